Context: an optimization exercise on an open-source flow, tuned for small area, a short achievable clock period and few clock cycles per item. The choices shown serve that exercise and are no tape-out recipe.
At most, simulation tests tie the RTL to the original design; equivalence was not proved.
Runs are listed by start time; runs that overlapped did not see each other's results, and the first one shown may already differ from the original design.
Not every run is shown, and edits may drop behaviour that the tests do not exercise.
Only the layout flow was run in runs 4, 7 to 9, 11, 15, 19, 20 and 22; the RTL was not checked for function there.
No activity file was given, so power comes from the tool's default toggle rates. No driver is modelled on the clock port, so clocking that relies on it looks cheaper here than on a real chip.

$ cat flow/run.sh
#!/bin/bash
# synth_recipe.tcl (not shown) runs the flow's synth.tcl, then flattens the netlist and writes it again
# the make line also repeats each setting of config.mk as NAME=value (left out here)
make -C /OpenROAD-flow-scripts/flow DESIGN_CONFIG=/design/flow/config.mk WORK_HOME=/design/flow/orfs CLKGATE_MAP_FILE= SYNTH_SCRIPT=/design/flow/synth_recipe.tcl finish
$ cat flow/config.mk
export PLATFORM = sky130hd
export DESIGN_NAME = byte_memory_ctrl
export DESIGN_NICKNAME = byte_memory_ctrl
export VERILOG_FILES = /design/flow/design.v
export SDC_FILE = /design/flow/constraint.sdc
export NUM_CORES = 4
export LEC_CHECK = 0
export CAP_MARGIN = 20
export CORE_MARGIN = 2
export CORE_UTILIZATION = 20
export GPL_ROUTABILITY_DRIVEN = 1
export PLACE_DENSITY = 0.4
export SLEW_MARGIN = 20
$ cat flow/constraint.sdc
create_clock -name core_clock -period 10.0 [get_ports {clk}]
set_input_delay 2.0000 -clock core_clock [delete_from_list [all_inputs] [get_ports {clk}]]
set_output_delay 2.0000 -clock core_clock [all_outputs]
set_load 0.01 [all_outputs]
$ cat flow/design.v
module byte_memory_ctrl #(
    parameter int    DEPTH     = 64,
    parameter int    ADDR_W    = 32,
    parameter int    LATENCY   = 1
) (
    input  logic              clk,
    input  logic              rst_n,
    input  logic              req_valid,
    output logic              req_ready,
    input  logic              req_write,
    input  logic [1:0]        req_size,
    input  logic              req_unsigned,
    input  logic [ADDR_W-1:0] req_addr,
    input  logic [31:0]       req_wdata,
    output logic              resp_valid,
    output logic              resp_err,
    output logic [31:0]       resp_rdata
);
    localparam int IDX_W = $clog2(DEPTH);
    localparam int ROWS  = DEPTH / 4;
    localparam int ROW_W = IDX_W - 2;
    logic              s1_valid;
    logic              s1_err;
    logic              s1_write;
    logic [1:0]        s1_size;
    logic              s1_uns;
    logic [IDX_W-1:0]  s1_addr;
    logic [31:0]       s1_wdata;
    logic              w_err;
    assign w_err = (req_size == 2'b11) ||
                   ((req_size == 2'b01) && req_addr[0]) ||
                   ((req_size == 2'b10) && (req_addr[1:0] != 2'b00)) ||
                   (|req_addr[ADDR_W-1:IDX_W]);
    always_ff @(posedge clk) begin
        s1_valid <= rst_n & req_valid;
        s1_err   <= w_err;
        s1_write <= req_write;
        s1_size  <= req_size;
        s1_uns   <= req_unsigned;
        s1_addr  <= req_addr[IDX_W-1:0];
        s1_wdata <= req_wdata;
    end
    assign req_ready = 1'b1;
    logic [31:0] r_mem [ROWS];       
    logic [ROW_W-1:0] w_row;
    logic [1:0]       w_off;
    logic [3:0]       w_lane_we;
    logic [31:0]      w_lane_data;
    logic             w_we;
    assign w_row = s1_addr[IDX_W-1:2];
    assign w_off = s1_addr[1:0];
    assign w_we  = s1_valid & s1_write & ~s1_err;
    always_comb begin
        w_lane_we   = 4'b0000;
        w_lane_data = {4{s1_wdata[7:0]}};
        case (s1_size)
            2'b00: w_lane_we = 4'b1000 >> w_off;
            2'b01: begin
                w_lane_we   = w_off[1] ? 4'b0011 : 4'b1100;
                w_lane_data = {2{s1_wdata[15:0]}};
            end
            default: begin
                w_lane_we   = 4'b1111;
                w_lane_data = s1_wdata;
            end
        endcase
    end
    always_ff @(posedge clk) begin
        for (int r = 0; r < ROWS; r++) begin
            for (int l = 0; l < 4; l++) begin
                if (w_we && (w_row == ROW_W'(r)) && w_lane_we[3-l])
                    r_mem[r][31-8*l -: 8] <= w_lane_data[31-8*l -: 8];
            end
        end
    end
    logic [31:0] w_word;
    logic [7:0]  w_b0, w_b1;
    logic        w_fill;
    logic [31:0] w_load;
    assign w_word = r_mem[w_row];
    always_comb begin
        w_b1 = w_word[7:0];
        case (w_off)
            2'b00: w_b0 = w_word[31:24];
            2'b01: w_b0 = w_word[23:16];
            2'b10: w_b0 = w_word[15:8];
            default: w_b0 = w_word[7:0];
        endcase
        if (!w_off[1]) w_b1 = w_word[23:16];
    end
    always_comb begin
        w_fill = ~s1_uns & w_b0[7];
        case (s1_size)
            2'b00:   w_load = {{24{w_fill}}, w_b0};
            2'b01:   w_load = {{16{w_fill}}, w_b0, w_b1};
            default: w_load = w_word;
        endcase
    end
    logic        r_resp_valid;
    logic        r_resp_err;
    logic [31:0] r_resp_rdata;
    always_ff @(posedge clk) begin
        r_resp_valid <= rst_n & s1_valid;
        r_resp_err   <= s1_err;
        r_resp_rdata <= (s1_err || s1_write) ? 32'd0 : w_load;
    end
    assign resp_valid = r_resp_valid;
    assign resp_err   = r_resp_err;
    assign resp_rdata = r_resp_rdata;
endmodule
==> results.cfg, run 1 <==
[route]
ant_nets = 0
routed_via_density = 4.654
vias = 15070
drc = 0
dr.pass1.iters = 6
detail_route.iter0.violations = 1883
wl_per_cell_microns = 28.65
wl_mm = 92.77

[worst_setup_path]
worstPathMaxFanout = 53
reg2reg_depth = 9
cp_data_arrival_time_ns = 5.12
start_kind = flip-flop
cp-end-kind = flip-flop
critical_path_class = reg2reg
required_ns = 10.52

[finish]
drive_above_1_share_pct = 16.63
antennaDiodeCount = 0
fillers = 11970
postLayoutCellArea_sq_um = 28570
syn_to_final_growth_pct = 22.94
multiInputGateArea_sq_um = 5827
seqCellArea_sq_um = 16950
layout.nets = 1732
final_cells = 3238

[die]
die_w_microns = 344.9
die_area_sq_um = 118900
initial_utilization_pct = 20.08
die_y_microns = 344.9
core_area_sq_um = 115700
row_count = 125
io_pins = 106

[synthesis]
synthMuxAreaShare_pct = 4.949
ys_ff_latch = 590
ys_warn_count = 2
synthTopCellsByArea = edfxtp_1, dfxtp_1, mux2_2, a22oi_1, nor2_1
syn_area_sq_um = 23240
synth_common_cells = edfxtp_1, nor2_1, dfxtp_1
synth_ff_type = edfxtp_1
synth_xor_area_share_pct = 0
synth_top_cell_by_area = edfxtp_1
synth_comb_area_leader = compound AO/OA/AOI/OAI gates
syn_inst = 1523
synth_fa_ha_area_share_pct = 0
async_flop_share_pct = 0
synthDominantCellAreaShare_pct = 66.17
avgSynthCellArea_sq_um = 15.26
synth_compound_area_share_pct = 11.60
yosysSeqAreaShare_pct = 72.89
syn-num-nets = 1594
synth-edff-count = 512
synthSimpleGateAreaFrac_pct = 7.899
synth_cell_type_count = 76
yosysMostFrequentCell = edfxtp_1

[outcome]
status = no timing/DRC/antenna violations

[clock_tree]
cts_post_setup_buffers_inserted = 0
cts_sinks = 590
cts_tree = done
cts.clk_slew.worst_paths_ns = 0.06
cts_max_path_buffers = 3
clk_latency_ns = 0.62
h-tree-depth = 3
cts_made_buffers = 70
ctsHoldBuffers = 0
root_buffer = clkbuf_16
cts_resized = 0

[power_and_ir_drop]
power.internal_mw = 4.343
p_seq_share_pct = 48.2
peakVddDrop_mv = 0.09190
p_sw_share_pct = 23.04
pwr-share-comb_pct = 6.6
p_leak_nw = 9.106
p_per_area_nw_per_um2 = 197.5
p_clk_share_pct = 45.2
switchingPower_mw = 1.300

[timing]
rsz0062_at_grt = no
worstMarginPinSlew_ns = 1.199
relSlewSlack_pct = 20.07
setup_violations = 0
fin_tns_setup_ns = 0
fmax_mhz = 217.3
finClkSkew_ns = 0.03142
holdWs_ns = 0.3961
period_minus_slack_ns = 4.602
slew_violations = 0
hold_viol_final = 0
finalCritPeriodShare_pct = 46.02
worst_slack_ns = 5.398

[worst_hold_path]
hold_depth = 0
hold_path.class = reg2reg

[flow_run]
cap_violations = 0

[place]
io_buffers = 104
dp_cells = 3111
dp_hpwl_mm = 61.85
placed_area_sq_um = 26260
place_congestion = 0.8623
post-place-ws_ns = 5.433

[global_routing]
grt_max_degree = 116
grt_pass1_wl_mm = 126.5
grt.total_usage_pct = 15.29
grt_pass1_vias = 15180
antenna_found_initial = 1
overflow = 0
## flip-flops by register name, summed over array words and instances, names as in the netlist
register and cells:
r_mem 512, s1_wdata 32, s1_write 1, s1_err 1
s1_valid 1, s1_uns 1, s1_addr 6, s1_size 2
r_resp_err 1, r_resp_valid 1, r_resp_rdata 32
## metal layers
layer	global-route usage [%]	up-vias	part of all wire, %
met5	0	-	0
li1	-	6341	-
met4	4.915	0	2.8
met2	25.12	614	48
met3	2.441	141	5.9
met1	20.54	7973	43
## through the flow
stage / total power [mW] / util (%)
finish: 5.643 / 24.68
global route: 5.785 / 24.68
CTS: 5.678 / 24.66
detailed placement: 3.140 / 22.69
global placement: 3.139 / 22.62
floorplan: 2.939 / -
## layout make-up
cell class / instances / share of cell area [%]
Clock buffer: 103 / 7.082
Clock inverter: 22 / 0.8935
Inverter: 12 / 0.1577
Multi-Input combinational cell: 816 / 20.40
Sequential cell: 590 / 59.34
Tap cell: 1524 / 6.675
Timing Repair Buffer: 171 / 5.449
## final timing paths
kind                                 start          endpoint  slack [ns]
worst max-delay path            s1_addr[5]  r_resp_rdata[26]        5.40
worst min-delay path                s1_err        r_resp_err        0.40
worst max register to register  s1_addr[5]  r_resp_rdata[26]        5.40
worst min register to register      s1_err        r_resp_err        0.40
## power by group through the flow
stage	logic [mW]	clock network, mW	registers [mW]
CTS	0.373	2.59	2.72
global placement	0.370	0	2.77
global route	0.389	2.68	2.72
finish	0.373	2.55	2.72
detailed placement	0.371	0	2.77
floorplan	0.184	0	2.76
## placed cells by master, fill, tap and decap left out, types with 8 or more instances in the layout
cell / count
edfxtp_1: 512
o22ai_1: 23
a32oi_1: 15
mux2_2: 56
a31oi_1: 9
clkdlybuf4s50_1: 104
and3b_1: 8
nor3b_1: 9
or3_1: 8
and3_1: 8
and2_1: 12
nand2_1: 71
clkbuf_16: 75
a21oi_1: 54
dfxtp_1: 73
o21ai_0: 37
buf_4: 66
inv_1: 12
a32o_1: 12
a222oi_1: 8
o221ai_1: 10
clkbuf_1: 23
o211ai_1: 11
nand3b_1: 10
nor2b_1: 12
nand2b_1: 13
a22o_1: 23
a221oi_1: 18
o32ai_1: 8
nor2_2: 27
a22oi_1: 71
mux2i_1: 41
nand3_1: 23
nor2_1: 85
nor4_1: 8
## cells by family after synthesis
family,after synthesis
compound gates,366
buf+inv,117
flops,590
mux,102
other cells,1
simple gates,347
## worst max-delay path, cell delays in order (launching register included)
cell and delay [ns]:
dfxtp_4 0.83, buf_4 0.71, nor4bb_4 0.56, buf_4 0.41, a22oi_1 0.11, o2111ai_1 0.16, o22ai_1 0.25, mux4_2 0.57
or3_1 0.58, a21oi_1 0.23
Testbench counts, summed over its fixed seeds: cycles 16,016, items 16,000.
==> run 2, diff against run 1 <==
--- a/flow/config.mk
+++ b/flow/config.mk
@@ -7,7 +7,7 @@
 export LEC_CHECK = 0
 export CAP_MARGIN = 20
 export CORE_MARGIN = 2
-export CORE_UTILIZATION = 20
+export CORE_UTILIZATION = 60
 export GPL_ROUTABILITY_DRIVEN = 1
-export PLACE_DENSITY = 0.4
+export PLACE_DENSITY = 0.75
 export SLEW_MARGIN = 20
==> run 2 against run 1 <==
Compared with the run above:
- still clean on timing, DRC and antenna
- hold slack improved by 0.0011 ns
- clock power decreased by 9.8%
- sequential share of layout area increased by 4.1 points
- non-clock buffer count decreased by 29
- sequential power about the same
- clock skew increased by 0.0027 ns
- count of clock-buffer cells in the layout decreased by 31
- wire length decreased by 19%
- combinational power decreased by 9.4%
- largest cell class unchanged
==> results.cfg, run 2 <==
[worst_setup_path]
start_kind = flip-flop
worstPathMaxFanout = 68
r2r_slack_ns = 5.31
path_cells = buf_4 > nor4bb_4 > a22oi_1 > o2111ai_1 > o22ai_1 > mux4_2 > or3_1 > a21oi_1
cpPeakStageDelay_ns = 1.07
required_ns = 10.54
worstReg2RegEnd = r_resp_rdata[23]
cp_data_arrival_time_ns = 5.23
reg2reg_depth = 8
cp-end-kind = flip-flop
cp_slowest_cell = nor4bb_4
critical_path_class = reg2reg
timing.rr.start = s1_addr[2]

[finish]
seqCellArea_sq_um = 16950
syn_to_final_growth_pct = 15.02
top_regs = r_mem: 512 flops, r_resp_rdata: 32 flops, s1_wdata: 32 flops
fillers = 2542
layout.nets = 1690
top_register = r_mem
largest_register_ffs = 512
final_cell_mix = edfxtp_1, clkdlybuf4s50_1, nor2_1
drive_above_1_share_pct = 13.68
multiInputGateArea_sq_um = 5739
final_common_cell = edfxtp_1

[global_routing]
grt_pass1_wl_mm = 107.2
antenna_found_initial = 1
overflow = 0
grt.total_usage_pct = 37.43
grt_max_degree = 70
grt_pass1_vias = 15020

[clock_tree]
cts_post_setup_buffers_inserted = 0
cts_made_buffers = 57
cts_max_path_buffers = 3
cts_resized = 0
cts_tree = done
clk_latency_ns = 0.63
ctsHoldBuffers = 0
root_buffer = clkbuf_16
cts_sinks = 590
cts.clk_slew.worst_paths_ns = 0.06
h-tree-depth = 2

[die]
die_w_microns = 200.8
die_area_sq_um = 40320
die_y_microns = 200.8
io_pins = 106
initial_utilization_pct = 60.41
core_area_sq_um = 38470
row_count = 72

[route]
wl_per_cell_microns = 34.52
drc = 0
routed_via_density = 7.190
ant_nets = 0
dr.pass1.iters = 8
detail_route.iter0.violations = 3216
vias = 15720
wl_mm = 75.45

[flow_run]
cap_violations = 0

[timing]
relSlewSlack_pct = 19.10
rsz0062_at_grt = no
finClkSkew_ns = 0.03413
slew_violations = 0
setup_violations = 0
holdWs_ns = 0.3972
worstMarginPinSlew_ns = 1.209
fmax_mhz = 213.2
hold_viol_final = 0
fin_tns_setup_ns = 0
period_minus_slack_ns = 4.690
finalCritPeriodShare_pct = 46.90

[synthesis]
ys_warn_count = 2
synth_top_cell_by_area = edfxtp_1
synth_compound_area_share_pct = 11.60
avgSynthCellArea_sq_um = 15.26
yosysSeqAreaShare_pct = 72.89
ys_ff_latch = 590
synthMuxAreaShare_pct = 4.949
synth-edff-count = 512
synth_ff_type = edfxtp_1
synth_xor_area_share_pct = 0
synth_cell_type_count = 76
yosysMostFrequentCell = edfxtp_1
synth_common_cells = edfxtp_1, nor2_1, dfxtp_1
syn-num-nets = 1594
async_flop_share_pct = 0
synthTopCellsByArea = edfxtp_1, dfxtp_1, mux2_2, a22oi_1, nor2_1
synthDominantCellAreaShare_pct = 66.17
synth_comb_area_leader = compound AO/OA/AOI/OAI gates
synth_fa_ha_area_share_pct = 0
syn_area_sq_um = 23240
syn_inst = 1523
synthSimpleGateAreaFrac_pct = 7.899

[outcome]
status = no timing/DRC/antenna violations

[power_and_ir_drop]
peakVddDrop_mv = 0.1409
p_leak_nw = 8.824
p_total_mw = 5.357
p_per_area_nw_per_um2 = 200.5

[worst_hold_path]
holdCritStartpoint = s1_err
hold_path.class = reg2reg
min_to = r_resp_err
hold_depth = 0

[place]
place_congestion = 1.023
dp_hpwl_mm = 48.83
io_buffers = 104
-- run 2: cell counts after synthesis --
Identical to the previous run, type by type.
-- run 2: critical path: cells and delay by family, from the launching register on --
kind / cells / cell delay (ns)
AND/OR/NAND/NOR: 2 / 1.64
AO/OA/AOI/OAI: 4 / 0.83
buffers and inverters: 1 / 0.80
flip-flops: 1 / 0.71
multiplexers: 1 / 0.56
-- run 2: how the worst max path moves through the flow --
stage / from / end / cells past startpoint
floorplan: s1_addr[2] / r_resp_rdata[10] / 12
global placement: s1_addr[2] / r_resp_rdata[17] / 8
detailed placement: s1_addr[2] / r_resp_rdata[23] / 8
CTS: s1_addr[2] / r_resp_rdata[19] / 8
global route: s1_addr[2] / r_resp_rdata[23] / 8
finish: s1_addr[2] / r_resp_rdata[23] / 8
-- run 2: through the flow --
step	setup slack [ns]	utilization [%]	instance area, sq um	instances
floorplan	7.250	-	23240	1523
global placement	5.627	64.17	24680	2078
detailed placement	5.516	64.18	24690	2078
CTS	5.519	69.42	26700	2185
global route	5.284	69.47	26720	2185
finish	5.310	69.48	26730	2186
-- run 2: cell families (layout without fill, tap and decap cells) --
logic type | after synthesis | after routing
buffers and inverters | 117 | 261
DFF | 590 | 590
and+or+nand+nor | 347 | 347
other | 1 | 2
muxes | 102 | 102
AOI/OAI and AO/OA | 366 | 366
-- run 2: report_power, final --
part,internal (mW),switching (mW)
Combinational,0.110,0.228
Clock,1.37,0.925
Sequential,2.69,0.0288
Total,4.18,1.18
-- run 2: area by class of cell --
type	instances	share of cell area, %
sequential	590	63.43
multi-input combinational	816	21.47
clock buffer	72	6.049
timing repair buffer	142	4.963
tap	518	2.425
clock inverter	35	1.479
inverter	12	0.1685
antenna	1	0.009363
-- run 2: per-layer routing --
layer / wire (microns) / vias up / global-route usage, %
met1: 26500 / 7604 / 51.66
li1: - / 6264 / -
met5: 0 / - / 0
met2: 32570 / 1549 / 54.35
met4: 4580 / 0 / 19.26
met3: 11810 / 301 / 11.30
==> run 3, diff against run 2 <==
--- a/flow/config.mk
+++ b/flow/config.mk
@@ -5,9 +5,12 @@
 export SDC_FILE = /design/flow/constraint.sdc
 export NUM_CORES = 4
 export LEC_CHECK = 0
+export ABC_CLOCK_PERIOD_IN_PS = 3000
 export CAP_MARGIN = 20
 export CORE_MARGIN = 2
 export CORE_UTILIZATION = 60
+export CTS_CLUSTER_DIAMETER = 60
+export CTS_CLUSTER_SIZE = 30
 export GPL_ROUTABILITY_DRIVEN = 1
 export PLACE_DENSITY = 0.75
 export SLEW_MARGIN = 20
==> run 3 against run 2 <==
Compared with the run above:
- still clean
- worst setup slack got worse by 0.034 ns
- fmax shrank 0.72%
- global-route usage shrank 0.42 points
- power decreased by 11%
- non-clock buffer count increased by 1
- largest cell class unchanged
- highest routed layer unchanged
==> results.cfg, run 3 <==
[synthesis]
synth_common_cells = edfxtp_1, nor2_1, dfxtp_1
avgSynthCellArea_sq_um = 15.26
ys_warn_count = 2
syn-num-nets = 1594
syn_area_sq_um = 23240
async_flop_share_pct = 0
yosysSeqAreaShare_pct = 72.89
synthDominantCellAreaShare_pct = 66.17
yosysMostFrequentCell = edfxtp_1
synth_top_cell_by_area = edfxtp_1
synth_cell_type_count = 76
synth-edff-count = 512
synthTopCellsByArea = edfxtp_1, dfxtp_1, mux2_2, a22oi_1, nor2_1
ys_ff_latch = 590
synth_ff_type = edfxtp_1
syn_inst = 1523

[finish]
final_cells = 2143
layout.nets = 1670
final_common_cell = edfxtp_1
final_cell_mix = edfxtp_1, clkdlybuf4s50_1, nor2_1
drive_above_1_share_pct = 12.31
top_regs = r_mem: 512 flops, r_resp_rdata: 32 flops, s1_wdata: 32 flops
largest_register_ffs = 512
fin_util_pct = 67.57
top_register = r_mem
syn_to_final_growth_pct = 11.86
antennaDiodeCount = 0

[timing]
rsz0062_at_grt = no
worstMarginPinSlew_ns = 1.200
holdWs_ns = 0.4008
period_minus_slack_ns = 4.723
fin_tns_setup_ns = 0
hold_viol_final = 0
finClkSkew_ns = 0.02587
finalCritPeriodShare_pct = 47.23
relSlewSlack_pct = 19.85
fmax_mhz = 211.7
slew_violations = 0
setup_violations = 0

[route]
wl_mm = 74.62
dr.pass1.iters = 7
detail_route.iter0.violations = 3283
vias = 15480
ant_nets = 0
wl_per_cell_microns = 34.82
routed_via_density = 7.222
drc = 0

[worst_setup_path]
r2r_slack_ns = 5.28
timing.rr.start = s1_addr[2]
cp_data_arrival_time_ns = 5.22
path_cells = buf_4 > nor4bb_4 > a22oi_1 > o2111ai_1 > o22ai_1 > mux4_2 > or3_1 > a21oi_1
start_kind = flip-flop
worstReg2RegEnd = r_resp_rdata[21]
cpPeakStageDelay_ns = 1.07
cp_slowest_cell = nor4bb_4
startpoint = s1_addr[2]
critical_path_class = reg2reg
worstPathMaxFanout = 68
required_ns = 10.50
reg2reg_depth = 8
cp-end-kind = flip-flop
endpoint = r_resp_rdata[21]

[clock_tree]
ctsHoldBuffers = 0
cts_sinks = 590
cts_resized = 0
cts_max_path_buffers = 3
cts_tree = done
cts_post_setup_buffers_inserted = 0
root_buffer = clkbuf_16
clk_latency_ns = 0.59
cts.clk_slew.worst_paths_ns = 0.09
cts_made_buffers = 36
h-tree-depth = 2

[global_routing]
grt.total_usage_pct = 37.01
overflow = 0
grt_max_degree = 70
grt_pass1_vias = 14680
antenna_found_initial = 0
grt_pass1_wl_mm = 105.8

[power_and_ir_drop]
pwr-share-comb_pct = 7.1
power.internal_mw = 3.569
p_leak_nw = 8.451
switchingPower_mw = 1.172
p_per_area_nw_per_um2 = 182.4
p_sw_share_pct = 24.72
p_seq_share_pct = 57.4
peakVddDrop_mv = 0.1425
p_total_mw = 4.741
p_clk_share_pct = 35.5

[die]
die_area_sq_um = 40320
initial_utilization_pct = 60.41
die_y_microns = 200.8
die_w_microns = 200.8
core_area_sq_um = 38470
row_count = 72
io_pins = 106

[place]
dp_hpwl_mm = 48.83
io_buffers = 104
dp_cells = 2078
place_congestion = 1.023

[outcome]
status = no timing/DRC/antenna violations

[flow_run]
cap_violations = 0

[worst_hold_path]
hold_path.class = reg2reg
==> run 3: cell counts after synthesis <==
No cell type changed its count.
==> run 3: cells by family after synthesis <==
family,synth area share (%)
AO/OA/AOI/OAI,11.60
buffers and inverters,2.644
flip-flops,72.89
multiplexers,4.949
other,0.01614
AND/OR/NAND/NOR,7.899
==> run 3: metal layers <==
metal / wire [microns] / part of all wire, % / track usage, % / vias up
met5: 0 / 0 / 0.3571 / -
met4: 4122 / 5.5 / 17.35 / 0
li1: - / - / - / 6190
met2: 32560 / 44 / 54.66 / 1484
met1: 25850 / 35 / 50.96 / 7539
met3: 12090 / 16 / 11.12 / 264
==> run 3: how the worst min path moves through the flow <==
stage | startpoint | endpoint | slack [ns] | cells after the start
after floorplan | s1_err | r_resp_err | 0.36 | 0
after global placement | s1_err | r_resp_err | 0.37 | 0
after detailed placement | s1_err | r_resp_err | 0.38 | 0
after CTS | s1_err | r_resp_err | 0.40 | 0
after global routing | s1_err | r_resp_err | 0.41 | 0
final | s1_err | r_resp_err | 0.40 | 0
==> run 3: cell type report <==
cell class / count / area [sq um]
clock buffer: 40 / 938.4
clock inverter: 24 / 334.1
fill: 2640 / 12480
inverter: 12 / 45.04
multi-input combinational: 816 / 5739
sequential: 590 / 16950
tap: 518 / 648.1
timing repair buffer: 143 / 1334
==> run 3: worst max-delay path, delay by kind of cell (launching register included) <==
kind | cells | cell delay [ns]
AO/OA/AOI/OAI | 4 | 0.86
buffers and inverters | 1 | 0.82
flip-flops | 1 | 0.72
multiplexers | 1 | 0.56
AND/OR/NAND/NOR | 2 | 1.63
==> run 3: stage by stage <==
step	worst slack [ns]	instance area, sq um
final	5.277	25990
after global routing	5.260	25990
after detailed placement	5.516	24690
after global placement	5.627	24680
after CTS	5.496	25960
after floorplan	7.250	23240
==> run 3: power groups by stage <==
stage	registers, mW	clock network, mW	logic [mW]
floorplan	2.76	0	0.184
global placement	2.77	0	0.314
detailed placement	2.77	0	0.318
CTS	2.72	1.67	0.319
global route	2.72	1.76	0.343
finish	2.72	1.69	0.336
==> run 4, diff against run 3 <==
==> flow/design.v (replaced) <==
module byte_memory_ctrl #(
    parameter int    DEPTH     = 64,
    parameter int    ADDR_W    = 32,
    parameter int    LATENCY   = 1
) (
    input  logic              clk,
    input  logic              rst_n,
    input  logic              req_valid,
    output logic              req_ready,
    input  logic              req_write,
    input  logic [1:0]        req_size,
    input  logic              req_unsigned,
    input  logic [ADDR_W-1:0] req_addr,
    input  logic [31:0]       req_wdata,
    output logic              resp_valid,
    output logic              resp_err,
    output logic [31:0]       resp_rdata
);
    localparam int IDX_W = $clog2(DEPTH);
    localparam int ROWS  = DEPTH / 4;
    localparam int ROW_W = IDX_W - 2;
    logic        w_err;
    logic [1:0]  w_off;
    logic [3:0]  w_lane_we;      
    logic [31:0] w_lane_data;
    assign w_err = (req_size == 2'b11) ||
                   ((req_size == 2'b01) && req_addr[0]) ||
                   ((req_size == 2'b10) && (req_addr[1:0] != 2'b00)) ||
                   (|req_addr[ADDR_W-1:IDX_W]);
    assign w_off = req_addr[1:0];
    always_comb begin
        w_lane_we   = 4'b0000;
        w_lane_data = {4{req_wdata[7:0]}};
        case (req_size)
            2'b00: w_lane_we = 4'b1000 >> w_off;
            2'b01: begin
                w_lane_we   = w_off[1] ? 4'b0011 : 4'b1100;
                w_lane_data = {2{req_wdata[15:0]}};
            end
            default: begin
                w_lane_we   = 4'b1111;
                w_lane_data = req_wdata;
            end
        endcase
        if (!(rst_n && req_valid && req_write && !w_err)) w_lane_we = 4'b0000;
    end
    logic              s1_valid;
    logic              s1_err;
    logic [3:0]        s1_lwe;
    logic [ROW_W-1:0]  s1_row;
    logic [1:0]        s1_off;
    logic [31:0]       s1_ldata;
    logic              s1_word;      
    logic              s1_half;      
    logic              s1_sgn;       
    logic              s1_zero;      
    always_ff @(posedge clk) begin
        s1_valid <= rst_n & req_valid;
        s1_err   <= w_err;
        s1_lwe   <= w_lane_we;
        s1_row   <= req_addr[IDX_W-1:2];
        s1_off   <= w_off;
        s1_ldata <= w_lane_data;
        s1_word  <= req_size[1];
        s1_half  <= req_size == 2'b01;
        s1_sgn   <= ~req_unsigned & ~req_size[1];
        s1_zero  <= w_err | req_write;
    end
    assign req_ready = 1'b1;
    logic [31:0] r_mem [ROWS];       
    logic [ROWS-1:0] w_row_hot;
    always_comb begin
        w_row_hot = '0;
        w_row_hot[s1_row] = 1'b1;
    end
    always_ff @(posedge clk) begin
        for (int r = 0; r < ROWS; r++) begin
            for (int l = 0; l < 4; l++) begin
                if (w_row_hot[r] && s1_lwe[3-l])
                    r_mem[r][31-8*l -: 8] <= s1_ldata[31-8*l -: 8];
            end
        end
    end
    logic [31:0] w_word;
    logic [7:0]  w_b0, w_b1;
    logic        w_fill;
    logic [31:0] w_load;
    assign w_word = r_mem[s1_row];
    always_comb begin
        case (s1_off)
            2'b00:   w_b0 = w_word[31:24];
            2'b01:   w_b0 = w_word[23:16];
            2'b10:   w_b0 = w_word[15:8];
            default: w_b0 = w_word[7:0];
        endcase
        w_b1 = s1_off[1] ? w_word[7:0] : w_word[23:16];
    end
    always_comb begin
        w_fill = s1_sgn & w_b0[7];
        if (s1_word)      w_load = w_word;
        else if (s1_half) w_load = {{16{w_fill}}, w_b0, w_b1};
        else              w_load = {{24{w_fill}}, w_b0};
    end
    logic        r_resp_valid;
    logic        r_resp_err;
    logic [31:0] r_resp_rdata;
    always_ff @(posedge clk) begin
        r_resp_valid <= rst_n & s1_valid;
        r_resp_err   <= s1_err;
        r_resp_rdata <= s1_zero ? 32'd0 : w_load;
    end
    assign resp_valid = r_resp_valid;
    assign resp_err   = r_resp_err;
    assign resp_rdata = r_resp_rdata;
endmodule
==> flow/flow/run.sh (new file) <==
#!/bin/bash
# Standard ORFS layout (standard.sh), with a tighter timing-repair
# target and small port buffers. Clock period and constraints are unchanged.
export SETUP_SLACK_MARGIN=7
export BUFFER_PORTS_ARGS="-buffer_cell sky130_fd_sc_hd__buf_1"
cp standard.sh standard_sh_copy.txt
bash standard.sh > standard.log 2>&1
==> flow/standard.sh (new file) <==
#!/bin/bash
# synth_recipe.tcl (not shown) runs the flow's synth.tcl, then flattens the netlist and writes it again
# the make line also repeats each setting of config.mk as NAME=value (left out here)
make -C /OpenROAD-flow-scripts/flow DESIGN_CONFIG=/design/flow/config.mk WORK_HOME=/design/flow/orfs CLKGATE_MAP_FILE= SYNTH_SCRIPT=/design/flow/synth_recipe.tcl "${@:-finish}"
==> flow/config.mk (replaced) <==
export PLATFORM = sky130hd
export DESIGN_NAME = byte_memory_ctrl
export DESIGN_NICKNAME = byte_memory_ctrl
export VERILOG_FILES = /design/flow/design.v
export SDC_FILE = /design/flow/constraint.sdc
export NUM_CORES = 4
export LEC_CHECK = 0
export CAP_MARGIN = 20
export CORE_MARGIN = 2
export CORE_UTILIZATION = 50
export CTS_CLUSTER_DIAMETER = 60
export CTS_CLUSTER_SIZE = 30
export GPL_ROUTABILITY_DRIVEN = 1
export PLACE_DENSITY = 0.65
export SLEW_MARGIN = 20
removed: flow/run.sh
==> run 4 against run 3 <==
Compared with the run above:
- area after synthesis is 0.36% lower
- final area is 3.6% higher
- critical endpoint is now r_resp_rdata[10]
- global-route usage is 7.3 points lower
- die area is 19% higher
- hold slack worse by 0.068 ns
- first-iteration DRC count is 16% lower
- sequential power is 2% higher
- highest routed layer unchanged
- still clean on timing, DRC and antenna
- via count is 1.0% lower
- critical path depth is 1 higher
- largest power group unchanged
- count of clock-buffer cells in the layout is 5 higher
==> results.cfg, run 4 <==
[route]
drc = 0
wl_mm = 72.64
ant_nets = 0
detail_route.iter0.violations = 2764
dr.pass1.iters = 6
wl_per_cell_microns = 31.78
vias = 15320
routed_via_density = 6.702

[power_and_ir_drop]
p_leak_nw = 9.018
p_clk_share_pct = 36.7
pwr-share-comb_pct = 7.6
switchingPower_mw = 1.242
peakVddDrop_mv = 0.1596
p_sw_share_pct = 24.98
p_per_area_nw_per_um2 = 184.6
p_seq_share_pct = 55.6
power.internal_mw = 3.729

[finish]
top_register = r_mem
syn_to_final_growth_pct = 16.29
largest_register_ffs = 512
drive_above_1_share_pct = 18.45
antennaDiodeCount = 0
fin_util_pct = 59.08
final_common_cell = edfxtp_1
top_regs = r_mem: 512 flops, r_resp_rdata: 32 flops, s1_ldata: 32 flops
layout.nets = 1731
final_cell_mix = edfxtp_1, nand2_1, buf_1
multiInputGateArea_sq_um = 5907
seqCellArea_sq_um = 17050
fillers = 3456

[timing]
fmax_mhz = 322.3
hold_viol_final = 0
relSlewSlack_pct = 36.18
finalCritPeriodShare_pct = 31.02
worst_slack_ns = 6.898
slew_violations = 0
period_minus_slack_ns = 3.102
fin_tns_setup_ns = 0
rsz0062_at_grt = yes
setup_violations = 0
finClkSkew_ns = 0.03123
worstMarginPinSlew_ns = 0.9560

[synthesis]
synth-edff-count = 512
ys_ff_latch = 594
yosysSeqAreaShare_pct = 73.49
yosysMostFrequentCell = edfxtp_1
syn_inst = 1533
async_flop_share_pct = 0
synthTopCellsByArea = edfxtp_1, dfxtp_1, mux2i_1, a22oi_1, mux2_2
syn_area_sq_um = 23150
synthDominantCellAreaShare_pct = 66.40
synth_cell_type_count = 70
synth_top_cell_by_area = edfxtp_1
ys_warn_count = 2
syn-num-nets = 1608
synth_ff_type = edfxtp_1
avgSynthCellArea_sq_um = 15.10
synth_common_cells = edfxtp_1, dfxtp_1, nand2_1

[clock_tree]
cts_made_buffers = 39
clk_latency_ns = 0.61
cts.clk_slew.worst_paths_ns = 0.09
h-tree-depth = 2
root_buffer = clkbuf_16
ctsHoldBuffers = 0
cts_max_path_buffers = 3
cts_sinks = 594
cts_tree = done

[worst_hold_path]
holdCritStartpoint = s1_err
hold_path.class = reg2reg

[worst_setup_path]
startpoint = s1_row[1]
worstPathMaxFanout = 40
cp-end-kind = flip-flop
start_kind = flip-flop
critical_path_class = reg2reg
timing.rr.start = s1_row[1]
required_ns = 10.43
cp_data_arrival_time_ns = 3.53

[die]
core_area_sq_um = 45580
die_y_microns = 219.2
io_pins = 106
die_w_microns = 219.2
initial_utilization_pct = 50.80
die_area_sq_um = 48040
row_count = 78

[global_routing]
grt_pass1_wl_mm = 100.8
grt_pass1_vias = 14190
grt_max_degree = 56
overflow = 0
grt.total_usage_pct = 29.74
antenna_found_initial = 5

[flow_run]
cap_violations = 0

[place]
io_buffers = 104
post-place-ws_ns = 5.622
dp_hpwl_mm = 42.10
place_congestion = 0.9099

[outcome]
status = no timing/DRC/antenna violations
[run 4: cell types whose count changed in the layout (fill, tap and decap cells not counted), moves of 25 or more]
| cell | change |
|---|---|
| clkdlybuf4s50_1 | -104 |
| and3_1 | +35 |
| buf_1 | +68 |
| mux2_2 | -28 |
| nor2_1 | -36 |
| buf_6 | +25 |
[run 4: worst paths after layout]
| check | to | slack, ns | cells after the start |
|---|---|---|---|
| max | r_resp_rdata[10] | 6.90 | 9 |
| min | r_resp_err | 0.33 | 0 |
| max reg2reg | r_resp_rdata[10] | 6.90 | 9 |
| min reg2reg | r_resp_err | 0.33 | 0 |
[run 4: kinds of logic (layout without fill, tap and decap cells)]
group                      Yosys count  count (layout)  share of synthesized area (%)
AOI/OAI and AO/OA                  395             395                          12.40
buffers and inverters              125             278                          2.567
DFF                                594             594                          73.49
xor gates and xnor gates             1               1                        0.03783
adders and majority gates            4               4                         0.2162
and+or+nand+nor                    328             328                          7.225
other                                1               1                        0.01620
muxes                               85              85                          4.042
[run 4: layout make-up]
type	count	share of cell area [%]
Clock inverter	26	1.464
Timing Repair Buffer	192	6.338
Clock buffer	45	3.903
Tap cell	600	2.788
Multi-Input combinational cell	814	21.94
Inverter	15	0.2370
Sequential cell	594	63.33
[run 4: power groups by stage]
stage	registers, mW	clock network, mW	logic, mW
2_1_floorplan	2.79	0	0.175
5_1_grt	2.77	1.92	0.391
3_5_place_dp	2.83	0	0.280
4_1_cts	2.76	1.84	0.336
6_report	2.77	1.83	0.379
3_3_place_gp	2.82	0	0.279
[run 4: what timing repair did]
item / 4_1_cts / 5_1_grt
setup endpoints to repair: 584 / 137
setup buffers: 29 / 31
pin swaps: 4 / 10
cloned: 6 / 3
resized for setup: 127 / 63
[run 4: per-stage QoR]
step | power, mW | cells | hold WS, ns | area [sq um]
6_report | 4.971 | 2286 | 0.3329 | 26930
4_1_cts | 4.938 | 2252 | 0.3428 | 26350
5_1_grt | 5.080 | 2286 | 0.3388 | 26930
3_3_place_gp | 3.102 | 2146 | 0.3133 | 23960
3_5_place_dp | 3.105 | 2146 | 0.3207 | 23960
2_1_floorplan | 2.965 | 1533 | 0.3096 | 23160
[run 4: routing by layer]
metal | track usage [%] | up-vias | wire length (microns)
met5 | 0 | - | 0
met4 | 13.02 | 0 | 3222
met3 | 7.346 | 182 | 9500
met2 | 44.62 | 1177 | 32220
met1 | 41.42 | 7626 | 27700
li1 | - | 6336 | -
[run 4: worst max-delay path, stage by stage, from the launching register on]
cell and delay, ns:
dfxtp_4 0.41, ha_2 0.30, buf_12 0.25, nor3b_4 0.39, a22oi_2 0.12, nand4_1 0.21, o22a_1 0.29, mux4_2 0.35
a31oi_4 0.14, a2111oi_0 0.45
==> run 5, diff against run 4 <==
--- a/flow/design.v
+++ b/flow/design.v
@@ -81,33 +81,47 @@
             end
         end
     end
-    logic [31:0] w_word;
+    logic              s2_valid;
+    logic              s2_err;
+    logic [31:0]       s2_word;      
+    logic [1:0]        s2_off;
+    logic              s2_word_ld;
+    logic              s2_half;
+    logic              s2_sgn;
+    always_ff @(posedge clk) begin
+        s2_valid   <= rst_n & s1_valid;
+        s2_err     <= s1_err;
+        s2_word    <= s1_zero ? 32'd0 : r_mem[s1_row];
+        s2_off     <= s1_off;
+        s2_word_ld <= s1_word;
+        s2_half    <= s1_half;
+        s2_sgn     <= s1_sgn;
+    end
     logic [7:0]  w_b0, w_b1;
     logic        w_fill;
     logic [31:0] w_load;
-    assign w_word = r_mem[s1_row];
     always_comb begin
-        case (s1_off)
-            2'b00:   w_b0 = w_word[31:24];
-            2'b01:   w_b0 = w_word[23:16];
-            2'b10:   w_b0 = w_word[15:8];
-            default: w_b0 = w_word[7:0];
+        case (s2_off)
+            2'b00:   w_b0 = s2_word[31:24];
+            2'b01:   w_b0 = s2_word[23:16];
+            2'b10:   w_b0 = s2_word[15:8];
+            default: w_b0 = s2_word[7:0];
         endcase
-        w_b1 = s1_off[1] ? w_word[7:0] : w_word[23:16];
+        w_b1 = s2_off[1] ? s2_word[7:0] : s2_word[23:16];
     end
     always_comb begin
-        w_fill = s1_sgn & w_b0[7];
-        if (s1_word)      w_load = w_word;
-        else if (s1_half) w_load = {{16{w_fill}}, w_b0, w_b1};
+        w_fill = s2_sgn & w_b0[7];
+        if (s2_word_ld)   w_load = s2_word;
+        else if (s2_half) w_load = {{16{w_fill}}, w_b0, w_b1};
         else              w_load = {{24{w_fill}}, w_b0};
     end
     logic        r_resp_valid;
     logic        r_resp_err;
     logic [31:0] r_resp_rdata;
     always_ff @(posedge clk) begin
-        r_resp_valid <= rst_n & s1_valid;
-        r_resp_err   <= s1_err;
-        r_resp_rdata <= s1_zero ? 32'd0 : w_load;
+        r_resp_valid <= rst_n & s2_valid;
+        r_resp_err   <= s2_err;
+        r_resp_rdata <= w_load;
     end
     assign resp_valid = r_resp_valid;
     assign resp_err   = r_resp_err;
==> run 5 against run 4 <==
Compared with the run above:
- still clean
- global-route usage fell by 2.6 points
- count of clock-buffer cells in the layout down 2
- first-iteration DRC count decreased by 16%
- flip-flop and latch count grew 39
- worst setup slack better by 0.073 ns
- final area decreased by 1.9%
- core utilization down 3.4 points
- sequential power grew 6%
- register-to-register slack improved by 0.12 ns
- largest cell class unchanged
==> results.cfg, run 5 <==
[outcome]
status = no timing/DRC/antenna violations

[finish]
largest_register_ffs = 512
final_cell_mix = edfxtp_1, dfxtp_1, nand2_1
top_register = r_mem
final_cells = 2250
multiInputGateArea_sq_um = 5700
final_common_cell = edfxtp_1
fillers = 3733
fin_util_pct = 55.66
syn_to_final_growth_pct = 10.44
layout.nets = 1680
drive_above_1_share_pct = 14.57
seqCellArea_sq_um = 17810

[synthesis]
synthDominantCellAreaShare_pct = 64.29
synth_common_cells = edfxtp_1, dfxtp_1, nand2_1
synth_cell_type_count = 64
syn-num-nets = 1627
yosysMostFrequentCell = edfxtp_1
avgSynthCellArea_sq_um = 15.42
syn_inst = 1551
synthTopCellsByArea = edfxtp_1, dfxtp_1, a22oi_1, nand2_1, mux2i_1
async_flop_share_pct = 0
syn_area_sq_um = 23910
ys_ff_latch = 633
synth_top_cell_by_area = edfxtp_1
synth-edff-count = 512
synth_ff_type = edfxtp_1
yosysSeqAreaShare_pct = 74.42
ys_warn_count = 2

[worst_setup_path]
critPathTopFamily = flip-flops
cpPeakStageDelay_ns = 0.33
worst-path-buf-inv = 1
critical_path_class = reg2out
cp_data_arrival_time_ns = 1.03
required_ns = 8.00
worstPathMaxFanout = 1
path_cells = buf_6
start_kind = flip-flop
cp_slowest_cell = dfxtp_2
cp-end-kind = primary output

[global_routing]
antenna_found_initial = 4
overflow = 0
grt_pass1_wl_mm = 97.75
grt_max_degree = 67
grt_pass1_vias = 14180
grt.total_usage_pct = 27.11

[power_and_ir_drop]
p_seq_share_pct = 59.7
pwr-share-comb_pct = 5.2
p_clk_share_pct = 35.1
power.internal_mw = 3.771
p_sw_share_pct = 23.48
switchingPower_mw = 1.157
peakVddDrop_mv = 0.1068
p_per_area_nw_per_um2 = 186.6
p_total_mw = 4.928
p_leak_nw = 8.591

[route]
dr.pass1.iters = 6
routed_via_density = 6.529
detail_route.iter0.violations = 2317
drc = 0
ant_nets = 0
wl_per_cell_microns = 30.20
wl_mm = 67.95
vias = 14690

[die]
die_y_microns = 222.7
initial_utilization_pct = 50.40
die_area_sq_um = 49590
row_count = 80
io_pins = 106
core_area_sq_um = 47450
die_w_microns = 222.7

[clock_tree]
cts_sinks = 633
cts_made_buffers = 37
cts.clk_slew.worst_paths_ns = 0.09
h-tree-depth = 2
clk_latency_ns = 0.60
ctsHoldBuffers = 0
cts_tree = done
root_buffer = clkbuf_16
cts_max_path_buffers = 3

[timing]
worst_slack_ns = 6.971
rsz0062_at_grt = yes
setup_violations = 0
fmax_mhz = 330.1
finClkSkew_ns = 0.02361
period_minus_slack_ns = 3.029
fin_tns_setup_ns = 0
relSlewSlack_pct = 33.88
worstMarginPinSlew_ns = 0.9918
finalCritPeriodShare_pct = 30.29
hold_viol_final = 0
slew_violations = 0

[worst_hold_path]
hold_path.class = reg2reg

[place]
place_congestion = 0.8812
post-place-ws_ns = 6.060
dp_cells = 2170
dp_hpwl_mm = 41.70
io_buffers = 104

[flow_run]
cap_violations = 0
-- run 5: cell count changes in the layout (fill, tap and decap cells not counted), moves of 13 or more --
cell / delta
nor2_1: -18
o22a_1: +15
dfxtp_1: +50
buf_4: -41
a22oi_1: +30
and3_1: -18
a311oi_1: +14
o21ai_0: -14
mux2i_1: -17
nand2_1: +24
and2_1: -20
and2_2: +33
buf_6: -13
-- run 5: worst paths after layout --
| kind | depth (start not counted) | end | slack [ns] | start |
|---|---|---|---|---|
| worst max-delay path | 1 | resp_rdata[10] | 6.97 | r_resp_rdata[10] |
| worst min-delay path | 0 | s2_err | 0.34 | s1_err |
| worst max register to register | 4 | r_mem[8][20] | 7.02 | s1_row[3] |
| worst min register to register | 0 | s2_err | 0.34 | s1_err |
-- run 5: metal layers --
layer	up-vias	share of wire [%]	global-route usage, %
met1	7297	40	38.92
li1	6239	-	-
met4	2	3.4	10.54
met2	1014	45	41.26
met5	-	0.021	0
met3	138	11	5.157
-- run 5: power by group through the flow --
stage                     sequential [mW]  clock [mW]  combinational [mW]
final                                2.94        1.73               0.257
after detailed placement             3.00           0               0.230
after floorplan                      2.96           0               0.155
after global routing                 2.95        1.82               0.270
after CTS                            2.94        1.74               0.247
after global placement               3.00           0               0.229
-- run 5: what timing repair did --
action	4_1_cts	5_1_grt
pin swaps	2	2
cloned	1	0
endpoints found under the hold margin	0	0
setup buffers	7	2
resized for setup	80	36
setup endpoints to repair	577	342
-- run 5: cell type report --
type | instances | share of cell area (%)
Inverter | 11 | 0.1563
Clock buffer | 43 | 3.913
Sequential cell | 633 | 67.45
Antenna cell | 2 | 0.01895
Multi-Input combinational cell | 792 | 21.58
Timing Repair Buffer | 129 | 2.985
Tap cell | 615 | 2.914
Clock inverter | 25 | 0.9759
-- run 5: cells by family after synthesis --
logic type	after synthesis	share of synthesized area (%)
AO/OA/AOI/OAI	395	12.30
other	1	0.01568
multiplexers	69	3.626
XOR/XNOR	2	0.07327
flip-flops	633	74.42
adder cells (fa/ha/maj)	5	0.2616
AND/OR/NAND/NOR	319	6.708
buffers and inverters	127	2.595
-- run 5: per-stage QoR --
stage	hold slack [ns]	area [sq um]
5_1_grt	0.3565	26410
3_5_place_dp	0.3192	24710
4_1_cts	0.3482	26280
6_report	0.3427	26410
2_1_floorplan	0.3096	23950
3_3_place_gp	0.3145	24700
Testbench counts for the RTL of run 5, summed over its fixed seeds: cycles 16,024, items 16,000.
==> run 6, diff against run 5 <==
--- a/flow/config.mk
+++ b/flow/config.mk
@@ -9,7 +9,7 @@
 export CORE_MARGIN = 2
 export CORE_UTILIZATION = 50
 export CTS_CLUSTER_DIAMETER = 60
-export CTS_CLUSTER_SIZE = 30
+export CTS_CLUSTER_SIZE = 36
 export GPL_ROUTABILITY_DRIVEN = 1
 export PLACE_DENSITY = 0.65
 export SLEW_MARGIN = 20
==> run 6 against run 5 <==
Compared with the run above:
- hold slack unchanged
- final area unchanged
- via count unchanged
- sequential power about the same
- count of clock-buffer cells in the layout unchanged
- wire length unchanged
- power unchanged
- synthesized cell count unchanged
- largest cell class unchanged
==> results.cfg, run 6 <==
[timing]
finClkSkew_ns = 0.02361
rsz0062_at_grt = yes
fmax_mhz = 330.1
fin_tns_setup_ns = 0
worstMarginPinSlew_ns = 0.9918
worst_slack_ns = 6.971
finalCritPeriodShare_pct = 30.29
hold_viol_final = 0
setup_violations = 0
period_minus_slack_ns = 3.029
slew_violations = 0
relSlewSlack_pct = 33.88

[worst_setup_path]
critical_path_class = reg2out
worst-path-buf-inv = 1
cp-end-kind = primary output
cp_slowest_cell = dfxtp_2
worstPathMaxFanout = 1
cpPeakStageDelay_ns = 0.33
critPathTopFamily = flip-flops
cp_data_arrival_time_ns = 1.03
required_ns = 8.00
start_kind = flip-flop
path_cells = buf_6

[place]
dp_cells = 2170
placed_area_sq_um = 24710
post-place-ws_ns = 6.060
io_buffers = 104
dp_hpwl_mm = 41.70
place_congestion = 0.8812

[synthesis]
synthDominantCellAreaShare_pct = 64.29
syn-num-nets = 1627
ys_ff_latch = 633
syn_area_sq_um = 23910
avgSynthCellArea_sq_um = 15.42
syn_inst = 1551
ys_warn_count = 2
yosysSeqAreaShare_pct = 74.42
yosysMostFrequentCell = edfxtp_1
synth_top_cell_by_area = edfxtp_1
synthTopCellsByArea = edfxtp_1, dfxtp_1, a22oi_1, nand2_1, mux2i_1
synth_cell_type_count = 64
synth-edff-count = 512
synth_ff_type = edfxtp_1
synth_common_cells = edfxtp_1, dfxtp_1, nand2_1
async_flop_share_pct = 0

[route]
wl_mm = 67.95
detail_route.iter0.violations = 2317
vias = 14690
wl_per_cell_microns = 30.20
routed_via_density = 6.529
drc = 0
ant_nets = 0
dr.pass1.iters = 6

[clock_tree]
ctsHoldBuffers = 0
root_buffer = clkbuf_16
cts.clk_slew.worst_paths_ns = 0.09
cts_max_path_buffers = 3
cts_made_buffers = 37
clk_latency_ns = 0.60
cts_sinks = 633
h-tree-depth = 2
cts_tree = done

[global_routing]
grt_max_degree = 67
grt.total_usage_pct = 27.11
grt_pass1_wl_mm = 97.75
overflow = 0
grt_pass1_vias = 14180
antenna_found_initial = 4

[die]
core_area_sq_um = 47450
die_w_microns = 222.7
die_area_sq_um = 49590
io_pins = 106
die_y_microns = 222.7
row_count = 80
initial_utilization_pct = 50.40

[finish]
layout.nets = 1680
final_cell_mix = edfxtp_1, dfxtp_1, nand2_1
postLayoutCellArea_sq_um = 26410
syn_to_final_growth_pct = 10.44
largest_register_ffs = 512
fin_util_pct = 55.66
top_register = r_mem
drive_above_1_share_pct = 14.57
final_common_cell = edfxtp_1
final_cells = 2250

[power_and_ir_drop]
pwr-share-comb_pct = 5.2
power.internal_mw = 3.771
p_seq_share_pct = 59.7
p_per_area_nw_per_um2 = 186.6
p_sw_share_pct = 23.48
peakVddDrop_mv = 0.1068
p_leak_nw = 8.591
switchingPower_mw = 1.157
p_clk_share_pct = 35.1

[outcome]
status = no timing/DRC/antenna violations

[flow_run]
cap_violations = 0

[worst_hold_path]
hold_path.class = reg2reg
[run 6: cell counts in the layout (fill, tap and decap cells not counted)]
No cell type changed its count.
[run 6: cell type report]
type,instances,area (sq um)
multi-input combinational,792,5700
fill,3733,21040
antenna,2,5.005
sequential,633,17810
inverter,11,41.29
timing repair buffer,129,788.3
clock inverter,25,257.7
tap,615,769.5
clock buffer,43,1033
[run 6: cells by family (layout without fill, tap and decap cells)]
group / Yosys count / in the layout / synth area share, %
and+or+nand+nor: 319 / 320 / 6.708
muxes: 69 / 69 / 3.626
buffers and inverters: 127 / 208 / 2.595
AOI/OAI and AO/OA: 395 / 395 / 12.30
DFF: 633 / 633 / 74.42
adders and majority gates: 5 / 5 / 0.2616
xor gates and xnor gates: 2 / 2 / 0.07327
other: 1 / 3 / 0.01568
[run 6: what timing repair did]
action,CTS,global route
setup endpoints to repair,577,342
setup buffers,7,2
hold endpoints to repair,0,0
gates resized for setup,80,36
pin swaps,2,2
cloned,1,0
[run 6: path summary, 6_finish.rpt]
path / to / cells after the start / from / slack, ns
hold reg to reg: s2_err / 0 / s1_err / 0.34
setup reg to reg: r_mem[8][20] / 4 / s1_row[3] / 7.02
setup / recovery: resp_rdata[10] / 1 / r_resp_rdata[10] / 6.97
hold / removal: s2_err / 0 / s1_err / 0.34
[run 6: per-stage QoR]
stage	hold WS, ns	power [mW]
global route	0.3565	5.034
detailed placement	0.3192	3.231
finish	0.3427	4.928
CTS	0.3482	4.926
global placement	0.3145	3.229
floorplan	0.3096	3.112
[run 6: layer usage]
metal  GRT usage, %  vias up  share of wire (%)  wire (microns)
li1               -     6239                  -               -
met1          38.92     7297                 40           27160
met2          41.26     1014                 45           30810
met3          5.157      138                 11            7635
met4          10.54        2                3.4            2329
met5              0        -              0.021              14
[run 6: power by group through the flow]
stage	Clock, mW	Sequential, mW	Combinational [mW]
finish	1.73	2.94	0.257
CTS	1.74	2.94	0.247
floorplan	0	2.96	0.155
global route	1.82	2.95	0.270
detailed placement	0	3.00	0.230
global placement	0	3.00	0.229
==> run 7, diff against run 6 <==
--- a/flow/design.v
+++ b/flow/design.v
@@ -19,14 +19,17 @@
     localparam int IDX_W = $clog2(DEPTH);
     localparam int ROWS  = DEPTH / 4;
     localparam int ROW_W = IDX_W - 2;
-    logic        w_err;
-    logic [1:0]  w_off;
-    logic [3:0]  w_lane_we;      
-    logic [31:0] w_lane_data;
+    assign req_ready = 1'b1;
+    logic              w_err;
+    logic [ROW_W-1:0]  w_row;
+    logic [1:0]        w_off;
+    logic [3:0]        w_lane_we;      
+    logic [31:0]       w_lane_data;
     assign w_err = (req_size == 2'b11) ||
                    ((req_size == 2'b01) && req_addr[0]) ||
                    ((req_size == 2'b10) && (req_addr[1:0] != 2'b00)) ||
                    (|req_addr[ADDR_W-1:IDX_W]);
+    assign w_row = req_addr[IDX_W-1:2];
     assign w_off = req_addr[1:0];
     always_comb begin
         w_lane_we   = 4'b0000;
@@ -44,12 +47,19 @@
         endcase
         if (!(rst_n && req_valid && req_write && !w_err)) w_lane_we = 4'b0000;
     end
+    logic [31:0] r_mem [ROWS];       
+    always_ff @(posedge clk) begin
+        for (int r = 0; r < ROWS; r++) begin
+            for (int l = 0; l < 4; l++) begin
+                if ((w_row == ROW_W'(r)) && w_lane_we[3-l])
+                    r_mem[r][31-8*l -: 8] <= w_lane_data[31-8*l -: 8];
+            end
+        end
+    end
     logic              s1_valid;
     logic              s1_err;
-    logic [3:0]        s1_lwe;
     logic [ROW_W-1:0]  s1_row;
     logic [1:0]        s1_off;
-    logic [31:0]       s1_ldata;
     logic              s1_word;      
     logic              s1_half;      
     logic              s1_sgn;       
@@ -57,29 +67,12 @@
     always_ff @(posedge clk) begin
         s1_valid <= rst_n & req_valid;
         s1_err   <= w_err;
-        s1_lwe   <= w_lane_we;
-        s1_row   <= req_addr[IDX_W-1:2];
+        s1_row   <= w_row;
         s1_off   <= w_off;
-        s1_ldata <= w_lane_data;
         s1_word  <= req_size[1];
         s1_half  <= req_size == 2'b01;
         s1_sgn   <= ~req_unsigned & ~req_size[1];
         s1_zero  <= w_err | req_write;
-    end
-    assign req_ready = 1'b1;
-    logic [31:0] r_mem [ROWS];       
-    logic [ROWS-1:0] w_row_hot;
-    always_comb begin
-        w_row_hot = '0;
-        w_row_hot[s1_row] = 1'b1;
-    end
-    always_ff @(posedge clk) begin
-        for (int r = 0; r < ROWS; r++) begin
-            for (int l = 0; l < 4; l++) begin
-                if (w_row_hot[r] && s1_lwe[3-l])
-                    r_mem[r][31-8*l -: 8] <= s1_ldata[31-8*l -: 8];
-            end
-        end
     end
     logic              s2_valid;
     logic              s2_err;
--- a/flow/config.mk
+++ b/flow/config.mk
@@ -9,7 +9,7 @@
 export CORE_MARGIN = 2
 export CORE_UTILIZATION = 50
 export CTS_CLUSTER_DIAMETER = 60
-export CTS_CLUSTER_SIZE = 36
+export CTS_CLUSTER_SIZE = 30
 export GPL_ROUTABILITY_DRIVEN = 1
 export PLACE_DENSITY = 0.65
 export SLEW_MARGIN = 20
==> run 7 against run 6 <==
Compared with the run above:
- synthesized cell count rose by 0.32%
- fmax down 7.5%
- still clean
- cell count rose by 2.0%
- global-route usage grew 5.8 points
- sequential power shrank 7.1%
- die area fell by 1.2%
- highest routed layer unchanged
- core utilization rose by 2.6 points
==> results.cfg, run 7 <==
[outcome]
status = no timing/DRC/antenna violations

[worst_setup_path]
start_kind = input port
cp_slowest_cell = nand4_1
path_cells = buf_6 > nor4_4 > nand4_1 > nor2_4 > buf_4 > nand3_4 > buf_12 > nor2_4
timing.rr.start = s1_row[0]
cpPeakStageDelay_ns = 0.28
reg2reg_depth = 6
cp_common_cell = nor2_4
required_ns = 10.30
worstPathMaxFanout = 16
worstReg2RegEnd = s2_word[27]
r2r_slack_ns = 6.97
cp-end-kind = flip-flop
cp_data_arrival_time_ns = 3.58
critical_path_class = in2reg

[timing]
fmax_mhz = 305.3
fin_tns_setup_ns = 0
relSlewSlack_pct = 19.76
period_minus_slack_ns = 3.276
hold_viol_final = 0
worstMarginPinSlew_ns = 1.199
finalCritPeriodShare_pct = 32.76
finClkSkew_ns = 0.03959
slew_violations = 0
rsz0062_at_grt = yes
setup_violations = 0
holdWs_ns = 0.3312

[route]
wl_mm = 81.98
drc = 0
routed_via_density = 6.878
wl_per_cell_microns = 35.72
ant_nets = 0
vias = 15790
detail_route.iter0.violations = 2943
dr.pass1.iters = 9

[clock_tree]
cts_made_buffers = 38
root_buffer = clkbuf_16
cts.clk_slew.worst_paths_ns = 0.09
h-tree-depth = 2
cts_tree = done
cts_sinks = 597
clk_latency_ns = 0.62
ctsHoldBuffers = 0
cts_max_path_buffers = 3

[die]
core_area_sq_um = 46560
initial_utilization_pct = 50.75
row_count = 79
die_area_sq_um = 49010
io_pins = 106
die_w_microns = 221.4
die_y_microns = 221.4

[place]
place_congestion = 0.9968
dp_hpwl_mm = 53.22
io_buffers = 104

[global_routing]
grt.total_usage_pct = 32.96
overflow = 0
grt_max_degree = 62
grt_pass1_vias = 14800
antenna_found_initial = 5
grt_pass1_wl_mm = 113.4

[synthesis]
yosysMostFrequentCell = edfxtp_1
avgSynthCellArea_sq_um = 15.18
async_flop_share_pct = 0
synthDominantCellAreaShare_pct = 65.07
syn-num-nets = 1627
synth_ff_type = edfxtp_1
synth_top_cell_by_area = edfxtp_1
ys_warn_count = 2
syn_area_sq_um = 23630
yosysSeqAreaShare_pct = 72.28
synth-edff-count = 512
ys_ff_latch = 597
synthTopCellsByArea = edfxtp_1, dfxtp_1, mux2i_1, nor2_1, mux2_2
synth_common_cells = edfxtp_1, nor2_1, nand2_1
syn_inst = 1556
synth_cell_type_count = 80

[finish]
fillers = 3566
layout.nets = 1730
multiInputGateArea_sq_um = 6775
drive_above_1_share_pct = 23.47
seqCellArea_sq_um = 17090
largest_register_ffs = 512
top_register = r_mem
final_cell_mix = edfxtp_1, nand2_1, dfxtp_1
syn_to_final_growth_pct = 14.84
top_regs = r_mem: 512 flops, r_resp_rdata: 32 flops, s2_word: 32 flops
final_common_cell = edfxtp_1

[power_and_ir_drop]
peakVddDrop_mv = 0.1733
p_per_area_nw_per_um2 = 179.4
p_leak_nw = 8.786

[worst_hold_path]
hold_depth = 0
holdCritStartpoint = s1_off[1]
hold_path.class = reg2reg
min_to = s2_off[1]

[flow_run]
cap_violations = 0
-- run 7: how the worst max path moves through the flow --
stage            startpoint       endpoint  slack, ns  depth (start not counted)
4_1_cts         req_addr[6]   r_mem[8][30]       6.74                          8
5_1_grt        req_addr[17]   r_mem[5][27]       6.68                          8
2_1_floorplan  req_addr[17]    r_mem[3][0]       6.46                          6
3_5_place_dp    req_size[0]   r_mem[10][9]       5.44                          6
3_3_place_gp    req_size[0]   r_mem[15][8]       5.53                          6
6_report       req_addr[17]  r_mem[10][13]       6.72                          8
-- run 7: metal layers --
layer	track usage (%)	part of all wire [%]	routed length (microns)
met5	0	0.051	42
met4	16.39	5.9	4870
met3	9.441	14	11360
met2	49.61	44	36090
met1	44.03	36	29610
-- run 7: layout make-up --
class,count,share of cell area [%]
well taps,607,2.799
inverters,7,0.1337
diodes,1,0.009223
flip-flops and latches,597,63.00
clock inverters,29,1.596
repair buffers,161,3.975
clock buffers,39,3.518
multi-input cells,854,24.97
-- run 7: power by group --
part	leakage (nW)	internal, mW	switching [mW]
Clock	0.670	0.790	1.00
Combinational	2.86	0.0944	0.252
Sequential	5.26	2.72	0.0139
Total	8.79	3.60	1.27
-- run 7: critical path, delay by kind of cell --
| family | cells | cell delay (ns) |
|---|---|---|
| buf+inv | 3 | 0.47 |
| simple gates | 5 | 1.07 |
-- run 7: repair_timing --
action                                  4_1_cts  5_1_grt
hold endpoints to repair                      0        0
resized for setup                           158       23
endpoints found under the setup margin      835      573
pin swaps                                    25       15
setup buffers                                20        9
-- run 7: cell families after synthesis --
group	Yosys count	share of synthesized area, %
compound gates	348	10.99
buf+inv	105	3.077
flops	597	72.28
mux	124	6.101
other cells	1	0.01587
simple gates	381	7.536
-- run 7: through the flow --
stage / power, mW / worst slack [ns] / std cells / util (%) / instance area, sq um
3_5_place_dp: 3.095 / 5.444 / 2197 / 53.22 / 24780
4_1_cts: 4.843 / 6.740 / 2285 / 57.95 / 26980
6_report: 4.868 / 6.724 / 2295 / 58.28 / 27130
3_3_place_gp: 3.094 / 5.529 / 2197 / 53.22 / 24780
5_1_grt: 4.953 / 6.678 / 2294 / 58.28 / 27130
2_1_floorplan: 2.958 / 6.458 / 1556 / - / 24180
==> run 8, diff against run 7 <==
--- a/flow/design.v
+++ b/flow/design.v
@@ -19,17 +19,14 @@
     localparam int IDX_W = $clog2(DEPTH);
     localparam int ROWS  = DEPTH / 4;
     localparam int ROW_W = IDX_W - 2;
-    assign req_ready = 1'b1;
-    logic              w_err;
-    logic [ROW_W-1:0]  w_row;
-    logic [1:0]        w_off;
-    logic [3:0]        w_lane_we;      
-    logic [31:0]       w_lane_data;
+    logic        w_err;
+    logic [1:0]  w_off;
+    logic [3:0]  w_lane_we;      
+    logic [31:0] w_lane_data;
     assign w_err = (req_size == 2'b11) ||
                    ((req_size == 2'b01) && req_addr[0]) ||
                    ((req_size == 2'b10) && (req_addr[1:0] != 2'b00)) ||
                    (|req_addr[ADDR_W-1:IDX_W]);
-    assign w_row = req_addr[IDX_W-1:2];
     assign w_off = req_addr[1:0];
     always_comb begin
         w_lane_we   = 4'b0000;
@@ -47,19 +44,12 @@
         endcase
         if (!(rst_n && req_valid && req_write && !w_err)) w_lane_we = 4'b0000;
     end
-    logic [31:0] r_mem [ROWS];       
-    always_ff @(posedge clk) begin
-        for (int r = 0; r < ROWS; r++) begin
-            for (int l = 0; l < 4; l++) begin
-                if ((w_row == ROW_W'(r)) && w_lane_we[3-l])
-                    r_mem[r][31-8*l -: 8] <= w_lane_data[31-8*l -: 8];
-            end
-        end
-    end
     logic              s1_valid;
     logic              s1_err;
+    logic [3:0]        s1_lwe;
     logic [ROW_W-1:0]  s1_row;
     logic [1:0]        s1_off;
+    logic [31:0]       s1_ldata;
     logic              s1_word;      
     logic              s1_half;      
     logic              s1_sgn;       
@@ -67,12 +57,29 @@
     always_ff @(posedge clk) begin
         s1_valid <= rst_n & req_valid;
         s1_err   <= w_err;
-        s1_row   <= w_row;
+        s1_lwe   <= w_lane_we;
+        s1_row   <= req_addr[IDX_W-1:2];
         s1_off   <= w_off;
+        s1_ldata <= w_lane_data;
         s1_word  <= req_size[1];
         s1_half  <= req_size == 2'b01;
         s1_sgn   <= ~req_unsigned & ~req_size[1];
         s1_zero  <= w_err | req_write;
+    end
+    assign req_ready = 1'b1;
+    logic [31:0] r_mem [ROWS];       
+    logic [ROWS-1:0] w_row_hot;
+    always_comb begin
+        w_row_hot = '0;
+        w_row_hot[s1_row] = 1'b1;
+    end
+    always_ff @(posedge clk) begin
+        for (int r = 0; r < ROWS; r++) begin
+            for (int l = 0; l < 4; l++) begin
+                if (w_row_hot[r] && s1_lwe[3-l])
+                    r_mem[r][31-8*l -: 8] <= s1_ldata[31-8*l -: 8];
+            end
+        end
     end
     logic              s2_valid;
     logic              s2_err;
@@ -81,10 +88,12 @@
     logic              s2_word_ld;
     logic              s2_half;
     logic              s2_sgn;
+    logic              s2_zero;
     always_ff @(posedge clk) begin
         s2_valid   <= rst_n & s1_valid;
         s2_err     <= s1_err;
-        s2_word    <= s1_zero ? 32'd0 : r_mem[s1_row];
+        s2_word    <= r_mem[s1_row];
+        s2_zero    <= s1_zero;
         s2_off     <= s1_off;
         s2_word_ld <= s1_word;
         s2_half    <= s1_half;
@@ -114,7 +123,7 @@
     always_ff @(posedge clk) begin
         r_resp_valid <= rst_n & s2_valid;
         r_resp_err   <= s2_err;
-        r_resp_rdata <= w_load;
+        r_resp_rdata <= s2_zero ? 32'd0 : w_load;
     end
     assign resp_valid = r_resp_valid;
     assign resp_err   = r_resp_err;
==> run 8 against run 7 <==
Compared with the run above:
- first-iteration DRC count decreased by 23%
- clock power about the same
- register-to-register slack about the same
- die area increased by 0.94%
- area after synthesis increased by 0.95%
- core utilization decreased by 2.6 points
- fmax increased by 7.8%
- final area decreased by 2.6%
- synthesized cell count decreased by 0.13%
- wire length decreased by 14%
- highest routed layer is now met4
==> results.cfg, run 8 <==
[worst_setup_path]
cp_data_arrival_time_ns = 3.50
path_cells = buf_8 > inv_1 > a221oi_1 > o31ai_1 > o32a_1
critPathTopFamily = compound AO/OA/AOI/OAI gates
cpPeakStageDelay_ns = 0.68
worstReg2RegEnd = s2_word[23]
reg2reg_depth = 5
timing.rr.start = s1_row[3]
r2r_slack_ns = 6.96
worstPathMaxFanout = 58
cp-end-kind = flip-flop
critical_path_class = reg2reg
start_kind = flip-flop
worst-path-buf-inv = 2
required_ns = 10.47
cp_slowest_cell = inv_1

[die]
die_area_sq_um = 49470
io_pins = 106
die_y_microns = 222.4
row_count = 80
initial_utilization_pct = 50.27
core_area_sq_um = 47450
die_w_microns = 222.4

[clock_tree]
h-tree-depth = 2
cts_max_path_buffers = 3
cts_made_buffers = 37
cts.clk_slew.worst_paths_ns = 0.09
root_buffer = clkbuf_16
clk_latency_ns = 0.59
cts_sinks = 634
cts_tree = done

[power_and_ir_drop]
pwr-share-comb_pct = 5.7
p_per_area_nw_per_um2 = 191.8
p_clk_share_pct = 35.2
power.internal_mw = 3.824
switchingPower_mw = 1.245
p_sw_share_pct = 24.56
peakVddDrop_mv = 0.09471
p_seq_share_pct = 59.1
p_leak_nw = 8.506

[finish]
fin_util_pct = 55.68
antennaDiodeCount = 0
syn_to_final_growth_pct = 10.76
largest_register_ffs = 512
top_register = r_mem
final_cell_mix = edfxtp_1, dfxtp_1, a21oi_1
final_common_cell = edfxtp_1
layout.nets = 1685
fillers = 3761
drive_above_1_share_pct = 13.55

[timing]
fmax_mhz = 329.0
finalCritPeriodShare_pct = 30.40
relSlewSlack_pct = 14.00
finClkSkew_ns = 0.02482
worstMarginPinSlew_ns = 1.289
slew_violations = 0
setup_violations = 0
hold_viol_final = 0
fin_tns_setup_ns = 0
period_minus_slack_ns = 3.040
rsz0062_at_grt = yes

[place]
dp_hpwl_mm = 42.94
place_congestion = 0.9015
io_buffers = 104

[flow_run]
cap_violations = 0

[worst_hold_path]
holdCritStartpoint = s1_half
hold_depth = 0
hold_path.class = reg2reg
min_to = s2_half

[route]
wl_mm = 70.49
wl_per_cell_microns = 31.29
vias = 15040
ant_nets = 0
routed_via_density = 6.674
drc = 0
detail_route.iter0.violations = 2272
dr.pass1.iters = 8

[synthesis]
synth-edff-count = 512
synthTopCellsByArea = edfxtp_1, dfxtp_1, a22oi_1, a21oi_1, a221oi_1
ys_warn_count = 2
synth_cell_type_count = 64
syn-num-nets = 1630
synth_ff_type = edfxtp_1
synthDominantCellAreaShare_pct = 64.46
syn_area_sq_um = 23850
avgSynthCellArea_sq_um = 15.35
ys_ff_latch = 634
yosysMostFrequentCell = edfxtp_1
syn_inst = 1554
synth_common_cells = edfxtp_1, dfxtp_1, a21oi_1
async_flop_share_pct = 0
synth_top_cell_by_area = edfxtp_1
yosysSeqAreaShare_pct = 74.70

[global_routing]
grt_pass1_wl_mm = 101.0
grt_pass1_vias = 14510
grt_max_degree = 77
antenna_found_initial = 0
overflow = 0
grt.total_usage_pct = 28.23

[outcome]
status = no timing/DRC/antenna violations
## run 8: power groups by stage
stage	sequential [mW]	clock (mW)	combinational, mW
6_report	3.00	1.78	0.290
5_1_grt	3.00	1.87	0.305
4_1_cts	2.99	1.79	0.283
3_5_place_dp	3.05	0	0.262
3_3_place_gp	3.05	0	0.260
2_1_floorplan	2.98	0	0.182
## run 8: metal layers
layer	share of wire (%)	global-route usage [%]
met5	0	0
met3	12	6.109
met4	5.4	14.89
met2	45	42.15
met1	38	39.11
## run 8: worst max-delay path by stage
stage / start / to / slack, ns / cells past startpoint
detailed placement: s1_row[0] / r_mem[2][0] / 5.99 / 6
global route: r_resp_rdata[29] / resp_rdata[29] / 6.95 / 1
CTS: s1_row[3] / s2_word[23] / 6.96 / 5
floorplan: req_addr[24] / s1_lwe[3] / 6.97 / 4
finish: s1_row[3] / s2_word[23] / 6.96 / 5
global placement: s1_row[0] / r_mem[2][3] / 6.08 / 6
## run 8: cell families after synthesis
| kind of cell | Yosys count | share of synthesized area [%] |
|---|---|---|
| multiplexers | 62 | 3.300 |
| buffers and inverters | 133 | 2.675 |
| AO/OA/AOI/OAI | 418 | 12.68 |
| flip-flops | 634 | 74.70 |
| AND/OR/NAND/NOR | 299 | 6.295 |
| XOR/XNOR | 2 | 0.07345 |
| adder cells (fa/ha/maj) | 5 | 0.2623 |
| other | 1 | 0.01572 |
## run 8: final cells by class
class	count	area (sq um)	area share [%]
Clock buffer	43	1033	3.912
Tap cell	615	769.5	2.913
Timing Repair Buffer	129	789.5	2.988
Clock inverter	25	321.6	1.217
Multi-Input combinational cell	788	5590	21.16
Sequential cell	634	17840	67.53
Inverter	19	75.07	0.2842
## run 8: stage by stage
stage	instances	cell area, sq um	total power [mW]	setup slack [ns]	hold slack (ns)
after floorplan	1554	23890	3.161	6.974	0.3096
after global placement	2174	24660	3.312	6.083	0.3156
after detailed placement	2174	24660	3.315	5.987	0.3121
after CTS	2253	26340	5.065	6.958	0.3328
after global routing	2253	26420	5.174	6.955	0.3416
final	2253	26420	5.068	6.960	0.3317
## run 8: timing repair
action / 4_1_cts / 5_1_grt
pin swaps: 2 / 2
hold buffers: 0 / 0
setup endpoints to repair: 578 / 274
resized for setup: 65 / 26
cloned: 1 / 0
setup buffers: 10 / 0
endpoints found under the hold margin: 0 / 0
## run 8: worst register-to-register path, stage by stage (launching register included)
cell and delay (ns):
dfxtp_4 0.59, buf_8 0.42, inv_1 0.70, a221oi_1 0.64
o31ai_1 0.24, o32a_1 0.34
==> run 9, diff against run 8 <==
==> flow/flow/run.sh (replaced) <==
#!/bin/bash
# Standard ORFS layout (standard.sh), with a tighter timing-repair
# target and small port buffers. Clock period and constraints are unchanged.
export SETUP_SLACK_MARGIN=7.3
export BUFFER_PORTS_ARGS="-buffer_cell sky130_fd_sc_hd__buf_1"
cp standard.sh standard_sh_copy.txt
bash standard.sh > standard.log 2>&1
==> run 9 against run 8 <==
Compared with the run above:
- critical endpoint is now resp_rdata[14]
- still clean on timing, DRC and antenna
- non-clock buffer count increased by 17
- critical path type is now reg2out
- flip-flop and latch count unchanged
- critical path depth decreased by 4
- sequential power about the same
- final area increased by 1.5%
- core utilization increased by 0.86 points
- clock power increased by 4%
==> results.cfg, run 9 <==
[timing]
finClkSkew_ns = 0.02308
rsz0062_at_grt = yes
worstMarginPinSlew_ns = 1.052
slew_violations = 0
finalCritPeriodShare_pct = 30.36
period_minus_slack_ns = 3.036
fin_tns_setup_ns = 0
setup_violations = 0
holdWs_ns = 0.3312
relSlewSlack_pct = 29.77
hold_viol_final = 0
fmax_mhz = 329.3

[synthesis]
synth-edff-count = 512
async_flop_share_pct = 0
synth_compound_area_share_pct = 12.68
synth_cell_type_count = 64
synthDominantCellAreaShare_pct = 64.46
synth_common_cells = edfxtp_1, dfxtp_1, a21oi_1
syn_inst = 1554
yosysSeqAreaShare_pct = 74.70
synthTopCellsByArea = edfxtp_1, dfxtp_1, a22oi_1, a21oi_1, a221oi_1
synth_xor_area_share_pct = 0.07344
synth_top_cell_by_area = edfxtp_1
synth_fa_ha_area_share_pct = 0.2623
syn-num-nets = 1630
synthSimpleGateAreaFrac_pct = 6.295
syn_area_sq_um = 23850
yosysMostFrequentCell = edfxtp_1
avgSynthCellArea_sq_um = 15.35
ys_warn_count = 2
ys_ff_latch = 634
synth_ff_type = edfxtp_1
synthMuxAreaShare_pct = 3.300
synth_comb_area_leader = compound AO/OA/AOI/OAI gates

[route]
vias = 15000
wl_mm = 69.71
detail_route.iter0.violations = 2468
ant_nets = 0
routed_via_density = 6.598
wl_per_cell_microns = 30.67
drc = 0
dr.pass1.iters = 5

[finish]
drive_above_1_share_pct = 17.01
layout.nets = 1703
top_register = r_mem
syn_to_final_growth_pct = 12.48
largest_register_ffs = 512
antennaDiodeCount = 0
final_common_cell = edfxtp_1
final_cell_mix = edfxtp_1, dfxtp_1, a21oi_1

[outcome]
status = no timing/DRC/antenna violations

[clock_tree]
h-tree-depth = 2
root_buffer = clkbuf_16
cts_sinks = 634
cts_max_path_buffers = 3
ctsHoldBuffers = 0
cts_made_buffers = 39
clk_latency_ns = 0.61
cts_tree = done
cts.clk_slew.worst_paths_ns = 0.08

[worst_hold_path]
hold_depth = 0
hold_path.class = reg2reg

[worst_setup_path]
cp_slowest_cell = dfxtp_2
cpPeakStageDelay_ns = 0.31
critical_path_class = reg2out
path_cells = buf_2
cp_data_arrival_time_ns = 1.04
cp-end-kind = primary output
critPathTopFamily = flip-flops
start_kind = flip-flop
required_ns = 8.00
r2r_slack_ns = 7.36
worst-path-buf-inv = 1
reg2reg_depth = 5
worstPathMaxFanout = 1
cp.depth = 1

[die]
initial_utilization_pct = 50.27
core_area_sq_um = 47450
io_pins = 106
die_w_microns = 222.4
row_count = 80
die_area_sq_um = 49470
die_y_microns = 222.4

[place]
io_buffers = 104
dp_hpwl_mm = 42.48
place_congestion = 0.8880

[global_routing]
grt_pass1_vias = 14230
grt.total_usage_pct = 27.87
grt_max_degree = 60
antenna_found_initial = 4
grt_pass1_wl_mm = 99.31
overflow = 0

[flow_run]
cap_violations = 0

[power_and_ir_drop]
p_per_area_nw_per_um2 = 191.6
peakVddDrop_mv = 0.1416
p_leak_nw = 8.712
==> run 9: cell count changes in the layout (fill, tap and decap cells not counted), sizes merged <==
cell and delta:
o2111ai -1, clkbuf +1, clkinvlp +3, bufinv +2, buf +15, inv -1, bufbuf +1
==> run 9: final cells by class <==
| type | count | area, sq um |
|---|---|---|
| clock inverter | 29 | 386.6 |
| clock buffer | 43 | 1022 |
| fill | 3760 | 20620 |
| multi-input combinational | 787 | 5753 |
| timing repair buffer | 146 | 989.7 |
| inverter | 19 | 78.83 |
| sequential | 634 | 17830 |
| tap | 615 | 769.5 |
==> run 9: layer usage <==
metal / wire length (microns) / global-route usage [%]
met1: 27610 / 40.21
met2: 32180 / 42.62
met4: 2053 / 8.833
met5: 13 / 0
met3: 7855 / 5.990
==> run 9: report_power, final <==
| group | switching (mW) | total (mW) | internal (mW) |
|---|---|---|---|
| Combinational | 0.196 | 0.314 | 0.117 |
| Sequential | 0.0932 | 2.98 | 2.89 |
| Clock | 0.969 | 1.85 | 0.876 |
| Total | 1.26 | 5.14 | 3.88 |
==> run 9: cell families after synthesis <==
group,count (synthesis)
flip-flops,634
AO/OA/AOI/OAI,418
AND/OR/NAND/NOR,299
multiplexers,62
other,1
buffers and inverters,133
adder cells (fa/ha/maj),5
XOR/XNOR,2
==> run 9: path summary, 6_finish.rpt <==
path,to,startpoint
max,resp_rdata[14],r_resp_rdata[14]
min,s2_sgn,s1_sgn
max reg2reg,r_mem[7][14],s1_row[2]
min reg2reg,s2_sgn,s1_sgn
==> run 9: stage by stage <==
step / setup WS, ns / instance area [sq um] / instances / power (mW) / utilization, %
4_1_cts: 6.946 / 26670 / 2266 / 5.131 / 56.22
3_5_place_dp: 6.040 / 24750 / 2176 / 3.310 / 52.16
3_3_place_gp: 6.113 / 24750 / 2176 / 3.307 / 52.16
6_report: 6.964 / 26830 / 2273 / 5.141 / 56.55
2_1_floorplan: 6.977 / 23970 / 1554 / 3.164 / -
5_1_grt: 6.932 / 26830 / 2273 / 5.257 / 56.55
==> run 9: timing repair <==
item	4_1_cts	5_1_grt
resized for setup	115	18
cloned	1	0
setup buffers	17	7
endpoints found under the setup margin	588	321
pin swaps	6	9
==> run 10, diff against run 9 <==
--- a/flow/design.v
+++ b/flow/design.v
@@ -88,12 +88,10 @@
     logic              s2_word_ld;
     logic              s2_half;
     logic              s2_sgn;
-    logic              s2_zero;
     always_ff @(posedge clk) begin
         s2_valid   <= rst_n & s1_valid;
         s2_err     <= s1_err;
-        s2_word    <= r_mem[s1_row];
-        s2_zero    <= s1_zero;
+        s2_word    <= s1_zero ? 32'd0 : r_mem[s1_row];
         s2_off     <= s1_off;
         s2_word_ld <= s1_word;
         s2_half    <= s1_half;
@@ -123,7 +121,7 @@
     always_ff @(posedge clk) begin
         r_resp_valid <= rst_n & s2_valid;
         r_resp_err   <= s2_err;
-        r_resp_rdata <= s2_zero ? 32'd0 : w_load;
+        r_resp_rdata <= w_load;
     end
     assign resp_valid = r_resp_valid;
     assign resp_err   = r_resp_err;
==> run 10 against run 9 <==
Compared with the run above:
- core utilization down 0.28 points
- combinational power down 17%
- first-iteration DRC count down 15%
- die area up 0.25%
- synthesized cell count down 0.19%
- via count down 2.5%
- cell count down 0.70%
- worst setup slack better by 0.011 ns
==> results.cfg, run 10 <==
[clock_tree]
h-tree-depth = 2
ctsHoldBuffers = 0
root_buffer = clkbuf_16
clk_latency_ns = 0.59
cts_made_buffers = 40
cts_sinks = 633
cts_tree = done
cts_max_path_buffers = 3
cts.clk_slew.worst_paths_ns = 0.09

[finish]
final_cells = 2257
final_common_cell = edfxtp_1
final_cell_mix = edfxtp_1, dfxtp_1, nand2_1
fillers = 3704
top_register = r_mem
drive_above_1_share_pct = 16.69
syn_to_final_growth_pct = 11.63
postLayoutCellArea_sq_um = 26690
antennaDiodeCount = 0
layout.nets = 1688
largest_register_ffs = 512

[global_routing]
grt_pass1_wl_mm = 96.26
grt.total_usage_pct = 27.03
antenna_found_initial = 3
overflow = 0
grt_pass1_vias = 13900
grt_max_degree = 67

[route]
wl_met2_mm = 31.07
ant_nets = 0
wl_met1_mm = 26.12
vias = 14630
routed_via_density = 6.480
dr.pass1.iters = 8
routed-wl-met3_mm = 8.808
detail_route.iter0.violations = 2092
wl_mm = 68.06
drc = 0
topRoutingLayerUsed = met5
wl_per_cell_microns = 30.16

[flow_run]
cap_violations = 0

[die]
initial_utilization_pct = 50.40
core_area_sq_um = 47450
die_w_microns = 222.7
row_count = 80
die_y_microns = 222.7
io_pins = 106
die_area_sq_um = 49590

[worst_setup_path]
cp.depth = 1
critPathTopFamily = flip-flops
reg2reg_depth = 5
worst-path-buf-inv = 1
cp-end-kind = primary output
cp_data_arrival_time_ns = 1.02
cp_slowest_cell = dfxtp_1
required_ns = 8.00
worstPathMaxFanout = 1
start_kind = flip-flop
critical_path_class = reg2out
cpPeakStageDelay_ns = 0.32
path_cells = buf_2

[synthesis]
syn-num-nets = 1627
yosysMostFrequentCell = edfxtp_1
async_flop_share_pct = 0
syn_area_sq_um = 23910
synth_common_cells = edfxtp_1, dfxtp_1, nand2_1
ys_ff_latch = 633
ys_warn_count = 2
synth-edff-count = 512
yosysSeqAreaShare_pct = 74.42
avgSynthCellArea_sq_um = 15.42
synth_top_cell_by_area = edfxtp_1
syn_inst = 1551
synth_cell_type_count = 64
synthDominantCellAreaShare_pct = 64.29
synthTopCellsByArea = edfxtp_1, dfxtp_1, a22oi_1, nand2_1, mux2i_1
synth_ff_type = edfxtp_1

[outcome]
status = no timing/DRC/antenna violations

[place]
io_buffers = 104
place_congestion = 0.8809
dp_hpwl_mm = 40.05
placed_area_sq_um = 24770
post-place-ws_ns = 6.488
dp_cells = 2170

[timing]
period_minus_slack_ns = 3.025
relSlewSlack_pct = 28.64
finalCritPeriodShare_pct = 30.25
fmax_mhz = 330.6
worstMarginPinSlew_ns = 1.068
worst_slack_ns = 6.975
slew_violations = 0
fin_tns_setup_ns = 0
rsz0062_at_grt = yes
finClkSkew_ns = 0.01531
hold_viol_final = 0
setup_violations = 0

[power_and_ir_drop]
p_total_mw = 5.017
switchingPower_mw = 1.194
p_leak_nw = 8.702
peakVddDrop_mv = 0.1065
p_clk_share_pct = 36.3
p_seq_share_pct = 58.5
pwr-share-comb_pct = 5.2
p_sw_share_pct = 23.80
p_per_area_nw_per_um2 = 187.9
power.internal_mw = 3.823

[worst_hold_path]
hold_depth = 0
hold_path.class = reg2reg
[run 10: cell types whose count changed in the layout (fill, tap and decap cells not counted), moves of 10 or more]
cell,previous run,this run
a21oi_1,82,57
a221oi_1,38,25
a311oi_1,8,19
a31oi_1,26,15
and3_1,18,6
and3_2,3,19
nand2_1,74,98
nor2b_1,5,15
o22a_1,1,17
[run 10: metal layers]
metal | GRT usage (%) | up-vias
li1 | - | 6257
met1 | 36.73 | 7346
met2 | 41.40 | 904
met3 | 8.609 | 114
met4 | 9.158 | 4
met5 | 0 | -
[run 10: path summary, 6_finish.rpt]
kind,slack (ns),start,end
max,6.98,r_resp_rdata[12],resp_rdata[12]
min,0.34,s1_err,s2_err
max reg2reg,7.23,s1_row[3],r_mem[13][24]
min reg2reg,0.34,s1_err,s2_err
[run 10: final cells by class]
type | count | area (sq um) | share of cell area, %
clock buffers | 42 | 1030 | 3.858
clock inverters | 30 | 365.4 | 1.369
inverters | 11 | 41.29 | 0.1547
multi-input cells | 791 | 5796 | 21.71
flip-flops and latches | 633 | 17810 | 66.73
well taps | 615 | 769.5 | 2.883
repair buffers | 135 | 878.3 | 3.291
[run 10: metrics by stage]
stage                     util, %  hold WS, ns
after floorplan                 -       0.3096
after global placement      52.20       0.3137
after detailed placement    52.20       0.3128
after CTS                   55.92       0.3378
after global routing        56.26       0.3422
final                       56.26       0.3375
[run 10: kinds of logic (layout without fill, tap and decap cells)]
kind of cell             Yosys count  after routing  share of synthesized area (%)
flip-flops                       633            633                          74.42
AO/OA/AOI/OAI                    395            395                          12.30
AND/OR/NAND/NOR                  319            319                          6.708
buffers and inverters            127            218                          2.595
multiplexers                      69             69                          3.626
adder cells (fa/ha/maj)            5              5                         0.2616
XOR/XNOR                           2              2                        0.07327
other                              1              1                        0.01568
[run 10: power by group through the flow]
stage | Sequential, mW | Combinational [mW] | Clock [mW]
floorplan | 2.96 | 0.158 | 0
global placement | 2.99 | 0.229 | 0
detailed placement | 2.99 | 0.231 | 0
CTS | 2.93 | 0.252 | 1.83
global route | 2.94 | 0.275 | 1.93
finish | 2.93 | 0.262 | 1.82
[run 10: what timing repair did]
item | 4_1_cts | 5_1_grt
setup buffers | 10 | 5
cloned | 0 | 0
resized for setup | 108 | 38
pin swaps | 4 | 6
endpoints found under the setup margin | 582 | 381
Testbench counts for the RTL of run 10, summed over its fixed seeds: cycles 16,024, items 16,000.
==> run 11, diff against run 10 <==
--- a/flow/design.v
+++ b/flow/design.v
@@ -88,10 +88,12 @@
     logic              s2_word_ld;
     logic              s2_half;
     logic              s2_sgn;
+    logic              s2_zero;
     always_ff @(posedge clk) begin
         s2_valid   <= rst_n & s1_valid;
         s2_err     <= s1_err;
-        s2_word    <= s1_zero ? 32'd0 : r_mem[s1_row];
+        s2_word    <= r_mem[s1_row];
+        s2_zero    <= s1_zero;
         s2_off     <= s1_off;
         s2_word_ld <= s1_word;
         s2_half    <= s1_half;
@@ -121,7 +123,7 @@
     always_ff @(posedge clk) begin
         r_resp_valid <= rst_n & s2_valid;
         r_resp_err   <= s2_err;
-        r_resp_rdata <= w_load;
+        r_resp_rdata <= s2_zero ? 32'd0 : w_load;
     end
     assign resp_valid = r_resp_valid;
     assign resp_err   = r_resp_err;
==> flow/flow/run.sh (replaced) <==
#!/bin/bash
# Standard ORFS layout (standard.sh), with a tighter timing-repair
# target and small port buffers. Clock period and constraints are unchanged.
export SETUP_SLACK_MARGIN=7
export BUFFER_PORTS_ARGS="-buffer_cell sky130_fd_sc_hd__buf_1"
cp standard.sh standard_sh_copy.txt
bash standard.sh > standard.log 2>&1
--- a/flow/config.mk
+++ b/flow/config.mk
@@ -8,7 +8,7 @@
 export CAP_MARGIN = 20
 export CORE_MARGIN = 2
 export CORE_UTILIZATION = 50
-export CTS_CLUSTER_DIAMETER = 60
+export CTS_CLUSTER_DIAMETER = 200
 export CTS_CLUSTER_SIZE = 30
 export GPL_ROUTABILITY_DRIVEN = 1
 export PLACE_DENSITY = 0.65
==> run 11 against run 10 <==
Compared with the run above:
- global-route usage increased by 1.0 points
- critical endpoint is now resp_rdata[10]
- sequential power increased by 2%
- cell count decreased by 1.1%
- combinational power increased by 11%
- worst setup slack got worse by 0.027 ns
- critical path type unchanged
- critical path depth unchanged
==> results.cfg, run 11 <==
[synthesis]
synth_xor_area_share_pct = 0.07344
syn_inst = 1554
synthSimpleGateAreaFrac_pct = 6.295
synth_common_cells = edfxtp_1, dfxtp_1, a21oi_1
yosysMostFrequentCell = edfxtp_1
synth_comb_area_leader = compound AO/OA/AOI/OAI gates
synth_ff_type = edfxtp_1
synthMuxAreaShare_pct = 3.300
yosysSeqAreaShare_pct = 74.70
synth-edff-count = 512
async_flop_share_pct = 0
ys_warn_count = 2
syn_area_sq_um = 23850
synth_top_cell_by_area = edfxtp_1
synthDominantCellAreaShare_pct = 64.46
syn-num-nets = 1630
synth_compound_area_share_pct = 12.68
synthTopCellsByArea = edfxtp_1, dfxtp_1, a22oi_1, a21oi_1, a221oi_1
synth_cell_type_count = 64
avgSynthCellArea_sq_um = 15.35
ys_ff_latch = 634
synth_fa_ha_area_share_pct = 0.2623

[global_routing]
overflow = 0
antenna_found_initial = 1
grt_pass1_wl_mm = 100.5
grt_pass1_vias = 14400
grt_max_degree = 77
grt.total_usage_pct = 28.03

[worst_setup_path]
cp_data_arrival_time_ns = 1.05
cpPeakStageDelay_ns = 0.33
critical_path_class = reg2out
critPathTopFamily = flip-flops
worst-path-buf-inv = 1
path_cells = buf_2
worstPathMaxFanout = 1
start_kind = flip-flop
cp-end-kind = primary output
required_ns = 8.00
cp_slowest_cell = dfxtp_1

[clock_tree]
cts_sinks = 634
cts_max_path_buffers = 3
cts.clk_slew.worst_paths_ns = 0.11
ctsHoldBuffers = 0
root_buffer = clkbuf_16
cts_made_buffers = 25
clk_latency_ns = 0.59
h-tree-depth = 1
cts_tree = done

[flow_run]
cap_violations = 0

[route]
vias = 14810
drc = 0
detail_route.iter0.violations = 2467
routed_via_density = 6.632
dr.pass1.iters = 6
wl_mm = 70.45
ant_nets = 0
wl_per_cell_microns = 31.55

[timing]
fmax_mhz = 327.7
worstMarginPinSlew_ns = 1.260
rsz0062_at_grt = yes
slew_violations = 0
hold_viol_final = 0
relSlewSlack_pct = 15.93
fin_tns_setup_ns = 0
finClkSkew_ns = 0.03699
finalCritPeriodShare_pct = 30.52
setup_violations = 0
period_minus_slack_ns = 3.052

[finish]
top_register = r_mem
syn_to_final_growth_pct = 8.330
drive_above_1_share_pct = 11.62
largest_register_ffs = 512
final_cell_mix = edfxtp_1, dfxtp_1, a21oi_1
layout.nets = 1676
antennaDiodeCount = 0
final_common_cell = edfxtp_1

[power_and_ir_drop]
p_total_mw = 4.549
peakVddDrop_mv = 0.1155
p_per_area_nw_per_um2 = 176.1
p_leak_nw = 8.210

[outcome]
status = no timing/DRC/antenna violations

[die]
io_pins = 106
initial_utilization_pct = 50.27
die_w_microns = 222.4
die_area_sq_um = 49470
row_count = 80
die_y_microns = 222.4
core_area_sq_um = 47450

[place]
io_buffers = 104
place_congestion = 0.9015
dp_hpwl_mm = 42.94

[worst_hold_path]
hold_path.class = reg2reg
==> run 11: cell count changes after synthesis, sizes merged, moves of 10 or more <==
cell,delta
nand2,-24
a311oi,-14
a31oi,+16
a21oi,+25
o22a,-16
a221oi,+14
nor2,+10
==> run 11: worst paths after layout <==
| check | slack (ns) | end | depth (start not counted) | start |
|---|---|---|---|---|
| worst max register to register | 7.00 | s2_word[23] | 5 | s1_row[3] |
| worst min-delay path | 0.34 | s2_sgn | 0 | s1_sgn |
| worst max-delay path | 6.95 | resp_rdata[10] | 1 | r_resp_rdata[10] |
| worst min register to register | 0.34 | s2_sgn | 0 | s1_sgn |
==> run 11: kinds of logic after synthesis <==
group	after synthesis
other	1
flip-flops	634
multiplexers	62
AO/OA/AOI/OAI	418
XOR/XNOR	2
AND/OR/NAND/NOR	299
buffers and inverters	133
adder cells (fa/ha/maj)	5
==> run 11: through the flow <==
step | area (sq um) | setup WS [ns] | utilization [%] | instances | hold WS (ns)
floorplan | 23890 | 6.974 | - | 1554 | 0.3096
global placement | 24660 | 6.083 | 51.98 | 2174 | 0.3156
detailed placement | 24660 | 5.987 | 51.98 | 2174 | 0.3121
CTS | 25710 | 6.937 | 54.18 | 2230 | 0.3377
global route | 25840 | 6.926 | 54.46 | 2233 | 0.3487
finish | 25840 | 6.948 | 54.46 | 2233 | 0.3373
==> run 11: final cells by class <==
cell class                 instances  area, sq um
fill                            3818        21610
tap                              615        769.5
clock inverter                     1        30.03
sequential                       634        17840
inverter                          19        75.07
clock buffer                      44        696.9
timing repair buffer             132        832.0
multi-input combinational        788         5593
==> run 11: what timing repair did <==
action | in CTS | in global routing
setup buffers | 10 | 3
resized for setup | 64 | 31
hold endpoints to repair | 0 | 0
cloned | 1 | 0
endpoints found under the setup margin | 578 | 268
pin swaps | 2 | 2
==> run 11: where the power goes <==
part / switching [mW] / total (mW) / internal, mW / leakage [nW]
clock: 0.774 / 1.26 / 0.487 / 0.342
sequential: 0.107 / 3.00 / 2.89 / 5.58
combinational: 0.187 / 0.292 / 0.105 / 2.29
==> run 11: routing by layer <==
metal  share of wire [%]  global-route usage (%)  vias to the layer above  routed length [microns]
li1                    -                       -                     6218                        -
met1                  37                   39.35                     7336                    26370
met5                   0                       0                        -                        0
met4                 5.3                   13.55                        0                     3723
met2                  45                   42.67                     1097                    31850
met3                  12                   4.999                      159                     8508
==> run 12, diff against run 11 <==
--- a/flow/design.v
+++ b/flow/design.v
@@ -88,12 +88,10 @@
     logic              s2_word_ld;
     logic              s2_half;
     logic              s2_sgn;
-    logic              s2_zero;
     always_ff @(posedge clk) begin
         s2_valid   <= rst_n & s1_valid;
         s2_err     <= s1_err;
-        s2_word    <= r_mem[s1_row];
-        s2_zero    <= s1_zero;
+        s2_word    <= s1_zero ? 32'd0 : r_mem[s1_row];
         s2_off     <= s1_off;
         s2_word_ld <= s1_word;
         s2_half    <= s1_half;
@@ -123,7 +121,7 @@
     always_ff @(posedge clk) begin
         r_resp_valid <= rst_n & s2_valid;
         r_resp_err   <= s2_err;
-        r_resp_rdata <= s2_zero ? 32'd0 : w_load;
+        r_resp_rdata <= w_load;
     end
     assign resp_valid = r_resp_valid;
     assign resp_err   = r_resp_err;
==> run 12 against run 11 <==
Compared with the run above:
- global-route usage is 1.2 points lower
- clock skew is 0.015 ns higher
- critical path depth stayed put
- count of clock-buffer cells in the layout stayed put
- synthesized cell count is 0.19% lower
- fmax hardly changed
- via count is 1.5% lower
- hold slack better by 0.0083 ns
- die area is 0.25% higher
- wire length is 3.8% lower
- clock power hardly changed
==> results.cfg, run 12 <==
[outcome]
status = no timing/DRC/antenna violations

[worst_hold_path]
holdCritStartpoint = s1_err
min_to = s2_err
hold_depth = 0
hold_path.class = reg2reg

[global_routing]
grt_pass1_vias = 13990
antenna_found_initial = 4
grt.total_usage_pct = 26.85
grt_pass1_wl_mm = 97.50
overflow = 0
grt_max_degree = 67

[synthesis]
synth_top_cell_by_area = edfxtp_1
synth-edff-count = 512
synth_common_cells = edfxtp_1, dfxtp_1, nand2_1
syn_inst = 1551
yosysMostFrequentCell = edfxtp_1
ys_ff_latch = 633
synth_cell_type_count = 64
async_flop_share_pct = 0
synth_ff_type = edfxtp_1
yosysSeqAreaShare_pct = 74.42
synthTopCellsByArea = edfxtp_1, dfxtp_1, a22oi_1, nand2_1, mux2i_1
avgSynthCellArea_sq_um = 15.42
synthDominantCellAreaShare_pct = 64.29
syn-num-nets = 1627
syn_area_sq_um = 23910
ys_warn_count = 2

[die]
core_area_sq_um = 47450
initial_utilization_pct = 50.40
die_w_microns = 222.7
row_count = 80
die_y_microns = 222.7
die_area_sq_um = 49590
io_pins = 106

[clock_tree]
cts_tree = done
clk_latency_ns = 0.60
cts.clk_slew.worst_paths_ns = 0.12
root_buffer = clkbuf_16
cts_made_buffers = 25
h-tree-depth = 1
cts_sinks = 633
ctsHoldBuffers = 0
cts_max_path_buffers = 3

[worst_setup_path]
reg2reg_depth = 4
startpoint = r_resp_rdata[8]
start_kind = flip-flop
path_cells = buf_2
worst-path-buf-inv = 1
cp-end-kind = primary output
r2r_slack_ns = 6.99
critPathTopFamily = flip-flops
worstPathMaxFanout = 1
worstReg2RegEnd = r_mem[8][22]
cpPeakStageDelay_ns = 0.33
required_ns = 8.00
timing.rr.start = s1_row[3]
critical_path_class = reg2out
cp_slowest_cell = dfxtp_1
cp_data_arrival_time_ns = 1.05

[power_and_ir_drop]
p_sw_share_pct = 22.68
pwr-share-comb_pct = 5.8
p_per_area_nw_per_um2 = 172.3
p_clk_share_pct = 28.2
switchingPower_mw = 1.012
peakVddDrop_mv = 0.1409
p_seq_share_pct = 66.0
p_leak_nw = 8.315
power.internal_mw = 3.449

[route]
routed_via_density = 6.546
dr.pass1.iters = 6
vias = 14590
wl_per_cell_microns = 30.40
ant_nets = 0
drc = 0
detail_route.iter0.violations = 2122
wl_mm = 67.77

[finish]
final_common_cell = edfxtp_1
final_cells = 2229
top_register = r_mem
syn_to_final_growth_pct = 8.246
largest_register_ffs = 512
layout.nets = 1670
final_cell_mix = edfxtp_1, dfxtp_1, nand2_1
drive_above_1_share_pct = 12.34

[timing]
period_minus_slack_ns = 3.050
worstMarginPinSlew_ns = 1.006
finalCritPeriodShare_pct = 30.50
finClkSkew_ns = 0.05172
fmax_mhz = 327.9
setup_violations = 0
hold_viol_final = 0
slew_violations = 0
fin_tns_setup_ns = 0
rsz0062_at_grt = yes
relSlewSlack_pct = 32.96

[place]
dp_hpwl_mm = 41.70
io_buffers = 104
dp_cells = 2170
place_congestion = 0.8812

[flow_run]
cap_violations = 0
[run 12: changes by cell type after synthesis, moves of 10 or more]
| cell | before | now |
|---|---|---|
| o22a_1 | 1 | 17 |
| a221oi_1 | 39 | 25 |
| a31oi_1 | 31 | 15 |
| a311oi_1 | 9 | 19 |
| a21oi_1 | 84 | 59 |
| nand2_1 | 74 | 98 |
| nor2_1 | 62 | 52 |
| buf_2 | 65 | 54 |
[run 12: worst max path at each step]
stage / end / slack [ns] / cells after the start
after floorplan: s1_lwe[3] / 6.97 / 4
after global placement: r_mem[15][24] / 6.22 / 6
after detailed placement: r_mem[15][0] / 6.06 / 6
after CTS: resp_rdata[8] / 6.93 / 1
after global routing: resp_rdata[9] / 6.92 / 1
final: resp_rdata[8] / 6.95 / 1
[run 12: cell type report]
cell class              instances  area, sq um
flip-flops and latches        633        17820
multi-input cells             792         5695
clock buffers                  44        696.9
diodes                          2        5.005
well taps                     615        769.5
fillers                      3771        21560
clock inverters                 1        30.03
inverters                      11        41.29
repair buffers                131        830.8
[run 12: worst reg2reg max path, delay by kind of cell, from the launching register on]
kind,cells,cell delay (ns)
AND/OR/NAND/NOR,2,1.21
buffers and inverters,1,0.38
flip-flops,1,0.48
AO/OA/AOI/OAI,1,0.57
[run 12: timing repair]
action                     CTS  global route
gates resized for setup     77            37
setup endpoints to repair  578           444
gates cloned                 1             0
setup buffers                6             5
hold endpoints to repair     0             0
pin swaps                    2             0
[run 12: logic make-up after synthesis]
| logic type | share of synthesized area [%] |
|---|---|
| flops | 74.42 |
| compound gates | 12.30 |
| simple gates | 6.708 |
| buf+inv | 2.595 |
| mux | 3.626 |
| fa+ha+maj | 0.2616 |
| xor+xnor | 0.07327 |
| other cells | 0.01568 |
[run 12: per-layer routing]
| layer | GRT usage, % | routed length [microns] | vias up |
|---|---|---|---|
| met5 | 0 | 10 | - |
| met4 | 8.205 | 2178 | 2 |
| met3 | 5.779 | 8154 | 134 |
| met2 | 41.27 | 30650 | 1019 |
| met1 | 38.64 | 26780 | 7255 |
| li1 | - | - | 6182 |
[run 12: power by group through the flow]
stage	Combinational, mW	Clock [mW]	Sequential, mW
final	0.259	1.26	2.94
after global routing	0.273	1.35	2.95
after CTS	0.247	1.27	2.94
after detailed placement	0.230	0	3.00
after global placement	0.229	0	3.00
after floorplan	0.155	0	2.96
[run 12: metrics by stage]
step	util [%]	cell area [sq um]	hold slack, ns	power [mW]	setup slack [ns]
after floorplan	-	23950	0.3096	3.112	6.974
after detailed placement	52.08	24710	0.3192	3.231	6.060
after CTS	54.19	25710	0.3511	4.453	6.934
after global routing	54.55	25880	0.3588	4.568	6.919
final	54.56	25880	0.3456	4.461	6.950
after global placement	52.07	24700	0.3145	3.229	6.224
Testbench counts for the RTL of run 12, summed over its fixed seeds: cycles 16,024, items 16,000.
==> run 13, diff against run 12 <==
==> flow/flow/run.sh (replaced) <==
#!/bin/bash
# Standard ORFS layout (standard.sh) with:
#  - a tighter timing-repair target (the clock period and constraints are unchanged),
#  - the smallest buffer on every port (repair upsizes the ones that need it),
#  - clock tree synthesis without dummy balancing loads.
export SETUP_SLACK_MARGIN=7
export BUFFER_PORTS_ARGS="-buffer_cell sky130_fd_sc_hd__buf_1"
export CTS_ARGS="-sink_clustering_enable -repair_clock_nets -sink_clustering_size 30 -sink_clustering_max_diameter 200 -dont_use_dummy_load"
bash standard.sh > standard.log 2>&1
==> run 13 against run 12 <==
Compared with the run above:
- still clean on timing, DRC and antenna
- core utilization down 0.20 points
- hold slack about the same
- via count fell by 0.53%
- critical path depth is the same
- register-to-register slack barely moved
- sequential power about the same
- sequential share of layout area increased by 0.25 points
- clock power is 6% lower
- fmax up 0.13%
==> results.cfg, run 13 <==
[worst_setup_path]
cpPeakStageDelay_ns = 0.33
start_kind = flip-flop
cp_data_arrival_time_ns = 1.05
critPathTopFamily = flip-flops
path_cells = buf_2
cp_slowest_cell = dfxtp_1
required_ns = 8.00
worst-path-buf-inv = 1
worstPathMaxFanout = 1
critical_path_class = reg2out
startpoint = r_resp_rdata[8]
cp-end-kind = primary output
timing.rr.start = s1_row[3]

[synthesis]
synth_top_cell_by_area = edfxtp_1
synth_common_cells = edfxtp_1, dfxtp_1, nand2_1
yosysMostFrequentCell = edfxtp_1
synth-edff-count = 512
synthDominantCellAreaShare_pct = 64.29
ys_warn_count = 2
syn_area_sq_um = 23910
synth_ff_type = edfxtp_1
synthTopCellsByArea = edfxtp_1, dfxtp_1, a22oi_1, nand2_1, mux2i_1
yosysSeqAreaShare_pct = 74.42
avgSynthCellArea_sq_um = 15.42
syn-num-nets = 1627
async_flop_share_pct = 0
ys_ff_latch = 633
syn_inst = 1551
synth_cell_type_count = 64

[place]
place_congestion = 0.8812
io_buffers = 104
post-place-ws_ns = 6.060
dp_hpwl_mm = 41.70
dp_cells = 2170
placed_area_sq_um = 24710

[route]
ant_nets = 0
drc = 0
vias = 14520
detail_route.iter0.violations = 2227
dr.pass1.iters = 6
wl_per_cell_microns = 30.60
routed_via_density = 6.568
wl_mm = 67.62

[power_and_ir_drop]
peakVddDrop_mv = 0.1379
p_per_area_nw_per_um2 = 170.5
p_leak_nw = 8.286
p_total_mw = 4.397

[finish]
syn_to_final_growth_pct = 7.854
postLayoutCellArea_sq_um = 25790
final_common_cell = edfxtp_1
top_register = r_mem
final_cells = 2210
final_cell_mix = edfxtp_1, dfxtp_1, nand2_1
largest_register_ffs = 512
layout.nets = 1671
drive_above_1_share_pct = 12.49
fillers = 3773
fin_util_pct = 54.36

[global_routing]
antenna_found_initial = 4
grt_max_degree = 67
overflow = 0
grt.total_usage_pct = 26.82
grt_pass1_wl_mm = 97.35
grt_pass1_vias = 13960

[worst_hold_path]
holdCritStartpoint = s1_err
hold_path.class = reg2reg

[timing]
fmax_mhz = 328.3
fin_tns_setup_ns = 0
relSlewSlack_pct = 33.16
setup_violations = 0
hold_viol_final = 0
worstMarginPinSlew_ns = 1.003
rsz0062_at_grt = yes
period_minus_slack_ns = 3.046
finClkSkew_ns = 0.08423
worst_slack_ns = 6.954
slew_violations = 0
finalCritPeriodShare_pct = 30.46
holdWs_ns = 0.3457

[die]
initial_utilization_pct = 50.40
die_w_microns = 222.7
die_y_microns = 222.7
row_count = 80
core_area_sq_um = 47450
io_pins = 106
die_area_sq_um = 49590

[clock_tree]
ctsHoldBuffers = 0
cts_tree = done
h-tree-depth = 1
cts_max_path_buffers = 3
cts_sinks = 633
cts_made_buffers = 25
clk_latency_ns = 0.60
cts.clk_slew.worst_paths_ns = 0.11
root_buffer = clkbuf_16

[outcome]
status = no timing/DRC/antenna violations

[flow_run]
cap_violations = 0
## run 13: cell counts after synthesis
Identical to the previous run, type by type.
## run 13: kinds of logic (layout without fill, tap and decap cells)
kind of cell	after synthesis	after routing	synth area share, %
buffers and inverters	127	168	2.595
XOR/XNOR	2	2	0.07327
AND/OR/NAND/NOR	319	320	6.708
AO/OA/AOI/OAI	395	395	12.30
other	1	3	0.01568
flip-flops	633	633	74.42
multiplexers	69	69	3.626
adder cells (fa/ha/maj)	5	5	0.2616
## run 13: final timing paths
| kind | to | slack, ns | cells after the start |
|---|---|---|---|
| worst max-delay path | resp_rdata[8] | 6.95 | 1 |
| worst min-delay path | s2_err | 0.35 | 0 |
| worst max register to register | r_mem[8][20] | 7.00 | 4 |
| worst min register to register | s2_err | 0.35 | 0 |
## run 13: where the power goes
| group | internal, mW | leakage, nW | switching [mW] |
|---|---|---|---|
| Clock | 0.451 | 0.308 | 0.742 |
| Sequential | 2.87 | 5.56 | 0.0716 |
| Combinational | 0.0910 | 2.42 | 0.169 |
## run 13: cell type report
class	instances	area, sq um	area share (%)
flip-flops and latches	633	17820	69.08
multi-input cells	792	5695	22.08
repair buffers	132	838.3	3.250
well taps	615	769.5	2.984
clock buffers	25	625.6	2.426
inverters	11	41.29	0.1601
diodes	2	5.005	0.01941
## run 13: repair_timing
action,4_1_cts,5_1_grt
setup buffers,6,6
gates cloned,1,0
hold endpoints to repair,0,0
endpoints found under the setup margin,578,431
gates resized for setup,78,36
pin swaps,2,0
## run 13: metal layers
layer	track usage (%)	share of wire (%)	up-vias
li1	-	-	6177
met1	38.74	40	7222
met2	41.25	45	978
met3	5.620	12	136
met4	8.054	3.1	2
met5	0	0.015	-
==> run 14, diff against run 13 <==
--- a/flow/design.v
+++ b/flow/design.v
@@ -18,7 +18,6 @@
 );
     localparam int IDX_W = $clog2(DEPTH);
     localparam int ROWS  = DEPTH / 4;
-    localparam int ROW_W = IDX_W - 2;
     logic        w_err;
     logic [1:0]  w_off;
     logic [3:0]  w_lane_we;      
@@ -47,7 +46,8 @@
     logic              s1_valid;
     logic              s1_err;
     logic [3:0]        s1_lwe;
-    logic [ROW_W-1:0]  s1_row;
+    logic [3:0]        s1_rlo;       
+    logic [3:0]        s1_rhi;       
     logic [1:0]        s1_off;
     logic [31:0]       s1_ldata;
     logic              s1_word;      
@@ -58,7 +58,8 @@
         s1_valid <= rst_n & req_valid;
         s1_err   <= w_err;
         s1_lwe   <= w_lane_we;
-        s1_row   <= req_addr[IDX_W-1:2];
+        s1_rlo   <= 4'b0001 << req_addr[3:2];
+        s1_rhi   <= 4'b0001 << req_addr[5:4];
         s1_off   <= w_off;
         s1_ldata <= w_lane_data;
         s1_word  <= req_size[1];
@@ -70,8 +71,19 @@
     logic [31:0] r_mem [ROWS];       
     logic [ROWS-1:0] w_row_hot;
     always_comb begin
-        w_row_hot = '0;
-        w_row_hot[s1_row] = 1'b1;
+        for (int r = 0; r < ROWS; r++)
+            w_row_hot[r] = s1_rhi[r/4] & s1_rlo[r%4];
+    end
+    logic [31:0] w_grp [4];
+    logic [31:0] w_row_word;
+    always_comb begin
+        w_row_word = '0;
+        for (int a = 0; a < 4; a++) begin
+            w_grp[a] = '0;
+            for (int b = 0; b < 4; b++)
+                w_grp[a] = w_grp[a] | ({32{s1_rlo[b]}} & r_mem[4*a+b]);
+            w_row_word = w_row_word | ({32{s1_rhi[a]}} & w_grp[a]);
+        end
     end
     always_ff @(posedge clk) begin
         for (int r = 0; r < ROWS; r++) begin
@@ -91,7 +103,7 @@
     always_ff @(posedge clk) begin
         s2_valid   <= rst_n & s1_valid;
         s2_err     <= s1_err;
-        s2_word    <= s1_zero ? 32'd0 : r_mem[s1_row];
+        s2_word    <= s1_zero ? 32'd0 : w_row_word;
         s2_off     <= s1_off;
         s2_word_ld <= s1_word;
         s2_half    <= s1_half;
==> run 14 against run 13 <==
Compared with the run above:
- still clean on timing, DRC and antenna
- first-iteration DRC count decreased by 38%
- clock skew decreased by 0.027 ns
- die area decreased by 3.1%
- wire length decreased by 21%
- sequential power about the same
- critical path depth unchanged
- combinational power decreased by 36%
- final area decreased by 4.1%
- clock power about the same
- flip-flop and latch count increased by 4
- critical path type unchanged
- largest power group unchanged
- highest routed layer is now met4
==> results.cfg, run 14 <==
[outcome]
status = no timing/DRC/antenna violations

[finish]
drive_above_1_share_pct = 7.827
largest_register_ffs = 512
syn_to_final_growth_pct = 6.831
fin_util_pct = 54.27
antennaDiodeCount = 0
layout.nets = 1504
final_common_cell = edfxtp_1
final_cell_mix = edfxtp_1, a22o_1, o21ai_0
top_register = r_mem

[synthesis]
ys_warn_count = 3
synthSimpleGateAreaFrac_pct = 3.680
synthMuxAreaShare_pct = 2.016
synth_comb_area_leader = compound AO/OA/AOI/OAI gates
synth_cell_type_count = 41
synthDominantCellAreaShare_pct = 66.40
synthTopCellsByArea = edfxtp_1, dfxtp_1, a22o_1, o21ai_0, and3_1
yosysSeqAreaShare_pct = 77.21
async_flop_share_pct = 0
synth_compound_area_share_pct = 14.95
synth_ff_type = edfxtp_1
ys_ff_latch = 637
syn_inst = 1397
synth_top_cell_by_area = edfxtp_1
yosysMostFrequentCell = edfxtp_1
synth_fa_ha_area_share_pct = 0
synth_xor_area_share_pct = 0.07566
avgSynthCellArea_sq_um = 16.57
synth-edff-count = 512
synth_common_cells = edfxtp_1, a22o_1, o21ai_0
syn_area_sq_um = 23150
syn-num-nets = 1468

[power_and_ir_drop]
p_per_area_nw_per_um2 = 174.0
p_total_mw = 4.304
peakVddDrop_mv = 0.1346
p_leak_nw = 8.268

[route]
dr.pass1.iters = 6
vias = 12710
wl_per_cell_microns = 26.18
ant_nets = 0
detail_route.iter0.violations = 1373
routed_via_density = 6.256
wl_mm = 53.17
drc = 0

[worst_setup_path]
required_ns = 8.00
startpoint = r_resp_valid
cp_slowest_cell = dfxtp_2
start_kind = flip-flop
cpPeakStageDelay_ns = 0.33
reg2reg_depth = 4
worst-path-buf-inv = 1
path_cells = buf_6
timing.rr.start = s1_rlo[2]
critPathTopFamily = flip-flops
cp-end-kind = primary output
worstReg2RegEnd = s2_word[26]
endpoint = resp_valid
worstPathMaxFanout = 1
cp.depth = 1
r2r_slack_ns = 7.12
cp_data_arrival_time_ns = 1.04
critical_path_class = reg2out

[timing]
period_minus_slack_ns = 3.040
worst_slack_ns = 6.960
rsz0062_at_grt = yes
setup_violations = 0
worstMarginPinSlew_ns = 0.9417
slew_violations = 0
finalCritPeriodShare_pct = 30.40
relSlewSlack_pct = 37.22
fmax_mhz = 329.0
fin_tns_setup_ns = 0
finClkSkew_ns = 0.05709
hold_viol_final = 0

[die]
io_pins = 106
die_w_microns = 219.2
die_area_sq_um = 48040
core_area_sq_um = 45580
row_count = 78
die_y_microns = 219.2
initial_utilization_pct = 50.80

[clock_tree]
clk_latency_ns = 0.60
root_buffer = clkbuf_16
cts.clk_slew.worst_paths_ns = 0.11
cts_max_path_buffers = 3
cts_sinks = 637
h-tree-depth = 1
cts_made_buffers = 25
cts_tree = done

[worst_hold_path]
hold_depth = 0
hold_path.class = reg2reg

[place]
dp_hpwl_mm = 32.12
post-place-ws_ns = 6.567
io_buffers = 104
place_congestion = 0.8321

[global_routing]
antenna_found_initial = 0
grt_pass1_vias = 12020
grt.total_usage_pct = 21.88
grt_max_degree = 77
grt_pass1_wl_mm = 77.30
overflow = 0

[flow_run]
cap_violations = 0
[run 14: cell types whose count changed after synthesis, moves of 24 or more]
cell,before,now
a21oi_1,59,9
a221oi_1,25,0
a22o_1,14,256
a22oi_1,84,0
a41oi_1,0,32
and2_1,48,5
and3_1,25,65
buf_2,54,30
clkbuf_1,40,74
mux2i_1,36,8
nand2_1,98,49
nand3_1,31,2
nor2_1,52,5
o21ai_0,43,136
[run 14: through the flow]
| stage | hold slack [ns] | cells | area, sq um |
|---|---|---|---|
| final | 0.3361 | 2031 | 24740 |
| after global routing | 0.3411 | 2031 | 24740 |
| after CTS | 0.3368 | 2030 | 24650 |
| after detailed placement | 0.3121 | 2005 | 23940 |
| after global placement | 0.3103 | 2005 | 23940 |
| after floorplan | 0.3096 | 1397 | 23160 |
[run 14: area by class of cell]
class	instances	area (sq um)
Clock buffer	25	625.6
Multi-Input combinational cell	649	4805
Tap cell	600	750.7
Timing Repair Buffer	118	636.9
Fill cell	3562	20840
Sequential cell	637	17910
Inverter	2	7.507
[run 14: report_power, final]
group | internal, mW | switching [mW] | leakage, nW
combinational | 0.0689 | 0.0980 | 2.36
clock | 0.451 | 0.728 | 0.308
sequential | 2.89 | 0.0709 | 5.60
total | 3.41 | 0.897 | 8.27
[run 14: worst min-delay path by stage]
stage	startpoint	to	slack (ns)
detailed placement	s1_off[0]	s2_off[0]	0.31
global route	s1_err	s2_err	0.34
global placement	s1_off[1]	s2_off[1]	0.31
finish	s1_word	s2_word_ld	0.34
CTS	s1_off[0]	s2_off[0]	0.34
floorplan	s2_err	r_resp_err	0.31
[run 14: logic make-up (layout without fill, tap and decap cells)]
kind of cell | after synthesis | count (layout)
AO/OA/AOI/OAI | 458 | 458
flip-flops | 637 | 637
XOR/XNOR | 2 | 2
multiplexers | 32 | 32
buffers and inverters | 111 | 145
other | 1 | 1
AND/OR/NAND/NOR | 156 | 156
[run 14: timing repair]
| action | 4_1_cts | 5_1_grt |
|---|---|---|
| cloned | 0 | 0 |
| gates resized for setup | 44 | 17 |
| setup buffers | 0 | 1 |
| setup endpoints to repair | 34 | 112 |
| hold buffers | 0 | 0 |
[run 14: layer usage]
metal	up-vias	GRT usage (%)	wire, microns	part of all wire [%]
met5	-	0	0	0
met4	0	3.716	847	1.6
met3	41	3.160	4314	8.1
met2	553	34.03	24800	47
met1	6470	33.43	23200	44
li1	5641	-	-	-
Testbench counts for the RTL of run 14, summed over its fixed seeds: cycles 16,024, items 16,000.
==> run 15, diff against run 14 <==
--- a/flow/design.v
+++ b/flow/design.v
@@ -46,8 +46,7 @@
     logic              s1_valid;
     logic              s1_err;
     logic [3:0]        s1_lwe;
-    logic [3:0]        s1_rlo;       
-    logic [3:0]        s1_rhi;       
+    logic [ROWS-1:0]   s1_rhot;      
     logic [1:0]        s1_off;
     logic [31:0]       s1_ldata;
     logic              s1_word;      
@@ -58,8 +57,7 @@
         s1_valid <= rst_n & req_valid;
         s1_err   <= w_err;
         s1_lwe   <= w_lane_we;
-        s1_rlo   <= 4'b0001 << req_addr[3:2];
-        s1_rhi   <= 4'b0001 << req_addr[5:4];
+        s1_rhot  <= ROWS'(1) << req_addr[IDX_W-1:2];
         s1_off   <= w_off;
         s1_ldata <= w_lane_data;
         s1_word  <= req_size[1];
@@ -70,20 +68,12 @@
     assign req_ready = 1'b1;
     logic [31:0] r_mem [ROWS];       
     logic [ROWS-1:0] w_row_hot;
-    always_comb begin
-        for (int r = 0; r < ROWS; r++)
-            w_row_hot[r] = s1_rhi[r/4] & s1_rlo[r%4];
-    end
-    logic [31:0] w_grp [4];
+    assign w_row_hot = s1_rhot;
     logic [31:0] w_row_word;
     always_comb begin
         w_row_word = '0;
-        for (int a = 0; a < 4; a++) begin
-            w_grp[a] = '0;
-            for (int b = 0; b < 4; b++)
-                w_grp[a] = w_grp[a] | ({32{s1_rlo[b]}} & r_mem[4*a+b]);
-            w_row_word = w_row_word | ({32{s1_rhi[a]}} & w_grp[a]);
-        end
+        for (int r = 0; r < ROWS; r++)
+            w_row_word = w_row_word | ({32{s1_rhot[r] & ~s1_zero}} & r_mem[r]);
     end
     always_ff @(posedge clk) begin
         for (int r = 0; r < ROWS; r++) begin
@@ -93,46 +83,30 @@
             end
         end
     end
-    logic              s2_valid;
-    logic              s2_err;
-    logic [31:0]       s2_word;      
-    logic [1:0]        s2_off;
-    logic              s2_word_ld;
-    logic              s2_half;
-    logic              s2_sgn;
-    always_ff @(posedge clk) begin
-        s2_valid   <= rst_n & s1_valid;
-        s2_err     <= s1_err;
-        s2_word    <= s1_zero ? 32'd0 : w_row_word;
-        s2_off     <= s1_off;
-        s2_word_ld <= s1_word;
-        s2_half    <= s1_half;
-        s2_sgn     <= s1_sgn;
-    end
     logic [7:0]  w_b0, w_b1;
     logic        w_fill;
     logic [31:0] w_load;
     always_comb begin
-        case (s2_off)
-            2'b00:   w_b0 = s2_word[31:24];
-            2'b01:   w_b0 = s2_word[23:16];
-            2'b10:   w_b0 = s2_word[15:8];
-            default: w_b0 = s2_word[7:0];
+        case (s1_off)
+            2'b00:   w_b0 = w_row_word[31:24];
+            2'b01:   w_b0 = w_row_word[23:16];
+            2'b10:   w_b0 = w_row_word[15:8];
+            default: w_b0 = w_row_word[7:0];
         endcase
-        w_b1 = s2_off[1] ? s2_word[7:0] : s2_word[23:16];
+        w_b1 = s1_off[1] ? w_row_word[7:0] : w_row_word[23:16];
     end
     always_comb begin
-        w_fill = s2_sgn & w_b0[7];
-        if (s2_word_ld)   w_load = s2_word;
-        else if (s2_half) w_load = {{16{w_fill}}, w_b0, w_b1};
+        w_fill = s1_sgn & w_b0[7];
+        if (s1_word)      w_load = w_row_word;
+        else if (s1_half) w_load = {{16{w_fill}}, w_b0, w_b1};
         else              w_load = {{24{w_fill}}, w_b0};
     end
     logic        r_resp_valid;
     logic        r_resp_err;
     logic [31:0] r_resp_rdata;
     always_ff @(posedge clk) begin
-        r_resp_valid <= rst_n & s2_valid;
-        r_resp_err   <= s2_err;
+        r_resp_valid <= rst_n & s1_valid;
+        r_resp_err   <= s1_err;
         r_resp_rdata <= w_load;
     end
     assign resp_valid = r_resp_valid;
==> run 15 against run 14 <==
Compared with the run above:
- synthesized cell count decreased by 1.9%
- non-clock buffer count increased by 5
- clock skew increased by 0.023 ns
- fmax decreased by 2.2%
==> results.cfg, run 15 <==
[power_and_ir_drop]
power.internal_mw = 3.235
p_seq_share_pct = 69.0
pwr-share-comb_pct = 3.0
p_total_mw = 4.076
peakVddDrop_mv = 0.09379
p_clk_share_pct = 28.0
switchingPower_mw = 0.8418
p_sw_share_pct = 20.65
p_leak_nw = 7.358
p_per_area_nw_per_um2 = 169.0

[synthesis]
synth_ff_type = edfxtp_1
ys_ff_latch = 606
yosysSeqAreaShare_pct = 76.85
async_flop_share_pct = 0
ys_warn_count = 2
avgSynthCellArea_sq_um = 16.38
synth-edff-count = 512
syn_area_sq_um = 22450
synth_common_cells = edfxtp_1, a22oi_1, dfxtp_1
synthDominantCellAreaShare_pct = 68.47
synth_cell_type_count = 58
synthTopCellsByArea = edfxtp_1, dfxtp_1, a22oi_1, nand3b_1, and2_1
syn_inst = 1371
synth_top_cell_by_area = edfxtp_1
yosysMostFrequentCell = edfxtp_1
syn-num-nets = 1442

[worst_setup_path]
r2r_slack_ns = 7.15
start_kind = flip-flop
cp-end-kind = primary output
path_cells = buf_6
cp_slowest_cell = dfxtp_2
worstReg2RegEnd = r_resp_rdata[10]
cp_data_arrival_time_ns = 1.11
cpPeakStageDelay_ns = 0.40
timing.rr.start = s1_zero
critical_path_class = reg2out
critPathTopFamily = flip-flops
required_ns = 8.00
reg2reg_depth = 6
worst-path-buf-inv = 1
worstPathMaxFanout = 1

[clock_tree]
cts_sinks = 606
cts.clk_slew.worst_paths_ns = 0.12
h-tree-depth = 1
clk_latency_ns = 0.59
cts_max_path_buffers = 3
cts_made_buffers = 24
root_buffer = clkbuf_16
cts_tree = done

[finish]
top_regs = r_mem: 512 flops, r_resp_rdata: 32 flops, s1_ldata: 32 flops
largest_register_ffs = 512
drive_above_1_share_pct = 10.23
syn_to_final_growth_pct = 7.417
final_cell_mix = edfxtp_1, a22oi_1, buf_1
fillers = 3532
layout.nets = 1500
fin_util_pct = 54.42
final_common_cell = edfxtp_1
top_register = r_mem

[route]
vias = 13110
dr.pass1.iters = 8
wl_mm = 61.21
detail_route.iter0.violations = 1778
wl_per_cell_microns = 30.30
drc = 0
routed_via_density = 6.489
ant_nets = 0

[die]
die_y_microns = 215.9
io_pins = 106
row_count = 77
die_area_sq_um = 46620
die_w_microns = 215.9
initial_utilization_pct = 50.67
core_area_sq_um = 44320

[global_routing]
grt_pass1_vias = 12530
overflow = 0
grt_pass1_wl_mm = 87.04
grt_max_degree = 78
antenna_found_initial = 1
grt.total_usage_pct = 25.94

[place]
place_congestion = 0.8981
io_buffers = 104
dp_hpwl_mm = 35.78

[timing]
slew_violations = 0
setup_violations = 0
rsz0062_at_grt = yes
period_minus_slack_ns = 3.110
worstMarginPinSlew_ns = 0.9661
relSlewSlack_pct = 35.10
hold_viol_final = 0
finalCritPeriodShare_pct = 31.10
fmax_mhz = 321.6
finClkSkew_ns = 0.08019
holdWs_ns = 0.3409
fin_tns_setup_ns = 0

[flow_run]
cap_violations = 0

[outcome]
status = no timing/DRC/antenna violations

[worst_hold_path]
hold_depth = 0
hold_path.class = reg2reg
holdCritStartpoint = s1_err
min_to = r_resp_err
## run 15: repair_timing
item / 4_1_cts / 5_1_grt
cloned: 1 / 0
setup endpoints to repair: 68 / 46
pin swaps: 1 / 0
hold buffers: 0 / 0
setup buffers: 1 / 1
hold endpoints to repair: 0 / 0
gates resized for setup: 80 / 14
## run 15: layer usage
layer | track usage, % | share of wire (%)
met3 | 4.750 | 9.3
met2 | 40.61 | 46
met5 | 0.4167 | 0
met4 | 7.466 | 3.1
met1 | 37.43 | 41
## run 15: power by group through the flow
stage	registers (mW)	clock network [mW]	logic (mW)
5_1_grt	2.82	1.22	0.131
3_5_place_dp	2.87	0	0.118
4_1_cts	2.81	1.14	0.122
2_1_floorplan	2.84	0	0.0671
3_3_place_gp	2.86	0	0.118
6_report	2.81	1.14	0.124
## run 15: area by class of cell
type / instances / area, sq um / share of cell area, %
inverters: 10 / 41.29 / 0.1712
repair buffers: 123 / 748.2 / 3.102
flip-flops and latches: 606 / 17310 / 71.76
repair inverters: 1 / 5.005 / 0.02075
well taps: 592 / 740.7 / 3.071
diodes: 1 / 2.502 / 0.01038
clock buffers: 24 / 600.6 / 2.490
multi-input cells: 663 / 4672 / 19.37
## run 15: metrics by stage
stage | area (sq um) | setup slack (ns) | cells
finish | 24120 | 6.890 | 2020
CTS | 24050 | 6.887 | 2018
detailed placement | 23230 | 6.188 | 1992
floorplan | 22460 | 7.013 | 1371
global placement | 23230 | 6.299 | 1992
global route | 24120 | 6.884 | 2020
## run 15: logic make-up after synthesis
family | Yosys count | share of synthesized area (%)
muxes | 27 | 1.348
AOI/OAI and AO/OA | 348 | 11.81
and+or+nand+nor | 287 | 7.556
DFF | 606 | 76.85
other | 1 | 0.01670
buffers and inverters | 102 | 2.418
## run 15: how the worst max path moves through the flow
| stage | startpoint | to | slack (ns) | cells past startpoint |
|---|---|---|---|---|
| after floorplan | req_addr[7] | s1_lwe[0] | 7.01 | 5 |
| after global placement | req_size[1] | s1_lwe[3] | 6.30 | 6 |
| after detailed placement | req_size[1] | s1_lwe[3] | 6.19 | 6 |
| after CTS | r_resp_rdata[1] | resp_rdata[1] | 6.89 | 1 |
| after global routing | r_resp_rdata[6] | resp_rdata[6] | 6.88 | 1 |
| final | r_resp_rdata[14] | resp_rdata[14] | 6.89 | 1 |
==> run 16, diff against run 15 <==
--- a/flow/design.v
+++ b/flow/design.v
@@ -83,30 +83,46 @@
             end
         end
     end
+    logic              s2_valid;
+    logic              s2_err;
+    logic [31:0]       s2_word;      
+    logic [1:0]        s2_off;
+    logic              s2_word_ld;
+    logic              s2_half;
+    logic              s2_sgn;
+    always_ff @(posedge clk) begin
+        s2_valid   <= rst_n & s1_valid;
+        s2_err     <= s1_err;
+        s2_word    <= w_row_word;
+        s2_off     <= s1_off;
+        s2_word_ld <= s1_word;
+        s2_half    <= s1_half;
+        s2_sgn     <= s1_sgn;
+    end
     logic [7:0]  w_b0, w_b1;
     logic        w_fill;
     logic [31:0] w_load;
     always_comb begin
-        case (s1_off)
-            2'b00:   w_b0 = w_row_word[31:24];
-            2'b01:   w_b0 = w_row_word[23:16];
-            2'b10:   w_b0 = w_row_word[15:8];
-            default: w_b0 = w_row_word[7:0];
+        case (s2_off)
+            2'b00:   w_b0 = s2_word[31:24];
+            2'b01:   w_b0 = s2_word[23:16];
+            2'b10:   w_b0 = s2_word[15:8];
+            default: w_b0 = s2_word[7:0];
         endcase
-        w_b1 = s1_off[1] ? w_row_word[7:0] : w_row_word[23:16];
+        w_b1 = s2_off[1] ? s2_word[7:0] : s2_word[23:16];
     end
     always_comb begin
-        w_fill = s1_sgn & w_b0[7];
-        if (s1_word)      w_load = w_row_word;
-        else if (s1_half) w_load = {{16{w_fill}}, w_b0, w_b1};
+        w_fill = s2_sgn & w_b0[7];
+        if (s2_word_ld)   w_load = s2_word;
+        else if (s2_half) w_load = {{16{w_fill}}, w_b0, w_b1};
         else              w_load = {{24{w_fill}}, w_b0};
     end
     logic        r_resp_valid;
     logic        r_resp_err;
     logic [31:0] r_resp_rdata;
     always_ff @(posedge clk) begin
-        r_resp_valid <= rst_n & s1_valid;
-        r_resp_err   <= s1_err;
+        r_resp_valid <= rst_n & s2_valid;
+        r_resp_err   <= s2_err;
         r_resp_rdata <= w_load;
     end
     assign resp_valid = r_resp_valid;
==> run 16 against run 15 <==
Compared with the run above:
- still clean on timing, DRC and antenna
- fmax up 1.8%
- wire length down 5.0%
- sequential share of layout area grew 2.6 points
- combinational power grew 8%
- register-to-register slack better by 0.94 ns
- die area grew 0.82%
- largest power group unchanged
==> results.cfg, run 16 <==
[place]
io_buffers = 104
dp_cells = 1928
dp_hpwl_mm = 33.71
place_congestion = 0.7992

[synthesis]
yosysSeqAreaShare_pct = 79.66
async_flop_share_pct = 0
synth_ff_type = edfxtp_1
synthTopCellsByArea = edfxtp_1, dfxtp_1, a221oi_1, a22o_1, a22oi_1
synthDominantCellAreaShare_pct = 67.90
syn_area_sq_um = 22640
synth_common_cells = edfxtp_1, dfxtp_1, a221oi_1, a22o_1, clkbuf_1
yosysMostFrequentCell = edfxtp_1
synth_cell_type_count = 38
synth-edff-count = 512
synth_top_cell_by_area = edfxtp_1
syn_inst = 1301
ys_ff_latch = 645
syn-num-nets = 1372
ys_warn_count = 2
avgSynthCellArea_sq_um = 17.40

[power_and_ir_drop]
peakVddDrop_mv = 0.1126
p_total_mw = 4.303
p_per_area_nw_per_um2 = 177.0
power.internal_mw = 3.425
pwr-share-comb_pct = 3.1
p_sw_share_pct = 20.42
p_clk_share_pct = 27.9
switchingPower_mw = 0.8786
p_seq_share_pct = 69.0
p_leak_nw = 7.690

[finish]
final_common_cell = edfxtp_1
top_register = r_mem
final_cell_mix = edfxtp_1, dfxtp_1, a22o_1, a221oi_1, buf_1
syn_to_final_growth_pct = 7.350
layout.nets = 1434
fillers = 3409
largest_register_ffs = 512
final_cells = 1956
drive_above_1_share_pct = 8.817

[route]
wl_per_cell_microns = 29.72
wl_met2_mm = 28.43
wl_mm = 58.14
drc = 0
wl_met1_mm = 23.49
routed_via_density = 6.340
vias = 12400
topRoutingLayerUsed = met4
dr.pass1.iters = 5
ant_nets = 0
routed-wl-met3_mm = 4.355
detail_route.iter0.violations = 1363

[timing]
rsz0062_at_grt = yes
finalCritPeriodShare_pct = 30.54
worstMarginPinSlew_ns = 1.044
finClkSkew_ns = 0.07477
relSlewSlack_pct = 30.37
fmax_mhz = 327.5
hold_viol_final = 0
fin_tns_setup_ns = 0
slew_violations = 0
period_minus_slack_ns = 3.054
setup_violations = 0

[die]
die_w_microns = 216.8
die_area_sq_um = 47000
row_count = 77
core_area_sq_um = 44410
io_pins = 106
initial_utilization_pct = 50.98
die_y_microns = 216.8

[flow_run]
cap_violations = 0

[worst_setup_path]
critPathTopFamily = flip-flops
worst-path-buf-inv = 1
cp_slowest_cell = dfxtp_2
cp_data_arrival_time_ns = 1.05
required_ns = 8.00
start_kind = flip-flop
cp-end-kind = primary output
worstPathMaxFanout = 1
path_cells = buf_6
cpPeakStageDelay_ns = 0.34
critical_path_class = reg2out

[clock_tree]
h-tree-depth = 1
clk_latency_ns = 0.60
cts_max_path_buffers = 3
cts_sinks = 645
root_buffer = clkbuf_16
cts_tree = done
ctsHoldBuffers = 0
cts_made_buffers = 25
cts.clk_slew.worst_paths_ns = 0.11

[global_routing]
grt_pass1_vias = 12100
antenna_found_initial = 0
grt_max_degree = 37
grt_pass1_wl_mm = 83.22
grt.total_usage_pct = 24.54
overflow = 0

[worst_hold_path]
hold_path.class = reg2reg

[outcome]
status = no timing/DRC/antenna violations
[run 16: timing repair]
action / 4_1_cts / 5_1_grt
endpoints found under the setup margin: 34 / 34
setup buffers: 0 / 0
resized for setup: 50 / 3
[run 16: stage by stage]
step / setup slack, ns / hold WS [ns] / instance area, sq um / utilization [%]
2_1_floorplan: 7.072 / 0.3096 / 22640 / -
3_3_place_gp: 6.517 / 0.3115 / 23560 / 53.05
3_5_place_dp: 6.498 / 0.3121 / 23560 / 53.05
4_1_cts: 6.918 / 0.3271 / 24290 / 54.69
5_1_grt: 6.918 / 0.3334 / 24300 / 54.71
6_report: 6.946 / 0.3299 / 24310 / 54.73
[run 16: cells by family after synthesis]
family | after synthesis | share of synthesized area, %
flip-flops | 645 | 79.66
AO/OA/AOI/OAI | 327 | 11.65
AND/OR/NAND/NOR | 205 | 4.885
buffers and inverters | 89 | 1.630
multiplexers | 33 | 2.111
XOR/XNOR | 1 | 0.03869
other | 1 | 0.01656
[run 16: layout make-up]
class                           count  area (sq um)  area share [%]
Timing Repair Buffer              122         625.6           2.574
Clock buffer                       25         625.6           2.574
Multi-Input combinational cell    567          4235           17.43
Antenna cell                        3         7.507         0.03089
Tap cell                          592         740.7           3.047
Inverter                            2         7.507         0.03089
Sequential cell                   645         18060           74.32
[run 16: metal layers]
metal / GRT usage (%) / up-vias
met5: 0 / -
met4: 7.763 / 0
met3: 2.837 / 87
met2: 40.63 / 601
met1: 34.38 / 6392
li1: - / 5321
[run 16: final timing paths]
check	from	endpoint	slack, ns	cells after the start
worst min-delay path	s1_off[0]	s2_off[0]	0.33	0
worst max-delay path	r_resp_rdata[25]	resp_rdata[25]	6.95	1
worst min register to register	s1_off[0]	s2_off[0]	0.33	0
worst max register to register	s1_rhot[13]	r_mem[13][1]	8.09	2
[run 16: power by group through the flow]
stage          clock, mW  combinational [mW]  sequential, mW
5_1_grt             1.30               0.143            2.97
4_1_cts             1.22               0.133            2.97
6_report            1.20               0.134            2.97
2_1_floorplan          0              0.0771            3.01
3_3_place_gp           0               0.130            3.03
3_5_place_dp           0               0.131            3.03
Testbench counts for the RTL of run 16, summed over its fixed seeds: cycles 16,024, items 16,000.
==> run 17, diff against run 16 <==
--- a/flow/config.mk
+++ b/flow/config.mk
@@ -7,9 +7,9 @@
 export LEC_CHECK = 0
 export CAP_MARGIN = 20
 export CORE_MARGIN = 2
-export CORE_UTILIZATION = 50
+export CORE_UTILIZATION = 40
 export CTS_CLUSTER_DIAMETER = 200
 export CTS_CLUSTER_SIZE = 30
 export GPL_ROUTABILITY_DRIVEN = 1
-export PLACE_DENSITY = 0.65
+export PLACE_DENSITY = 0.55
 export SLEW_MARGIN = 20
==> run 17 against run 16 <==
Compared with the run above:
- largest cell class unchanged
- die area increased by 25%
- still clean on timing, DRC and antenna
- hold slack improved by 0.0060 ns
- sequential share of layout area decreased by 0.75 points
==> results.cfg, run 17 <==
[outcome]
status = no timing/DRC/antenna violations

[power_and_ir_drop]
p_total_mw = 4.322
p_per_area_nw_per_um2 = 175.9
peakVddDrop_mv = 0.1193
p_leak_nw = 7.703

[timing]
setup_violations = 0
period_minus_slack_ns = 3.039
worstMarginPinSlew_ns = 0.7565
fin_tns_setup_ns = 0
finalCritPeriodShare_pct = 30.39
relSlewSlack_pct = 49.57
hold_viol_final = 0
fmax_mhz = 329.1
finClkSkew_ns = 0.03864
worst_slack_ns = 6.961
slew_violations = 0
rsz0062_at_grt = yes

[place]
dp_hpwl_mm = 35.90
place_congestion = 0.7770
placed_area_sq_um = 23770
io_buffers = 104
post-place-ws_ns = 6.468

[clock_tree]
cts_sinks = 645
cts_max_path_buffers = 3
clk_latency_ns = 0.59
ctsHoldBuffers = 0
cts_made_buffers = 25
h-tree-depth = 1
cts_tree = done
cts_post_setup_buffers_inserted = 0
cts.clk_slew.worst_paths_ns = 0.11
root_buffer = clkbuf_16

[route]
wl_per_cell_microns = 29.47
detail_route.iter0.violations = 1205
dr.pass1.iters = 5
wl_mm = 62.41
vias = 12280
ant_nets = 0
drc = 0
routed_via_density = 5.800

[finish]
multiInputGateArea_sq_um = 4245
final_common_cell = edfxtp_1
syn_to_final_growth_pct = 8.538
fillers = 5000
seqCellArea_sq_um = 18080
final_cell_mix = edfxtp_1, dfxtp_1, a22o_1, a221oi_1, buf_1
largest_register_ffs = 512
drive_above_1_share_pct = 9.772
top_register = r_mem
layout.nets = 1434
postLayoutCellArea_sq_um = 24570

[worst_setup_path]
worstPathMaxFanout = 1
critical_path_class = reg2out
cp_data_arrival_time_ns = 1.04
worst-path-buf-inv = 1
critPathTopFamily = flip-flops
required_ns = 8.00
cp_slowest_cell = dfxtp_1
start_kind = flip-flop
cpPeakStageDelay_ns = 0.33
r2r_slack_ns = 8.03
path_cells = buf_2
cp-end-kind = primary output

[synthesis]
yosysMostFrequentCell = edfxtp_1
syn-num-nets = 1372
synth_cell_type_count = 38
yosysSeqAreaShare_pct = 79.66
synth_common_cells = edfxtp_1, dfxtp_1, a221oi_1, a22o_1, clkbuf_1
async_flop_share_pct = 0
synth-edff-count = 512
ys_ff_latch = 645
syn_area_sq_um = 22640
synth_ff_type = edfxtp_1
syn_inst = 1301
avgSynthCellArea_sq_um = 17.40
synthDominantCellAreaShare_pct = 67.90
synthTopCellsByArea = edfxtp_1, dfxtp_1, a221oi_1, a22o_1, a22oi_1
ys_warn_count = 2
synth_top_cell_by_area = edfxtp_1

[worst_hold_path]
hold_path.class = reg2reg

[global_routing]
grt_pass1_wl_mm = 88.46
grt_pass1_vias = 12120
overflow = 0
grt_max_degree = 37
grt.total_usage_pct = 20.91
antenna_found_initial = 2

[die]
die_area_sq_um = 58520
die_y_microns = 241.9
die_w_microns = 241.9
row_count = 87
core_area_sq_um = 56170
initial_utilization_pct = 40.31
io_pins = 106

[flow_run]
cap_violations = 0
## run 17: final cells by class
cell class	instances	area share [%]
Sequential cell	645	73.57
Multi-Input combinational cell	567	17.28
Tap cell	756	3.849
Timing Repair Buffer	122	2.724
Clock buffer	25	2.546
Inverter	2	0.03055
Antenna cell	1	0.01018
## run 17: logic make-up (layout without fill, tap and decap cells)
kind of cell | after synthesis | count (layout) | synth area share (%)
AO/OA/AOI/OAI | 327 | 327 | 11.65
XOR/XNOR | 1 | 1 | 0.03869
buffers and inverters | 89 | 149 | 1.630
flip-flops | 645 | 645 | 79.66
multiplexers | 33 | 33 | 2.111
other | 1 | 2 | 0.01656
AND/OR/NAND/NOR | 205 | 205 | 4.885
## run 17: timing repair
action | CTS | global route
cloned | 0 | 0
resized for setup | 46 | 22
setup endpoints to repair | 34 | 41
## run 17: per-stage QoR
stage	util, %	hold slack, ns	cells
2_1_floorplan	-	0.3096	1301
3_3_place_gp	42.32	0.3130	2092
3_5_place_dp	42.32	0.3121	2092
4_1_cts	43.59	0.3378	2117
5_1_grt	43.75	0.3395	2117
6_report	43.75	0.3359	2118
## run 17: metal layers
metal	global-route usage [%]	part of all wire, %	vias up
li1	-	-	5332
met1	28.13	42	6441
met2	35.89	50	436
met3	2.725	6.2	73
met4	5.628	2.3	2
met5	0	0.021	-
## run 17: path summary, 6_finish.rpt
check | from | end | cells after the start
worst max-delay path | r_resp_rdata[11] | resp_rdata[11] | 1
worst min-delay path | s1_word | s2_word_ld | 0
worst max register to register | s1_rhot[9] | r_mem[9][16] | 2
worst min register to register | s1_word | s2_word_ld | 0
## run 17: where the power goes
part | internal [mW] | total [mW] | switching [mW]
registers | 2.92 | 2.97 | 0.0511
clock network | 0.452 | 1.22 | 0.763
logic | 0.0536 | 0.135 | 0.0813
==> run 18, diff against run 17 <==
--- a/flow/config.mk
+++ b/flow/config.mk
@@ -7,9 +7,9 @@
 export LEC_CHECK = 0
 export CAP_MARGIN = 20
 export CORE_MARGIN = 2
-export CORE_UTILIZATION = 40
+export CORE_UTILIZATION = 60
 export CTS_CLUSTER_DIAMETER = 200
 export CTS_CLUSTER_SIZE = 30
 export GPL_ROUTABILITY_DRIVEN = 1
-export PLACE_DENSITY = 0.55
+export PLACE_DENSITY = 0.75
 export SLEW_MARGIN = 20
==> run 18 against run 17 <==
Compared with the run above:
- register-to-register slack better by 0.10 ns
- non-clock buffer count stayed put
- global-route usage is 8.1 points higher
- final area is 1.5% lower
- clock skew is 0.034 ns higher
- still clean
- area after synthesis stayed put
- first-iteration DRC count is 29% higher
- via count is 2.3% higher
- combinational power hardly changed
- wire length is 10% lower
- flip-flop and latch count stayed put
- highest routed layer is now met4
- cell count is 12% lower
==> results.cfg, run 18 <==
[timing]
worstMarginPinSlew_ns = 1.032
relSlewSlack_pct = 31.13
fmax_mhz = 329.0
rsz0062_at_grt = yes
finClkSkew_ns = 0.07233
hold_viol_final = 0
setup_violations = 0
period_minus_slack_ns = 3.040
finalCritPeriodShare_pct = 30.40
holdWs_ns = 0.3441
slew_violations = 0
fin_tns_setup_ns = 0
worst_slack_ns = 6.960

[die]
io_pins = 106
core_area_sq_um = 37400
die_y_microns = 198.3
die_area_sq_um = 39310
row_count = 71
initial_utilization_pct = 60.54
die_w_microns = 198.3

[worst_hold_path]
min_to = s2_sgn
holdCritStartpoint = s1_sgn
hold_depth = 0
hold_path.class = reg2reg

[route]
routed_via_density = 6.714
dr.pass1.iters = 5
ant_nets = 0
drc = 0
wl_mm = 55.98
wl_per_cell_microns = 29.90
vias = 12570
detail_route.iter0.violations = 1558

[synthesis]
syn_area_sq_um = 22640
synth-edff-count = 512
yosysSeqAreaShare_pct = 79.66
synthDominantCellAreaShare_pct = 67.90
synth_top_cell_by_area = edfxtp_1
syn-num-nets = 1372
yosysMostFrequentCell = edfxtp_1
synth_cell_type_count = 38
syn_inst = 1301
avgSynthCellArea_sq_um = 17.40
synthTopCellsByArea = edfxtp_1, dfxtp_1, a221oi_1, a22o_1, a22oi_1
ys_warn_count = 2
async_flop_share_pct = 0
ys_ff_latch = 645
synth_ff_type = edfxtp_1
synth_common_cells = edfxtp_1, dfxtp_1, a221oi_1, a22o_1, clkbuf_1

[power_and_ir_drop]
p_sw_share_pct = 20.16
pwr-share-comb_pct = 3.1
switchingPower_mw = 0.8644
p_leak_nw = 7.690
p_total_mw = 4.288
peakVddDrop_mv = 0.1397
p_seq_share_pct = 69.2
power.internal_mw = 3.424
p_per_area_nw_per_um2 = 177.1
p_clk_share_pct = 27.7

[worst_setup_path]
cp_data_arrival_time_ns = 1.04
cp-end-kind = primary output
path_cells = buf_2
cpPeakStageDelay_ns = 0.33
worstPathMaxFanout = 1
critPathTopFamily = flip-flops
worst-path-buf-inv = 1
required_ns = 8.00
timing.rr.start = s1_rhot[12]
worstReg2RegEnd = r_mem[12][30]
critical_path_class = reg2out
cp_slowest_cell = dfxtp_1
r2r_slack_ns = 8.13
start_kind = flip-flop
reg2reg_depth = 2
cp.depth = 1

[global_routing]
grt.total_usage_pct = 28.98
overflow = 0
grt_pass1_vias = 12220
antenna_found_initial = 1
grt_pass1_wl_mm = 81.28
grt_max_degree = 37

[clock_tree]
cts_sinks = 645
cts.clk_slew.worst_paths_ns = 0.11
h-tree-depth = 1
clk_latency_ns = 0.59
cts_made_buffers = 25
cts_max_path_buffers = 3
root_buffer = clkbuf_16
cts_tree = done
cts_post_setup_buffers_inserted = 0

[place]
post-place-ws_ns = 6.484
dp_hpwl_mm = 33.32
dp_cells = 1847
io_buffers = 104
place_congestion = 0.8119

[finish]
final_cells = 1872
largest_register_ffs = 512
antennaDiodeCount = 0
final_common_cell = edfxtp_1
final_cell_mix = edfxtp_1, dfxtp_1, a22o_1, a221oi_1, buf_1
fillers = 2567
syn_to_final_growth_pct = 6.935
drive_above_1_share_pct = 8.376
layout.nets = 1434
top_register = r_mem

[outcome]
status = no timing/DRC/antenna violations

[flow_run]
cap_violations = 0
## run 18: cell counts after synthesis
Identical to the previous run, type by type.
## run 18: worst reg2reg max path, stage by stage, from the launching register on
cell,delay [ns]
dfxtp_2,0.33
buf_4,0.54
and2_1,0.68
## run 18: worst max-delay path by stage
stage	to	slack [ns]	from
final	resp_rdata[22]	6.96	r_resp_rdata[22]
after detailed placement	s1_ldata[12]	6.48	req_size[1]
after CTS	resp_rdata[29]	6.94	r_resp_rdata[29]
after global routing	resp_rdata[17]	6.93	r_resp_rdata[17]
after floorplan	s1_ldata[10]	7.07	req_size[0]
after global placement	s1_ldata[13]	6.55	req_size[1]
## run 18: cell families after synthesis
logic type	Yosys count	synth area share [%]
DFF	645	79.66
xor gates and xnor gates	1	0.03869
AOI/OAI and AO/OA	327	11.65
other	1	0.01656
and+or+nand+nor	205	4.885
muxes	33	2.111
buffers and inverters	89	1.630
## run 18: final cells by class
type	count	area, sq um	area share [%]
repair buffers	122	644.4	2.661
inverters	2	7.507	0.03101
well taps	511	639.4	2.641
clock buffers	25	625.6	2.584
multi-input cells	567	4240	17.51
flip-flops and latches	645	18050	74.57
## run 18: routing by layer
metal	up-vias	GRT usage, %	routed length, microns
li1	5328	-	-
met1	6363	40.15	21040
met2	777	46.97	27040
met3	100	4.974	5847
met4	0	10.41	2049
met5	-	0	0
## run 18: what timing repair did
action | in CTS | in global routing
gates resized for setup | 40 | 19
endpoints found under the setup margin | 34 | 37
hold endpoints to repair | 0 | 0
gates cloned | 0 | 0
hold buffers | 0 | 0
## run 18: per-stage QoR
stage | util, % | area (sq um)
3_3_place_gp | 62.70 | 23450
6_report | 64.74 | 24210
3_5_place_dp | 62.70 | 23450
5_1_grt | 64.74 | 24210
4_1_cts | 64.54 | 24140
2_1_floorplan | - | 22640
## run 18: power by group through the flow
stage | sequential (mW) | combinational, mW | clock, mW
after floorplan | 3.01 | 0.0771 | 0
after global placement | 3.02 | 0.126 | 0
after detailed placement | 3.03 | 0.129 | 0
after CTS | 2.97 | 0.131 | 1.19
after global routing | 2.97 | 0.142 | 1.27
final | 2.97 | 0.133 | 1.19
==> run 19, diff against run 18 <==
--- a/flow/design.v
+++ b/flow/design.v
@@ -83,46 +83,30 @@
             end
         end
     end
-    logic              s2_valid;
-    logic              s2_err;
-    logic [31:0]       s2_word;      
-    logic [1:0]        s2_off;
-    logic              s2_word_ld;
-    logic              s2_half;
-    logic              s2_sgn;
-    always_ff @(posedge clk) begin
-        s2_valid   <= rst_n & s1_valid;
-        s2_err     <= s1_err;
-        s2_word    <= w_row_word;
-        s2_off     <= s1_off;
-        s2_word_ld <= s1_word;
-        s2_half    <= s1_half;
-        s2_sgn     <= s1_sgn;
-    end
     logic [7:0]  w_b0, w_b1;
     logic        w_fill;
     logic [31:0] w_load;
     always_comb begin
-        case (s2_off)
-            2'b00:   w_b0 = s2_word[31:24];
-            2'b01:   w_b0 = s2_word[23:16];
-            2'b10:   w_b0 = s2_word[15:8];
-            default: w_b0 = s2_word[7:0];
+        case (s1_off)
+            2'b00:   w_b0 = w_row_word[31:24];
+            2'b01:   w_b0 = w_row_word[23:16];
+            2'b10:   w_b0 = w_row_word[15:8];
+            default: w_b0 = w_row_word[7:0];
         endcase
-        w_b1 = s2_off[1] ? s2_word[7:0] : s2_word[23:16];
+        w_b1 = s1_off[1] ? w_row_word[7:0] : w_row_word[23:16];
     end
     always_comb begin
-        w_fill = s2_sgn & w_b0[7];
-        if (s2_word_ld)   w_load = s2_word;
-        else if (s2_half) w_load = {{16{w_fill}}, w_b0, w_b1};
+        w_fill = s1_sgn & w_b0[7];
+        if (s1_word)      w_load = w_row_word;
+        else if (s1_half) w_load = {{16{w_fill}}, w_b0, w_b1};
         else              w_load = {{24{w_fill}}, w_b0};
     end
     logic        r_resp_valid;
     logic        r_resp_err;
     logic [31:0] r_resp_rdata;
     always_ff @(posedge clk) begin
-        r_resp_valid <= rst_n & s2_valid;
-        r_resp_err   <= s2_err;
+        r_resp_valid <= rst_n & s1_valid;
+        r_resp_err   <= s1_err;
         r_resp_rdata <= w_load;
     end
     assign resp_valid = r_resp_valid;
==> run 19 against run 18 <==
Compared with the run above:
- sequential share of layout area down 2.2 points
- hold slack got worse by 0.0059 ns
- critical path depth unchanged
- clock skew is 0.0065 ns lower
- clock power shrank 5%
- combinational power decreased by 8%
- final area shrank 1.3%
- register-to-register slack worse by 0.96 ns
==> results.cfg, run 19 <==
[route]
detail_route.iter0.violations = 2274
routed_via_density = 7.006
ant_nets = 0
vias = 13280
wl_mm = 58.45
dr.pass1.iters = 6
wl_per_cell_microns = 30.83
drc = 0

[worst_setup_path]
r2r_slack_ns = 7.17
worst-path-buf-inv = 1
cp_slowest_cell = dfxtp_2
critical_path_class = reg2out
cp.depth = 1
cp-end-kind = primary output
reg2reg_depth = 7
required_ns = 8.00
path_cells = buf_6
cp_data_arrival_time_ns = 1.07
timing.rr.start = s1_zero
startpoint = r_resp_rdata[1]
start_kind = flip-flop
cpPeakStageDelay_ns = 0.39
worstReg2RegEnd = r_resp_rdata[9]
worstPathMaxFanout = 1
endpoint = resp_rdata[1]
critPathTopFamily = flip-flops

[clock_tree]
cts_sinks = 606
root_buffer = clkbuf_16
h-tree-depth = 1
cts.clk_slew.worst_paths_ns = 0.11
cts_tree = done
cts_max_path_buffers = 3
cts_made_buffers = 24
clk_latency_ns = 0.57

[synthesis]
ys_ff_latch = 606
ys_warn_count = 2
synth_ff_type = edfxtp_1
synth_common_cells = edfxtp_1, a22oi_1, dfxtp_1
syn_inst = 1371
synth_top_cell_by_area = edfxtp_1
synthTopCellsByArea = edfxtp_1, dfxtp_1, a22oi_1, nand3b_1, and2_1
yosysMostFrequentCell = edfxtp_1
yosysSeqAreaShare_pct = 76.85
synth-edff-count = 512
syn_area_sq_um = 22450
synthDominantCellAreaShare_pct = 68.47
syn-num-nets = 1442
synth_cell_type_count = 58
async_flop_share_pct = 0
avgSynthCellArea_sq_um = 16.38

[timing]
finClkSkew_ns = 0.06580
fin_tns_setup_ns = 0
setup_violations = 0
relSlewSlack_pct = 36.65
finalCritPeriodShare_pct = 30.70
holdWs_ns = 0.3382
fmax_mhz = 325.7
period_minus_slack_ns = 3.070
slew_violations = 0
hold_viol_final = 0
rsz0062_at_grt = yes
worstMarginPinSlew_ns = 0.9430

[finish]
layout.nets = 1499
top_regs = r_mem: 512 flops, r_resp_rdata: 32 flops, s1_ldata: 32 flops
top_register = r_mem
final_common_cell = edfxtp_1
drive_above_1_share_pct = 9.257
syn_to_final_growth_pct = 6.464
largest_register_ffs = 512
fillers = 2493
final_cell_mix = edfxtp_1, a22oi_1, dfxtp_1

[power_and_ir_drop]
p_leak_nw = 7.358
p_sw_share_pct = 20.38
p_clk_share_pct = 27.8
peakVddDrop_mv = 0.1276
p_per_area_nw_per_um2 = 169.9
switchingPower_mw = 0.8278
p_seq_share_pct = 69.2
power.internal_mw = 3.234
pwr-share-comb_pct = 3.0

[global_routing]
grt_max_degree = 65
grt_pass1_vias = 12510
grt_pass1_wl_mm = 84.06
grt.total_usage_pct = 30.10
antenna_found_initial = 3
overflow = 0

[flow_run]
cap_violations = 0

[die]
die_y_microns = 197.5
initial_utilization_pct = 61.19
die_w_microns = 197.5
die_area_sq_um = 38990
io_pins = 106
row_count = 70
core_area_sq_um = 36700

[place]
place_congestion = 0.9233
dp_hpwl_mm = 34.25
io_buffers = 104

[worst_hold_path]
hold_path.class = reg2reg

[outcome]
status = no timing/DRC/antenna violations
==> run 19: cell count changes after synthesis, moves of 30 or more <==
| cell | change |
|---|---|
| a221oi_1 | -71 |
| a22o_1 | -67 |
| a22oi_1 | +104 |
| a31oi_1 | -30 |
| and3_1 | -30 |
| clkbuf_1 | -36 |
| dfxtp_1 | -39 |
| nand3b_1 | +64 |
==> run 19: stage by stage <==
stage	instance area (sq um)	cells	util [%]	worst slack (ns)	total power [mW]
floorplan	22460	1371	-	7.013	2.910
global placement	23060	1868	62.84	6.384	2.977
detailed placement	23060	1868	62.84	6.242	2.982
CTS	23800	1893	64.84	6.855	4.051
global route	23900	1895	65.13	6.910	4.153
finish	23910	1896	65.14	6.930	4.062
==> run 19: area by class of cell <==
cell class / instances / area [sq um] / share of cell area, %
Antenna cell: 2 / 5.005 / 0.02094
Clock buffer: 24 / 600.6 / 2.512
Inverter: 10 / 37.54 / 0.1570
Multi-Input combinational cell: 663 / 4662 / 19.50
Sequential cell: 606 / 17290 / 72.32
Tap cell: 468 / 585.6 / 2.449
Timing Repair Buffer: 123 / 725.7 / 3.036
==> run 19: cell families after synthesis <==
family | Yosys count | synth area share [%]
DFF | 606 | 76.85
AOI/OAI and AO/OA | 348 | 11.81
and+or+nand+nor | 287 | 7.556
buffers and inverters | 102 | 2.418
muxes | 27 | 1.348
other | 1 | 0.01670
==> run 19: worst min path at each step <==
stage | startpoint | endpoint | slack [ns] | cells after the start
finish | s1_err | r_resp_err | 0.34 | 0
global placement | s1_err | r_resp_err | 0.34 | 0
detailed placement | s1_err | r_resp_err | 0.32 | 0
CTS | s1_err | r_resp_err | 0.34 | 0
global route | s1_err | r_resp_err | 0.34 | 0
floorplan | s1_err | r_resp_err | 0.31 | 0
==> run 19: layer usage <==
metal	wire length (microns)	GRT usage, %	vias up
met3	7335	5.088	126
li1	-	-	5573
met2	27160	47.08	1050
met5	0	0	-
met4	1827	9.635	0
met1	22130	43.81	6535
==> run 19: power groups by stage <==
stage | clock network (mW) | logic, mW | registers [mW]
final | 1.13 | 0.122 | 2.81
after global routing | 1.21 | 0.128 | 2.82
after CTS | 1.12 | 0.118 | 2.81
after detailed placement | 0 | 0.116 | 2.87
after global placement | 0 | 0.114 | 2.86
after floorplan | 0 | 0.0671 | 2.84
==> run 19: repair_timing <==
action	in CTS	in global routing
setup endpoints to repair	43	44
pin swaps	1	0
hold buffers	0	0
gates resized for setup	56	26
setup buffers	1	1
==> run 19: worst register-to-register path: stages, from the launching register on <==
cell,delay (ns)
dfxtp_4,0.65
buf_6,0.44
nand3b_1,0.20
nand4_1,0.10
nor3_1,0.59
mux2i_1,0.25
a211oi_2,0.30
o211ai_1,0.15
==> run 20, diff against run 19 <==
--- a/flow/config.mk
+++ b/flow/config.mk
@@ -7,9 +7,9 @@
 export LEC_CHECK = 0
 export CAP_MARGIN = 20
 export CORE_MARGIN = 2
-export CORE_UTILIZATION = 60
+export CORE_UTILIZATION = 40
 export CTS_CLUSTER_DIAMETER = 200
 export CTS_CLUSTER_SIZE = 30
 export GPL_ROUTABILITY_DRIVEN = 1
-export PLACE_DENSITY = 0.75
+export PLACE_DENSITY = 0.55
 export SLEW_MARGIN = 20
==> run 20 against run 19 <==
Compared with the run above:
- clock power is essentially flat
- still clean on timing, DRC and antenna
- power up 0.86%
- die area is 49% higher
- combinational power up 4%
- non-clock buffer count rose by 4
- flip-flop and latch count unchanged
- clock skew up 0.0023 ns
- largest cell class unchanged
==> results.cfg, run 20 <==
[worst_setup_path]
cp_data_arrival_time_ns = 1.09
worstReg2RegEnd = r_resp_rdata[10]
critical_path_class = reg2out
reg2reg_depth = 8
timing.rr.start = s1_rhot[10]
r2r_slack_ns = 7.18
start_kind = flip-flop
cp.depth = 1
worstPathMaxFanout = 1
critPathTopFamily = flip-flops
required_ns = 8.00
cp-end-kind = primary output
cpPeakStageDelay_ns = 0.39
worst-path-buf-inv = 1
cp_slowest_cell = dfxtp_4
path_cells = buf_6

[place]
post-place-ws_ns = 6.271
place_congestion = 0.8355
dp_hpwl_mm = 38.40
io_buffers = 104
dp_cells = 2150

[synthesis]
ys_warn_count = 2
synth_common_cells = edfxtp_1, a22oi_1, dfxtp_1
syn_inst = 1371
synth-edff-count = 512
synth_top_cell_by_area = edfxtp_1
syn-num-nets = 1442
syn_area_sq_um = 22450
yosysMostFrequentCell = edfxtp_1
async_flop_share_pct = 0
avgSynthCellArea_sq_um = 16.38
synthTopCellsByArea = edfxtp_1, dfxtp_1, a22oi_1, nand3b_1, and2_1
ys_ff_latch = 606
yosysSeqAreaShare_pct = 76.85
synthDominantCellAreaShare_pct = 68.47
synth_ff_type = edfxtp_1
synth_cell_type_count = 58

[timing]
finalCritPeriodShare_pct = 30.94
hold_viol_final = 0
finClkSkew_ns = 0.06809
setup_violations = 0
period_minus_slack_ns = 3.094
slew_violations = 0
rsz0062_at_grt = yes
worstMarginPinSlew_ns = 0.9538
fmax_mhz = 323.2
fin_tns_setup_ns = 0
worst_slack_ns = 6.906
relSlewSlack_pct = 35.92

[route]
wl_per_cell_microns = 29.61
wl_mm = 64.49
ant_nets = 0
drc = 0
routed_via_density = 5.934
detail_route.iter0.violations = 1436
vias = 12930
dr.pass1.iters = 5

[finish]
largest_register_ffs = 512
drive_above_1_share_pct = 10.21
antennaDiodeCount = 0
layout.nets = 1503
fin_util_pct = 43.94
final_common_cell = edfxtp_1
final_cell_mix = edfxtp_1, a22oi_1, buf_1
top_register = r_mem
syn_to_final_growth_pct = 8.230
top_regs = r_mem: 512 flops, r_resp_rdata: 32 flops, s1_ldata: 32 flops
final_cells = 2178

[die]
initial_utilization_pct = 40.60
die_w_microns = 240.9
row_count = 86
die_area_sq_um = 58050
die_y_microns = 240.9
io_pins = 106
core_area_sq_um = 55310

[power_and_ir_drop]
p_per_area_nw_per_um2 = 168.6
p_leak_nw = 7.384
peakVddDrop_mv = 0.1208

[global_routing]
grt_pass1_vias = 12450
grt_pass1_wl_mm = 90.96
overflow = 0
antenna_found_initial = 2
grt.total_usage_pct = 22.05
grt_max_degree = 65

[clock_tree]
cts.clk_slew.worst_paths_ns = 0.12
cts_max_path_buffers = 3
root_buffer = clkbuf_16
cts_sinks = 606
ctsHoldBuffers = 0
cts_made_buffers = 24
clk_latency_ns = 0.59
cts_tree = done
h-tree-depth = 1

[outcome]
status = no timing/DRC/antenna violations

[worst_hold_path]
hold_path.class = reg2reg
hold_depth = 0
holdCritStartpoint = s1_err
min_to = r_resp_err

[flow_run]
cap_violations = 0
==> run 20: changes by cell type in the layout (fill, tap and decap cells not counted), sizes merged <==
cell / change
buf: +3
diode: -2
clkbuf: +1
==> run 20: how the worst max path moves through the flow <==
stage                          startpoint       endpoint
final                     r_resp_rdata[6]  resp_rdata[6]
after CTS                 r_resp_rdata[6]  resp_rdata[6]
after floorplan               req_addr[7]      s1_lwe[0]
after global routing      r_resp_rdata[6]  resp_rdata[6]
after detailed placement      req_size[1]      s1_lwe[3]
after global placement        req_size[1]      s1_lwe[3]
==> run 20: logic make-up after synthesis <==
logic type      synth area share [%]
compound gates                 11.81
buf+inv                        2.418
flops                          76.85
mux                            1.348
other cells                  0.01670
simple gates                   7.556
==> run 20: cell type report <==
class | count | area, sq um
Sequential cell | 606 | 17310
Timing Repair Buffer | 127 | 755.7
Inverter | 10 | 37.54
Fill cell | 4929 | 31010
Clock buffer | 24 | 600.6
Multi-Input combinational cell | 663 | 4667
Tap cell | 748 | 935.9
==> run 20: metrics by stage <==
stage / total power [mW] / hold slack [ns] / instance area, sq um
after floorplan: 2.910 / 0.3096 / 22460
after global placement: 2.989 / 0.3303 / 23440
after detailed placement: 2.992 / 0.3143 / 23440
after CTS: 4.110 / 0.3474 / 24190
after global routing: 4.197 / 0.3544 / 24300
final: 4.097 / 0.3385 / 24300
==> run 20: routing by layer <==
layer  global-route usage, %  wire length (microns)  up-vias
li1                        -                      -     5590
met1                   32.35                  28540     6635
met2                   34.33                  29210      609
met3                   3.374                   4921       87
met4                   5.705                   1714        4
met5                   1.178                    100        -
==> run 20: repair_timing <==
item,CTS,global route
setup endpoints to repair,45,44
pin swaps,0,1
setup buffers,0,4
gates resized for setup,62,20
endpoints found under the hold margin,0,0
==> run 20: report_power, final <==
| group | switching (mW) | total (mW) | internal (mW) |
|---|---|---|---|
| logic | 0.0864 | 0.127 | 0.0407 |
| registers | 0.0524 | 2.81 | 2.76 |
| clock network | 0.722 | 1.16 | 0.434 |
==> run 21, diff against run 20 <==
--- a/flow/design.v
+++ b/flow/design.v
@@ -28,18 +28,17 @@
                    (|req_addr[ADDR_W-1:IDX_W]);
     assign w_off = req_addr[1:0];
     always_comb begin
+        w_lane_data[7:0]   = req_wdata[7:0];
+        w_lane_data[15:8]  = (req_size[1] | req_size[0]) ? req_wdata[15:8] : req_wdata[7:0];
+        w_lane_data[23:16] = req_size[1] ? req_wdata[23:16] : req_wdata[7:0];
+        w_lane_data[31:24] = req_size[1] ? req_wdata[31:24] : w_lane_data[15:8];
+    end
+    always_comb begin
         w_lane_we   = 4'b0000;
-        w_lane_data = {4{req_wdata[7:0]}};
         case (req_size)
-            2'b00: w_lane_we = 4'b1000 >> w_off;
-            2'b01: begin
-                w_lane_we   = w_off[1] ? 4'b0011 : 4'b1100;
-                w_lane_data = {2{req_wdata[15:0]}};
-            end
-            default: begin
-                w_lane_we   = 4'b1111;
-                w_lane_data = req_wdata;
-            end
+            2'b00:   w_lane_we = 4'b1000 >> w_off;
+            2'b01:   w_lane_we = w_off[1] ? 4'b0011 : 4'b1100;
+            default: w_lane_we = 4'b1111;
         endcase
         if (!(rst_n && req_valid && req_write && !w_err)) w_lane_we = 4'b0000;
     end
@@ -83,30 +82,46 @@
             end
         end
     end
+    logic              s2_valid;
+    logic              s2_err;
+    logic [31:0]       s2_word;      
+    logic [1:0]        s2_off;
+    logic              s2_word_ld;
+    logic              s2_half;
+    logic              s2_sgn;
+    always_ff @(posedge clk) begin
+        s2_valid   <= rst_n & s1_valid;
+        s2_err     <= s1_err;
+        s2_word    <= w_row_word;
+        s2_off     <= s1_off;
+        s2_word_ld <= s1_word;
+        s2_half    <= s1_half;
+        s2_sgn     <= s1_sgn;
+    end
     logic [7:0]  w_b0, w_b1;
     logic        w_fill;
     logic [31:0] w_load;
     always_comb begin
-        case (s1_off)
-            2'b00:   w_b0 = w_row_word[31:24];
-            2'b01:   w_b0 = w_row_word[23:16];
-            2'b10:   w_b0 = w_row_word[15:8];
-            default: w_b0 = w_row_word[7:0];
+        case (s2_off)
+            2'b00:   w_b0 = s2_word[31:24];
+            2'b01:   w_b0 = s2_word[23:16];
+            2'b10:   w_b0 = s2_word[15:8];
+            default: w_b0 = s2_word[7:0];
         endcase
-        w_b1 = s1_off[1] ? w_row_word[7:0] : w_row_word[23:16];
+        w_b1 = s2_off[1] ? s2_word[7:0] : s2_word[23:16];
     end
     always_comb begin
-        w_fill = s1_sgn & w_b0[7];
-        if (s1_word)      w_load = w_row_word;
-        else if (s1_half) w_load = {{16{w_fill}}, w_b0, w_b1};
+        w_fill = s2_sgn & w_b0[7];
+        if (s2_word_ld)   w_load = s2_word;
+        else if (s2_half) w_load = {{16{w_fill}}, w_b0, w_b1};
         else              w_load = {{24{w_fill}}, w_b0};
     end
     logic        r_resp_valid;
     logic        r_resp_err;
     logic [31:0] r_resp_rdata;
     always_ff @(posedge clk) begin
-        r_resp_valid <= rst_n & s1_valid;
-        r_resp_err   <= s1_err;
+        r_resp_valid <= rst_n & s2_valid;
+        r_resp_err   <= s2_err;
         r_resp_rdata <= w_load;
     end
     assign resp_valid = r_resp_valid;
--- a/flow/config.mk
+++ b/flow/config.mk
@@ -7,9 +7,9 @@
 export LEC_CHECK = 0
 export CAP_MARGIN = 20
 export CORE_MARGIN = 2
-export CORE_UTILIZATION = 40
+export CORE_UTILIZATION = 50
 export CTS_CLUSTER_DIAMETER = 200
 export CTS_CLUSTER_SIZE = 30
 export GPL_ROUTABILITY_DRIVEN = 1
-export PLACE_DENSITY = 0.55
+export PLACE_DENSITY = 0.65
 export SLEW_MARGIN = 20
==> run 21 against run 20 <==
Compared with the run above:
- non-clock buffer count decreased by 3
- sequential share of layout area is 3.2 points higher
- largest cell class unchanged
- fmax increased by 1.4%
- still clean
- flip-flop and latch count is 39 higher
- synthesized cell count decreased by 6.4%
- via count down 3.3%
- hold slack worse by 0.00052 ns
- final area is 0.17% lower
==> results.cfg, run 21 <==
[outcome]
status = no timing/DRC/antenna violations

[synthesis]
avgSynthCellArea_sq_um = 17.60
syn-num-nets = 1354
synth_top_cell_by_area = edfxtp_1
synthTopCellsByArea = edfxtp_1, dfxtp_1, a221oi_1, a22o_1, a22oi_1
synthDominantCellAreaShare_pct = 68.10
synth-edff-count = 512
synth_ff_type = edfxtp_1
ys_ff_latch = 645
async_flop_share_pct = 0
syn_inst = 1283
syn_area_sq_um = 22580
yosysMostFrequentCell = edfxtp_1
synth_common_cells = edfxtp_1, dfxtp_1, a221oi_1, a22o_1, and2_1
synth_cell_type_count = 37
yosysSeqAreaShare_pct = 79.89
ys_warn_count = 2

[power_and_ir_drop]
p_leak_nw = 7.692
p_per_area_nw_per_um2 = 177.1
peakVddDrop_mv = 0.1228

[worst_setup_path]
critPathTopFamily = flip-flops
cpPeakStageDelay_ns = 0.33
cp_data_arrival_time_ns = 1.05
worstPathMaxFanout = 1
start_kind = flip-flop
required_ns = 8.00
cp_slowest_cell = dfxtp_1
cp-end-kind = primary output
critical_path_class = reg2out
path_cells = buf_2
worst-path-buf-inv = 1

[finish]
antennaDiodeCount = 0
final_cell_mix = edfxtp_1, dfxtp_1, a22o_1, a221oi_1, buf_1
drive_above_1_share_pct = 9.354
final_common_cell = edfxtp_1
largest_register_ffs = 512
postLayoutCellArea_sq_um = 24260
fin_util_pct = 54.62
layout.nets = 1420
syn_to_final_growth_pct = 7.460
top_register = r_mem

[die]
initial_utilization_pct = 50.83
row_count = 77
die_w_microns = 216.5
core_area_sq_um = 44410
die_y_microns = 216.5
io_pins = 106
die_area_sq_um = 46870

[global_routing]
grt.total_usage_pct = 24.54
grt_pass1_wl_mm = 82.88
grt_max_degree = 37
grt_pass1_vias = 12120
overflow = 0
antenna_found_initial = 2

[place]
placed_area_sq_um = 23510
io_buffers = 104
dp_hpwl_mm = 33.56
place_congestion = 0.8565

[clock_tree]
cts_made_buffers = 25
cts_tree = done
h-tree-depth = 1
root_buffer = clkbuf_16
cts.clk_slew.worst_paths_ns = 0.11
clk_latency_ns = 0.60
cts_max_path_buffers = 3
cts_sinks = 645
ctsHoldBuffers = 0

[timing]
finalCritPeriodShare_pct = 30.52
finClkSkew_ns = 0.04368
hold_viol_final = 0
slew_violations = 0
fmax_mhz = 327.7
worstMarginPinSlew_ns = 1.016
period_minus_slack_ns = 3.052
rsz0062_at_grt = yes
fin_tns_setup_ns = 0
setup_violations = 0
relSlewSlack_pct = 32.19

[route]
wl_mm = 57.87
dr.pass1.iters = 5
detail_route.iter0.violations = 1684
vias = 12500
routed_via_density = 6.445
ant_nets = 0
wl_per_cell_microns = 29.84
drc = 0

[flow_run]
cap_violations = 0

[worst_hold_path]
hold_path.class = reg2reg
## run 21: cell types whose count changed after synthesis, moves of 39 or more
cell / change
a22o_1: +67
dfxtp_1: +39
nand3b_1: -64
a221oi_1: +71
a22oi_1: -104
## run 21: layout make-up
class                      instances  area, sq um
inverter                           2        7.507
tap                              592        740.7
fill                            3469        20150
timing repair buffer             124        640.6
clock buffer                      25        625.6
sequential                       645        18060
multi-input combinational        551         4189
## run 21: worst paths after layout
check / cells past startpoint / endpoint / start / slack [ns]
hold reg to reg: 0 / s2_off[0] / s1_off[0] / 0.34
setup / recovery: 1 / resp_rdata[0] / r_resp_rdata[0] / 6.95
setup reg to reg: 5 / s2_word[7] / s1_rhot[5] / 8.04
hold / removal: 0 / s2_off[0] / s1_off[0] / 0.34
## run 21: layer usage
metal	up-vias	track usage, %	wire [microns]
met5	-	0	9
met4	2	7.717	1660
met3	90	3.818	5345
met2	665	37.54	26260
met1	6471	36.47	24600
li1	5268	-	-
## run 21: repair_timing
item                                    CTS  global route
endpoints found under the setup margin   42            41
pin swaps                                 1             0
setup buffers                             2             0
resized for setup                        36            14
## run 21: per-stage QoR
| step | std cells | setup slack (ns) | power, mW | hold WS [ns] |
|---|---|---|---|---|
| finish | 1939 | 6.948 | 4.298 | 0.3379 |
| detailed placement | 1912 | 6.311 | 3.158 | 0.3121 |
| global route | 1939 | 6.915 | 4.407 | 0.3408 |
| floorplan | 1283 | 6.949 | 3.083 | 0.3096 |
| global placement | 1912 | 6.400 | 3.153 | 0.3127 |
| CTS | 1939 | 6.934 | 4.307 | 0.3371 |
## run 21: kinds of logic (layout without fill, tap and decap cells)
family,after synthesis,after routing,share of synthesized area [%]
buffers and inverters,87,151,1.613
muxes,33,33,2.161
and+or+nand+nor,197,197,4.766
DFF,645,645,79.89
AOI/OAI and AO/OA,319,319,11.51
other,1,1,0.01661
xor gates and xnor gates,1,1,0.03880
## run 21: report_power, final
group,internal (mW),switching (mW)
logic,0.0528,0.0794
registers,2.92,0.0488
clock network,0.451,0.745
total,3.42,0.873
Testbench counts for the RTL of run 21, summed over its fixed seeds: cycles 16,024, items 16,000.
==> run 22, diff against run 21 <==
--- a/flow/design.v
+++ b/flow/design.v
@@ -42,12 +42,11 @@
         endcase
         if (!(rst_n && req_valid && req_write && !w_err)) w_lane_we = 4'b0000;
     end
+    logic [31:0] r_mem [ROWS];       
     logic              s1_valid;
     logic              s1_err;
-    logic [3:0]        s1_lwe;
     logic [ROWS-1:0]   s1_rhot;      
     logic [1:0]        s1_off;
-    logic [31:0]       s1_ldata;
     logic              s1_word;      
     logic              s1_half;      
     logic              s1_sgn;       
@@ -55,19 +54,16 @@
     always_ff @(posedge clk) begin
         s1_valid <= rst_n & req_valid;
         s1_err   <= w_err;
-        s1_lwe   <= w_lane_we;
         s1_rhot  <= ROWS'(1) << req_addr[IDX_W-1:2];
         s1_off   <= w_off;
-        s1_ldata <= w_lane_data;
         s1_word  <= req_size[1];
         s1_half  <= req_size == 2'b01;
         s1_sgn   <= ~req_unsigned & ~req_size[1];
         s1_zero  <= w_err | req_write;
     end
     assign req_ready = 1'b1;
-    logic [31:0] r_mem [ROWS];       
-    logic [ROWS-1:0] w_row_hot;
-    assign w_row_hot = s1_rhot;
+    logic [ROWS-1:0] w_row_hot;      
+    assign w_row_hot = ROWS'(1) << req_addr[IDX_W-1:2];
     logic [31:0] w_row_word;
     always_comb begin
         w_row_word = '0;
@@ -77,8 +73,8 @@
     always_ff @(posedge clk) begin
         for (int r = 0; r < ROWS; r++) begin
             for (int l = 0; l < 4; l++) begin
-                if (w_row_hot[r] && s1_lwe[3-l])
-                    r_mem[r][31-8*l -: 8] <= s1_ldata[31-8*l -: 8];
+                if (w_row_hot[r] && w_lane_we[3-l])
+                    r_mem[r][31-8*l -: 8] <= w_lane_data[31-8*l -: 8];
             end
         end
     end
==> run 22 against run 21 <==
Compared with the run above:
- still clean
- hold slack better by 0.0056 ns
- global-route usage is 3.7 points higher
- combinational power is 68% higher
- flip-flop and latch count is 36 lower
- register-to-register slack worse by 0.64 ns
- clock power is 4% lower
- core utilization is 4.5 points higher
- non-clock buffer count is 71 higher
- area after synthesis is 3.3% lower
- critical path type is now in2reg
- highest routed layer unchanged
==> results.cfg, run 22 <==
[outcome]
status = no timing/DRC/antenna violations

[synthesis]
ys_warn_count = 2
synth_top_cell_by_area = edfxtp_1
yosysSeqAreaShare_pct = 79.32
synth_cell_type_count = 41
yosysMostFrequentCell = edfxtp_1
avgSynthCellArea_sq_um = 17.45
syn-num-nets = 1322
synthTopCellsByArea = edfxtp_1, dfxtp_1, a221oi_1, a22o_1, a22oi_1
syn_area_sq_um = 21830
syn_inst = 1251
synth-edff-count = 512
synth_common_cells = edfxtp_1, dfxtp_1, a221oi_1, a22o_1, nor2_1
ys_ff_latch = 609
async_flop_share_pct = 0
synthDominantCellAreaShare_pct = 70.43
synth_ff_type = edfxtp_1

[timing]
slew_violations = 0
rsz0062_at_grt = yes
holdWs_ns = 0.3436
fin_tns_setup_ns = 0
hold_viol_final = 0
setup_violations = 0
period_minus_slack_ns = 3.172
finalCritPeriodShare_pct = 31.72
worst_slack_ns = 6.828
worstMarginPinSlew_ns = 1.260
finClkSkew_ns = 0.05787
relSlewSlack_pct = 15.91
fmax_mhz = 315.2

[clock_tree]
cts_sinks = 609
root_buffer = clkbuf_16
cts.clk_slew.worst_paths_ns = 0.11
cts_tree = done
clk_latency_ns = 0.62
cts_max_path_buffers = 3
cts_made_buffers = 24
h-tree-depth = 1

[worst_setup_path]
required_ns = 10.29
worst-path-buf-inv = 3
cp-end-kind = flip-flop
startpoint = req_addr[29]
cp.depth = 7
endpoint = r_mem[8][8]
start_kind = input port
cpPeakStageDelay_ns = 0.33
cp_slowest_cell = and3_4
path_cells = buf_6 > nor4_4 > and3_4 > o2111ai_4 > buf_12 > buf_16 > nor2_4
reg2reg_depth = 4
worstReg2RegEnd = s2_word[11]
critical_path_class = in2reg
timing.rr.start = s1_rhot[15]
cp_data_arrival_time_ns = 3.47
r2r_slack_ns = 7.40
critPathTopFamily = simple AND/OR/NAND/NOR gates
worstPathMaxFanout = 8

[die]
io_pins = 106
die_y_microns = 213.0
initial_utilization_pct = 50.68
row_count = 76
die_w_microns = 213.0
die_area_sq_um = 45350
core_area_sq_um = 43080

[global_routing]
overflow = 0
grt_pass1_vias = 12190
grt.total_usage_pct = 28.26
grt_pass1_wl_mm = 89.11
grt_max_degree = 37
antenna_found_initial = 2

[power_and_ir_drop]
peakVddDrop_mv = 0.1230
p_leak_nw = 7.961
p_per_area_nw_per_um2 = 162.8

[finish]
syn_to_final_growth_pct = 16.60
top_register = r_mem
seqCellArea_sq_um = 17320
top_regs = r_mem: 512 flops, r_resp_rdata: 32 flops, s2_word: 32 flops
layout.nets = 1474
final_common_cell = edfxtp_1
final_cells = 1988
drive_above_1_share_pct = 21.56
largest_register_ffs = 512
final_cell_mix = edfxtp_1, a22o_1, a221oi_1
multiInputGateArea_sq_um = 4994
fillers = 3195

[worst_hold_path]
hold_path.class = reg2reg
holdCritStartpoint = s1_off[0]

[route]
wl_mm = 63.99
drc = 0
dr.pass1.iters = 5
detail_route.iter0.violations = 2008
vias = 13060
routed_via_density = 6.568
ant_nets = 0
wl_per_cell_microns = 32.19

[place]
place_congestion = 0.9482
dp_hpwl_mm = 38.56
io_buffers = 104
post-place-ws_ns = 5.605
dp_cells = 1896

[flow_run]
cap_violations = 0
run 22: cell count changes after synthesis, sizes merged, moves of 2 or more:
cell	delta
nor2	+65
and2	-63
dfxtp	-36
clkbuf	-19
nand2	+11
buf	+6
nand3	+5
o2111ai	+3
nor3b	-2
run 22: final cells by class:
type                       count  area share, %
sequential                   609          68.06
multi-input combinational    571          19.62
timing repair buffer         195          7.043
tap                          585          2.875
clock buffer                  24          2.359
inverter                       2        0.02949
antenna                        2        0.01966
run 22: worst min path at each step:
stage,cells after the start,endpoint
5_1_grt,0,s2_off[0]
3_5_place_dp,0,s2_err
2_1_floorplan,0,r_resp_err
3_3_place_gp,0,s2_off[1]
4_1_cts,0,s2_off[1]
6_report,0,s2_off[0]
run 22: kinds of logic (layout without fill, tap and decap cells):
| family | count (synthesis) | in the layout | synth area share (%) |
|---|---|---|---|
| flops | 609 | 609 | 79.32 |
| compound gates | 322 | 322 | 12.35 |
| simple gates | 213 | 213 | 4.533 |
| buf+inv | 74 | 221 | 1.599 |
| mux | 32 | 35 | 2.184 |
| other cells | 1 | 3 | 0.01718 |
run 22: power by group:
part / internal (mW) / switching (mW)
combinational: 0.0734 / 0.148
clock: 0.433 / 0.714
sequential: 2.77 / 0.00873
total: 3.27 / 0.871
run 22: worst register-to-register path, stage by stage (launching register included):
cell and delay, ns:
dfxtp_1 1.17, buf_4 0.44, a22oi_1 0.12, and3_1 0.24, a31oi_1 0.43
run 22: timing repair:
| item | in CTS | in global routing |
|---|---|---|
| resized for setup | 111 | 33 |
| setup endpoints to repair | 674 | 594 |
| setup buffers | 58 | 0 |
| cloned | 4 | 4 |
| hold buffers | 0 | 0 |
| endpoints found under the hold margin | 0 | 0 |
| pin swaps | 59 | 41 |
run 22: layer usage:
metal / share of wire [%] / up-vias / wire [microns] / track usage (%)
li1: - / 5394 / - / -
met4: 3.2 / 4 / 2021 / 8.681
met3: 12 / 109 / 7825 / 7.045
met2: 46 / 971 / 29330 / 42.92
met5: 0.25 / - / 163 / 0
met1: 39 / 6579 / 24650 / 40.56
run 22: stage by stage:
stage | utilization, % | area [sq um] | power (mW)
floorplan | - | 22450 | 2.932
global placement | 54.26 | 23370 | 3.023
detailed placement | 54.26 | 23370 | 3.025
CTS | 58.67 | 25270 | 4.138
global route | 59.08 | 25450 | 4.232
finish | 59.09 | 25460 | 4.144

[afterwards: timing with drivers on the ports]
The flow's constraints put no driver on any port. The routed layouts listed below were extracted and timed again, unchanged, in two steps. Step 1: set_driving_cell puts a clkbuf_16 on clk and a buf_2 on each other input, an assumption about the parent block. Step 2 moves the port delays by t, midway between the first and last clock arrival at a register: inputs arrive t later, outputs are due t later. That takes back most of the time a late clock gives input paths. Slacks: ideal / step 1 / step 2; pairs: ideal / step 1.
| run | t, ns | slack for setup (ns) | hold slack, ns |
|---|---|---|---|
| run 1 | 0.671 | 5.398 / 5.398 / 5.398 | 0.396 / 0.396 / 0.396 |
| run 2 | 0.673 | 5.310 / 5.310 / 5.310 | 0.397 / 0.397 / 0.397 |
| run 3 | 0.637 | 5.277 / 5.277 / 5.277 | 0.401 / 0.401 / 0.401 |
| run 4 | 0.647 | 6.898 / 6.888 / 6.433 | 0.333 / 0.333 / 0.333 |
| run 5 | 0.645 | 6.971 / 6.912 / 6.539 | 0.343 / 0.343 / 0.343 |
| run 6 | 0.645 | 6.971 / 6.912 / 6.539 | 0.343 / 0.343 / 0.343 |
| run 7 | 0.658 | 6.724 / 6.742 / 6.084 | 0.331 / 0.331 / 0.331 |
| run 8 | 0.631 | 6.960 / 6.918 / 6.580 | 0.332 / 0.332 / 0.332 |
| run 9 | 0.653 | 6.964 / 6.906 / 6.634 | 0.331 / 0.331 / 0.331 |
| run 10 | 0.638 | 6.975 / 6.918 / 6.736 | 0.338 / 0.338 / 0.338 |
| run 11 | 0.638 | 6.948 / 6.891 / 6.629 | 0.337 / 0.337 / 0.337 |
| run 12 | 0.632 | 6.950 / 6.893 / 6.580 | 0.346 / 0.346 / 0.346 |
| run 13 | 0.615 | 6.954 / 6.897 / 6.557 | 0.346 / 0.346 / 0.346 |
| run 14 | 0.629 | 6.960 / 6.904 / 6.531 | 0.336 / 0.336 / 0.336 |
| run 15 | 0.613 | 6.890 / 6.831 / 6.676 | 0.341 / 0.341 / 0.341 |
| run 16 | 0.625 | 6.946 / 6.889 / 6.476 | 0.330 / 0.330 / 0.330 |
| run 17 | 0.629 | 6.961 / 6.902 / 6.658 | 0.336 / 0.336 / 0.336 |
| run 18 | 0.615 | 6.960 / 6.903 / 6.503 | 0.344 / 0.344 / 0.344 |
| run 19 | 0.593 | 6.930 / 6.878 / 6.538 | 0.338 / 0.338 / 0.338 |
| run 20 | 0.613 | 6.906 / 6.850 / 6.582 | 0.338 / 0.338 / 0.338 |
| run 21 | 0.637 | 6.948 / 6.893 / 6.500 | 0.338 / 0.338 / 0.338 |
| run 22 | 0.645 | 6.828 / 6.824 / 6.179 | 0.344 / 0.344 / 0.344 |
After both steps setup and hold are still met in every run listed. For run 22, which loses most, drivers alone change the setup slack by -0.004 ns; drivers and shift together by -0.649 ns.
